Source: an optimization exercise on an open RTL-to-GDS flow (aim: small area, a short achievable clock period and few clock cycles per item). Production flows keep margins and buffers that such runs may drop. At most, simulation tests tie the RTL to the original design; equivalence was not proved. Runs are listed by start time; runs that overlapped did not see each other's results, and the first one shown may already differ from the original design. The series may have gaps, and a smaller design here may also do less where the tests do not look. Only the layout flow was run in runs 1, 6, 13 and 19; the RTL was not checked for function there. No activity file was given, so power comes from the tool's default toggle rates.

--- flow/config.mk ---
export PLATFORM = sky130hd
export DESIGN_NAME = page_frame_replacement_top
export DESIGN_NICKNAME = page_frame_replacement_top
export VERILOG_FILES = /design/flow/design.v
export SDC_FILE = /design/flow/constraint.sdc
export NUM_CORES = 4
export LEC_CHECK = 0
export CAP_MARGIN = 20
export CORE_MARGIN = 2
export CORE_UTILIZATION = 40
export SLEW_MARGIN = 20
--- flow/constraint.sdc ---
create_clock -name core_clock -period 5.0 [get_ports {clk}]
set_input_delay 1.0000 -clock core_clock [delete_from_list [all_inputs] [get_ports {clk}]]
set_output_delay 1.0000 -clock core_clock [all_outputs]
set_load 0.01 [all_outputs]
--- flow/design.v ---
package pfr_pkg;
  localparam int NUM_FRAMES_DEF  = 16;
  localparam int STAMP_WIDTH_DEF = 32;
  localparam logic [1:0] OP_ALLOC   = 2'd0;
  localparam logic [1:0] OP_TOUCH   = 2'd1;
  localparam logic [1:0] OP_RELEASE = 2'd2;
  localparam logic [2:0] ST_FREE    = 3'd0;
  localparam logic [2:0] ST_EVICT   = 3'd1;
  localparam logic [2:0] ST_TOUCH   = 3'd2;
  localparam logic [2:0] ST_RELEASE = 3'd3;
  localparam logic [2:0] ST_REJECT  = 3'd4;
  typedef struct packed {
    logic [1:0] opcode;
    logic [3:0] frame_index;
    logic       is_write;
  } cmd_t;
  typedef struct packed {
    logic [3:0] result_frame;
    logic [2:0] status;
    logic       victim_dirty;
  } rsp_t;
endpackage
module page_frame_replacement_top #(
  parameter int NUM_FRAMES  = pfr_pkg::NUM_FRAMES_DEF,
  parameter int STAMP_WIDTH = pfr_pkg::STAMP_WIDTH_DEF
) (
  input  logic          clk,
  input  logic          rst,
  input  logic          start,
  output logic          busy,
  input  pfr_pkg::cmd_t cmd,
  output logic          done,
  output pfr_pkg::rsp_t rsp,
  input  logic          cfg_valid,
  output logic          cfg_ready,
  input  logic          cfg_data
);
  localparam int IDX_W = $clog2(NUM_FRAMES);
  localparam logic [IDX_W-1:0] LAST = IDX_W'(NUM_FRAMES - 1);
  typedef enum logic [2:0] {
    S_IDLE,
    S_FREE,
    S_CLOCK,
    S_LRU,
    S_GRANT
  } state_t;
  state_t                 state;
  logic [IDX_W-1:0]       pos;
  logic [IDX_W-1:0]       n;
  logic [1:0]             pass;
  logic [IDX_W-1:0]       victim;
  logic [IDX_W-1:0]       hand;
  logic [IDX_W-1:0]       cmp_pos;
  logic                   cmp_valid;
  logic [STAMP_WIDTH-1:0] best_stamp;
  logic [STAMP_WIDTH-1:0] ltime;
  logic                   policy;
  logic [NUM_FRAMES-1:0]  occ_bits;
  logic [NUM_FRAMES-1:0]  use_bits;
  logic [NUM_FRAMES-1:0]  dirty_bits;
  logic [STAMP_WIDTH-1:0] stamps [NUM_FRAMES];
  logic [STAMP_WIDTH-1:0] rd_data;
  logic [IDX_W+3:0]       idx_ext;
  logic [IDX_W-1:0]       idx_f;
  logic                   idx_ok;
  logic [IDX_W-1:0]       pos_wrap;
  logic [STAMP_WIDTH-1:0] ltime_next;
  logic                   clk_hit;
  logic                   lru_take;
  logic [IDX_W-1:0]       lru_victim;
  logic                   st_we;
  logic [IDX_W-1:0]       st_addr;
  logic [IDX_W+3:0]       victim_ext;
  assign busy      = (state != S_IDLE);
  assign cfg_ready = 1'b1;
  always_comb begin
    idx_ext    = {{IDX_W{1'b0}}, cmd.frame_index};
    idx_f      = idx_ext[IDX_W-1:0];
    idx_ok     = (idx_ext < (IDX_W + 4)'(NUM_FRAMES)) && occ_bits[idx_f];
    pos_wrap   = (pos == LAST) ? '0 : pos + 1'b1;
    ltime_next = (&ltime) ? ltime : ltime + 1'b1;
    clk_hit    = !use_bits[pos] && (dirty_bits[pos] == pass[0]);
    lru_take   = (cmp_pos == '0) || (rd_data < best_stamp);
    lru_victim = lru_take ? cmp_pos : victim;
    st_we      = (state == S_GRANT) ||
                 ((state == S_IDLE) && start && (cmd.opcode == pfr_pkg::OP_TOUCH) && idx_ok);
    st_addr    = (state == S_GRANT) ? victim : idx_f;
    victim_ext = {4'b0, victim};
  end
  always_ff @(posedge clk) begin
    if (st_we) begin
      stamps[st_addr] <= ltime_next;
    end
    rd_data <= stamps[pos];
  end
  always_ff @(posedge clk) begin
    if (rst) begin
      state      <= S_IDLE;
      done       <= 1'b0;
      occ_bits   <= '0;
      use_bits   <= '0;
      dirty_bits <= '0;
      hand       <= '0;
      ltime      <= '0;
      policy     <= 1'b0;
      pass       <= '0;
      n          <= '0;
      cmp_valid  <= 1'b0;
    end else begin
      done <= 1'b0;
      if (cfg_valid && cfg_ready) begin
        policy <= cfg_data;
      end
      unique case (state)
        S_IDLE: begin
          if (start) begin
            rsp.result_frame <= cmd.frame_index;
            rsp.victim_dirty <= 1'b0;
            rsp.status       <= pfr_pkg::ST_REJECT;
            done             <= (cmd.opcode != pfr_pkg::OP_ALLOC);
            unique case (cmd.opcode)
              pfr_pkg::OP_ALLOC: begin
                pos   <= '0;
                state <= S_FREE;
              end
              pfr_pkg::OP_TOUCH: begin
                if (idx_ok) begin
                  use_bits[idx_f] <= 1'b1;
                  if (cmd.is_write) begin
                    dirty_bits[idx_f] <= 1'b1;
                  end
                  ltime      <= ltime_next;
                  rsp.status <= pfr_pkg::ST_TOUCH;
                end
              end
              pfr_pkg::OP_RELEASE: begin
                if (idx_ok) begin
                  occ_bits[idx_f]   <= 1'b0;
                  use_bits[idx_f]   <= 1'b0;
                  dirty_bits[idx_f] <= 1'b0;
                  rsp.status        <= pfr_pkg::ST_RELEASE;
                end
              end
              default: begin
              end
            endcase
          end
        end
        S_FREE: begin
          if (!occ_bits[pos]) begin
            victim     <= pos;
            rsp.status <= pfr_pkg::ST_FREE;
            state      <= S_GRANT;
          end else if (pos == LAST) begin
            rsp.status <= pfr_pkg::ST_EVICT;
            if (policy) begin
              pos       <= '0;
              cmp_valid <= 1'b0;
              state     <= S_LRU;
            end else begin
              pos   <= hand;
              n     <= '0;
              pass  <= '0;
              state <= S_CLOCK;
            end
          end else begin
            pos <= pos_wrap;
          end
        end
        S_CLOCK: begin
          if (clk_hit) begin
            victim <= pos;
            hand   <= pos_wrap;
            state  <= S_GRANT;
          end else begin
            if (pass[0]) begin
              use_bits[pos] <= 1'b0;
            end
            pos <= pos_wrap;
            if (n == LAST) begin
              n    <= '0;
              pass <= pass + 1'b1;
            end else begin
              n <= n + 1'b1;
            end
          end
        end
        S_LRU: begin
          pos       <= pos_wrap;
          cmp_pos   <= pos;
          cmp_valid <= 1'b1;
          if (cmp_valid) begin
            if (lru_take) begin
              best_stamp <= rd_data;
            end
            victim <= lru_victim;
            if (cmp_pos == LAST) begin
              state <= S_GRANT;
            end
          end
        end
        S_GRANT: begin
          occ_bits[victim]   <= 1'b1;
          use_bits[victim]   <= 1'b1;
          dirty_bits[victim] <= 1'b0;
          ltime              <= ltime_next;
          rsp.result_frame   <= victim_ext[3:0];
          rsp.victim_dirty   <= (rsp.status == pfr_pkg::ST_EVICT) && dirty_bits[victim];
          done               <= 1'b1;
          state              <= S_IDLE;
        end
        default: state <= S_IDLE;
      endcase
    end
  end
endmodule
--- flow/run.sh ---
#!/bin/bash
# synth_recipe.tcl (not shown) runs the flow's synth.tcl, then flattens the netlist and writes it again
# the make line also repeats each setting of config.mk as NAME=value (left out here)
make -C /OpenROAD-flow-scripts/flow DESIGN_CONFIG=/design/flow/config.mk WORK_HOME=/design/flow/orfs CLKGATE_MAP_FILE= SYNTH_SCRIPT=/design/flow/synth_recipe.tcl finish
==> results of run 1 <==
cell families (layout without fill, tap and decap cells):
logic type | after synthesis | count (layout) | synth area share (%)
AOI/OAI and AO/OA | 252 | 252 | 5.858
xor gates and xnor gates | 63 | 63 | 1.881
adders and majority gates | 49 | 49 | 2.091
buffers and inverters | 161 | 279 | 2.244
DFF | 691 | 691 | 66.42
muxes | 209 | 209 | 14.85
other | 1 | 1 | 0.01279
and+or+nand+nor | 391 | 391 | 6.643
power by group through the flow:
stage               logic, mW  registers (mW)  clock network [mW]
finish                  0.472            6.20                5.46
floorplan               0.324            6.30                   0
global placement        0.467            6.32                   0
detailed placement      0.469            6.32                   0
CTS                     0.470            6.19                5.57
global route            0.506            6.19                5.79
final cells by class:
cell class | count | area (sq um)
clock buffer | 104 | 2090
timing repair buffer | 78 | 858.3
sequential | 691 | 19480
inverter | 59 | 221.5
multi-input combinational | 965 | 9482
tap | 959 | 1200
fill | 6139 | 39000
clock inverter | 38 | 376.6
routing by layer:
layer  vias up  part of all wire (%)
met3        90                   7.8
met4         0                   1.7
met1      8850                    46
met5         -                     0
li1       7341                     -
met2       624                    45
flip-flops by register name, indices dropped and copies added, names as in the netlist, named ones only:
register    count
ltime          32
occ_bits       16
victim          4
pos             4
rd_data        32
best_stamp     32
done            1
cmp_valid       1
pass            1
state           3
policy          1
n               4
stamps        512
cmp_pos         4
hand            4
rsp             8
cell usage in the layout (no fill, tap or decap), types with 11 or more instances in the layout:
master,count
a21o_1,14
a21oi_1,68
a31oi_1,23
and3_1,14
buf_12,14
buf_4,41
clkbuf_1,22
clkbuf_16,78
clkdlybuf4s50_1,20
clkinv_1,11
clkinv_2,14
dfxtp_1,127
edfxtp_1,564
ha_1,49
inv_1,57
mux2i_1,16
mux4_2,179
nand2_1,87
nand3_1,50
nand4_1,34
nor2_1,86
nor2_4,16
nor3_1,22
nor4_1,18
o211ai_1,19
o21ai_0,31
o21ai_1,14
xnor2_1,23
xnor2_2,13
xor2_1,19
worst paths after layout:
| kind | to | slack, ns |
|---|---|---|
| setup / recovery | victim[1] | 1.06 |
| hold / removal | best_stamp[22] | 0.43 |
| setup reg to reg | victim[1] | 1.06 |
| hold reg to reg | best_stamp[22] | 0.43 |
critical path, delay by kind of cell (launching register included):
kind | cells | cell delay, ns
DFF | 1 | 1.01
muxes | 2 | 0.86
and+or+nand+nor | 1 | 0.73
AOI/OAI and AO/OA | 3 | 1.03
stage by stage:
stage | instances | power, mW | instance area (sq um)
finish | 2894 | 12.13 | 33710
global route | 2894 | 12.49 | 33710
CTS | 2890 | 12.23 | 33590
detailed placement | 2748 | 6.786 | 31120
global placement | 2740 | 6.783 | 30950
floorplan | 1817 | 6.620 | 29330
==> results.py, run 1 <==
metrics = {
    "status": {
        "outcome": "finished clean",
    },
    "critical_path": {
        "r2r_start": "pos[0]",
        "crit_slowest_cell": "edfxtp_1",
        "critPathLaunch": "pos[0]",
        "crit_type": "reg -> reg",
        "arrival_ns": 4.25,
        "crit_path_max_fanout": 15,
        "rr_worst_depth": 6,
        "worst_ep_required_time_ns": 5.31,
        "path_cells": "mux4_2 -> mux2i_1 -> a211oi_1 -> a31oi_2 -> nor4bb_1 -> o21a_1",
        "cp_slowest_stage_delay_ns": 1.01,
        "start_kind": "flip-flop",
        "end_kind": "flip-flop",
    },
    "synth": {
        "postSynthCellCount": 1817,
        "yosysTopAreaCell": "edfxtp_1",
        "yosysSeqAreaShare_pct": 66.42,
        "synthTopCellsByCount": "edfxtp_1 (564), mux4_2 (179), dfxtp_1 (127), nor2_1 (103), nand2_1 (87)",
        "yosysMostFrequentCell": "edfxtp_1",
        "synth.cell_area_sq_um": 29330,
        "synth_top_area_share_pct": 57.75,
        "yosys-top-cells-area": "edfxtp_1 (58%), mux4_2 (14%), dfxtp_1 (8.7%)",
        "synth.avg_cell_area_sq_um": 16.14,
        "synthDistinctLibCells": 87,
        "synth_nets": 1878,
        "synth_ff_type": "edfxtp_1",
        "async_reset_ff_share_pct": 0,
        "ys_warn_count": 1,
        "synth_edf_count": 564,
        "ys_seq_elements": 691,
    },
    "clocking": {
        "clkSinkCount": 691,
        "root_buffer": "clkbuf_16",
        "cts_tree": "built",
        "htree_num_levels": 3,
        "cts_hold_buf": 0,
        "clock_latency_ns": 0.65,
        "clk_pin_slew_ns": 0.06,
        "post_cts_buffers": 0,
        "clockBufferDepth": 3,
        "cts_resized": 0,
        "cts_buffers": 76,
    },
    "grt": {
        "overflow": 0,
        "use_met3_pct": 4.032,
        "busiest_layer": "met1",
        "use_met1_pct": 29.66,
        "grt.total_usage_pct": 19.50,
        "grt_pass1_vias": 16702,
        "antenna_found_initial": 1,
        "grt_max_degree": 132,
        "grt_pass1_wl_um": 109200,
        "grt_use_met2_pct": 28.56,
    },
    "power": {
        "peakVddDrop_mv": 0.2557,
        "power_frac_comb_pct": 3.9,
        "p_sw_share_pct": 21.97,
        "p_leak_nw": 12.21,
        "switchingPower_mw": 2.664,
        "powerDensity_nw_per_um2": 359.8,
        "intPower_mw": 9.462,
        "seqPwrFrac_pct": 51.1,
        "clkPwrFrac_pct": 45.0,
    },
    "timing": {
        "rsz0062_at_grt": "false",
        "holdWs_ns": 0.4335,
        "drv_slew": 0,
        "fmax_ghz": 0.2536,
        "worst_pin_slew_ns": 1.077,
        "maxSlewHeadroom_pct": 27.85,
        "min_period_ns": 3.943,
        "postLayoutSetupSlackWorst_ns": 1.057,
        "hold_viol_final": 0,
        "worst_clock_skew_ns": 0.06179,
        "tns_ns": 0,
        "finalCritPeriodShare_pct": 78.87,
        "finalSetupViolCount": 0,
    },
    "placement": {
        "place_ws_ns": 0.6920,
        "place_congestion": 0.8989,
        "io_buffer_count": 21,
        "hpwl_um": 48160,
    },
    "routing": {
        "post_drt_wl_per_cell_um": 25.08,
        "drt-initial-drc-count": 1717,
        "drcViolationCount": 0,
        "viasPerCell": 5.841,
        "routed_wl_um": 72590,
        "ant_nets": 0,
        "vias": 16905,
        "firstDrtPassIters": 6,
    },
    "final_layout": {
        "nets": 1932,
        "final_util_pct": 46.36,
        "area_growth_syn_to_layout_pct": 14.93,
        "drive_above_1_share_pct": 21.91,
        "diodes": 0,
    },
    "floorplanning": {
        "start_util_pct": 40.33,
        "die_w_um": 274.8,
        "rows": 99,
        "core_sq_um": 72710,
        "die_h_um": 274.8,
        "dieArea_sq_um": 75500,
        "ios": 23,
    },
    "worst_hold_path": {
        "hold_start": "rd_data[22]",
        "hold_depth": 0,
        "hp-class": "reg -> reg",
    },
    "flow_run": {
        "cap_viol_max_count": 0,
    },
}
==> run 2: changes to the inputs <==
==> flow/design.v (replaced) <==
package pfr_pkg;
  localparam int NUM_FRAMES_DEF  = 16;
  localparam int STAMP_WIDTH_DEF = 32;
  localparam logic [1:0] OP_ALLOC   = 2'd0;
  localparam logic [1:0] OP_TOUCH   = 2'd1;
  localparam logic [1:0] OP_RELEASE = 2'd2;
  localparam logic [2:0] ST_FREE    = 3'd0;
  localparam logic [2:0] ST_EVICT   = 3'd1;
  localparam logic [2:0] ST_TOUCH   = 3'd2;
  localparam logic [2:0] ST_RELEASE = 3'd3;
  localparam logic [2:0] ST_REJECT  = 3'd4;
  typedef struct packed {
    logic [1:0] opcode;
    logic [3:0] frame_index;
    logic       is_write;
  } cmd_t;
  typedef struct packed {
    logic [3:0] result_frame;
    logic [2:0] status;
    logic       victim_dirty;
  } rsp_t;
endpackage
module page_frame_replacement_top #(
  parameter int NUM_FRAMES  = pfr_pkg::NUM_FRAMES_DEF,
  parameter int STAMP_WIDTH = pfr_pkg::STAMP_WIDTH_DEF
) (
  input  logic          clk,
  input  logic          rst,
  input  logic          start,
  output logic          busy,
  input  pfr_pkg::cmd_t cmd,
  output logic          done,
  output pfr_pkg::rsp_t rsp,
  input  logic          cfg_valid,
  output logic          cfg_ready,
  input  logic          cfg_data
);
  localparam int NF = 16;
  localparam logic [1:0] M_PASS0 = 2'd0;   
  localparam logic [1:0] M_PASS1 = 2'd1;   
  localparam logic [1:0] M_PASS2 = 2'd2;   
  localparam logic [1:0] M_PASS3 = 2'd3;   
  logic [NF-1:0] occ_bits;
  logic [NF-1:0] use_bits;
  logic [NF-1:0] dirty_bits;
  logic [3:0]    hand;
  logic          policy;
  logic [NF-1:0][NF-1:0] age;   
  logic [1:0]    mode;          
  logic          pend;          
  logic          acc;
  logic          req_alloc, is_touch, is_rel;
  logic          clk_ev, any_a, defer, do_alloc;
  logic [NF-1:0] idx_oh;
  logic          idx_occ;
  logic          all_occ;
  logic [NF-1:0] free_oh;
  logic [NF-1:0] lru_oh;
  logic [NF-1:0] clk_oh;
  logic [NF-1:0] vic_oh;
  logic [3:0]    vic_idx;
  logic [3:0]    hand_next;
  logic [NF-1:0] hmask;       
  logic [NF-1:0] cand, cand_hi;
  logic [31:0]   dbl, dbl_seen;   
  logic [NF-1:0] clr_use;
  logic [NF-1:0] grant, tch, rel, stamp;
  assign pend      = (mode != M_PASS0);
  assign busy      = pend;
  assign cfg_ready = 1'b1;
  always_comb begin
    acc       = start && !pend;
    req_alloc = acc && (cmd.opcode == pfr_pkg::OP_ALLOC);
    is_touch  = acc && (cmd.opcode == pfr_pkg::OP_TOUCH);
    is_rel    = acc && (cmd.opcode == pfr_pkg::OP_RELEASE);
    idx_oh    = NF'(1) << cmd.frame_index;
    idx_occ   = occ_bits[cmd.frame_index];
    all_occ = &occ_bits;
    clk_ev  = all_occ && !policy;
    any_a   = |(~use_bits & ~dirty_bits);
    defer   = req_alloc && clk_ev && !any_a;
    do_alloc = (req_alloc && !defer) || pend;
    for (int i = 0; i < NF; i++) begin
      free_oh[i] = !occ_bits[i];
      for (int k = 0; k < i; k++) begin
        if (!occ_bits[k]) free_oh[i] = 1'b0;
      end
    end
    for (int i = 0; i < NF; i++) begin
      lru_oh[i] = 1'b1;
      for (int j = 0; j < NF; j++) begin
        if (j < i) lru_oh[i] = lru_oh[i] & !age[j][i];
        if (j > i) lru_oh[i] = lru_oh[i] & age[i][j];
      end
    end
    for (int i = 0; i < NF; i++) hmask[i] = (4'(i) >= hand);
    unique case (mode)
      M_PASS0: cand = ~use_bits & ~dirty_bits;
      M_PASS1: cand = ~use_bits;
      M_PASS2: cand = ~dirty_bits;
      default: cand = '1;
    endcase
    cand_hi = cand & hmask;
    dbl     = {cand, cand_hi};
    for (int i = 0; i < 32; i++) begin
      dbl_seen[i] = 1'b0;
      for (int k = 0; k <= i; k++) begin
        if (dbl[k]) dbl_seen[i] = 1'b1;
      end
    end
    clk_oh = (cand_hi & ~{dbl_seen[14:0], 1'b0}) | (cand & ~dbl_seen[30:15]);
    hand_next = '0;
    for (int i = 0; i < NF; i++) begin
      if (clk_oh[i]) hand_next = hand_next | 4'(i + 1);
    end
    if (!all_occ)    vic_oh = free_oh;
    else if (policy) vic_oh = lru_oh;
    else             vic_oh = clk_oh;
    vic_idx = '0;
    for (int i = 0; i < NF; i++) begin
      if (vic_oh[i]) vic_idx = vic_idx | 4'(i);
    end
    unique case (mode)
      M_PASS0: clr_use = '0;
      M_PASS1: clr_use = (hmask & ~dbl_seen[15:0]) | ~dbl_seen[31:16];
      default: clr_use = '1;
    endcase
    grant = do_alloc ? vic_oh : '0;
    tch   = is_touch ? (idx_oh & occ_bits) : '0;
    rel   = is_rel ? (idx_oh & occ_bits) : '0;
    stamp = grant | tch;
  end
  always_ff @(posedge clk) begin
    if (rst) begin
      occ_bits <= '0;
      hand     <= '0;
      policy   <= 1'b0;
      done     <= 1'b0;
      mode     <= M_PASS0;
    end else begin
      done <= (acc && !defer) || pend;
      if (defer) begin
        if (|(~use_bits))        mode <= M_PASS1;
        else if (|(~dirty_bits)) mode <= M_PASS2;
        else                     mode <= M_PASS3;
      end else begin
        mode <= M_PASS0;
      end
      if (cfg_valid) policy <= cfg_data;
      occ_bits <= grant | (occ_bits & ~rel);
      if (do_alloc && clk_ev) hand <= hand_next;
    end
  end
  always_ff @(posedge clk) begin
    use_bits   <= grant | tch | (use_bits & ~clr_use);
    dirty_bits <= (cmd.is_write ? tch : '0) | (dirty_bits & ~grant);
  end
  always_ff @(posedge clk) begin
    rsp.result_frame <= do_alloc ? vic_idx : cmd.frame_index;
    rsp.victim_dirty <= do_alloc && all_occ && |(vic_oh & dirty_bits);
    if (do_alloc)                 rsp.status <= all_occ ? pfr_pkg::ST_EVICT : pfr_pkg::ST_FREE;
    else if (is_touch && idx_occ) rsp.status <= pfr_pkg::ST_TOUCH;
    else if (is_rel && idx_occ)   rsp.status <= pfr_pkg::ST_RELEASE;
    else                          rsp.status <= pfr_pkg::ST_REJECT;
  end
  always_ff @(posedge clk) begin
    for (int i = 0; i < NF; i++) begin
      for (int j = i + 1; j < NF; j++) begin
        if (stamp[i])      age[i][j] <= 1'b0;
        else if (stamp[j]) age[i][j] <= 1'b1;
      end
    end
  end
endmodule
==> results.py, run 2 <==
metrics = {
    "status": {
        "outcome": "finished clean",
    },
    "final_layout": {
        "fin_area_sq_um": 10320,
        "area_growth_syn_to_layout_pct": 12.62,
        "fillers": 2254,
        "layout_common_cells": "dfxtp_1 (184), nor2_1 (107), nand2_1 (96)",
        "layout_commonest_cell": "dfxtp_1",
        "nets": 1116,
        "largest_reg_flops": 120,
        "diodes": 0,
        "drive_above_1_share_pct": 10.38,
        "largest_register": "age",
    },
    "floorplanning": {
        "core_sq_um": 22570,
        "ios": 23,
        "die_h_um": 155.4,
        "rows": 55,
        "start_util_pct": 40.60,
        "dieArea_sq_um": 24140,
        "die_w_um": 155.4,
    },
    "synth": {
        "synth.avg_cell_area_sq_um": 8.415,
        "synthDistinctLibCells": 89,
        "postSynthCellCount": 1089,
        "synth_edf_count": 0,
        "yosysSeqAreaShare_pct": 40.20,
        "synth_ff_type": "dfxtp_1",
        "yosys-top-cells-area": "dfxtp_1 (40%), o21a_1 (7.7%), nor2_1 (4.4%)",
        "ys_seq_elements": 184,
        "yosysTopAreaCell": "dfxtp_1",
        "synth_nets": 1101,
        "async_reset_ff_share_pct": 0,
        "ys_warn_count": 1,
        "synth_top_area_share_pct": 40.20,
        "yosysMostFrequentCell": "dfxtp_1",
        "synth.cell_area_sq_um": 9164,
        "synthTopCellsByCount": "dfxtp_1 (184), nor2_1 (107), nand2_1 (96), o21a_1 (94), a21oi_1 (56)",
    },
    "critical_path": {
        "critPathLaunch": "mode[0]",
        "start_kind": "flip-flop",
        "arrival_ns": 4.37,
        "r2r_start": "mode[0]",
        "end_kind": "flip-flop",
        "crit_type": "reg -> reg",
        "worst_ep_required_time_ns": 5.34,
        "crit_path_max_fanout": 21,
    },
    "clocking": {
        "htree_num_levels": 4,
        "root_buffer": "clkbuf_16",
        "cts_hold_buf": 0,
        "cts_tree": "built",
        "clock_latency_ns": 0.45,
        "clkSinkCount": 184,
        "clockBufferDepth": 2,
        "cts_buffers": 17,
        "clk_pin_slew_ns": 0.08,
        "cts_resized": 0,
        "post_cts_buffers": 0,
    },
    "worst_hold_path": {
        "hp-class": "reg -> reg",
        "hold_start": "age[154]",
    },
    "timing": {
        "rsz0062_at_grt": "false",
        "finalCritPeriodShare_pct": 80.69,
        "worst_pin_slew_ns": 1.058,
        "tns_ns": 0,
        "hold_viol_final": 0,
        "min_period_ns": 4.035,
        "drv_slew": 0,
        "fmax_ghz": 0.2479,
        "worst_clock_skew_ns": 0.01425,
        "finalSetupViolCount": 0,
        "postLayoutSetupSlackWorst_ns": 0.9654,
        "maxSlewHeadroom_pct": 29.44,
    },
    "placement": {
        "place_ws_ns": 0.8288,
        "io_buffer_count": 21,
        "place_congestion": 1.045,
        "hpwl_um": 28180,
        "place_area_sq_um": 9681,
    },
    "grt": {
        "grt_pass1_vias": 8890,
        "grt_use_met2_pct": 49.41,
        "antenna_found_initial": 0,
        "overflow": 0,
        "use_met3_pct": 6.240,
        "grt_pass1_wl_um": 55870,
        "use_met1_pct": 40.19,
        "busiest_layer": "met2",
        "grt.total_usage_pct": 31.06,
        "grt_max_degree": 24,
    },
    "routing": {
        "vias": 9251,
        "routed_wl_um": 37320,
        "post_drt_wl_per_cell_um": 26.62,
        "ant_nets": 0,
        "drcViolationCount": 0,
        "drt-initial-drc-count": 1139,
        "firstDrtPassIters": 5,
        "viasPerCell": 6.598,
    },
    "power": {
        "design_power_total_mw": 3.030,
        "peakVddDrop_mv": 0.1845,
        "powerDensity_nw_per_um2": 293.6,
        "p_leak_nw": 3.632,
    },
    "flow_run": {
        "cap_viol_max_count": 0,
    },
}
## run 2: changes by cell type after synthesis, sizes merged, moves of 27 or more
cell / delta
edfxtp: -564
mux4: -177
o21a: +88
dfxtp: +57
ha: -49
clkbuf: -36
xnor2: -36
inv: -35
xor2: -27
## run 2: worst paths after layout
| path | endpoint | slack, ns | cells past startpoint |
|---|---|---|---|
| worst max register to register | age[90] | 0.97 | 10 |
| worst min register to register | age[154] | 0.49 | 2 |
| worst min-delay path | age[154] | 0.49 | 2 |
| worst max-delay path | age[90] | 0.97 | 10 |
## run 2: cell type report
| class | instances | area (sq um) | share of cell area (%) |
|---|---|---|---|
| multi-input cells | 827 | 5121 | 49.62 |
| inverters | 23 | 86.33 | 0.8366 |
| clock buffers | 17 | 425.4 | 4.122 |
| well taps | 285 | 356.6 | 3.455 |
| repair buffers | 51 | 439.2 | 4.256 |
| flip-flops and latches | 184 | 3684 | 35.69 |
| clock inverters | 15 | 207.7 | 2.013 |
## run 2: report_power, final
group | total (mW) | leakage [nW] | switching [mW] | internal [mW]
registers | 1.50 | 1.49 | 0.0155 | 1.48
clock network | 1.43 | 0.297 | 0.706 | 0.728
logic | 0.0984 | 1.85 | 0.0580 | 0.0404
total | 3.03 | 3.63 | 0.780 | 2.25
## run 2: critical path: stages (launching register included)
cell and delay, ns:
dfxtp_1 0.56, buf_4 0.31, nor2b_1 0.23, nor2_1 0.12, o31ai_1 0.51, nand4_1 0.32
o22ai_1 0.67, a221oi_2 0.17, a211oi_2 0.51, a32oi_2 0.31, o21a_1 0.21
## run 2: kinds of logic after synthesis
family | count (synthesis) | share of synthesized area [%]
simple gates | 459 | 26.23
compound gates | 362 | 28.67
flops | 184 | 40.20
buf+inv | 78 | 4.028
mux | 5 | 0.8328
other cells | 1 | 0.04092
## run 2: per-layer routing
layer | up-vias | wire length (um)
li1 | 4146 | -
met1 | 4474 | 15500
met2 | 503 | 16860
met3 | 128 | 3082
met4 | 0 | 1880
met5 | - | 0
## run 2: through the flow
step | instances | util [%] | hold WS [ns]
after floorplan | 1089 | - | 0.4365
after detailed placement | 1370 | 42.89 | 0.4706
final | 1402 | 45.72 | 0.4866
after CTS | 1402 | 45.69 | 0.4823
after global placement | 1369 | 42.84 | 0.4557
after global routing | 1402 | 45.72 | 0.5115
Testbench counts for the RTL of run 2, summed over its fixed seeds: cycles 6,620, requests 6,400.
==> run 3: changes to the inputs <==
--- a/flow/config.mk
+++ b/flow/config.mk
@@ -8,4 +8,5 @@
 export CAP_MARGIN = 20
 export CORE_MARGIN = 2
 export CORE_UTILIZATION = 40
+export SETUP_SLACK_MARGIN = 1.5
 export SLEW_MARGIN = 20
==> results.py, run 3 <==
metrics = {
    "placement": {
        "hpwl_um": 28180,
        "place_congestion": 1.045,
        "place_area_sq_um": 9681,
        "io_buffer_count": 21,
        "place_ws_ns": 0.8288,
    },
    "clocking": {
        "cts_tree": "built",
        "clk_pin_slew_ns": 0.08,
        "clockBufferDepth": 2,
        "clkSinkCount": 184,
        "cts_buffers": 17,
        "htree_num_levels": 4,
        "root_buffer": "clkbuf_16",
        "clock_latency_ns": 0.45,
    },
    "timing": {
        "finalSetupViolCount": 0,
        "holdWs_ns": 0.4889,
        "tns_ns": 0,
        "drv_slew": 0,
        "worst_clock_skew_ns": 0.01570,
        "postLayoutSetupSlackWorst_ns": 1.576,
        "rsz0062_at_grt": "true",
        "hold_viol_final": 0,
        "fmax_ghz": 0.2920,
        "min_period_ns": 3.424,
        "worst_pin_slew_ns": 0.9479,
        "maxSlewHeadroom_pct": 36.22,
        "finalCritPeriodShare_pct": 68.48,
    },
    "power": {
        "intPower_mw": 2.251,
        "powerDensity_nw_per_um2": 287.6,
        "p_sw_share_pct": 25.96,
        "power_frac_comb_pct": 3.3,
        "peakVddDrop_mv": 0.1865,
        "clkPwrFrac_pct": 47.4,
        "seqPwrFrac_pct": 49.3,
        "p_leak_nw": 3.687,
        "switchingPower_mw": 0.7893,
    },
    "critical_path": {
        "r2r_setup_slack_ns": 1.58,
        "start_kind": "flip-flop",
        "arrival_ns": 3.74,
        "end_kind": "flip-flop",
        "worst_ep_required_time_ns": 5.32,
        "crit_path_max_fanout": 21,
        "r2r_start": "mode[0]",
        "critPathLaunch": "mode[0]",
        "crit_type": "reg -> reg",
    },
    "synth": {
        "synthTopCellsByCount": "dfxtp_1 (184), nor2_1 (107), nand2_1 (96), o21a_1 (94), a21oi_1 (56)",
        "synth.avg_cell_area_sq_um": 8.415,
        "ys_warn_count": 1,
        "yosysMostFrequentCell": "dfxtp_1",
        "yosysTopAreaCell": "dfxtp_1",
        "synth_top_area_share_pct": 40.20,
        "synth.cell_area_sq_um": 9164,
        "yosysSeqAreaShare_pct": 40.20,
        "async_reset_ff_share_pct": 0,
        "postSynthCellCount": 1089,
        "synth_edf_count": 0,
        "synthDistinctLibCells": 89,
        "yosys-top-cells-area": "dfxtp_1 (40%), o21a_1 (7.7%), nor2_1 (4.4%)",
        "synth_nets": 1101,
        "synth_ff_type": "dfxtp_1",
        "ys_seq_elements": 184,
    },
    "final_layout": {
        "multi_input_area_sq_um": 5288,
        "final_util_pct": 46.83,
        "fin_area_sq_um": 10570,
        "fillers": 2230,
        "largest_register": "age",
        "drive_above_1_share_pct": 12.90,
        "layout_commonest_cell": "dfxtp_1",
        "layout_common_cells": "dfxtp_1 (179), nor2_1 (107), nand2_1 (96)",
        "largest_reg_flops": 120,
        "seq_area_sq_um": 3690,
        "diodes": 0,
        "area_growth_syn_to_layout_pct": 15.35,
        "nets": 1123,
    },
    "floorplanning": {
        "die_h_um": 155.4,
        "die_w_um": 155.4,
        "start_util_pct": 40.60,
        "rows": 55,
        "ios": 23,
        "core_sq_um": 22570,
        "dieArea_sq_um": 24140,
    },
    "worst_hold_path": {
        "hold_start": "age[39]",
        "hp-class": "reg -> reg",
    },
    "grt": {
        "grt.total_usage_pct": 31.07,
        "busiest_layer": "met2",
        "overflow": 0,
        "grt_pass1_wl_um": 55920,
        "grt_use_met2_pct": 49.71,
        "use_met3_pct": 5.710,
        "grt_max_degree": 24,
        "antenna_found_initial": 0,
        "use_met1_pct": 40.35,
        "grt_pass1_vias": 8875,
    },
    "routing": {
        "post_drt_wl_per_cell_um": 26.64,
        "routed_wl_um": 37540,
        "drcViolationCount": 0,
        "ant_nets": 0,
        "drt-initial-drc-count": 1006,
        "vias": 9245,
        "viasPerCell": 6.561,
        "firstDrtPassIters": 5,
    },
    "status": {
        "outcome": "finished clean",
    },
    "flow_run": {
        "cap_viol_max_count": 0,
    },
}
-- run 3: changes by cell type in the layout (fill, tap and decap cells not counted), sizes merged --
cell / change
buf: +7
-- run 3: area by class of cell --
cell class | count | share of cell area, %
clock buffers | 17 | 4.025
clock inverters | 15 | 1.965
inverters | 23 | 0.8168
multi-input cells | 827 | 50.02
flip-flops and latches | 184 | 34.91
well taps | 285 | 3.374
repair buffers | 58 | 4.889
-- run 3: worst max-delay path: stages (launching register included) --
cell	delay [ns]
dfxtp_2	0.45
buf_4	0.24
nor2b_1	0.29
nor2_1	0.17
o31ai_4	0.32
nand4_1	0.28
o22ai_2	0.48
a221oi_2	0.17
a211oi_4	0.43
a32o_1	0.38
nor2_1	0.08
-- run 3: final timing paths --
| check | end | depth (start not counted) |
|---|---|---|
| setup / recovery | age[91] | 10 |
| setup reg to reg | age[91] | 10 |
| hold / removal | age[39] | 1 |
| hold reg to reg | age[39] | 1 |
-- run 3: what timing repair did --
| action | 4_1_cts | 5_1_grt |
|---|---|---|
| setup buffers | 0 | 7 |
| resized for setup | 14 | 22 |
| hold buffers | 0 | 0 |
| setup endpoints to repair | 129 | 125 |
| pin swaps | 0 | 1 |
-- run 3: stage by stage --
stage | std cells | power, mW
detailed placement | 1370 | 1.628
global route | 1409 | 3.121
global placement | 1369 | 1.627
floorplan | 1089 | 1.579
CTS | 1402 | 3.045
finish | 1409 | 3.040
-- run 3: per-layer routing --
layer	vias up	part of all wire (%)
met5	-	0
met4	0	5.4
met3	140	8.6
met2	536	45
met1	4412	41
li1	4157	-
-- run 3: cell families after synthesis --
kind of cell / share of synthesized area [%]
AOI/OAI and AO/OA: 28.67
buffers and inverters: 4.028
DFF: 40.20
muxes: 0.8328
other: 0.04092
and+or+nand+nor: 26.23
-- run 3: power groups by stage --
stage | registers (mW) | logic, mW | clock network (mW)
3_5_place_dp | 1.53 | 0.0969 | 0
5_1_grt | 1.50 | 0.107 | 1.51
6_report | 1.50 | 0.101 | 1.44
4_1_cts | 1.50 | 0.0978 | 1.45
2_1_floorplan | 1.53 | 0.0519 | 0
3_3_place_gp | 1.53 | 0.0959 | 0
==> run 4: changes to the inputs <==
--- a/flow/config.mk
+++ b/flow/config.mk
@@ -8,5 +8,5 @@
 export CAP_MARGIN = 20
 export CORE_MARGIN = 2
 export CORE_UTILIZATION = 40
-export SETUP_SLACK_MARGIN = 1.5
+export SETUP_SLACK_MARGIN = 2.0
 export SLEW_MARGIN = 20
==> results.py, run 4 <==
metrics = {
    "synth": {
        "synthAdderAreaFrac_pct": 0,
        "synth.avg_cell_area_sq_um": 8.415,
        "synth-compound-area-share_pct": 28.67,
        "synth_ff_type": "dfxtp_1",
        "synth.cell_area_sq_um": 9164,
        "synth_mux_area_share_pct": 0.8329,
        "ys_seq_elements": 184,
        "ys_warn_count": 1,
        "synth_xor_area_share_pct": 0,
        "yosysSeqAreaShare_pct": 40.20,
        "postSynthCellCount": 1089,
        "yosysMostFrequentCell": "dfxtp_1",
        "synthTopCellsByCount": "dfxtp_1 (184), nor2_1 (107), nand2_1 (96), o21a_1 (94), a21oi_1 (56)",
        "async_reset_ff_share_pct": 0,
        "synth_edf_count": 0,
        "synth_top_area_share_pct": 40.20,
        "synthDistinctLibCells": 89,
        "yosys-top-cells-area": "dfxtp_1 (40%), o21a_1 (7.7%), nor2_1 (4.4%)",
        "yosys.area_share.simple_pct": 26.23,
        "yosysTopAreaCell": "dfxtp_1",
        "synth_comb_area_leader": "compound AO/OA/AOI/OAI gates",
        "synth_nets": 1101,
    },
    "timing": {
        "min_period_ns": 3.008,
        "tns_ns": 0,
        "hold_viol_final": 0,
        "maxSlewHeadroom_pct": 34.62,
        "drv_slew": 0,
        "finalCritPeriodShare_pct": 60.17,
        "fmax_ghz": 0.3324,
        "finalSetupViolCount": 0,
        "worst_clock_skew_ns": 0.01293,
        "worst_pin_slew_ns": 0.9717,
        "rsz0062_at_grt": "true",
    },
    "final_layout": {
        "final_util_pct": 50.30,
        "fillers": 2176,
        "drive_above_1_share_pct": 21.91,
        "layout_commonest_cell": "dfxtp_1",
        "largest_reg_flops": 120,
        "layout_common_cells": "dfxtp_1 (160), nor2_1 (102), nand2_1 (93)",
        "area_growth_syn_to_layout_pct": 23.89,
        "multi_input_area_sq_um": 5678,
        "nets": 1163,
        "largest_register": "age",
        "diodes": 0,
        "seq_area_sq_um": 3729,
    },
    "routing": {
        "routed_wl_um": 38830,
        "firstDrtPassIters": 5,
        "vias": 9569,
        "post_drt_wl_per_cell_um": 26.80,
        "wl_met2_um": 17620,
        "dr_wl_met3_um": 3456,
        "viasPerCell": 6.604,
        "drt-initial-drc-count": 1123,
        "top_layer": "met4",
        "wl_met1_um": 15790,
        "drcViolationCount": 0,
        "ant_nets": 0,
    },
    "critical_path": {
        "arrival_ns": 3.35,
        "start_kind": "flip-flop",
        "crit_type": "reg -> reg",
        "end_kind": "flip-flop",
        "crit_path_max_fanout": 13,
        "path_cells": "nor2_4 -> clkinv_4 -> buf_6 -> o2111ai_2 -> o32a_1 -> nand4_1 -> or4_4 -> a21oi_4 -> o21ai_4 -> o21ai_4 -> buf_6 -> o21ba_2",
        "worst_ep_required_time_ns": 5.34,
        "crit_slowest_cell": "or4_4",
        "cp_slowest_stage_delay_ns": 0.55,
        "r2r_setup_slack_ns": 1.99,
    },
    "floorplanning": {
        "core_sq_um": 22570,
        "rows": 55,
        "die_h_um": 155.4,
        "ios": 23,
        "dieArea_sq_um": 24140,
        "start_util_pct": 40.60,
        "die_w_um": 155.4,
    },
    "clocking": {
        "root_buffer": "clkbuf_16",
        "cts_tree": "built",
        "clock_latency_ns": 0.45,
        "cts_hold_buf": 0,
        "clk_pin_slew_ns": 0.08,
        "cts_buffers": 17,
        "htree_num_levels": 4,
        "clockBufferDepth": 2,
        "clkSinkCount": 184,
    },
    "placement": {
        "hpwl_um": 28180,
        "place_congestion": 1.045,
        "io_buffer_count": 21,
    },
    "grt": {
        "antenna_found_initial": 0,
        "grt_max_degree": 22,
        "grt_pass1_wl_um": 57240,
        "grt_pass1_vias": 9141,
        "grt.total_usage_pct": 31.73,
        "overflow": 0,
    },
    "worst_hold_path": {
        "hp-class": "reg -> reg",
    },
    "power": {
        "peakVddDrop_mv": 0.1853,
        "powerDensity_nw_per_um2": 267.8,
        "p_leak_nw": 4.082,
    },
    "flow_run": {
        "cap_viol_max_count": 0,
    },
    "status": {
        "outcome": "finished clean",
    },
}
[run 4: critical path: cells and delay by family, from the launching register on]
kind / cells / cell delay [ns]
buffers and inverters: 3 / 0.46
and+or+nand+nor: 3 / 0.89
AOI/OAI and AO/OA: 6 / 1.15
DFF: 1 / 0.41
[run 4: cells by family after synthesis]
group	count (synthesis)
flip-flops	184
other	1
multiplexers	5
buffers and inverters	78
AND/OR/NAND/NOR	459
AO/OA/AOI/OAI	362
[run 4: cell type report]
| class | count | share of cell area [%] |
|---|---|---|
| well taps | 285 | 3.141 |
| repair buffers | 97 | 7.626 |
| multi-input cells | 828 | 50.01 |
| clock buffers | 17 | 3.747 |
| clock inverters | 15 | 1.829 |
| inverters | 23 | 0.8045 |
| flip-flops and latches | 184 | 32.84 |
[run 4: report_power, final]
part           internal, mW  total, mW  switching, mW  leakage [nW]
logic                0.0433      0.105         0.0619          2.28
clock network         0.728       1.44          0.712         0.297
registers              1.48       1.49         0.0159          1.50
total                  2.25       3.04          0.790          4.08
[run 4: path summary, 6_finish.rpt]
| check | start | to | depth (start not counted) |
|---|---|---|---|
| max reg2reg | mode[1] | age[156] | 12 |
| min reg2reg | age[154] | age[154] | 2 |
| min | age[154] | age[154] | 2 |
| max | mode[1] | age[156] | 12 |
[run 4: what timing repair did]
| action | 4_1_cts | 5_1_grt |
|---|---|---|
| setup buffers | 23 | 23 |
| cloned | 0 | 1 |
| endpoints found under the setup margin | 177 | 149 |
| pin swaps | 13 | 22 |
| gates resized for setup | 78 | 79 |
[run 4: layer usage]
| layer | vias to the layer above | global-route usage [%] |
|---|---|---|
| met5 | - | 0 |
| met4 | 0 | 15.68 |
| met3 | 125 | 5.905 |
| met2 | 561 | 50.82 |
| met1 | 4643 | 41.10 |
| li1 | 4240 | - |
[run 4: through the flow]
stage / power [mW] / hold slack (ns) / cells / worst slack, ns / instance area, sq um
finish: 3.040 / 0.4807 / 1449 / 1.992 / 11350
global route: 3.124 / 0.5077 / 1449 / 1.964 / 11350
CTS: 3.046 / 0.4823 / 1425 / 1.998 / 10840
detailed placement: 1.628 / 0.4706 / 1370 / 0.8288 / 9681
global placement: 1.627 / 0.4557 / 1369 / 0.7504 / 9669
floorplan: 1.579 / 0.4365 / 1089 / 2.313 / 9164
==> run 5: changes to the inputs <==
--- a/flow/config.mk
+++ b/flow/config.mk
@@ -8,5 +8,5 @@
 export CAP_MARGIN = 20
 export CORE_MARGIN = 2
 export CORE_UTILIZATION = 40
-export SETUP_SLACK_MARGIN = 2.0
+export SETUP_SLACK_MARGIN = 2.5
 export SLEW_MARGIN = 20
==> results.py, run 5 <==
metrics = {
    "synth": {
        "yosysTopAreaCell": "dfxtp_1",
        "postSynthCellCount": 1089,
        "yosysSeqAreaShare_pct": 40.20,
        "async_reset_ff_share_pct": 0,
        "synth_nets": 1101,
        "yosys-top-cells-area": "dfxtp_1 (40%), o21a_1 (7.7%), nor2_1 (4.4%)",
        "ys_warn_count": 1,
        "synthTopCellsByCount": "dfxtp_1 (184), nor2_1 (107), nand2_1 (96), o21a_1 (94), a21oi_1 (56)",
        "synth_ff_type": "dfxtp_1",
        "ys_seq_elements": 184,
        "synth_edf_count": 0,
        "synth_top_area_share_pct": 40.20,
        "synth.cell_area_sq_um": 9164,
        "yosysMostFrequentCell": "dfxtp_1",
        "synthDistinctLibCells": 89,
        "synth.avg_cell_area_sq_um": 8.415,
    },
    "critical_path": {
        "cp_slowest_stage_delay_ns": 0.42,
        "crit_path_max_fanout": 7,
        "cpMostUsedCell": "buf_6",
        "crit_type": "reg -> reg",
        "arrival_ns": 3.67,
        "critPathBufInv": 3,
        "path_cells": "buf_6 -> nand2b_4 -> a22oi_2 -> buf_4 -> buf_6 -> and3_4 -> nand4_1 -> o22ai_4 -> a221oi_2 -> a211oi_4 -> a32o_2 -> o21a_1",
        "path_delay_family": "compound AO/OA/AOI/OAI gates",
        "worst_ep_required_time_ns": 5.38,
        "crit_slowest_cell": "dfxtp_4",
        "start_kind": "flip-flop",
        "end_kind": "flip-flop",
    },
    "final_layout": {
        "largest_register": "age",
        "layout_commonest_cell": "dfxtp_1",
        "fillers": 1816,
        "layout_common_cells": "dfxtp_1 (160), buf_4 (94), o21a_1 (88)",
        "drive_above_1_share_pct": 36.06,
        "diodes": 0,
        "area_growth_syn_to_layout_pct": 47.08,
        "nets": 1269,
        "fin_area_sq_um": 13480,
        "largest_reg_flops": 120,
    },
    "grt": {
        "grt.total_usage_pct": 37.14,
        "antenna_found_initial": 0,
        "grt_pass1_vias": 10278,
        "grt_pass1_wl_um": 65750,
        "overflow": 0,
        "grt_max_degree": 25,
    },
    "clocking": {
        "cts_tree": "built",
        "clkSinkCount": 184,
        "root_buffer": "clkbuf_16",
        "htree_num_levels": 4,
        "clock_latency_ns": 0.45,
        "cts_buffers": 17,
        "clk_pin_slew_ns": 0.08,
        "clockBufferDepth": 2,
        "cts_hold_buf": 0,
    },
    "floorplanning": {
        "die_h_um": 155.4,
        "ios": 23,
        "die_w_um": 155.4,
        "rows": 55,
        "start_util_pct": 40.60,
        "dieArea_sq_um": 24140,
        "core_sq_um": 22570,
    },
    "timing": {
        "min_period_ns": 3.289,
        "drv_slew": 0,
        "hold_viol_final": 0,
        "worst_clock_skew_ns": 0.01615,
        "finalSetupViolCount": 0,
        "tns_ns": 0,
        "rsz0062_at_grt": "true",
        "maxSlewHeadroom_pct": 40.22,
        "worst_pin_slew_ns": 0.8885,
        "finalCritPeriodShare_pct": 65.78,
        "fmax_ghz": 0.3041,
    },
    "routing": {
        "drt-initial-drc-count": 1708,
        "top_layer": "met4",
        "wl_met2_um": 19800,
        "dr_wl_met3_um": 6324,
        "firstDrtPassIters": 9,
        "post_drt_wl_per_cell_um": 29.68,
        "drcViolationCount": 0,
        "ant_nets": 0,
        "viasPerCell": 6.922,
        "wl_met1_um": 16280,
        "routed_wl_um": 46150,
        "vias": 10763,
    },
    "power": {
        "power_frac_comb_pct": 4.1,
        "seqPwrFrac_pct": 48.6,
        "intPower_mw": 2.265,
        "powerDensity_nw_per_um2": 228.1,
        "p_leak_nw": 4.860,
        "p_sw_share_pct": 26.33,
        "switchingPower_mw": 0.8096,
        "clkPwrFrac_pct": 47.3,
        "peakVddDrop_mv": 0.2241,
    },
    "placement": {
        "io_buffer_count": 21,
        "place_congestion": 1.066,
        "hpwl_um": 27800,
        "place_area_sq_um": 9729,
    },
    "worst_hold_path": {
        "hp-class": "reg -> reg",
    },
    "status": {
        "outcome": "finished clean",
    },
    "flow_run": {
        "cap_viol_max_count": 0,
    },
}
-- run 5: cell counts after synthesis --
No cell type changed its count.
-- run 5: repair_timing --
item,CTS,global route
setup buffers,125,24
gates cloned,13,1
pin swaps,78,57
endpoints found under the setup margin,184,178
resized for setup,304,92
-- run 5: final cells by class --
cell class | instances | area, sq um | area share [%]
Timing Repair Buffer | 194 | 2033 | 15.09
Clock inverter | 15 | 217.7 | 1.615
Multi-Input combinational cell | 837 | 6613 | 49.06
Inverter | 23 | 93.84 | 0.6963
Clock buffer | 17 | 425.4 | 3.156
Tap cell | 285 | 356.6 | 2.646
Sequential cell | 184 | 3739 | 27.74
-- run 5: worst paths after layout --
kind | startpoint | endpoint | slack, ns | cells after the start
worst max-delay path | mode[0] | age[53] | 1.71 | 12
worst min-delay path | age[1] | age[1] | 0.47 | 2
worst max register to register | mode[0] | age[53] | 1.71 | 12
worst min register to register | age[1] | age[1] | 0.47 | 2
-- run 5: through the flow --
stage / hold slack [ns] / total power [mW] / setup slack [ns] / utilization (%) / instances
5_1_grt: 0.4951 / 3.151 / 1.771 / 59.71 / 1555
3_5_place_dp: 0.4628 / 1.625 / 1.001 / 43.10 / 1360
4_1_cts: 0.4721 / 3.064 / 2.113 / 57.37 / 1530
2_1_floorplan: 0.4428 / 1.580 / 2.433 / - / 1089
6_report: 0.4704 / 3.074 / 1.711 / 59.71 / 1555
3_3_place_gp: 0.4559 / 1.625 / 1.017 / 43.10 / 1360
-- run 5: worst register-to-register path: stages (launching register included) --
cell and delay, ns:
dfxtp_4 0.42, buf_6 0.17, nand2b_4 0.17, a22oi_2 0.24, buf_4 0.18, buf_6 0.12, and3_4 0.19, nand4_1 0.32
o22ai_4 0.39, a221oi_2 0.14, a211oi_4 0.34, a32o_2 0.37, o21a_1 0.18
-- run 5: power groups by stage --
stage | clock network, mW | registers, mW | logic [mW]
after floorplan | 0 | 1.53 | 0.0532
after global placement | 0 | 1.53 | 0.0931
after detailed placement | 0 | 1.53 | 0.0925
after CTS | 1.45 | 1.50 | 0.116
after global routing | 1.52 | 1.50 | 0.131
final | 1.45 | 1.50 | 0.125
-- run 5: kinds of logic (layout without fill, tap and decap cells) --
family,count (synthesis),in the layout,share of synthesized area [%]
AO/OA/AOI/OAI,362,370,28.67
buffers and inverters,78,249,4.028
other,1,1,0.04092
AND/OR/NAND/NOR,459,461,26.23
flip-flops,184,184,40.20
multiplexers,5,5,0.8328
-- run 5: per-layer routing --
layer  vias up  global-route usage (%)
li1       4488                       -
met1      5113                   45.33
met2       894                   57.54
met3       268                   11.62
met4         0                   22.06
met5         -                       0
==> run 6: changes to the inputs <==
--- a/flow/design.v
+++ b/flow/design.v
@@ -36,17 +36,13 @@
   input  logic          cfg_data
 );
   localparam int NF = 16;
-  localparam logic [1:0] M_PASS0 = 2'd0;   
-  localparam logic [1:0] M_PASS1 = 2'd1;   
-  localparam logic [1:0] M_PASS2 = 2'd2;   
-  localparam logic [1:0] M_PASS3 = 2'd3;   
   logic [NF-1:0] occ_bits;
   logic [NF-1:0] use_bits;
   logic [NF-1:0] dirty_bits;
   logic [3:0]    hand;
   logic          policy;
   logic [NF-1:0][NF-1:0] age;   
-  logic [1:0]    mode;          
+  logic          want_nu, want_nd;
   logic          pend;          
   logic          acc;
   logic          req_alloc, is_touch, is_rel;
@@ -65,7 +61,7 @@
   logic [31:0]   dbl, dbl_seen;   
   logic [NF-1:0] clr_use;
   logic [NF-1:0] grant, tch, rel, stamp;
-  assign pend      = (mode != M_PASS0);
+  assign pend      = !(want_nu && want_nd);
   assign busy      = pend;
   assign cfg_ready = 1'b1;
   always_comb begin
@@ -94,12 +90,7 @@
       end
     end
     for (int i = 0; i < NF; i++) hmask[i] = (4'(i) >= hand);
-    unique case (mode)
-      M_PASS0: cand = ~use_bits & ~dirty_bits;
-      M_PASS1: cand = ~use_bits;
-      M_PASS2: cand = ~dirty_bits;
-      default: cand = '1;
-    endcase
+    cand = ~(use_bits & {NF{want_nu}}) & ~(dirty_bits & {NF{want_nd}});
     cand_hi = cand & hmask;
     dbl     = {cand, cand_hi};
     for (int i = 0; i < 32; i++) begin
@@ -120,11 +111,9 @@
     for (int i = 0; i < NF; i++) begin
       if (vic_oh[i]) vic_idx = vic_idx | 4'(i);
     end
-    unique case (mode)
-      M_PASS0: clr_use = '0;
-      M_PASS1: clr_use = (hmask & ~dbl_seen[15:0]) | ~dbl_seen[31:16];
-      default: clr_use = '1;
-    endcase
+    if (!want_nu)      clr_use = '1;
+    else if (!want_nd) clr_use = (hmask & ~dbl_seen[15:0]) | ~dbl_seen[31:16];
+    else               clr_use = '0;
     grant = do_alloc ? vic_oh : '0;
     tch   = is_touch ? (idx_oh & occ_bits) : '0;
     rel   = is_rel ? (idx_oh & occ_bits) : '0;
@@ -136,16 +125,12 @@
       hand     <= '0;
       policy   <= 1'b0;
       done     <= 1'b0;
-      mode     <= M_PASS0;
+      want_nu  <= 1'b1;
+      want_nd  <= 1'b1;
     end else begin
       done <= (acc && !defer) || pend;
-      if (defer) begin
-        if (|(~use_bits))        mode <= M_PASS1;
-        else if (|(~dirty_bits)) mode <= M_PASS2;
-        else                     mode <= M_PASS3;
-      end else begin
-        mode <= M_PASS0;
-      end
+      want_nu <= !defer || !(&use_bits);
+      want_nd <= !defer || ((&use_bits) && !(&dirty_bits));
       if (cfg_valid) policy <= cfg_data;
       occ_bits <= grant | (occ_bits & ~rel);
       if (do_alloc && clk_ev) hand <= hand_next;
--- a/flow/config.mk
+++ b/flow/config.mk
@@ -8,5 +8,5 @@
 export CAP_MARGIN = 20
 export CORE_MARGIN = 2
 export CORE_UTILIZATION = 40
-export SETUP_SLACK_MARGIN = 2.5
+export SETUP_SLACK_MARGIN = 2.0
 export SLEW_MARGIN = 20
==> results.py, run 6 <==
metrics = {
    "status": {
        "outcome": "finished clean",
    },
    "worst_hold_path": {
        "hp-class": "reg -> reg",
    },
    "placement": {
        "hpwl_um": 26520,
        "io_buffer_count": 21,
        "place_congestion": 1.014,
    },
    "grt": {
        "grt_max_degree": 28,
        "grt_pass1_vias": 8928,
        "grt.total_usage_pct": 31.80,
        "grt_pass1_wl_um": 56930,
        "antenna_found_initial": 0,
        "overflow": 0,
    },
    "critical_path": {
        "crit_type": "reg -> reg",
        "worst_ep_required_time_ns": 5.34,
        "start_kind": "flip-flop",
        "end_kind": "flip-flop",
        "arrival_ns": 3.35,
        "crit_path_max_fanout": 27,
    },
    "timing": {
        "tns_ns": 0,
        "worst_clock_skew_ns": 0.01922,
        "min_period_ns": 3.008,
        "drv_slew": 0,
        "maxSlewHeadroom_pct": 24.32,
        "fmax_ghz": 0.3324,
        "hold_viol_final": 0,
        "finalCritPeriodShare_pct": 60.17,
        "worst_pin_slew_ns": 1.125,
        "rsz0062_at_grt": "true",
        "finalSetupViolCount": 0,
    },
    "synth": {
        "ys_warn_count": 1,
        "synth_ff_type": "dfxtp_1",
        "yosysSeqAreaShare_pct": 40.50,
        "synth_edf_count": 0,
        "ys_seq_elements": 184,
        "synth.cell_area_sq_um": 9096,
        "yosysMostFrequentCell": "dfxtp_1",
        "synthDistinctLibCells": 95,
        "synth_nets": 1101,
        "yosys-top-cells-area": "dfxtp_1 (40%), nor2_1 (6.7%), o21a_1 (5.8%)",
        "postSynthCellCount": 1089,
        "synth_top_area_share_pct": 40.50,
        "async_reset_ff_share_pct": 0,
        "synth.avg_cell_area_sq_um": 8.353,
        "synthTopCellsByCount": "dfxtp_1 (184), nor2_1 (163), nand2_1 (96), o21a_1 (70), nand4_1 (52)",
        "yosysTopAreaCell": "dfxtp_1",
    },
    "final_layout": {
        "largest_register": "age",
        "layout_commonest_cell": "dfxtp_1",
        "nets": 1170,
        "layout_common_cells": "dfxtp_1 (169), nor2_1 (147), nand2_1 (89)",
        "area_growth_syn_to_layout_pct": 26.70,
        "final_util_pct": 51.21,
        "largest_reg_flops": 120,
        "drive_above_1_share_pct": 24.68,
        "diodes": 0,
    },
    "power": {
        "p_leak_nw": 4.215,
        "powerDensity_nw_per_um2": 267.9,
        "peakVddDrop_mv": 0.2316,
    },
    "floorplanning": {
        "die_h_um": 154.8,
        "dieArea_sq_um": 23960,
        "rows": 55,
        "core_sq_um": 22500,
        "ios": 23,
        "start_util_pct": 40.42,
        "die_w_um": 154.8,
    },
    "clocking": {
        "clk_pin_slew_ns": 0.07,
        "clockBufferDepth": 2,
        "cts_buffers": 17,
        "clkSinkCount": 184,
        "root_buffer": "clkbuf_16",
        "clock_latency_ns": 0.46,
        "cts_tree": "built",
        "htree_num_levels": 4,
    },
    "routing": {
        "viasPerCell": 6.589,
        "routed_wl_um": 38530,
        "firstDrtPassIters": 7,
        "drcViolationCount": 0,
        "ant_nets": 0,
        "vias": 9594,
        "post_drt_wl_per_cell_um": 26.46,
        "drt-initial-drc-count": 1347,
    },
    "flow_run": {
        "cap_viol_max_count": 0,
    },
}
==> run 6: layer usage <==
metal  global-route usage [%]  vias to the layer above  part of all wire, %  routed length, um
met5                        0                        -                    0                  0
met4                    18.56                        0                  7.7               2985
met3                    7.117                      194                   10               3947
met2                    49.83                      650                   44              16890
met1                    40.27                     4556                   38              14710
li1                         -                     4194                    -                  -
==> run 6: per-stage QoR <==
stage          instance area, sq um  power, mW  worst slack (ns)  hold WS [ns]  std cells
6_report                      11520      3.087             1.992        0.4748       1456
5_1_grt                       11520      3.182             1.936        0.5063       1456
4_1_cts                       11140      3.091             1.957        0.4722       1433
3_5_place_dp                   9493      1.730            0.8780        0.4573       1349
3_3_place_gp                   9493      1.729            0.9437        0.4549       1349
2_1_floorplan                  9178      1.668             2.042        0.4385       1089
==> run 6: worst max-delay path: stages (launching register included) <==
cell and delay (ns):
dfxtp_2 0.39, buf_12 0.20, a22oi_1 0.09, buf_4 0.18, a21oi_1 0.11, nand4_1 0.12, buf_4 0.19, a21oi_4 0.27
a32oi_2 0.17, nor2_2 0.34, a221oi_4 0.15, nor2_4 0.19, a31oi_4 0.05, buf_6 0.16, buf_12 0.13, a21boi_2 0.15
==> run 6: cell type report <==
type | instances | area [sq um]
inverters | 15 | 56.30
clock buffers | 20 | 456.7
repair buffers | 106 | 1096
clock inverters | 12 | 127.6
fillers | 2093 | 10980
flip-flops and latches | 184 | 3712
multi-input cells | 834 | 5719
well taps | 285 | 356.6
==> run 6: logic make-up (layout without fill, tap and decap cells) <==
group	after synthesis	after routing	share of synthesized area, %
and+or+nand+nor	512	513	28.76
AOI/OAI and AO/OA	308	312	25.21
other	1	1	0.04123
buffers and inverters	76	153	4.305
DFF	184	184	40.50
muxes	8	8	1.183
==> run 6: what timing repair did <==
item,CTS,global route
resized for setup,127,50
cloned,8,1
hold buffers,0,0
setup buffers,44,22
setup endpoints to repair,179,159
pin swaps,24,25
==> run 6: power breakdown <==
part / total (mW) / leakage (nW) / internal (mW) / switching (mW)
clock network: 1.36 / 0.286 / 0.692 / 0.667
registers: 1.55 / 1.51 / 1.51 / 0.0413
logic: 0.178 / 2.42 / 0.0804 / 0.0972
total: 3.09 / 4.22 / 2.28 / 0.806
==> run 6: path summary, 6_finish.rpt <==
path / startpoint / end / slack (ns) / cells after the start
worst min register to register: age[19] / age[19] / 0.47 / 2
worst max register to register: want_nd / age[18] / 1.99 / 15
worst min-delay path: age[19] / age[19] / 0.47 / 2
worst max-delay path: want_nd / age[18] / 1.99 / 15
==> run 7: changes to the inputs <==
==> flow/design.v: back to that of run 2 <==
--- a/flow/config.mk
+++ b/flow/config.mk
@@ -7,6 +7,6 @@
 export LEC_CHECK = 0
 export CAP_MARGIN = 20
 export CORE_MARGIN = 2
-export CORE_UTILIZATION = 40
+export CORE_UTILIZATION = 60
 export SETUP_SLACK_MARGIN = 2.0
 export SLEW_MARGIN = 20
==> results.py, run 7 <==
metrics = {
    "routing": {
        "post_drt_wl_per_cell_um": 28.08,
        "firstDrtPassIters": 10,
        "vias": 10034,
        "ant_nets": 0,
        "drt-initial-drc-count": 1739,
        "viasPerCell": 7.466,
        "routed_wl_um": 37740,
        "drcViolationCount": 0,
    },
    "synth": {
        "synth.cell_area_sq_um": 9164,
        "synth_top_area_share_pct": 40.20,
        "synth_edf_count": 0,
        "synth_ff_type": "dfxtp_1",
        "synth_nets": 1101,
        "ys_warn_count": 1,
        "synthTopCellsByCount": "dfxtp_1 (184), nor2_1 (107), nand2_1 (96), o21a_1 (94), a21oi_1 (56)",
        "synthDistinctLibCells": 89,
        "yosys-top-cells-area": "dfxtp_1 (40%), o21a_1 (7.7%), nor2_1 (4.4%)",
        "yosysSeqAreaShare_pct": 40.20,
        "ys_seq_elements": 184,
        "synth.avg_cell_area_sq_um": 8.415,
        "postSynthCellCount": 1089,
        "yosysMostFrequentCell": "dfxtp_1",
        "async_reset_ff_share_pct": 0,
        "yosysTopAreaCell": "dfxtp_1",
    },
    "clocking": {
        "clkSinkCount": 184,
        "clockBufferDepth": 2,
        "cts_hold_buf": 0,
        "cts_tree": "built",
        "root_buffer": "clkbuf_16",
        "cts_buffers": 17,
        "clock_latency_ns": 0.45,
        "htree_num_levels": 4,
        "clk_pin_slew_ns": 0.08,
    },
    "final_layout": {
        "nets": 1155,
        "seq_area_sq_um": 3714,
        "final_util_pct": 74.34,
        "largest_register": "age",
        "area_growth_syn_to_layout_pct": 22.42,
        "diodes": 0,
        "layout_commonest_cell": "dfxtp_1",
        "multi_input_area_sq_um": 5707,
        "fillers": 1109,
        "drive_above_1_share_pct": 21.11,
        "layout_common_cells": "dfxtp_1 (168), nor2_1 (102), nand2_1 (92)",
        "largest_reg_flops": 120,
    },
    "timing": {
        "min_period_ns": 3.021,
        "worst_pin_slew_ns": 1.008,
        "fmax_ghz": 0.3310,
        "drv_slew": 0,
        "worst_clock_skew_ns": 0.01135,
        "hold_viol_final": 0,
        "maxSlewHeadroom_pct": 32.21,
        "rsz0062_at_grt": "true",
        "tns_ns": 0,
        "finalCritPeriodShare_pct": 60.43,
        "postLayoutSetupSlackWorst_ns": 1.979,
        "finalSetupViolCount": 0,
    },
    "critical_path": {
        "rr_endpoint": "age[206]",
        "crit_path_max_fanout": 16,
        "arrival_ns": 3.37,
        "start_kind": "flip-flop",
        "path_cells": "buf_8 -> nand3b_1 -> o211ai_1 -> buf_4 -> nand3_2 -> nor3b_4 -> nand3_1 -> a211oi_4 -> o21ai_1 -> o21ai_4 -> buf_12 -> o21ba_2",
        "r2r_start": "mode[0]",
        "rr_worst_depth": 12,
        "end_kind": "flip-flop",
        "path_delay_family": "compound AO/OA/AOI/OAI gates",
        "crit_type": "reg -> reg",
        "worst_ep_required_time_ns": 5.35,
        "crit_slowest_cell": "dfxtp_4",
        "critPathBufInv": 3,
        "r2r_setup_slack_ns": 1.98,
        "cp_slowest_stage_delay_ns": 0.41,
    },
    "floorplanning": {
        "die_h_um": 127.6,
        "die_w_um": 127.6,
        "start_util_pct": 60.73,
        "core_sq_um": 15090,
        "rows": 45,
        "ios": 23,
        "dieArea_sq_um": 16280,
    },
    "grt": {
        "grt_pass1_vias": 9139,
        "antenna_found_initial": 0,
        "overflow": 0,
        "grt_max_degree": 25,
        "grt_pass1_wl_um": 55210,
        "grt.total_usage_pct": 45.28,
    },
    "worst_hold_path": {
        "hold_start": "age[18]",
        "hold_depth": 2,
        "min_to": "age[18]",
        "hp-class": "reg -> reg",
    },
    "placement": {
        "hpwl_um": 26100,
        "place_ws_ns": 0.9198,
        "io_buffer_count": 21,
        "place_congestion": 1.063,
    },
    "status": {
        "outcome": "finished clean",
    },
    "power": {
        "powerDensity_nw_per_um2": 270.9,
        "peakVddDrop_mv": 0.3355,
        "p_leak_nw": 4.030,
        "design_power_total_mw": 3.039,
    },
    "flow_run": {
        "cap_viol_max_count": 0,
    },
}
run 7: cell count changes after synthesis, moves of 6 or more:
cell	previous run	this run
or4_1	5	11
o211ai_1	12	4
a21o_1	1	9
nand2b_1	10	22
a21oi_1	48	56
nor2_1	163	107
o21a_1	70	94
buf_4	11	2
nor4_1	39	33
nor2b_1	9	15
inv_1	15	21
nand4_1	52	44
run 7: cells by family after synthesis:
kind of cell | Yosys count | synth area share (%)
other | 1 | 0.04092
buffers and inverters | 78 | 4.028
flip-flops | 184 | 40.20
AO/OA/AOI/OAI | 362 | 28.67
AND/OR/NAND/NOR | 459 | 26.23
multiplexers | 5 | 0.8328
run 7: worst min-delay path: cells and delay by family (launching register included):
family                 cells  cell delay (ns)
flip-flops                 1             0.33
AO/OA/AOI/OAI              1             0.06
buffers and inverters      1             0.05
run 7: per-layer routing:
layer  track usage [%]  vias up  wire (um)
li1                  -     4234          -
met1             56.13     4689      13700
met2             69.24      860      16010
met3             11.93      251       4742
met4             30.51        0       3279
met5                 0        -          0
run 7: worst max path at each step:
stage | from | end | cells past startpoint
final | mode[0] | age[206] | 12
after global routing | mode[0] | age[95] | 11
after CTS | dirty_bits[0] | age[127] | 9
after detailed placement | start | age[206] | 6
after global placement | mode[0] | use_bits[6] | 9
after floorplan | dirty_bits[2] | rsp[7] | 11
run 7: what timing repair did:
item	CTS	global route
resized for setup	81	69
pin swaps	9	13
setup buffers	14	37
setup endpoints to repair	178	149
run 7: area by class of cell:
class	instances	area share, %
Timing Repair Buffer	90	7.495
Inverter	23	0.7696
Tap cell	188	2.097
Multi-Input combinational cell	827	50.87
Sequential cell	184	33.10
Clock inverter	14	1.751
Clock buffer	18	3.915
run 7: through the flow:
stage	cell area [sq um]	hold WS, ns	cells
6_report	11220	0.4944	1344
2_1_floorplan	9164	0.4365	1089
5_1_grt	11220	0.5100	1344
4_1_cts	10600	0.4896	1307
3_5_place_dp	9465	0.4524	1261
3_3_place_gp	9465	0.4478	1261
run 7: power breakdown:
part           leakage [nW]  switching (mW)  internal (mW)  total [mW]
logic                  2.22          0.0624         0.0441       0.106
clock network         0.308           0.692          0.743        1.44
registers              1.50          0.0178           1.48        1.50
Testbench counts for the RTL of run 7, summed over its fixed seeds: cycles 6,620, requests 6,400.
==> run 8: changes to the inputs <==
--- a/flow/design.v
+++ b/flow/design.v
@@ -45,7 +45,14 @@
   logic [NF-1:0] dirty_bits;
   logic [3:0]    hand;
   logic          policy;
-  logic [NF-1:0][NF-1:0] age;   
+  logic [3:0]    lst [NF];      
+  logic          pv;            
+  logic [3:0]    pf;
+  logic [NF-1:0] pf_at;         
+  logic [NF-1:0] pf_after;      
+  logic [3:0]    lru_idx;
+  logic          stamp_any;
+  logic [3:0]    stamp_idx;
   logic [1:0]    mode;          
   logic          pend;          
   logic          acc;
@@ -58,13 +65,14 @@
   logic [NF-1:0] lru_oh;
   logic [NF-1:0] clk_oh;
   logic [NF-1:0] vic_oh;
-  logic [3:0]    vic_idx;
+  logic [3:0]    vic_idx, free_idx, clk_idx;
+  logic          vic_dirty;
   logic [3:0]    hand_next;
   logic [NF-1:0] hmask;       
   logic [NF-1:0] cand, cand_hi;
   logic [31:0]   dbl, dbl_seen;   
   logic [NF-1:0] clr_use;
-  logic [NF-1:0] grant, tch, rel, stamp;
+  logic [NF-1:0] grant, tch, rel;
   assign pend      = (mode != M_PASS0);
   assign busy      = pend;
   assign cfg_ready = 1'b1;
@@ -86,13 +94,15 @@
         if (!occ_bits[k]) free_oh[i] = 1'b0;
       end
     end
-    for (int i = 0; i < NF; i++) begin
-      lru_oh[i] = 1'b1;
-      for (int j = 0; j < NF; j++) begin
-        if (j < i) lru_oh[i] = lru_oh[i] & !age[j][i];
-        if (j > i) lru_oh[i] = lru_oh[i] & age[i][j];
-      end
-    end
+    for (int k = 0; k < NF; k++) pf_at[k] = (lst[k] == pf);
+    for (int k = 0; k < NF; k++) begin
+      pf_after[k] = 1'b0;
+      for (int j = k; j < NF; j++) begin
+        if (pf_at[j]) pf_after[k] = 1'b1;
+      end
+    end
+    lru_idx = (pv && pf_at[NF-1]) ? lst[NF-2] : lst[NF-1];
+    lru_oh  = NF'(1) << lru_idx;
     for (int i = 0; i < NF; i++) hmask[i] = (4'(i) >= hand);
     unique case (mode)
       M_PASS0: cand = ~use_bits & ~dirty_bits;
@@ -116,10 +126,16 @@
     if (!all_occ)    vic_oh = free_oh;
     else if (policy) vic_oh = lru_oh;
     else             vic_oh = clk_oh;
-    vic_idx = '0;
+    free_idx = '0;
+    clk_idx  = '0;
     for (int i = 0; i < NF; i++) begin
-      if (vic_oh[i]) vic_idx = vic_idx | 4'(i);
-    end
+      if (free_oh[i]) free_idx = free_idx | 4'(i);
+      if (clk_oh[i])  clk_idx  = clk_idx | 4'(i);
+    end
+    if (!all_occ)    vic_idx = free_idx;
+    else if (policy) vic_idx = lru_idx;
+    else             vic_idx = clk_idx;
+    vic_dirty = all_occ && (policy ? dirty_bits[lru_idx] : mode[0]);
     unique case (mode)
       M_PASS0: clr_use = '0;
       M_PASS1: clr_use = (hmask & ~dbl_seen[15:0]) | ~dbl_seen[31:16];
@@ -128,7 +144,8 @@
     grant = do_alloc ? vic_oh : '0;
     tch   = is_touch ? (idx_oh & occ_bits) : '0;
     rel   = is_rel ? (idx_oh & occ_bits) : '0;
-    stamp = grant | tch;
+    stamp_any = do_alloc || (is_touch && idx_occ);
+    stamp_idx = do_alloc ? vic_idx : cmd.frame_index;
   end
   always_ff @(posedge clk) begin
     if (rst) begin
@@ -157,18 +174,27 @@
   end
   always_ff @(posedge clk) begin
     rsp.result_frame <= do_alloc ? vic_idx : cmd.frame_index;
-    rsp.victim_dirty <= do_alloc && all_occ && |(vic_oh & dirty_bits);
+    rsp.victim_dirty <= do_alloc && vic_dirty;
     if (do_alloc)                 rsp.status <= all_occ ? pfr_pkg::ST_EVICT : pfr_pkg::ST_FREE;
     else if (is_touch && idx_occ) rsp.status <= pfr_pkg::ST_TOUCH;
     else if (is_rel && idx_occ)   rsp.status <= pfr_pkg::ST_RELEASE;
     else                          rsp.status <= pfr_pkg::ST_REJECT;
   end
   always_ff @(posedge clk) begin
-    for (int i = 0; i < NF; i++) begin
-      for (int j = i + 1; j < NF; j++) begin
-        if (stamp[i])      age[i][j] <= 1'b0;
-        else if (stamp[j]) age[i][j] <= 1'b1;
-      end
-    end
+    if (rst) begin
+      pv <= 1'b0;
+      for (int k = 0; k < NF; k++) lst[k] <= 4'(k);
+    end else begin
+      pv <= stamp_any;
+      if (pv) begin
+        lst[0] <= pf;
+        for (int k = 1; k < NF; k++) begin
+          if (pf_after[k]) lst[k] <= lst[k-1];
+        end
+      end
+    end
+  end
+  always_ff @(posedge clk) begin
+    pf <= stamp_idx;
   end
 endmodule
--- a/flow/config.mk
+++ b/flow/config.mk
@@ -7,6 +7,6 @@
 export LEC_CHECK = 0
 export CAP_MARGIN = 20
 export CORE_MARGIN = 2
-export CORE_UTILIZATION = 60
+export CORE_UTILIZATION = 40
 export SETUP_SLACK_MARGIN = 2.0
 export SLEW_MARGIN = 20
==> results.py, run 8 <==
metrics = {
    "placement": {
        "io_buffer_count": 21,
        "place_area_sq_um": 8242,
        "place_ws_ns": 1.088,
        "hpwl_um": 19750,
        "place_congestion": 0.9806,
    },
    "routing": {
        "routed_wl_um": 27700,
        "post_drt_wl_per_cell_um": 21.66,
        "drt-initial-drc-count": 1048,
        "viasPerCell": 6.203,
        "drcViolationCount": 0,
        "ant_nets": 0,
        "firstDrtPassIters": 5,
        "vias": 7934,
    },
    "synth": {
        "postSynthCellCount": 971,
        "synth.cell_area_sq_um": 7790,
        "synth_edf_count": 0,
        "yosysSeqAreaShare_pct": 33.15,
        "yosysMostFrequentCell": "dfxtp_1",
        "synth_ff_type": "dfxtp_1",
        "synth_nets": 983,
        "async_reset_ff_share_pct": 0,
        "yosys-top-cells-area": "dfxtp_1 (33%), mux2i_1 (5.9%), nor2_1 (5.5%)",
        "synthDistinctLibCells": 83,
        "ys_seq_elements": 129,
        "synth.avg_cell_area_sq_um": 8.023,
        "synthTopCellsByCount": "dfxtp_1 (129), nor2_1 (115), nand2_1 (74), a21oi_1 (46), mux2i_1 (46)",
        "synth_top_area_share_pct": 33.15,
        "yosysTopAreaCell": "dfxtp_1",
        "ys_warn_count": 2,
    },
    "critical_path": {
        "crit_type": "reg -> reg",
        "rr_endpoint": "dirty_bits[4]",
        "cp_slowest_stage_delay_ns": 0.54,
        "critPathBufInv": 2,
        "start_kind": "flip-flop",
        "crit_path_max_fanout": 7,
        "r2r_start": "mode[0]",
        "path_delay_family": "simple AND/OR/NAND/NOR gates",
        "r2r_setup_slack_ns": 1.90,
        "crit_slowest_cell": "or4_4",
        "end_kind": "flip-flop",
        "cp-endpoint": "dirty_bits[4]",
        "rr_worst_depth": 11,
        "worst_ep_required_time_ns": 5.32,
        "critPathLaunch": "mode[0]",
        "path_cells": "buf_8 -> nand2b_4 -> a222oi_1 -> buf_4 -> a211oi_4 -> or4_4 -> or3_4 -> o22ai_4 -> and2_4 -> o211ai_1 -> a32o_1",
        "cp.depth": 11,
        "arrival_ns": 3.42,
    },
    "final_layout": {
        "largest_register": "lst",
        "layout_common_cells": "dfxtp_1 (113), nor2_1 (108), nand2_1 (73)",
        "area_growth_syn_to_layout_pct": 23.80,
        "layout_commonest_cell": "dfxtp_1",
        "diodes": 0,
        "fin_area_sq_um": 9644,
        "drive_above_1_share_pct": 19.33,
        "nets": 1014,
        "largest_reg_flops": 64,
    },
    "floorplanning": {
        "die_w_um": 143.6,
        "rows": 51,
        "start_util_pct": 40.42,
        "ios": 23,
        "dieArea_sq_um": 20610,
        "core_sq_um": 19270,
        "die_h_um": 143.6,
    },
    "timing": {
        "drv_slew": 0,
        "tns_ns": 0,
        "finalSetupViolCount": 0,
        "postLayoutSetupSlackWorst_ns": 1.902,
        "hold_viol_final": 0,
        "min_period_ns": 3.098,
        "fmax_ghz": 0.3228,
        "worst_pin_slew_ns": 0.8961,
        "maxSlewHeadroom_pct": 40.26,
        "finalCritPeriodShare_pct": 61.97,
        "rsz0062_at_grt": "true",
        "worst_clock_skew_ns": 0.01152,
    },
    "power": {
        "p_leak_nw": 3.647,
        "peakVddDrop_mv": 0.2236,
        "powerDensity_nw_per_um2": 268.2,
    },
    "clocking": {
        "clockBufferDepth": 2,
        "htree_num_levels": 4,
        "clkSinkCount": 129,
        "root_buffer": "clkbuf_16",
        "cts_tree": "built",
        "cts_hold_buf": 0,
        "cts_buffers": 17,
        "clock_latency_ns": 0.43,
        "clk_pin_slew_ns": 0.06,
    },
    "grt": {
        "grt_pass1_vias": 7429,
        "grt_max_degree": 49,
        "overflow": 0,
        "antenna_found_initial": 0,
        "grt.total_usage_pct": 26.89,
        "grt_pass1_wl_um": 42610,
    },
    "status": {
        "outcome": "finished clean",
    },
    "worst_hold_path": {
        "hp-class": "reg -> reg",
    },
    "flow_run": {
        "cap_viol_max_count": 0,
    },
}
==> run 8: changes by cell type after synthesis, moves of 22 or more <==
cell     before  now
dfxtp_1     184  129
mux2i_1       2   46
nand2_1      96   74
nand4_1      44   17
o21a_1       94    6
xor2_1        0   39
==> run 8: repair_timing <==
item                       in CTS  in global routing
gates resized for setup        64                 64
pin swaps                      16                 19
setup endpoints to repair      77                 66
gates cloned                    1                  0
hold endpoints to repair        0                  0
setup buffers                  21                  6
==> run 8: kinds of logic after synthesis <==
family	count (synthesis)	share of synthesized area, %
AND/OR/NAND/NOR	382	24.78
AO/OA/AOI/OAI	266	23.96
flip-flops	129	33.15
buffers and inverters	81	4.096
XOR/XNOR	60	6.746
multiplexers	52	7.212
other	1	0.04814
==> run 8: where the power goes <==
| part | internal (mW) | switching [mW] |
|---|---|---|
| registers | 1.05 | 0.0260 |
| clock network | 0.832 | 0.475 |
| logic | 0.0832 | 0.125 |
| total | 1.96 | 0.626 |
==> run 8: layout make-up <==
| cell class | count | area [sq um] |
|---|---|---|
| multi-input combinational | 761 | 5399 |
| timing repair buffer | 64 | 573.1 |
| tap | 265 | 331.6 |
| fill | 1816 | 9627 |
| clock inverter | 13 | 188.9 |
| sequential | 129 | 2608 |
| inverter | 29 | 115.1 |
| clock buffer | 18 | 429.2 |
==> run 8: per-stage QoR <==
| stage | hold slack, ns | power (mW) | util (%) | std cells |
|---|---|---|---|---|
| after floorplan | 0.4596 | 1.220 | - | 971 |
| after global placement | 0.4758 | 1.281 | 42.77 | 1220 |
| after detailed placement | 0.4842 | 1.281 | 42.77 | 1220 |
| after CTS | 0.4925 | 2.594 | 48.26 | 1273 |
| after global routing | 0.5232 | 2.668 | 50.05 | 1279 |
| final | 0.4891 | 2.587 | 50.05 | 1279 |
==> run 8: worst min path at each step <==
stage,start,end,slack [ns],cells past startpoint
2_1_floorplan,lst[0][1],lst[0][1],0.46,2
3_3_place_gp,lst[0][1],lst[0][1],0.48,2
3_5_place_dp,lst[5][1],lst[5][1],0.48,2
4_1_cts,lst[5][3],lst[5][3],0.49,2
5_1_grt,lst[5][1],lst[5][1],0.52,2
6_report,lst[5][3],lst[5][3],0.49,2
==> run 8: worst reg2reg max path, delay by kind of cell, from the launching register on <==
kind                   cells  cell delay [ns]
buffers and inverters      2             0.33
AOI/OAI and AO/OA          5             1.03
DFF                        1             0.37
and+or+nand+nor            4             1.27
==> run 8: layer usage <==
layer	vias up	track usage, %	wire, um	part of all wire [%]
li1	3641	-	-	-
met1	3761	38.96	12300	44
met2	455	38.67	11770	42
met3	77	5.831	2676	9.7
met4	0	10.53	959	3.5
met5	-	0	0	0
Testbench counts for the RTL of run 8, summed over its fixed seeds: cycles 6,620, requests 6,400.
==> run 9: changes to the inputs <==
--- a/flow/config.mk
+++ b/flow/config.mk
@@ -8,5 +8,6 @@
 export CAP_MARGIN = 20
 export CORE_MARGIN = 2
 export CORE_UTILIZATION = 40
+export CTS_BUF_LIST = sky130_fd_sc_hd__clkbuf_4 sky130_fd_sc_hd__clkbuf_8
 export SETUP_SLACK_MARGIN = 2.0
 export SLEW_MARGIN = 20
==> results.py, run 9 <==
metrics = {
    "critical_path": {
        "worst_ep_required_time_ns": 5.35,
        "r2r_start": "mode[0]",
        "start_kind": "flip-flop",
        "arrival_ns": 3.46,
        "rr_endpoint": "dirty_bits[4]",
        "path_delay_family": "simple AND/OR/NAND/NOR gates",
        "crit_path_max_fanout": 7,
        "crit_slowest_cell": "or4_4",
        "r2r_setup_slack_ns": 1.89,
        "end_kind": "flip-flop",
        "rr_worst_depth": 11,
        "critPathBufInv": 2,
        "path_cells": "buf_8 -> nand2b_4 -> a222oi_1 -> buf_4 -> a211oi_4 -> or4_4 -> or3_4 -> o22ai_4 -> and2_4 -> o211ai_1 -> a32o_1",
        "cp_slowest_stage_delay_ns": 0.55,
        "crit_type": "reg -> reg",
    },
    "grt": {
        "grt_pass1_vias": 7416,
        "grt.total_usage_pct": 26.80,
        "grt_max_degree": 49,
        "antenna_found_initial": 0,
        "overflow": 0,
        "grt_pass1_wl_um": 42570,
    },
    "worst_hold_path": {
        "hp-class": "reg -> reg",
        "hold_start": "lst[5][3]",
        "hold_depth": 2,
        "min_to": "lst[5][3]",
    },
    "clocking": {
        "clkSinkCount": 129,
        "cts_hold_buf": 0,
        "root_buffer": "clkbuf_8",
        "cts_tree": "built",
        "cts_buffers": 17,
        "clockBufferDepth": 2,
        "htree_num_levels": 4,
        "clock_latency_ns": 0.45,
        "clk_pin_slew_ns": 0.08,
    },
    "floorplanning": {
        "die_w_um": 143.6,
        "ios": 23,
        "dieArea_sq_um": 20610,
        "start_util_pct": 40.42,
        "die_h_um": 143.6,
        "core_sq_um": 19270,
        "rows": 51,
    },
    "final_layout": {
        "largest_reg_flops": 64,
        "nets": 1020,
        "layout_common_cells": "dfxtp_1 (112), nor2_1 (109), nand2_1 (73)",
        "final_util_pct": 49.22,
        "layout_commonest_cell": "dfxtp_1",
        "drive_above_1_share_pct": 19.80,
        "fillers": 1844,
        "largest_register": "lst",
        "area_growth_syn_to_layout_pct": 21.76,
        "diodes": 0,
    },
    "routing": {
        "vias": 8027,
        "post_drt_wl_per_cell_um": 21.57,
        "drcViolationCount": 0,
        "drt-initial-drc-count": 1027,
        "routed_wl_um": 27710,
        "ant_nets": 0,
        "firstDrtPassIters": 6,
        "viasPerCell": 6.247,
    },
    "timing": {
        "finalCritPeriodShare_pct": 62.21,
        "maxSlewHeadroom_pct": 39.66,
        "fmax_ghz": 0.3215,
        "postLayoutSetupSlackWorst_ns": 1.890,
        "finalSetupViolCount": 0,
        "rsz0062_at_grt": "true",
        "tns_ns": 0,
        "drv_slew": 0,
        "hold_viol_final": 0,
        "min_period_ns": 3.110,
        "worst_pin_slew_ns": 0.8970,
        "worst_clock_skew_ns": 0.01906,
    },
    "power": {
        "peakVddDrop_mv": 0.1852,
        "seqPwrFrac_pct": 47.3,
        "p_sw_share_pct": 25.94,
        "intPower_mw": 1.673,
        "power_frac_comb_pct": 9.2,
        "p_leak_nw": 3.586,
        "clkPwrFrac_pct": 43.5,
        "powerDensity_nw_per_um2": 238.1,
        "switchingPower_mw": 0.5859,
    },
    "synth": {
        "yosysMostFrequentCell": "dfxtp_1",
        "async_reset_ff_share_pct": 0,
        "ys_seq_elements": 129,
        "synthDistinctLibCells": 83,
        "synth_edf_count": 0,
        "synth_ff_type": "dfxtp_1",
        "synth_nets": 983,
        "yosysTopAreaCell": "dfxtp_1",
        "postSynthCellCount": 971,
        "synthTopCellsByCount": "dfxtp_1 (129), nor2_1 (115), nand2_1 (74), a21oi_1 (46), mux2i_1 (46)",
        "synth.avg_cell_area_sq_um": 8.023,
        "synth_top_area_share_pct": 33.15,
        "synth.cell_area_sq_um": 7790,
        "ys_warn_count": 2,
        "yosys-top-cells-area": "dfxtp_1 (33%), mux2i_1 (5.9%), nor2_1 (5.5%)",
        "yosysSeqAreaShare_pct": 33.15,
    },
    "status": {
        "outcome": "finished clean",
    },
    "placement": {
        "io_buffer_count": 21,
        "hpwl_um": 19750,
        "place_congestion": 0.9806,
        "place_ws_ns": 1.088,
    },
    "flow_run": {
        "cap_viol_max_count": 0,
    },
}
==> run 9: cell counts after synthesis <==
Identical to the previous run, type by type.
==> run 9: area by class of cell <==
| class | instances | area, sq um | area share (%) |
|---|---|---|---|
| Tap cell | 265 | 331.6 | 3.496 |
| Inverter | 29 | 115.1 | 1.214 |
| Multi-Input combinational cell | 761 | 5378 | 56.69 |
| Sequential cell | 129 | 2614 | 27.56 |
| Clock buffer | 18 | 241.5 | 2.546 |
| Clock inverter | 13 | 188.9 | 1.992 |
| Timing Repair Buffer | 70 | 616.8 | 6.503 |
==> run 9: worst max path at each step <==
stage,cells after the start,slack [ns],to,startpoint
after floorplan,11,2.01,dirty_bits[7],mode[1]
after global placement,9,1.0,pf[2],mode[1]
after detailed placement,9,1.09,pf[2],mode[1]
after CTS,9,1.93,dirty_bits[6],pf[0]
after global routing,11,1.83,dirty_bits[7],mode[0]
final,11,1.89,dirty_bits[4],mode[0]
==> run 9: routing by layer <==
layer | share of wire (%) | vias up | GRT usage [%]
li1 | - | 3655 | -
met1 | 44 | 3816 | 39.32
met2 | 43 | 480 | 38.47
met3 | 9.3 | 76 | 5.332
met4 | 3.4 | 0 | 10.11
met5 | 0 | - | 0
==> run 9: metrics by stage <==
stage                     hold WS (ns)  cells  total power, mW  instance area (sq um)
final                           0.4942   1285            2.258                   9485
after global routing            0.5263   1285            2.337                   9485
after CTS                       0.4950   1274            2.267                   9143
after detailed placement        0.4842   1220            1.281                   8242
after global placement          0.4758   1220            1.281                   8242
after floorplan                 0.4596    971            1.220                   7802
==> run 9: worst min-delay path, delay by kind of cell, from the launching register on <==
family,cells,cell delay [ns]
AOI/OAI and AO/OA,1,0.05
DFF,1,0.34
and+or+nand+nor,1,0.06
==> run 9: timing repair <==
action | CTS | global route
setup endpoints to repair | 77 | 71
setup buffers | 22 | 11
gates resized for setup | 66 | 66
pin swaps | 16 | 24
cloned | 1 | 0
==> run 9: cell families after synthesis <==
kind of cell	Yosys count	share of synthesized area [%]
xor+xnor	60	6.746
buf+inv	81	4.096
other cells	1	0.04814
compound gates	266	23.96
simple gates	382	24.78
flops	129	33.15
mux	52	7.212
==> run 9: power by group through the flow <==
| stage | registers, mW | clock network [mW] | logic (mW) |
|---|---|---|---|
| after floorplan | 1.08 | 0 | 0.140 |
| after detailed placement | 1.09 | 0 | 0.188 |
| after global placement | 1.09 | 0 | 0.189 |
| after global routing | 1.07 | 1.04 | 0.224 |
| final | 1.07 | 0.983 | 0.207 |
| after CTS | 1.07 | 0.999 | 0.199 |
==> run 10: changes to the inputs <==
--- a/flow/config.mk
+++ b/flow/config.mk
@@ -9,5 +9,5 @@
 export CORE_MARGIN = 2
 export CORE_UTILIZATION = 40
 export CTS_BUF_LIST = sky130_fd_sc_hd__clkbuf_4 sky130_fd_sc_hd__clkbuf_8
-export SETUP_SLACK_MARGIN = 2.0
+export SETUP_SLACK_MARGIN = 1.7
 export SLEW_MARGIN = 20
==> results.py, run 10 <==
metrics = {
    "clocking": {
        "clkSinkCount": 129,
        "root_buffer": "clkbuf_8",
        "cts_tree": "built",
        "clock_latency_ns": 0.45,
        "clockBufferDepth": 2,
        "htree_num_levels": 4,
        "clk_pin_slew_ns": 0.08,
        "cts_buffers": 17,
    },
    "routing": {
        "routed_wl_um": 27260,
        "vias": 7893,
        "ant_nets": 0,
        "drcViolationCount": 0,
        "drt-initial-drc-count": 1060,
        "viasPerCell": 6.225,
        "firstDrtPassIters": 7,
        "post_drt_wl_per_cell_um": 21.50,
    },
    "synth": {
        "yosys-top-cells-area": "dfxtp_1 (33%), mux2i_1 (5.9%), nor2_1 (5.5%)",
        "async_reset_ff_share_pct": 0,
        "ys_seq_elements": 129,
        "synth_nets": 983,
        "synth.avg_cell_area_sq_um": 8.023,
        "yosysMostFrequentCell": "dfxtp_1",
        "synth_ff_type": "dfxtp_1",
        "synth_top_area_share_pct": 33.15,
        "synth_edf_count": 0,
        "yosysSeqAreaShare_pct": 33.15,
        "yosysTopAreaCell": "dfxtp_1",
        "ys_warn_count": 2,
        "postSynthCellCount": 971,
        "synthTopCellsByCount": "dfxtp_1 (129), nor2_1 (115), nand2_1 (74), a21oi_1 (46), mux2i_1 (46)",
        "synthDistinctLibCells": 83,
        "synth.cell_area_sq_um": 7790,
    },
    "power": {
        "powerDensity_nw_per_um2": 247.1,
        "peakVddDrop_mv": 0.1338,
        "p_leak_nw": 3.428,
    },
    "timing": {
        "fmax_ghz": 0.3063,
        "tns_ns": 0,
        "worst_clock_skew_ns": 0.01925,
        "finalSetupViolCount": 0,
        "min_period_ns": 3.265,
        "drv_slew": 0,
        "holdWs_ns": 0.4819,
        "worst_pin_slew_ns": 1.099,
        "maxSlewHeadroom_pct": 26.59,
        "finalCritPeriodShare_pct": 65.30,
        "hold_viol_final": 0,
        "rsz0062_at_grt": "true",
    },
    "grt": {
        "grt_max_degree": 55,
        "grt_pass1_vias": 7180,
        "grt.total_usage_pct": 26.60,
        "grt_pass1_wl_um": 42090,
        "overflow": 0,
        "antenna_found_initial": 0,
    },
    "critical_path": {
        "crit_type": "reg -> reg",
        "cpMostUsedCell": "or4_4",
        "path_cells": "buf_6 -> nand2b_4 -> a222oi_1 -> a211oi_2 -> or4_4 -> or4_4 -> a21boi_4 -> a21oi_1 -> a211o_1 -> a32o_1",
        "crit_path_max_fanout": 15,
        "cp_slowest_stage_delay_ns": 0.59,
        "end_kind": "flip-flop",
        "start_kind": "flip-flop",
        "rr_endpoint": "dirty_bits[7]",
        "crit_slowest_cell": "or4_4",
        "worst_ep_required_time_ns": 5.34,
        "r2r_start": "mode[0]",
        "rr_worst_depth": 10,
        "r2r_setup_slack_ns": 1.74,
        "arrival_ns": 3.61,
    },
    "final_layout": {
        "largest_register": "lst",
        "fillers": 1896,
        "area_growth_syn_to_layout_pct": 15.93,
        "drive_above_1_share_pct": 13.26,
        "diodes": 0,
        "nets": 1003,
        "layout_commonest_cell": "dfxtp_1",
        "largest_reg_flops": 64,
        "layout_common_cells": "dfxtp_1 (120), nor2_1 (112), nand2_1 (73)",
    },
    "floorplanning": {
        "rows": 51,
        "core_sq_um": 19270,
        "die_w_um": 143.6,
        "ios": 23,
        "die_h_um": 143.6,
        "dieArea_sq_um": 20610,
        "start_util_pct": 40.42,
    },
    "placement": {
        "place_congestion": 1.009,
        "hpwl_um": 19840,
        "io_buffer_count": 21,
    },
    "worst_hold_path": {
        "hp-class": "reg -> reg",
        "hold_start": "lst[5][3]",
        "hold_depth": 2,
        "min_to": "lst[5][3]",
    },
    "status": {
        "outcome": "finished clean",
    },
    "flow_run": {
        "cap_viol_max_count": 0,
    },
}
## run 10: cell type report
type / instances / area, sq um / area share, %
clock inverters: 14 / 180.2 / 1.995
multi-input cells: 761 / 5125 / 56.75
flip-flops and latches: 129 / 2599 / 28.78
well taps: 265 / 331.6 / 3.671
clock buffers: 17 / 234.0 / 2.591
inverters: 29 / 112.6 / 1.247
repair buffers: 53 / 449.2 / 4.974
## run 10: cells by family (layout without fill, tap and decap cells)
group | Yosys count | in the layout | synth area share, %
simple gates | 382 | 382 | 24.78
compound gates | 266 | 266 | 23.96
flops | 129 | 129 | 33.15
buf+inv | 81 | 113 | 4.096
xor+xnor | 60 | 60 | 6.746
mux | 52 | 52 | 7.212
other cells | 1 | 1 | 0.04814
## run 10: worst max path at each step
stage / from / end / slack [ns] / cells past startpoint
6_report: mode[0] / dirty_bits[7] / 1.74 / 10
3_3_place_gp: mode[0] / rsp[7] / 1.23 / 9
4_1_cts: mode[0] / dirty_bits[7] / 1.70 / 10
2_1_floorplan: mode[0] / dirty_bits[7] / 1.99 / 10
5_1_grt: pf[2] / lst[2][3] / 1.62 / 9
3_5_place_dp: mode[0] / pf[2] / 1.18 / 10
## run 10: power breakdown
part / switching (mW) / internal, mW
sequential: 0.0255 / 1.04
clock: 0.463 / 0.500
combinational: 0.118 / 0.0820
total: 0.607 / 1.63
## run 10: repair_timing
item,in CTS,in global routing
setup buffers,10,10
hold buffers,0,0
pin swaps,6,9
endpoints found under the setup margin,61,66
gates cloned,0,0
gates resized for setup,20,42
## run 10: worst max-delay path, delay by kind of cell (launching register included)
family / cells / cell delay (ns)
and+or+nand+nor: 3 / 1.21
DFF: 1 / 0.38
AOI/OAI and AO/OA: 6 / 1.42
buffers and inverters: 1 / 0.16
## run 10: per-stage QoR
step	instances	worst slack (ns)	util, %	total power, mW	cell area (sq um)
2_1_floorplan	971	1.993	-	1.220	7790
3_3_place_gp	1217	1.235	42.59	1.279	8207
3_5_place_dp	1217	1.182	42.59	1.280	8207
4_1_cts	1258	1.703	45.51	2.233	8771
5_1_grt	1268	1.623	46.86	2.314	9031
6_report	1268	1.735	46.86	2.232	9031
## run 10: per-layer routing
layer | global-route usage, % | vias up | share of wire [%]
li1 | - | 3616 | -
met1 | 38.39 | 3708 | 45
met2 | 37.74 | 470 | 42
met3 | 7.231 | 99 | 9.7
met4 | 9.494 | 0 | 3.7
met5 | 0 | - | 0
==> run 11: changes to the inputs <==
--- a/flow/config.mk
+++ b/flow/config.mk
@@ -9,5 +9,5 @@
 export CORE_MARGIN = 2
 export CORE_UTILIZATION = 40
 export CTS_BUF_LIST = sky130_fd_sc_hd__clkbuf_4 sky130_fd_sc_hd__clkbuf_8
-export SETUP_SLACK_MARGIN = 1.7
+export SETUP_SLACK_MARGIN = 2.3
 export SLEW_MARGIN = 20
==> results.py, run 11 <==
metrics = {
    "status": {
        "outcome": "finished clean",
    },
    "grt": {
        "use_met3_pct": 5.865,
        "grt.total_usage_pct": 29.37,
        "grt_pass1_vias": 7988,
        "busiest_layer": "met2",
        "use_met1_pct": 35.03,
        "grt_max_degree": 58,
        "antenna_found_initial": 0,
        "grt_use_met2_pct": 48.57,
        "grt_pass1_wl_um": 46000,
        "overflow": 0,
    },
    "final_layout": {
        "fillers": 1793,
        "area_growth_syn_to_layout_pct": 35.42,
        "diodes": 0,
        "drive_above_1_share_pct": 31.35,
        "largest_reg_flops": 64,
        "nets": 1077,
        "layout_commonest_cell": "nor2_1",
        "largest_register": "lst",
        "layout_common_cells": "nor2_1 (99), dfxtp_1 (98), buf_4 (90)",
    },
    "critical_path": {
        "critPathBufInv": 3,
        "start_kind": "flip-flop",
        "r2r_setup_slack_ns": 2.01,
        "crit_type": "reg -> reg",
        "worst_ep_required_time_ns": 5.34,
        "arrival_ns": 3.33,
        "crit_slowest_cell": "or4_4",
        "crit_path_max_fanout": 16,
        "path_cells": "buf_6 -> buf_6 -> nand2b_4 -> nand3_2 -> o211a_4 -> a21oi_4 -> or4_4 -> a21boi_4 -> buf_4 -> or4_4 -> o311ai_2 -> a21oi_1",
        "cp_slowest_stage_delay_ns": 0.55,
        "path_delay_family": "simple AND/OR/NAND/NOR gates",
        "r2r_start": "mode[0]",
        "rr_endpoint": "pf[0]",
        "rr_worst_depth": 12,
        "end_kind": "flip-flop",
    },
    "clocking": {
        "cts_buffers": 17,
        "clock_latency_ns": 0.46,
        "clk_pin_slew_ns": 0.08,
        "htree_num_levels": 4,
        "clockBufferDepth": 2,
        "clkSinkCount": 129,
        "cts_tree": "built",
        "cts_hold_buf": 0,
        "root_buffer": "clkbuf_8",
    },
    "synth": {
        "synth.avg_cell_area_sq_um": 8.023,
        "synthDistinctLibCells": 83,
        "synth_ff_type": "dfxtp_1",
        "yosysMostFrequentCell": "dfxtp_1",
        "postSynthCellCount": 971,
        "synth_top_area_share_pct": 33.15,
        "yosysTopAreaCell": "dfxtp_1",
        "synth_nets": 983,
        "async_reset_ff_share_pct": 0,
        "ys_warn_count": 2,
        "synth.cell_area_sq_um": 7790,
        "synthTopCellsByCount": "dfxtp_1 (129), nor2_1 (115), nand2_1 (74), a21oi_1 (46), mux2i_1 (46)",
        "yosysSeqAreaShare_pct": 33.15,
        "synth_edf_count": 0,
        "yosys-top-cells-area": "dfxtp_1 (33%), mux2i_1 (5.9%), nor2_1 (5.5%)",
        "ys_seq_elements": 129,
    },
    "routing": {
        "firstDrtPassIters": 5,
        "vias": 8348,
        "viasPerCell": 6.216,
        "drcViolationCount": 0,
        "ant_nets": 0,
        "drt-initial-drc-count": 735,
        "post_drt_wl_per_cell_um": 22.96,
        "routed_wl_um": 30840,
    },
    "floorplanning": {
        "die_w_um": 143.6,
        "core_sq_um": 19270,
        "die_h_um": 143.6,
        "rows": 51,
        "ios": 23,
        "start_util_pct": 40.42,
        "dieArea_sq_um": 20610,
    },
    "power": {
        "peakVddDrop_mv": 0.2460,
        "intPower_mw": 1.729,
        "p_leak_nw": 3.997,
        "p_sw_share_pct": 26.48,
        "clkPwrFrac_pct": 43.4,
        "design_power_total_mw": 2.352,
        "powerDensity_nw_per_um2": 222.9,
        "switchingPower_mw": 0.6229,
        "seqPwrFrac_pct": 45.0,
        "power_frac_comb_pct": 11.6,
    },
    "timing": {
        "worst_pin_slew_ns": 0.8503,
        "maxSlewHeadroom_pct": 42.52,
        "worst_clock_skew_ns": 0.01359,
        "finalSetupViolCount": 0,
        "min_period_ns": 2.991,
        "tns_ns": 0,
        "postLayoutSetupSlackWorst_ns": 2.010,
        "finalCritPeriodShare_pct": 59.81,
        "fmax_ghz": 0.3344,
        "hold_viol_final": 0,
        "rsz0062_at_grt": "true",
        "drv_slew": 0,
    },
    "worst_hold_path": {
        "hold_start": "lst[5][1]",
        "min_to": "lst[5][1]",
        "hp-class": "reg -> reg",
        "hold_depth": 2,
    },
    "flow_run": {
        "cap_viol_max_count": 0,
    },
    "placement": {
        "io_buffer_count": 21,
        "place_ws_ns": 1.375,
        "hpwl_um": 21080,
        "place_congestion": 0.9752,
    },
}
==> run 11: cell count changes in the layout (fill, tap and decap cells not counted), moves of 11 or more <==
cell	before	now
nand2b_1	36	25
dfxtp_1	120	98
nor2_1	112	99
buf_4	31	90
dfxtp_4	2	13
dfxtp_2	7	18
==> run 11: metal layers <==
metal	routed length, um	share of wire (%)
met4	2200	7.1
met5	0	0
met1	12030	39
met3	2202	7.1
met2	14410	47
==> run 11: tightest hold or removal path, stage by stage (launching register included) <==
cell and delay, ns:
dfxtp_1 0.34, nand2_1 0.06, a21oi_1 0.05
==> run 11: cells by family after synthesis <==
kind of cell	synth area share [%]
and+or+nand+nor	24.78
AOI/OAI and AO/OA	23.96
DFF	33.15
buffers and inverters	4.096
xor gates and xnor gates	6.746
muxes	7.212
other	0.04814
==> run 11: cell type report <==
cell class,instances,area (sq um),share of cell area (%)
flip-flops and latches,129,2654,25.16
clock buffers,22,302.8,2.870
well taps,265,331.6,3.143
inverters,29,115.1,1.091
clock inverters,10,146.4,1.388
repair buffers,126,1099,10.41
multi-input cells,762,5901,55.94
==> run 11: timing repair <==
| action | in CTS | in global routing |
|---|---|---|
| setup buffers | 56 | 38 |
| endpoints found under the setup margin | 114 | 90 |
| gates cloned | 1 | 0 |
| pin swaps | 50 | 46 |
| resized for setup | 165 | 95 |
==> run 11: power by group through the flow <==
stage          sequential, mW  clock (mW)  combinational, mW
2_1_floorplan            1.08           0              0.151
3_3_place_gp             1.10           0              0.192
3_5_place_dp             1.10           0              0.192
4_1_cts                  1.06        1.04              0.233
5_1_grt                  1.06        1.08              0.291
6_report                 1.06        1.02              0.272
==> run 11: how the worst max path moves through the flow <==
stage | startpoint | end | slack (ns) | cells after the start
global route | use_bits[1] | pf[0] | 1.94 | 10
detailed placement | mode[0] | dirty_bits[15] | 1.37 | 10
global placement | hand[3] | dirty_bits[4] | 1.31 | 9
finish | mode[0] | pf[0] | 2.01 | 12
floorplan | mode[0] | dirty_bits[7] | 2.12 | 11
CTS | mode[0] | dirty_bits[7] | 2.00 | 11
==> run 11: stage by stage <==
stage	cells	util, %	area (sq um)	hold slack [ns]
2_1_floorplan	971	-	7911	0.4596
3_3_place_gp	1216	42.96	8278	0.4679
3_5_place_dp	1216	42.96	8278	0.4799
4_1_cts	1305	50.97	9823	0.4987
5_1_grt	1343	54.74	10550	0.5056
6_report	1343	54.74	10550	0.4935
==> run 12: changes to the inputs <==
--- a/flow/config.mk
+++ b/flow/config.mk
@@ -9,5 +9,7 @@
 export CORE_MARGIN = 2
 export CORE_UTILIZATION = 40
 export CTS_BUF_LIST = sky130_fd_sc_hd__clkbuf_4 sky130_fd_sc_hd__clkbuf_8
-export SETUP_SLACK_MARGIN = 2.3
+export CTS_CLUSTER_DIAMETER = 100
+export CTS_CLUSTER_SIZE = 30
+export SETUP_SLACK_MARGIN = 2.0
 export SLEW_MARGIN = 20
==> results.py, run 12 <==
metrics = {
    "status": {
        "outcome": "finished clean",
    },
    "power": {
        "seqPwrFrac_pct": 47.3,
        "switchingPower_mw": 0.5859,
        "peakVddDrop_mv": 0.1852,
        "powerDensity_nw_per_um2": 238.1,
        "clkPwrFrac_pct": 43.5,
        "intPower_mw": 1.673,
        "p_sw_share_pct": 25.94,
        "power_frac_comb_pct": 9.2,
        "p_leak_nw": 3.586,
    },
    "synth": {
        "synth_comb_area_leader": "simple AND/OR/NAND/NOR gates",
        "synth_nets": 983,
        "postSynthCellCount": 971,
        "yosys.area_share.simple_pct": 24.78,
        "ys_seq_elements": 129,
        "yosysSeqAreaShare_pct": 33.15,
        "synthAdderAreaFrac_pct": 0,
        "synth_top_area_share_pct": 33.15,
        "synthDistinctLibCells": 83,
        "async_reset_ff_share_pct": 0,
        "synth-compound-area-share_pct": 23.96,
        "synth_mux_area_share_pct": 7.212,
        "synth_xor_area_share_pct": 6.746,
        "synth.cell_area_sq_um": 7790,
        "synth_edf_count": 0,
        "synth_ff_type": "dfxtp_1",
        "synth.avg_cell_area_sq_um": 8.023,
        "synthTopCellsByCount": "dfxtp_1 (129), nor2_1 (115), nand2_1 (74), a21oi_1 (46), mux2i_1 (46)",
        "yosys-top-cells-area": "dfxtp_1 (33%), mux2i_1 (5.9%), nor2_1 (5.5%)",
        "yosysTopAreaCell": "dfxtp_1",
        "ys_warn_count": 2,
        "yosysMostFrequentCell": "dfxtp_1",
    },
    "timing": {
        "rsz0062_at_grt": "true",
        "finalSetupViolCount": 0,
        "tns_ns": 0,
        "worst_clock_skew_ns": 0.01906,
        "min_period_ns": 3.110,
        "finalCritPeriodShare_pct": 62.21,
        "maxSlewHeadroom_pct": 39.66,
        "fmax_ghz": 0.3215,
        "drv_slew": 0,
        "worst_pin_slew_ns": 0.8970,
        "hold_viol_final": 0,
    },
    "grt": {
        "grt_max_degree": 49,
        "grt_pass1_wl_um": 42570,
        "antenna_found_initial": 0,
        "grt_pass1_vias": 7416,
        "grt.total_usage_pct": 26.80,
        "overflow": 0,
    },
    "clocking": {
        "cts_tree": "built",
        "clockBufferDepth": 2,
        "clkSinkCount": 129,
        "htree_num_levels": 4,
        "clk_pin_slew_ns": 0.08,
        "root_buffer": "clkbuf_8",
        "cts_hold_buf": 0,
        "cts_buffers": 17,
        "clock_latency_ns": 0.45,
    },
    "final_layout": {
        "layout_common_cells": "dfxtp_1 (112), nor2_1 (109), nand2_1 (73)",
        "fillers": 1844,
        "layout_commonest_cell": "dfxtp_1",
        "seq_area_sq_um": 2614,
        "largest_reg_flops": 64,
        "diodes": 0,
        "area_growth_syn_to_layout_pct": 21.76,
        "nets": 1020,
        "largest_register": "lst",
        "drive_above_1_share_pct": 19.80,
        "multi_input_area_sq_um": 5378,
        "final_cells": 1285,
    },
    "critical_path": {
        "crit_type": "reg -> reg",
        "crit_slowest_cell": "or4_4",
        "crit_path_max_fanout": 7,
        "worst_ep_required_time_ns": 5.35,
        "path_cells": "buf_8 -> nand2b_4 -> a222oi_1 -> buf_4 -> a211oi_4 -> or4_4 -> or3_4 -> o22ai_4 -> and2_4 -> o211ai_1 -> a32o_1",
        "end_kind": "flip-flop",
        "cp_slowest_stage_delay_ns": 0.55,
        "start_kind": "flip-flop",
        "r2r_setup_slack_ns": 1.89,
        "arrival_ns": 3.46,
    },
    "routing": {
        "drt-initial-drc-count": 1027,
        "ant_nets": 0,
        "firstDrtPassIters": 6,
        "post_drt_wl_per_cell_um": 21.57,
        "vias": 8027,
        "drcViolationCount": 0,
        "viasPerCell": 6.247,
        "routed_wl_um": 27710,
    },
    "placement": {
        "dp.cells": 1220,
        "hpwl_um": 19750,
        "place_congestion": 0.9806,
        "io_buffer_count": 21,
    },
    "floorplanning": {
        "die_w_um": 143.6,
        "core_sq_um": 19270,
        "ios": 23,
        "die_h_um": 143.6,
        "dieArea_sq_um": 20610,
        "start_util_pct": 40.42,
        "rows": 51,
    },
    "worst_hold_path": {
        "hp-class": "reg -> reg",
    },
    "flow_run": {
        "cap_viol_max_count": 0,
    },
}
==> run 12: kinds of logic (layout without fill, tap and decap cells) <==
| family | Yosys count | after routing |
|---|---|---|
| buf+inv | 81 | 130 |
| flops | 129 | 129 |
| compound gates | 266 | 266 |
| xor+xnor | 60 | 60 |
| mux | 52 | 52 |
| other cells | 1 | 1 |
| simple gates | 382 | 382 |
==> run 12: power groups by stage <==
stage          clock network [mW]  logic (mW)  registers [mW]
2_1_floorplan                   0       0.140            1.08
3_3_place_gp                    0       0.189            1.09
3_5_place_dp                    0       0.188            1.09
4_1_cts                     0.999       0.199            1.07
5_1_grt                      1.04       0.224            1.07
6_report                    0.983       0.207            1.07
==> run 12: final cells by class <==
| class | instances | area share (%) |
|---|---|---|
| Multi-Input combinational cell | 761 | 56.69 |
| Inverter | 29 | 1.214 |
| Clock buffer | 18 | 2.546 |
| Sequential cell | 129 | 27.56 |
| Timing Repair Buffer | 70 | 6.503 |
| Tap cell | 265 | 3.496 |
| Clock inverter | 13 | 1.992 |
==> run 12: routing by layer <==
layer  vias up  track usage [%]  share of wire (%)
met1      3816            39.32                 44
met2       480            38.47                 43
met4         0            10.11                3.4
met3        76            5.332                9.3
met5         -                0                  0
li1       3655                -                  -
==> run 12: critical path, delay by kind of cell (launching register included) <==
family,cells,cell delay (ns)
flops,1,0.38
compound gates,5,1.03
buf+inv,2,0.33
simple gates,4,1.27
==> run 12: final timing paths <==
kind              depth (start not counted)  startpoint       endpoint
hold reg to reg                           2   lst[5][3]      lst[5][3]
setup / recovery                         11     mode[0]  dirty_bits[4]
hold / removal                            2   lst[5][3]      lst[5][3]
setup reg to reg                         11     mode[0]  dirty_bits[4]
==> run 12: per-stage QoR <==
step	instance area (sq um)	total power [mW]	setup WS (ns)	hold slack (ns)	util (%)
final	9485	2.258	1.890	0.4942	49.22
after global routing	9485	2.337	1.830	0.5263	49.22
after CTS	9143	2.267	1.925	0.4950	47.44
after detailed placement	8242	1.281	1.088	0.4842	42.77
after global placement	8242	1.281	0.9968	0.4758	42.77
after floorplan	7802	1.220	2.008	0.4596	-
==> run 12: what timing repair did <==
| item | in CTS | in global routing |
|---|---|---|
| cloned | 1 | 0 |
| setup buffers | 22 | 11 |
| resized for setup | 66 | 66 |
| setup endpoints to repair | 77 | 71 |
| pin swaps | 16 | 24 |
==> run 13: changes to the inputs <==
--- a/flow/design.v
+++ b/flow/design.v
@@ -46,8 +46,7 @@
   logic [3:0]    hand;
   logic          policy;
   logic [3:0]    lst [NF];      
-  logic          pv;            
-  logic [3:0]    pf;
+  logic [3:0]    pf;            
   logic [NF-1:0] pf_at;         
   logic [NF-1:0] pf_after;      
   logic [3:0]    lru_idx;
@@ -101,7 +100,7 @@
         if (pf_at[j]) pf_after[k] = 1'b1;
       end
     end
-    lru_idx = (pv && pf_at[NF-1]) ? lst[NF-2] : lst[NF-1];
+    lru_idx = pf_at[NF-1] ? lst[NF-2] : lst[NF-1];
     lru_oh  = NF'(1) << lru_idx;
     for (int i = 0; i < NF; i++) hmask[i] = (4'(i) >= hand);
     unique case (mode)
@@ -182,19 +181,14 @@
   end
   always_ff @(posedge clk) begin
     if (rst) begin
-      pv <= 1'b0;
+      pf <= '0;
       for (int k = 0; k < NF; k++) lst[k] <= 4'(k);
     end else begin
-      pv <= stamp_any;
-      if (pv) begin
-        lst[0] <= pf;
-        for (int k = 1; k < NF; k++) begin
-          if (pf_after[k]) lst[k] <= lst[k-1];
-        end
+      if (stamp_any) pf <= stamp_idx;
+      lst[0] <= pf;
+      for (int k = 1; k < NF; k++) begin
+        if (pf_after[k]) lst[k] <= lst[k-1];
       end
     end
   end
-  always_ff @(posedge clk) begin
-    pf <= stamp_idx;
-  end
 endmodule
--- a/flow/config.mk
+++ b/flow/config.mk
@@ -9,7 +9,5 @@
 export CORE_MARGIN = 2
 export CORE_UTILIZATION = 40
 export CTS_BUF_LIST = sky130_fd_sc_hd__clkbuf_4 sky130_fd_sc_hd__clkbuf_8
-export CTS_CLUSTER_DIAMETER = 100
-export CTS_CLUSTER_SIZE = 30
 export SETUP_SLACK_MARGIN = 2.0
 export SLEW_MARGIN = 20
==> results.py, run 13 <==
metrics = {
    "timing": {
        "min_period_ns": 3.112,
        "tns_ns": 0,
        "worst_pin_slew_ns": 1.053,
        "maxSlewHeadroom_pct": 29.82,
        "finalCritPeriodShare_pct": 62.24,
        "rsz0062_at_grt": "true",
        "drv_slew": 0,
        "fmax_ghz": 0.3213,
        "hold_viol_final": 0,
        "finalSetupViolCount": 0,
        "worst_clock_skew_ns": 0.01824,
    },
    "synth": {
        "ys_seq_elements": 132,
        "synth_nets": 984,
        "yosysTopAreaCell": "dfxtp_1",
        "synthDistinctLibCells": 90,
        "yosysSeqAreaShare_pct": 32.74,
        "ys_warn_count": 2,
        "synth.cell_area_sq_um": 8070,
        "yosysMostFrequentCell": "dfxtp_1",
        "yosys-top-cells-area": "dfxtp_1 (33%), mux2i_1 (5.0%), nor2_1 (4.1%)",
        "synth_top_area_share_pct": 32.74,
        "synth_ff_type": "dfxtp_1",
        "postSynthCellCount": 972,
        "synth_edf_count": 0,
        "async_reset_ff_share_pct": 0,
        "synth.avg_cell_area_sq_um": 8.303,
        "synthTopCellsByCount": "dfxtp_1 (132), nor2_1 (88), nand2_1 (78), nor2b_1 (51), a21oi_1 (49)",
    },
    "grt": {
        "grt.total_usage_pct": 26.87,
        "antenna_found_initial": 0,
        "use_met3_pct": 4.375,
        "grt_use_met2_pct": 43.84,
        "overflow": 0,
        "busiest_layer": "met2",
        "grt_max_degree": 56,
        "grt_pass1_wl_um": 44770,
        "grt_pass1_vias": 7528,
        "use_met1_pct": 33.89,
    },
    "floorplanning": {
        "die_w_um": 146.0,
        "core_sq_um": 19650,
        "dieArea_sq_um": 21330,
        "start_util_pct": 41.06,
        "ios": 23,
        "rows": 51,
        "die_h_um": 146.0,
    },
    "power": {
        "p_sw_share_pct": 30.72,
        "clkPwrFrac_pct": 33.8,
        "intPower_mw": 1.876,
        "switchingPower_mw": 0.8318,
        "p_leak_nw": 3.806,
        "design_power_total_mw": 2.708,
        "power_frac_comb_pct": 22.0,
        "peakVddDrop_mv": 0.1808,
        "powerDensity_nw_per_um2": 264.7,
        "seqPwrFrac_pct": 44.2,
    },
    "routing": {
        "firstDrtPassIters": 5,
        "drt-initial-drc-count": 824,
        "ant_nets": 0,
        "vias": 8244,
        "viasPerCell": 6.213,
        "routed_wl_um": 29820,
        "post_drt_wl_per_cell_um": 22.47,
        "drcViolationCount": 0,
    },
    "final_layout": {
        "drive_above_1_share_pct": 25.61,
        "layout_common_cells": "dfxtp_1 (115), nor2_1 (85), buf_4 (81)",
        "area_growth_syn_to_layout_pct": 26.79,
        "diodes": 0,
        "largest_register": "lst",
        "largest_reg_flops": 64,
        "nets": 1061,
        "layout_commonest_cell": "dfxtp_1",
    },
    "critical_path": {
        "arrival_ns": 3.41,
        "r2r_start": "mode[0]",
        "crit_slowest_cell": "or4b_4",
        "cp-endpoint": "pf[1]",
        "worst_ep_required_time_ns": 5.30,
        "cpMostUsedCell": "buf_6",
        "r2r_setup_slack_ns": 1.89,
        "critPathBufInv": 5,
        "rr_worst_depth": 13,
        "rr_endpoint": "pf[1]",
        "cp.depth": 13,
        "path_delay_family": "compound AO/OA/AOI/OAI gates",
        "start_kind": "flip-flop",
        "crit_type": "reg -> reg",
        "critPathLaunch": "mode[0]",
        "end_kind": "flip-flop",
        "crit_path_max_fanout": 7,
        "path_cells": "buf_6 -> inv_8 -> a22o_4 -> o31a_1 -> o221ai_4 -> buf_6 -> buf_6 -> o31ai_4 -> nor2b_2 -> or4b_4 -> buf_6 -> o21ai_4 -> a311oi_2",
        "cp_slowest_stage_delay_ns": 0.52,
    },
    "clocking": {
        "cts_hold_buf": 0,
        "cts_buffers": 17,
        "root_buffer": "clkbuf_8",
        "clkSinkCount": 132,
        "clk_pin_slew_ns": 0.09,
        "cts_tree": "built",
        "clock_latency_ns": 0.46,
        "clockBufferDepth": 2,
        "htree_num_levels": 4,
    },
    "worst_hold_path": {
        "hold_start": "lst[0][0]",
        "hp-class": "reg -> reg",
        "hold_depth": 1,
    },
    "placement": {
        "hpwl_um": 21290,
        "io_buffer_count": 21,
        "place_congestion": 1.018,
    },
    "flow_run": {
        "cap_viol_max_count": 0,
    },
    "status": {
        "outcome": "finished clean",
    },
}
-- run 13: cell types whose count changed after synthesis, moves of 5 or more --
| cell | previous run | this run |
|---|---|---|
| nor2b_1 | 12 | 51 |
| nor2_1 | 115 | 88 |
| nand2b_1 | 39 | 24 |
| inv_1 | 28 | 16 |
| buf_4 | 1 | 10 |
| a31oi_1 | 16 | 8 |
| o2bb2ai_1 | 1 | 9 |
| a211oi_1 | 4 | 11 |
| xnor2_1 | 21 | 28 |
| xor2_1 | 39 | 32 |
| mux2i_1 | 46 | 40 |
| nor4_1 | 16 | 10 |
| buf_1 | 5 | 0 |
| or3_1 | 8 | 13 |
-- run 13: logic make-up (layout without fill, tap and decap cells) --
family / after synthesis / count (layout) / synth area share, %
multiplexers: 44 / 44 / 5.938
flip-flops: 132 / 132 / 32.74
AO/OA/AOI/OAI: 274 / 274 / 24.81
buffers and inverters: 75 / 165 / 4.419
other: 1 / 1 / 0.04647
XOR/XNOR: 60 / 60 / 6.512
AND/OR/NAND/NOR: 386 / 386 / 25.53
-- run 13: stage by stage --
stage	instances	utilization, %	instance area (sq um)	setup slack [ns]	hold slack [ns]
3_3_place_gp	1221	43.10	8471	1.212	0.4185
2_1_floorplan	972	-	8078	2.043	0.4120
5_1_grt	1327	52.06	10230	1.830	0.4513
3_5_place_dp	1221	43.10	8471	1.173	0.4211
6_report	1327	52.06	10230	1.888	0.4385
4_1_cts	1287	48.58	9548	1.917	0.4408
-- run 13: layout make-up --
cell class	instances	area, sq um
tap	265	331.6
multi-input combinational	765	5784
clock inverter	13	136.4
sequential	132	2679
fill	1896	9422
timing repair buffer	114	958.4
clock buffer	19	261.5
inverter	19	81.33
-- run 13: timing repair --
| item | 4_1_cts | 5_1_grt |
|---|---|---|
| gates resized for setup | 109 | 86 |
| setup endpoints to repair | 90 | 72 |
| pin swaps | 23 | 32 |
| setup buffers | 34 | 40 |
| gates cloned | 0 | 0 |
-- run 13: how the worst min path moves through the flow --
stage,to,slack (ns)
detailed placement,lst[1][0],0.42
floorplan,lst[1][0],0.41
global route,lst[1][0],0.45
finish,lst[1][0],0.44
CTS,lst[1][0],0.44
global placement,lst[1][0],0.42
-- run 13: routing by layer --
| metal | vias to the layer above | routed length (um) |
|---|---|---|
| met3 | 130 | 2194 |
| met5 | - | 0 |
| met1 | 3920 | 11900 |
| met2 | 437 | 13620 |
| li1 | 3757 | - |
| met4 | 0 | 2116 |
-- run 13: power by group through the flow --
stage	registers, mW	logic [mW]	clock network, mW
CTS	1.20	0.507	0.937
global route	1.21	0.646	0.974
floorplan	1.20	0.391	0
global placement	1.23	0.456	0
detailed placement	1.23	0.463	0
finish	1.20	0.596	0.915
==> run 14: changes to the inputs <==
--- a/flow/design.v
+++ b/flow/design.v
@@ -46,7 +46,8 @@
   logic [3:0]    hand;
   logic          policy;
   logic [3:0]    lst [NF];      
-  logic [3:0]    pf;            
+  logic          pv;            
+  logic [3:0]    pf;
   logic [NF-1:0] pf_at;         
   logic [NF-1:0] pf_after;      
   logic [3:0]    lru_idx;
@@ -100,7 +101,7 @@
         if (pf_at[j]) pf_after[k] = 1'b1;
       end
     end
-    lru_idx = pf_at[NF-1] ? lst[NF-2] : lst[NF-1];
+    lru_idx = (pv && pf_at[NF-1]) ? lst[NF-2] : lst[NF-1];
     lru_oh  = NF'(1) << lru_idx;
     for (int i = 0; i < NF; i++) hmask[i] = (4'(i) >= hand);
     unique case (mode)
@@ -181,14 +182,19 @@
   end
   always_ff @(posedge clk) begin
     if (rst) begin
-      pf <= '0;
+      pv <= 1'b0;
       for (int k = 0; k < NF; k++) lst[k] <= 4'(k);
     end else begin
-      if (stamp_any) pf <= stamp_idx;
-      lst[0] <= pf;
-      for (int k = 1; k < NF; k++) begin
-        if (pf_after[k]) lst[k] <= lst[k-1];
-      end
-    end
+      pv <= stamp_any;
+      if (pv) begin
+        lst[0] <= pf;
+        for (int k = 1; k < NF; k++) begin
+          if (pf_after[k]) lst[k] <= lst[k-1];
+        end
+      end
+    end
+  end
+  always_ff @(posedge clk) begin
+    pf <= stamp_idx;
   end
 endmodule
--- a/flow/config.mk
+++ b/flow/config.mk
@@ -11,3 +11,4 @@
 export CTS_BUF_LIST = sky130_fd_sc_hd__clkbuf_4 sky130_fd_sc_hd__clkbuf_8
 export SETUP_SLACK_MARGIN = 2.0
 export SLEW_MARGIN = 20
+export TNS_END_PERCENT = 10
==> results.py, run 14 <==
metrics = {
    "critical_path": {
        "crit_type": "reg -> reg",
        "arrival_ns": 3.47,
        "worst_ep_required_time_ns": 5.36,
        "end_kind": "flip-flop",
        "start_kind": "flip-flop",
        "path_delay_family": "simple AND/OR/NAND/NOR gates",
        "path_cells": "bufbuf_16 -> nand2b_1 -> a32o_1 -> or3_1 -> or3b_1 -> nor3_1 -> o211ai_1 -> buf_4 -> nor4_2 -> o31ai_2 -> a32o_1",
        "cp_slowest_stage_delay_ns": 0.41,
        "crit_slowest_cell": "or3b_1",
        "crit_path_max_fanout": 5,
        "critPathBufInv": 2,
        "cpMostUsedCell": "a32o_1",
    },
    "floorplanning": {
        "rows": 51,
        "die_h_um": 143.6,
        "dieArea_sq_um": 20610,
        "start_util_pct": 40.42,
        "core_sq_um": 19270,
        "die_w_um": 143.6,
        "ios": 23,
    },
    "clocking": {
        "htree_num_levels": 4,
        "cts_hold_buf": 0,
        "clk_pin_slew_ns": 0.09,
        "clkSinkCount": 129,
        "root_buffer": "clkbuf_8",
        "cts_tree": "built",
        "clockBufferDepth": 2,
        "cts_buffers": 17,
        "clock_latency_ns": 0.45,
    },
    "synth": {
        "yosysTopAreaCell": "dfxtp_1",
        "postSynthCellCount": 971,
        "synthTopCellsByCount": "dfxtp_1 (129), nor2_1 (115), nand2_1 (74), a21oi_1 (46), mux2i_1 (46)",
        "synth_nets": 983,
        "synth_ff_type": "dfxtp_1",
        "yosysMostFrequentCell": "dfxtp_1",
        "async_reset_ff_share_pct": 0,
        "synth.cell_area_sq_um": 7790,
        "synthDistinctLibCells": 83,
        "synth_edf_count": 0,
        "yosysSeqAreaShare_pct": 33.15,
        "ys_warn_count": 2,
        "synth_top_area_share_pct": 33.15,
        "yosys-top-cells-area": "dfxtp_1 (33%), mux2i_1 (5.9%), nor2_1 (5.5%)",
        "ys_seq_elements": 129,
        "synth.avg_cell_area_sq_um": 8.023,
    },
    "final_layout": {
        "largest_register": "lst",
        "nets": 1009,
        "drive_above_1_share_pct": 15.26,
        "layout_commonest_cell": "dfxtp_1",
        "diodes": 0,
        "largest_reg_flops": 64,
        "layout_common_cells": "dfxtp_1 (114), nor2_1 (111), nand2_1 (73)",
        "area_growth_syn_to_layout_pct": 17.89,
        "final_cells": 1274,
    },
    "grt": {
        "grt_pass1_wl_um": 42470,
        "overflow": 0,
        "grt.total_usage_pct": 26.68,
        "grt_pass1_vias": 7378,
        "antenna_found_initial": 0,
        "grt_max_degree": 49,
    },
    "timing": {
        "tns_ns": 0,
        "rsz0062_at_grt": "true",
        "finalCritPeriodShare_pct": 62.29,
        "min_period_ns": 3.114,
        "maxSlewHeadroom_pct": 39.78,
        "worst_pin_slew_ns": 0.8916,
        "drv_slew": 0,
        "fmax_ghz": 0.3211,
        "hold_viol_final": 0,
        "worst_clock_skew_ns": 0.02132,
        "finalSetupViolCount": 0,
    },
    "power": {
        "p_leak_nw": 3.499,
        "powerDensity_nw_per_um2": 244.9,
        "peakVddDrop_mv": 0.1817,
    },
    "routing": {
        "vias": 7956,
        "drcViolationCount": 0,
        "routed_wl_um": 27220,
        "ant_nets": 0,
        "drt-initial-drc-count": 898,
        "firstDrtPassIters": 5,
        "viasPerCell": 6.245,
        "post_drt_wl_per_cell_um": 21.37,
    },
    "placement": {
        "place_congestion": 0.9806,
        "hpwl_um": 19750,
        "dp.cells": 1220,
        "io_buffer_count": 21,
    },
    "status": {
        "outcome": "finished clean",
    },
    "worst_hold_path": {
        "hp-class": "reg -> reg",
    },
    "flow_run": {
        "cap_viol_max_count": 0,
    },
}
## run 14: per-layer routing
layer  vias to the layer above  GRT usage, %  part of all wire [%]
li1                       3624             -                     -
met1                      3765         39.28                    45
met2                       486         38.17                    42
met3                        81         5.498                   9.7
met4                         0         9.752                   3.8
met5                         -             0                     0
## run 14: cell families after synthesis
| kind of cell | Yosys count | share of synthesized area [%] |
|---|---|---|
| AND/OR/NAND/NOR | 382 | 24.78 |
| AO/OA/AOI/OAI | 266 | 23.96 |
| flip-flops | 129 | 33.15 |
| buffers and inverters | 81 | 4.096 |
| XOR/XNOR | 60 | 6.746 |
| multiplexers | 52 | 7.212 |
| other | 1 | 0.04814 |
## run 14: path summary, 6_finish.rpt
check / from / end / slack (ns) / depth (start not counted)
worst max-delay path: mode[0] / dirty_bits[13] / 1.89 / 11
worst min-delay path: lst[5][3] / lst[5][3] / 0.50 / 2
worst max register to register: mode[0] / dirty_bits[13] / 1.89 / 11
worst min register to register: lst[5][3] / lst[5][3] / 0.50 / 2
## run 14: timing repair
item | CTS | global route
endpoints found under the setup margin | 77 | 75
gates resized for setup | 55 | 25
gates cloned | 1 | 0
pin swaps | 12 | 7
setup buffers | 19 | 3
hold endpoints to repair | 0 | 0
## run 14: report_power, final
group / leakage [nW] / internal, mW / switching, mW
combinational: 2.24 / 0.0823 / 0.121
clock: 0.212 / 0.547 / 0.430
sequential: 1.05 / 1.04 / 0.0253
## run 14: layout make-up
cell class	instances	area, sq um
Fill cell	1890	10090
Tap cell	265	331.6
Timing Repair Buffer	59	535.5
Sequential cell	129	2609
Inverter	29	115.1
Clock inverter	13	188.9
Multi-Input combinational cell	761	5162
Clock buffer	18	241.5
## run 14: through the flow
step / cell area [sq um] / hold WS, ns / util [%] / power, mW / worst slack (ns)
floorplan: 7802 / 0.4596 / - / 1.220 / 2.008
CTS: 9065 / 0.4950 / 47.04 / 2.262 / 1.917
global route: 9184 / 0.5263 / 47.66 / 2.335 / 1.797
detailed placement: 8242 / 0.4842 / 42.77 / 1.281 / 1.088
global placement: 8242 / 0.4758 / 42.77 / 1.281 / 0.9968
finish: 9184 / 0.4962 / 47.66 / 2.249 / 1.886
## run 14: tightest hold or removal path: cells and delay by family (launching register included)
| family | cells | cell delay, ns |
|---|---|---|
| AOI/OAI and AO/OA | 1 | 0.05 |
| DFF | 1 | 0.34 |
| and+or+nand+nor | 1 | 0.06 |
Testbench counts for the RTL of run 14, summed over its fixed seeds: cycles 6,620, requests 6,400.
==> run 15: changes to the inputs <==
--- a/flow/config.mk
+++ b/flow/config.mk
@@ -9,6 +9,6 @@
 export CORE_MARGIN = 2
 export CORE_UTILIZATION = 40
 export CTS_BUF_LIST = sky130_fd_sc_hd__clkbuf_4 sky130_fd_sc_hd__clkbuf_8
+export PLACE_DENSITY = 0.8
 export SETUP_SLACK_MARGIN = 2.0
 export SLEW_MARGIN = 20
-export TNS_END_PERCENT = 10
==> results.py, run 15 <==
metrics = {
    "status": {
        "outcome": "finished clean",
    },
    "grt": {
        "grt_max_degree": 70,
        "antenna_found_initial": 0,
        "grt.total_usage_pct": 26.50,
        "grt_pass1_wl_um": 42020,
        "overflow": 0,
        "grt_pass1_vias": 7479,
    },
    "synth": {
        "async_reset_ff_share_pct": 0,
        "synth_nets": 983,
        "synth_edf_count": 0,
        "synth.cell_area_sq_um": 7790,
        "synthDistinctLibCells": 83,
        "yosysMostFrequentCell": "dfxtp_1",
        "yosys-top-cells-area": "dfxtp_1 (33%), mux2i_1 (5.9%), nor2_1 (5.5%)",
        "synthTopCellsByCount": "dfxtp_1 (129), nor2_1 (115), nand2_1 (74), a21oi_1 (46), mux2i_1 (46)",
        "synth_ff_type": "dfxtp_1",
        "yosysTopAreaCell": "dfxtp_1",
        "ys_warn_count": 2,
        "yosysSeqAreaShare_pct": 33.15,
        "ys_seq_elements": 129,
        "postSynthCellCount": 971,
        "synth.avg_cell_area_sq_um": 8.023,
        "synth_top_area_share_pct": 33.15,
    },
    "power": {
        "powerDensity_nw_per_um2": 237.4,
        "p_leak_nw": 3.528,
        "design_power_total_mw": 2.224,
        "peakVddDrop_mv": 0.1624,
    },
    "final_layout": {
        "layout_commonest_cell": "dfxtp_1",
        "final_util_pct": 48.62,
        "fin_area_sq_um": 9370,
        "largest_reg_flops": 64,
        "final_cells": 1280,
        "seq_area_sq_um": 2611,
        "nets": 1014,
        "fillers": 1804,
        "drive_above_1_share_pct": 19.01,
        "largest_register": "lst",
        "multi_input_area_sq_um": 5356,
        "area_growth_syn_to_layout_pct": 20.29,
        "diodes": 0,
        "layout_common_cells": "dfxtp_1 (112), nor2_1 (108), nand2_1 (71)",
    },
    "clocking": {
        "clock_latency_ns": 0.44,
        "clockBufferDepth": 2,
        "cts_hold_buf": 0,
        "clk_pin_slew_ns": 0.08,
        "root_buffer": "clkbuf_8",
        "clkSinkCount": 129,
        "htree_num_levels": 4,
        "cts_tree": "built",
        "cts_buffers": 17,
    },
    "timing": {
        "finalCritPeriodShare_pct": 61.84,
        "min_period_ns": 3.092,
        "worst_clock_skew_ns": 0.01696,
        "drv_slew": 0,
        "holdWs_ns": 0.4950,
        "finalSetupViolCount": 0,
        "maxSlewHeadroom_pct": 43.40,
        "postLayoutSetupSlackWorst_ns": 1.908,
        "tns_ns": 0,
        "rsz0062_at_grt": "true",
        "fmax_ghz": 0.3234,
        "worst_pin_slew_ns": 0.8254,
        "hold_viol_final": 0,
    },
    "routing": {
        "ant_nets": 0,
        "viasPerCell": 6.414,
        "vias": 8210,
        "drt-initial-drc-count": 1198,
        "routed_wl_um": 28210,
        "drcViolationCount": 0,
        "post_drt_wl_per_cell_um": 22.04,
        "firstDrtPassIters": 9,
    },
    "critical_path": {
        "crit_type": "reg -> reg",
        "start_kind": "flip-flop",
        "arrival_ns": 3.45,
        "crit_path_max_fanout": 17,
        "worst_ep_required_time_ns": 5.36,
        "end_kind": "flip-flop",
    },
    "flow_run": {
        "cap_viol_max_count": 0,
    },
    "placement": {
        "hpwl_um": 19800,
        "place_area_sq_um": 8212,
        "io_buffer_count": 21,
        "place_congestion": 1.031,
        "dp.cells": 1216,
        "place_ws_ns": 1.054,
    },
    "worst_hold_path": {
        "hp-class": "reg -> reg",
    },
    "floorplanning": {
        "start_util_pct": 40.42,
        "ios": 23,
        "rows": 51,
        "die_w_um": 143.6,
        "dieArea_sq_um": 20610,
        "core_sq_um": 19270,
        "die_h_um": 143.6,
    },
}
[run 15: cell counts after synthesis]
No cell type changed its count.
[run 15: critical path, cell delays in order (launching register included)]
cell	delay (ns)
dfxtp_1	0.33
buf_12	0.16
xor2_2	0.17
nor4_4	0.47
nand2_4	0.15
buf_4	0.17
mux2i_1	0.63
o22ai_1	0.20
o311ai_0	0.36
o211ai_1	0.17
a21oi_1	0.18
[run 15: layout make-up]
class | instances | area share [%]
Multi-Input combinational cell | 762 | 57.16
Sequential cell | 129 | 27.87
Timing Repair Buffer | 63 | 5.862
Tap cell | 265 | 3.539
Clock buffer | 19 | 2.791
Clock inverter | 13 | 1.616
Inverter | 29 | 1.162
[run 15: path summary, 6_finish.rpt]
path | slack (ns) | from | cells after the start | to
worst max-delay path | 1.91 | pf[1] | 10 | rsp[0]
worst min-delay path | 0.50 | lst[5][3] | 2 | lst[5][3]
worst max register to register | 1.91 | pf[1] | 10 | rsp[0]
worst min register to register | 0.50 | lst[5][3] | 2 | lst[5][3]
[run 15: cells by family after synthesis]
group,count (synthesis),share of synthesized area [%]
buffers and inverters,81,4.096
other,1,0.04814
and+or+nand+nor,382,24.78
xor gates and xnor gates,60,6.746
DFF,129,33.15
muxes,52,7.212
AOI/OAI and AO/OA,266,23.96
[run 15: metal layers]
metal | GRT usage [%] | part of all wire, %
met1 | 33.90 | 39
met2 | 42.06 | 44
met3 | 5.531 | 11
met4 | 13.78 | 6.3
met5 | 0 | 0
[run 15: repair_timing]
action / CTS / global route
pin swaps: 21 / 23
setup buffers: 24 / 7
cloned: 0 / 1
resized for setup: 75 / 56
endpoints found under the setup margin: 75 / 85
[run 15: where the power goes]
part	switching (mW)	internal (mW)	total, mW
Sequential	0.0174	1.04	1.06
Clock	0.462	0.480	0.941
Combinational	0.137	0.0863	0.223
==> run 16: changes to the inputs <==
--- a/flow/config.mk
+++ b/flow/config.mk
@@ -12,3 +12,4 @@
 export PLACE_DENSITY = 0.8
 export SETUP_SLACK_MARGIN = 2.0
 export SLEW_MARGIN = 20
+export TNS_END_PERCENT = 10
==> results.py, run 16 <==
metrics = {
    "floorplanning": {
        "die_w_um": 143.6,
        "ios": 23,
        "start_util_pct": 40.42,
        "core_sq_um": 19270,
        "die_h_um": 143.6,
        "rows": 51,
        "dieArea_sq_um": 20610,
    },
    "synth": {
        "postSynthCellCount": 971,
        "yosysTopAreaCell": "dfxtp_1",
        "yosysSeqAreaShare_pct": 33.15,
        "synth.cell_area_sq_um": 7790,
        "synth_nets": 983,
        "async_reset_ff_share_pct": 0,
        "yosysMostFrequentCell": "dfxtp_1",
        "synthTopCellsByCount": "dfxtp_1 (129), nor2_1 (115), nand2_1 (74), a21oi_1 (46), mux2i_1 (46)",
        "synthDistinctLibCells": 83,
        "ys_warn_count": 2,
        "yosys-top-cells-area": "dfxtp_1 (33%), mux2i_1 (5.9%), nor2_1 (5.5%)",
        "synth_top_area_share_pct": 33.15,
        "synth.avg_cell_area_sq_um": 8.023,
        "synth_ff_type": "dfxtp_1",
        "synth_edf_count": 0,
        "ys_seq_elements": 129,
    },
    "critical_path": {
        "arrival_ns": 3.46,
        "crit_path_max_fanout": 6,
        "crit_type": "reg -> reg",
        "end_kind": "flip-flop",
        "worst_ep_required_time_ns": 5.34,
        "start_kind": "flip-flop",
    },
    "routing": {
        "viasPerCell": 6.379,
        "routed_wl_um": 27780,
        "vias": 8088,
        "drt-initial-drc-count": 1097,
        "ant_nets": 0,
        "firstDrtPassIters": 7,
        "drcViolationCount": 0,
        "post_drt_wl_per_cell_um": 21.90,
    },
    "clocking": {
        "root_buffer": "clkbuf_8",
        "htree_num_levels": 4,
        "clk_pin_slew_ns": 0.08,
        "clock_latency_ns": 0.45,
        "cts_buffers": 17,
        "clkSinkCount": 129,
        "clockBufferDepth": 2,
        "cts_hold_buf": 0,
        "cts_tree": "built",
    },
    "final_layout": {
        "layout_commonest_cell": "dfxtp_1",
        "final_util_pct": 47.31,
        "layout_common_cells": "dfxtp_1 (112), nor2_1 (111), nand2_1 (73)",
        "diodes": 0,
        "area_growth_syn_to_layout_pct": 17.03,
        "fin_area_sq_um": 9116,
        "drive_above_1_share_pct": 14.96,
        "final_cells": 1268,
        "largest_reg_flops": 64,
        "largest_register": "lst",
        "nets": 1002,
    },
    "timing": {
        "tns_ns": 0,
        "maxSlewHeadroom_pct": 47.51,
        "hold_viol_final": 0,
        "finalCritPeriodShare_pct": 62.51,
        "rsz0062_at_grt": "true",
        "fmax_ghz": 0.3199,
        "holdWs_ns": 0.4919,
        "worst_clock_skew_ns": 0.01517,
        "drv_slew": 0,
        "min_period_ns": 3.126,
        "worst_pin_slew_ns": 0.7802,
        "finalSetupViolCount": 0,
        "postLayoutSetupSlackWorst_ns": 1.874,
    },
    "grt": {
        "overflow": 0,
        "grt.total_usage_pct": 26.24,
        "grt_pass1_vias": 7448,
        "grt_max_degree": 70,
        "grt_pass1_wl_um": 41610,
        "antenna_found_initial": 0,
    },
    "placement": {
        "hpwl_um": 19800,
        "dp.cells": 1216,
        "io_buffer_count": 21,
        "place_ws_ns": 1.054,
        "place_congestion": 1.031,
        "place_area_sq_um": 8212,
    },
    "power": {
        "p_leak_nw": 3.417,
        "peakVddDrop_mv": 0.1651,
        "design_power_total_mw": 2.218,
        "powerDensity_nw_per_um2": 243.3,
    },
    "flow_run": {
        "cap_viol_max_count": 0,
    },
    "worst_hold_path": {
        "hp-class": "reg -> reg",
    },
    "status": {
        "outcome": "finished clean",
    },
}
==> run 16: cell counts after synthesis <==
Identical to the previous run, type by type.
==> run 16: routing by layer <==
layer / part of all wire (%) / routed length (um) / track usage [%]
met1: 39 / 10910 / 33.46
met2: 44 / 12140 / 41.18
met3: 10 / 2901 / 5.798
met4: 6.5 / 1814 / 14.34
met5: 0 / 0 / 0
==> run 16: repair_timing <==
action | CTS | global route
endpoints found under the setup margin | 75 | 85
pin swaps | 9 | 10
resized for setup | 51 | 33
setup buffers | 15 | 5
==> run 16: layout make-up <==
class | count | area, sq um
Timing Repair Buffer | 52 | 459.2
Inverter | 29 | 108.9
Tap cell | 265 | 331.6
Clock inverter | 13 | 151.4
Sequential cell | 129 | 2616
Clock buffer | 19 | 261.5
Fill cell | 1844 | 10150
Multi-Input combinational cell | 761 | 5187
==> run 16: power by group <==
part | switching, mW | internal (mW)
clock | 0.460 | 0.479
sequential | 0.0169 | 1.04
combinational | 0.135 | 0.0855
==> run 16: cell families after synthesis <==
| family | share of synthesized area (%) |
|---|---|
| and+or+nand+nor | 24.78 |
| AOI/OAI and AO/OA | 23.96 |
| DFF | 33.15 |
| buffers and inverters | 4.096 |
| xor gates and xnor gates | 6.746 |
| muxes | 7.212 |
| other | 0.04814 |
==> run 16: critical path, stage by stage (launching register included) <==
cell,delay [ns]
dfxtp_1,0.52
a22oi_1,0.13
o221a_1,0.30
nor2b_1,0.17
or4_4,0.58
buf_4,0.17
or4_1,0.50
o31a_1,0.18
nor2_2,0.14
o21ai_2,0.11
a32o_1,0.22
==> run 16: path summary, 6_finish.rpt <==
kind,startpoint,to,slack (ns),cells past startpoint
hold / removal,lst[5][3],lst[5][3],0.49,2
hold reg to reg,lst[5][3],lst[5][3],0.49,2
setup / recovery,dirty_bits[9],dirty_bits[10],1.87,10
setup reg to reg,dirty_bits[9],dirty_bits[10],1.87,10
==> run 17: changes to the inputs <==
--- a/flow/design.v
+++ b/flow/design.v
@@ -72,7 +72,7 @@
   logic [NF-1:0] cand, cand_hi;
   logic [31:0]   dbl, dbl_seen;   
   logic [NF-1:0] clr_use;
-  logic [NF-1:0] grant, tch, rel;
+  logic [NF-1:0] grant, grant_free, grant_dirty, tch, rel;
   assign pend      = (mode != M_PASS0);
   assign busy      = pend;
   assign cfg_ready = 1'b1;
@@ -142,6 +142,8 @@
       default: clr_use = '1;
     endcase
     grant = do_alloc ? vic_oh : '0;
+    grant_free  = (do_alloc && !all_occ) ? free_oh : '0;
+    grant_dirty = (clk_ev && !mode[0]) ? '0 : grant;
     tch   = is_touch ? (idx_oh & occ_bits) : '0;
     rel   = is_rel ? (idx_oh & occ_bits) : '0;
     stamp_any = do_alloc || (is_touch && idx_occ);
@@ -164,13 +166,13 @@
         mode <= M_PASS0;
       end
       if (cfg_valid) policy <= cfg_data;
-      occ_bits <= grant | (occ_bits & ~rel);
+      occ_bits <= grant_free | (occ_bits & ~rel);
       if (do_alloc && clk_ev) hand <= hand_next;
     end
   end
   always_ff @(posedge clk) begin
     use_bits   <= grant | tch | (use_bits & ~clr_use);
-    dirty_bits <= (cmd.is_write ? tch : '0) | (dirty_bits & ~grant);
+    dirty_bits <= (cmd.is_write ? tch : '0) | (dirty_bits & ~grant_dirty);
   end
   always_ff @(posedge clk) begin
     rsp.result_frame <= do_alloc ? vic_idx : cmd.frame_index;
--- a/flow/config.mk
+++ b/flow/config.mk
@@ -9,7 +9,6 @@
 export CORE_MARGIN = 2
 export CORE_UTILIZATION = 40
 export CTS_BUF_LIST = sky130_fd_sc_hd__clkbuf_4 sky130_fd_sc_hd__clkbuf_8
-export PLACE_DENSITY = 0.8
 export SETUP_SLACK_MARGIN = 2.0
 export SLEW_MARGIN = 20
 export TNS_END_PERCENT = 10
==> results.py, run 17 <==
metrics = {
    "synth": {
        "ys_warn_count": 2,
        "ys_seq_elements": 129,
        "synth_nets": 1015,
        "async_reset_ff_share_pct": 0,
        "yosysSeqAreaShare_pct": 32.15,
        "synthDistinctLibCells": 84,
        "postSynthCellCount": 1003,
        "yosys-top-cells-area": "dfxtp_1 (32%), mux2i_1 (8.2%), nand2_1 (5.2%)",
        "yosysTopAreaCell": "dfxtp_1",
        "synth.cell_area_sq_um": 8031,
        "synth.avg_cell_area_sq_um": 8.007,
        "yosysMostFrequentCell": "dfxtp_1",
        "synth_edf_count": 0,
        "synthTopCellsByCount": "dfxtp_1 (129), nand2_1 (111), nor2_1 (98), mux2i_1 (66), a21oi_1 (51)",
        "synth_top_area_share_pct": 32.15,
        "synth_ff_type": "dfxtp_1",
    },
    "grt": {
        "busiest_layer": "met2",
        "grt_max_degree": 59,
        "use_met1_pct": 32.77,
        "overflow": 0,
        "grt_pass1_wl_um": 43210,
        "antenna_found_initial": 0,
        "grt_pass1_vias": 7668,
        "grt_use_met2_pct": 40.78,
        "grt.total_usage_pct": 25.91,
        "use_met3_pct": 5.235,
    },
    "final_layout": {
        "diodes": 0,
        "largest_register": "lst",
        "multi_input_area_sq_um": 5308,
        "seq_area_sq_um": 2600,
        "drive_above_1_share_pct": 13.61,
        "fillers": 1958,
        "layout_commonest_cell": "dfxtp_1",
        "largest_reg_flops": 64,
        "area_growth_syn_to_layout_pct": 14.32,
        "nets": 1028,
        "final_util_pct": 46.87,
        "layout_common_cells": "dfxtp_1 (117), nand2_1 (110), nor2_1 (97)",
    },
    "routing": {
        "post_drt_wl_per_cell_um": 21.53,
        "drt-initial-drc-count": 916,
        "ant_nets": 0,
        "viasPerCell": 6.311,
        "firstDrtPassIters": 8,
        "vias": 8166,
        "routed_wl_um": 27860,
        "drcViolationCount": 0,
    },
    "flow_run": {
        "cap_viol_max_count": 0,
    },
    "clocking": {
        "clkSinkCount": 129,
        "cts_buffers": 17,
        "clk_pin_slew_ns": 0.08,
        "clockBufferDepth": 2,
        "clock_latency_ns": 0.48,
        "root_buffer": "clkbuf_8",
        "htree_num_levels": 4,
        "cts_tree": "built",
    },
    "critical_path": {
        "critPathLaunch": "mode[1]",
        "crit_path_max_fanout": 20,
        "path_delay_family": "compound AO/OA/AOI/OAI gates",
        "r2r_start": "mode[1]",
        "path_cells": "buf_4 -> nand2b_1 -> o211ai_1 -> a41oi_1 -> buf_4 -> or4_4 -> o32a_1 -> o32a_1 -> o221ai_1 -> o21ai_1",
        "critPathBufInv": 2,
        "arrival_ns": 3.32,
        "crit_type": "reg -> reg",
        "start_kind": "flip-flop",
        "cp_slowest_stage_delay_ns": 0.58,
        "worst_ep_required_time_ns": 5.36,
        "end_kind": "flip-flop",
        "crit_slowest_cell": "or4_4",
    },
    "floorplanning": {
        "die_h_um": 145.7,
        "core_sq_um": 19590,
        "ios": 23,
        "start_util_pct": 41.00,
        "dieArea_sq_um": 21230,
        "rows": 51,
        "die_w_um": 145.7,
    },
    "timing": {
        "hold_viol_final": 0,
        "tns_ns": 0,
        "worst_clock_skew_ns": 0.01507,
        "postLayoutSetupSlackWorst_ns": 2.032,
        "fmax_ghz": 0.3369,
        "maxSlewHeadroom_pct": 32.76,
        "min_period_ns": 2.968,
        "rsz0062_at_grt": "true",
        "holdWs_ns": 0.4931,
        "finalCritPeriodShare_pct": 59.37,
        "finalSetupViolCount": 0,
        "worst_pin_slew_ns": 0.9981,
        "drv_slew": 0,
    },
    "power": {
        "intPower_mw": 1.612,
        "p_leak_nw": 3.577,
        "clkPwrFrac_pct": 42.1,
        "peakVddDrop_mv": 0.1658,
        "switchingPower_mw": 0.6119,
        "power_frac_comb_pct": 10.0,
        "design_power_total_mw": 2.224,
        "p_sw_share_pct": 27.51,
        "seqPwrFrac_pct": 47.9,
        "powerDensity_nw_per_um2": 242.2,
    },
    "placement": {
        "io_buffer_count": 21,
        "place_ws_ns": 1.361,
        "place_congestion": 1.000,
        "hpwl_um": 20190,
    },
    "status": {
        "outcome": "finished clean",
    },
    "worst_hold_path": {
        "hold_start": "lst[2][2]",
        "hp-class": "reg -> reg",
    },
}
[run 17: cell types whose count changed in the layout (fill, tap and decap cells not counted), sizes merged, moves of 14 or more]
cell,delta
nand2,+37
inv,-15
nor3,+15
nand2b,-14
mux2i,+20
a211o,-21
nor2,-17
[run 17: path summary, 6_finish.rpt]
check | to | slack, ns | cells past startpoint
worst max-delay path | dirty_bits[0] | 2.03 | 10
worst min register to register | lst[2][2] | 0.49 | 2
worst max register to register | dirty_bits[0] | 2.03 | 10
worst min-delay path | lst[2][2] | 0.49 | 2
[run 17: layer usage]
metal | up-vias | wire length, um | share of wire (%)
li1 | 3722 | - | -
met2 | 492 | 12510 | 45
met4 | 0 | 1834 | 6.6
met3 | 126 | 2218 | 8.0
met1 | 3826 | 11300 | 41
met5 | - | 0 | 0
[run 17: area by class of cell]
cell class	count	area share, %
Clock buffer	21	3.012
Sequential cell	129	28.32
Inverter	18	0.7768
Clock inverter	11	1.404
Timing Repair Buffer	52	5.069
Tap cell	265	3.611
Multi-Input combinational cell	798	57.81
[run 17: power by group through the flow]
stage	sequential [mW]	clock, mW	combinational [mW]
after CTS	1.06	0.947	0.214
after detailed placement	1.09	0	0.205
after floorplan	1.08	0	0.148
final	1.07	0.936	0.223
after global placement	1.09	0	0.205
after global routing	1.07	0.997	0.239
[run 17: metrics by stage]
step,area (sq um),instances
2_1_floorplan,8031,1003
3_3_place_gp,8422,1247
3_5_place_dp,8426,1247
4_1_cts,8956,1285
5_1_grt,9181,1294
6_report,9181,1294
[run 17: kinds of logic after synthesis]
logic type	after synthesis	synth area share [%]
xor gates and xnor gates	60	6.543
other	1	0.04669
muxes	71	9.207
buffers and inverters	76	4.237
DFF	129	32.15
AOI/OAI and AO/OA	230	20.21
and+or+nand+nor	436	27.61
[run 17: worst register-to-register path: cells and delay by family (launching register included)]
kind,cells,cell delay (ns)
AO/OA/AOI/OAI,6,1.29
flip-flops,1,0.34
AND/OR/NAND/NOR,2,0.80
buffers and inverters,2,0.43
[run 17: repair_timing]
action	in CTS	in global routing
setup buffers	6	9
pin swaps	4	7
hold buffers	0	0
endpoints found under the setup margin	64	53
gates resized for setup	17	39
Testbench counts for the RTL of run 17, summed over its fixed seeds: cycles 6,620, requests 6,400.
==> run 18: changes to the inputs <==
--- a/flow/config.mk
+++ b/flow/config.mk
@@ -9,6 +9,6 @@
 export CORE_MARGIN = 2
 export CORE_UTILIZATION = 40
 export CTS_BUF_LIST = sky130_fd_sc_hd__clkbuf_4 sky130_fd_sc_hd__clkbuf_8
-export SETUP_SLACK_MARGIN = 2.0
+export SETUP_SLACK_MARGIN = 2.3
 export SLEW_MARGIN = 20
 export TNS_END_PERCENT = 10
==> results.py, run 18 <==
metrics = {
    "status": {
        "outcome": "finished clean",
    },
    "timing": {
        "holdWs_ns": 0.4939,
        "fmax_ghz": 0.3541,
        "maxSlewHeadroom_pct": 46.53,
        "worst_pin_slew_ns": 0.7952,
        "hold_viol_final": 0,
        "rsz0062_at_grt": "true",
        "tns_ns": 0,
        "worst_clock_skew_ns": 0.01423,
        "finalCritPeriodShare_pct": 56.48,
        "min_period_ns": 2.824,
        "finalSetupViolCount": 0,
        "drv_slew": 0,
    },
    "critical_path": {
        "path_delay_family": "compound AO/OA/AOI/OAI gates",
        "end_kind": "flip-flop",
        "rr_endpoint": "use_bits[6]",
        "rr_worst_depth": 11,
        "cpMostUsedCell": "a22o_1",
        "critPathBufInv": 3,
        "crit_slowest_cell": "dfxtp_4",
        "crit_path_max_fanout": 16,
        "worst_ep_required_time_ns": 5.36,
        "arrival_ns": 3.18,
        "cp-endpoint": "use_bits[6]",
        "critPathLaunch": "mode[0]",
        "r2r_start": "mode[0]",
        "cp.depth": 11,
        "path_cells": "buf_12 -> nand2b_4 -> a22o_1 -> a22o_1 -> buf_4 -> nor4_4 -> buf_6 -> nand2_1 -> o21ai_0 -> a21oi_1 -> a311o_1",
        "start_kind": "flip-flop",
        "cp_slowest_stage_delay_ns": 0.38,
        "r2r_setup_slack_ns": 2.18,
        "crit_type": "reg -> reg",
    },
    "placement": {
        "place_congestion": 1.000,
        "io_buffer_count": 21,
        "hpwl_um": 20190,
    },
    "grt": {
        "overflow": 0,
        "busiest_layer": "met2",
        "antenna_found_initial": 0,
        "grt.total_usage_pct": 26.83,
        "grt_max_degree": 59,
        "grt_use_met2_pct": 42.15,
        "grt_pass1_wl_um": 44770,
        "use_met3_pct": 5.737,
        "grt_pass1_vias": 7938,
        "use_met1_pct": 33.45,
    },
    "synth": {
        "yosys-top-cells-area": "dfxtp_1 (32%), mux2i_1 (8.2%), nand2_1 (5.2%)",
        "ys_seq_elements": 129,
        "async_reset_ff_share_pct": 0,
        "synth_edf_count": 0,
        "synth.avg_cell_area_sq_um": 8.007,
        "synthDistinctLibCells": 84,
        "ys_warn_count": 2,
        "synth.cell_area_sq_um": 8031,
        "synthTopCellsByCount": "dfxtp_1 (129), nand2_1 (111), nor2_1 (98), mux2i_1 (66), a21oi_1 (51)",
        "synth_nets": 1015,
        "yosysMostFrequentCell": "dfxtp_1",
        "yosysSeqAreaShare_pct": 32.15,
        "synth_top_area_share_pct": 32.15,
        "postSynthCellCount": 1003,
        "synth_ff_type": "dfxtp_1",
        "yosysTopAreaCell": "dfxtp_1",
    },
    "worst_hold_path": {
        "hp-class": "reg -> reg",
    },
    "routing": {
        "vias": 8401,
        "post_drt_wl_per_cell_um": 21.91,
        "drcViolationCount": 0,
        "viasPerCell": 6.317,
        "ant_nets": 0,
        "drt-initial-drc-count": 893,
        "routed_wl_um": 29150,
        "firstDrtPassIters": 6,
    },
    "floorplanning": {
        "dieArea_sq_um": 21230,
        "die_w_um": 145.7,
        "core_sq_um": 19590,
        "rows": 51,
        "die_h_um": 145.7,
        "start_util_pct": 41.00,
        "ios": 23,
    },
    "clocking": {
        "cts_tree": "built",
        "clk_pin_slew_ns": 0.08,
        "root_buffer": "clkbuf_8",
        "clock_latency_ns": 0.48,
        "cts_hold_buf": 0,
        "clockBufferDepth": 2,
        "cts_buffers": 17,
        "clkSinkCount": 129,
        "htree_num_levels": 4,
    },
    "power": {
        "clkPwrFrac_pct": 41.7,
        "switchingPower_mw": 0.6204,
        "p_leak_nw": 3.867,
        "intPower_mw": 1.622,
        "peakVddDrop_mv": 0.1647,
        "p_sw_share_pct": 27.67,
        "powerDensity_nw_per_um2": 228.8,
        "seqPwrFrac_pct": 47.5,
        "power_frac_comb_pct": 10.8,
    },
    "final_layout": {
        "drive_above_1_share_pct": 20.38,
        "nets": 1064,
        "largest_reg_flops": 64,
        "largest_register": "lst",
        "fillers": 1879,
        "layout_common_cells": "dfxtp_1 (110), nand2_1 (109), nor2_1 (93)",
        "diodes": 0,
        "layout_commonest_cell": "dfxtp_1",
        "area_growth_syn_to_layout_pct": 22.03,
    },
    "flow_run": {
        "cap_viol_max_count": 0,
    },
}
## run 18: worst register-to-register path: stages, from the launching register on
cell,delay (ns)
dfxtp_4,0.38
buf_12,0.16
nand2b_4,0.14
a22o_1,0.23
a22o_1,0.23
buf_4,0.15
nor4_4,0.34
buf_6,0.21
nand2_1,0.08
o21ai_0,0.23
a21oi_1,0.18
a311o_1,0.36
## run 18: power groups by stage
| stage | logic [mW] | clock network (mW) | registers (mW) |
|---|---|---|---|
| after floorplan | 0.148 | 0 | 1.08 |
| after global placement | 0.205 | 0 | 1.09 |
| after detailed placement | 0.205 | 0 | 1.09 |
| after CTS | 0.227 | 0.947 | 1.07 |
| after global routing | 0.258 | 0.997 | 1.07 |
| final | 0.242 | 0.935 | 1.07 |
## run 18: area by class of cell
class | count | area, sq um | area share, %
Clock buffer | 21 | 276.5 | 2.821
Tap cell | 265 | 331.6 | 3.383
Multi-Input combinational cell | 798 | 5553 | 56.66
Inverter | 18 | 73.82 | 0.7532
Sequential cell | 129 | 2621 | 26.75
Timing Repair Buffer | 88 | 815.8 | 8.324
Clock inverter | 11 | 128.9 | 1.315
## run 18: kinds of logic after synthesis
| family | after synthesis | synth area share [%] |
|---|---|---|
| AND/OR/NAND/NOR | 436 | 27.61 |
| AO/OA/AOI/OAI | 230 | 20.21 |
| flip-flops | 129 | 32.15 |
| buffers and inverters | 76 | 4.237 |
| multiplexers | 71 | 9.207 |
| XOR/XNOR | 60 | 6.543 |
| other | 1 | 0.04669 |
## run 18: timing repair
action | in CTS | in global routing
setup endpoints to repair | 100 | 64
setup buffers | 35 | 15
resized for setup | 75 | 53
gates cloned | 1 | 0
pin swaps | 18 | 21
## run 18: per-layer routing
| metal | routed length, um | share of wire [%] |
|---|---|---|
| met4 | 2034 | 7.0 |
| met1 | 11460 | 39 |
| met3 | 2732 | 9.4 |
| met5 | 0 | 0 |
| met2 | 12920 | 44 |
## run 18: worst min-delay path by stage
stage                         from             end  slack [ns]  cells after the start
finish                   lst[2][2]       lst[2][2]        0.49                      2
global route             lst[1][0]       lst[2][0]        0.52                      2
CTS                      lst[2][3]       lst[2][3]        0.50                      2
detailed placement       lst[1][3]       lst[2][3]        0.48                      2
global placement         lst[0][0]       lst[0][0]        0.48                      2
floorplan           dirty_bits[11]  dirty_bits[11]        0.46                      2
## run 18: per-stage QoR
step                cell area (sq um)  power, mW  std cells  setup WS [ns]  util (%)
finish                           9801      2.242       1330          2.176     50.03
global route                     9801      2.322       1330          2.148     50.03
CTS                              9442      2.240       1315          2.205     48.20
detailed placement               8426      1.293       1247          1.361     43.01
global placement                 8422      1.293       1247          1.106     42.99
floorplan                        8031      1.227       1003          2.354         -
==> run 19: changes to the inputs <==
--- a/flow/design.v
+++ b/flow/design.v
@@ -73,7 +73,6 @@
   logic [31:0]   dbl, dbl_seen;   
   logic [NF-1:0] clr_use;
   logic [NF-1:0] grant, grant_free, grant_dirty, tch, rel;
-  assign pend      = (mode != M_PASS0);
   assign busy      = pend;
   assign cfg_ready = 1'b1;
   always_comb begin
@@ -156,8 +155,10 @@
       policy   <= 1'b0;
       done     <= 1'b0;
       mode     <= M_PASS0;
+      pend     <= 1'b0;
     end else begin
       done <= (acc && !defer) || pend;
+      pend <= defer;
       if (defer) begin
         if (|(~use_bits))        mode <= M_PASS1;
         else if (|(~dirty_bits)) mode <= M_PASS2;
--- a/flow/config.mk
+++ b/flow/config.mk
@@ -9,6 +9,6 @@
 export CORE_MARGIN = 2
 export CORE_UTILIZATION = 40
 export CTS_BUF_LIST = sky130_fd_sc_hd__clkbuf_4 sky130_fd_sc_hd__clkbuf_8
-export SETUP_SLACK_MARGIN = 2.3
+export SETUP_SLACK_MARGIN = 2.0
 export SLEW_MARGIN = 20
 export TNS_END_PERCENT = 10
==> results.py, run 19 <==
metrics = {
    "grt": {
        "antenna_found_initial": 0,
        "grt_pass1_vias": 7491,
        "grt_pass1_wl_um": 44120,
        "overflow": 0,
        "grt_max_degree": 71,
        "grt.total_usage_pct": 26.36,
    },
    "floorplanning": {
        "ios": 23,
        "die_w_um": 147.3,
        "rows": 52,
        "core_sq_um": 20170,
        "die_h_um": 147.3,
        "start_util_pct": 40.74,
        "dieArea_sq_um": 21700,
    },
    "clocking": {
        "htree_num_levels": 4,
        "cts_buffers": 17,
        "clock_latency_ns": 0.46,
        "clkSinkCount": 130,
        "cts_tree": "built",
        "clockBufferDepth": 2,
        "clk_pin_slew_ns": 0.08,
        "root_buffer": "clkbuf_8",
        "cts_hold_buf": 0,
    },
    "synth": {
        "synth_top_area_share_pct": 31.67,
        "synth_mux_area_share_pct": 7.492,
        "yosys-top-cells-area": "dfxtp_1 (32%), nor2_1 (6.6%), mux2i_1 (5.6%)",
        "postSynthCellCount": 1024,
        "synth_ff_type": "dfxtp_1",
        "synth_comb_area_leader": "simple AND/OR/NAND/NOR gates",
        "synth_xor_area_share_pct": 6.578,
        "async_reset_ff_share_pct": 0,
        "synth.avg_cell_area_sq_um": 8.024,
        "yosysMostFrequentCell": "nor2_1",
        "synth_edf_count": 0,
        "synthTopCellsByCount": "nor2_1 (145), dfxtp_1 (130), nand2_1 (70), xor2_1 (48), mux2i_1 (46)",
        "synthAdderAreaFrac_pct": 0,
        "ys_seq_elements": 130,
        "yosys.area_share.simple_pct": 28.14,
        "yosysSeqAreaShare_pct": 31.67,
        "synthDistinctLibCells": 92,
        "synth.cell_area_sq_um": 8217,
        "synth-compound-area-share_pct": 20.62,
        "yosysTopAreaCell": "dfxtp_1",
        "synth_nets": 1036,
        "ys_warn_count": 2,
    },
    "timing": {
        "fmax_ghz": 0.3317,
        "drv_slew": 0,
        "hold_viol_final": 0,
        "finalCritPeriodShare_pct": 60.30,
        "worst_pin_slew_ns": 0.9520,
        "finalSetupViolCount": 0,
        "min_period_ns": 3.015,
        "worst_clock_skew_ns": 0.01635,
        "rsz0062_at_grt": "true",
        "maxSlewHeadroom_pct": 35.70,
        "tns_ns": 0,
        "postLayoutSetupSlackWorst_ns": 1.985,
        "holdWs_ns": 0.4890,
    },
    "final_layout": {
        "layout_commonest_cell": "nor2_1",
        "diodes": 0,
        "final_util_pct": 47.74,
        "layout_common_cells": "nor2_1 (143), dfxtp_1 (114), nand2_1 (70)",
        "largest_register": "lst",
        "largest_reg_flops": 64,
        "nets": 1068,
        "area_growth_syn_to_layout_pct": 17.19,
        "final_cells": 1339,
        "drive_above_1_share_pct": 16.65,
        "fin_area_sq_um": 9629,
    },
    "placement": {
        "dp.cells": 1265,
        "place_ws_ns": 1.179,
        "hpwl_um": 20920,
        "place_area_sq_um": 8537,
        "io_buffer_count": 21,
        "place_congestion": 1.009,
    },
    "critical_path": {
        "arrival_ns": 3.37,
        "crit_path_max_fanout": 11,
        "start_kind": "flip-flop",
        "crit_type": "reg -> reg",
        "worst_ep_required_time_ns": 5.35,
        "end_kind": "flip-flop",
    },
    "power": {
        "p_leak_nw": 3.908,
        "design_power_total_mw": 2.263,
        "powerDensity_nw_per_um2": 235.0,
        "peakVddDrop_mv": 0.1965,
    },
    "routing": {
        "viasPerCell": 6.141,
        "drcViolationCount": 0,
        "routed_wl_um": 28990,
        "post_drt_wl_per_cell_um": 21.65,
        "firstDrtPassIters": 5,
        "drt-initial-drc-count": 785,
        "ant_nets": 0,
        "vias": 8223,
    },
    "worst_hold_path": {
        "hp-class": "reg -> reg",
    },
    "flow_run": {
        "cap_viol_max_count": 0,
    },
    "status": {
        "outcome": "finished clean",
    },
}
==> run 19: cell types whose count changed after synthesis, sizes merged, moves of 18 or more <==
cell | before | now
a211o | 1 | 27
inv | 16 | 34
mux2i | 66 | 48
nand2 | 111 | 71
nor2 | 99 | 146
xnor2 | 33 | 10
xor2 | 27 | 50
==> run 19: layer usage <==
layer  wire, um  up-vias  GRT usage [%]  part of all wire (%)
met3       2099      104          5.714                   7.2
met5          0        -              0                     0
met2      13370      379          41.78                    46
met4       1672        0          14.33                   5.8
met1      11840     3949          33.51                    41
li1           -     3791              -                     -
==> run 19: repair_timing <==
action / in CTS / in global routing
gates resized for setup: 23 / 61
pin swaps: 7 / 22
setup buffers: 8 / 34
setup endpoints to repair: 70 / 61
==> run 19: critical path, cell delays in order (launching register included) <==
cell and delay (ns):
dfxtp_4 0.39, nand4_4 0.13, nor4_4 0.46, nand4_4 0.21, or4_4 0.60, a21oi_4 0.24
nor3_2 0.05, buf_4 0.19, a221o_1 0.36, a311o_1 0.27
==> run 19: cells by family (layout without fill, tap and decap cells) <==
family	count (synthesis)	in the layout
simple gates	447	447
other cells	1	1
flops	130	130
xor+xnor	60	60
compound gates	232	232
mux	57	57
buf+inv	97	142
==> run 19: area by class of cell <==
cell class              count  area, sq um
well taps                 270        337.8
fillers                  2017        10540
repair buffers             76        668.1
clock buffers              18        247.7
multi-input cells         797         5425
inverters                  34        131.4
flip-flops and latches    130         2640
clock inverters            14        178.9
==> run 19: worst paths after layout <==
path	from	endpoint	slack (ns)	cells after the start
setup / recovery	occ_bits[0]	use_bits[12]	1.99	9
hold / removal	lst[0][1]	lst[1][1]	0.49	2
setup reg to reg	occ_bits[0]	use_bits[12]	1.99	9
hold reg to reg	lst[0][1]	lst[1][1]	0.49	2
==> run 19: power breakdown <==
| part | switching (mW) | total (mW) | internal, mW |
|---|---|---|---|
| combinational | 0.118 | 0.201 | 0.0825 |
| clock | 0.482 | 0.996 | 0.514 |
| sequential | 0.0187 | 1.07 | 1.05 |
| total | 0.619 | 2.26 | 1.64 |
==> run 20: changes to the inputs <==
--- a/flow/design.v
+++ b/flow/design.v
@@ -73,6 +73,7 @@
   logic [31:0]   dbl, dbl_seen;   
   logic [NF-1:0] clr_use;
   logic [NF-1:0] grant, grant_free, grant_dirty, tch, rel;
+  assign pend      = (mode != M_PASS0);
   assign busy      = pend;
   assign cfg_ready = 1'b1;
   always_comb begin
@@ -155,10 +156,8 @@
       policy   <= 1'b0;
       done     <= 1'b0;
       mode     <= M_PASS0;
-      pend     <= 1'b0;
     end else begin
       done <= (acc && !defer) || pend;
-      pend <= defer;
       if (defer) begin
         if (|(~use_bits))        mode <= M_PASS1;
         else if (|(~dirty_bits)) mode <= M_PASS2;
--- a/flow/config.mk
+++ b/flow/config.mk
@@ -11,4 +11,4 @@
 export CTS_BUF_LIST = sky130_fd_sc_hd__clkbuf_4 sky130_fd_sc_hd__clkbuf_8
 export SETUP_SLACK_MARGIN = 2.0
 export SLEW_MARGIN = 20
-export TNS_END_PERCENT = 10
+export TNS_END_PERCENT = 3
==> results.py, run 20 <==
metrics = {
    "final_layout": {
        "seq_area_sq_um": 2597,
        "fillers": 1958,
        "layout_commonest_cell": "dfxtp_1",
        "largest_register": "lst",
        "multi_input_area_sq_um": 5298,
        "diodes": 0,
        "largest_reg_flops": 64,
        "nets": 1027,
        "drive_above_1_share_pct": 13.13,
        "fin_area_sq_um": 9158,
        "layout_common_cells": "dfxtp_1 (119), nand2_1 (110), nor2_1 (97)",
        "final_cells": 1293,
        "area_growth_syn_to_layout_pct": 14.02,
    },
    "timing": {
        "finalSetupViolCount": 0,
        "tns_ns": 0,
        "holdWs_ns": 0.4934,
        "worst_clock_skew_ns": 0.01552,
        "worst_pin_slew_ns": 0.9676,
        "finalCritPeriodShare_pct": 59.75,
        "min_period_ns": 2.987,
        "fmax_ghz": 0.3347,
        "hold_viol_final": 0,
        "rsz0062_at_grt": "true",
        "drv_slew": 0,
        "maxSlewHeadroom_pct": 34.81,
    },
    "grt": {
        "overflow": 0,
        "grt_max_degree": 59,
        "grt_pass1_wl_um": 43170,
        "antenna_found_initial": 0,
        "grt.total_usage_pct": 25.91,
        "grt_pass1_vias": 7671,
    },
    "critical_path": {
        "end_kind": "flip-flop",
        "crit_path_max_fanout": 31,
        "worst_ep_required_time_ns": 5.32,
        "arrival_ns": 3.30,
        "start_kind": "flip-flop",
        "crit_type": "reg -> reg",
    },
    "clocking": {
        "clkSinkCount": 129,
        "clock_latency_ns": 0.48,
        "root_buffer": "clkbuf_8",
        "clockBufferDepth": 2,
        "htree_num_levels": 4,
        "clk_pin_slew_ns": 0.08,
        "cts_tree": "built",
        "cts_buffers": 17,
    },
    "power": {
        "design_power_total_mw": 2.221,
        "seqPwrFrac_pct": 48.0,
        "power_frac_comb_pct": 10.0,
        "clkPwrFrac_pct": 42.0,
        "powerDensity_nw_per_um2": 242.6,
        "peakVddDrop_mv": 0.1647,
        "switchingPower_mw": 0.6092,
        "p_sw_share_pct": 27.43,
        "p_leak_nw": 3.568,
        "intPower_mw": 1.612,
    },
    "synth": {
        "ys_warn_count": 2,
        "synth_ff_type": "dfxtp_1",
        "yosysTopAreaCell": "dfxtp_1",
        "yosysMostFrequentCell": "dfxtp_1",
        "synth_top_area_share_pct": 32.15,
        "postSynthCellCount": 1003,
        "synth_nets": 1015,
        "yosys-top-cells-area": "dfxtp_1 (32%), mux2i_1 (8.2%), nand2_1 (5.2%)",
        "synth.avg_cell_area_sq_um": 8.007,
        "ys_seq_elements": 129,
        "yosysSeqAreaShare_pct": 32.15,
        "synthDistinctLibCells": 84,
        "synthTopCellsByCount": "dfxtp_1 (129), nand2_1 (111), nor2_1 (98), mux2i_1 (66), a21oi_1 (51)",
        "async_reset_ff_share_pct": 0,
        "synth.cell_area_sq_um": 8031,
        "synth_edf_count": 0,
    },
    "placement": {
        "place_congestion": 1.000,
        "hpwl_um": 20190,
        "place_area_sq_um": 8426,
        "io_buffer_count": 21,
        "dp.cells": 1247,
    },
    "floorplanning": {
        "rows": 51,
        "core_sq_um": 19590,
        "die_h_um": 145.7,
        "ios": 23,
        "dieArea_sq_um": 21230,
        "start_util_pct": 41.00,
        "die_w_um": 145.7,
    },
    "flow_run": {
        "cap_viol_max_count": 0,
    },
    "routing": {
        "vias": 8165,
        "post_drt_wl_per_cell_um": 21.54,
        "drt-initial-drc-count": 902,
        "drcViolationCount": 0,
        "viasPerCell": 6.315,
        "routed_wl_um": 27850,
        "firstDrtPassIters": 6,
        "ant_nets": 0,
    },
    "status": {
        "outcome": "finished clean",
    },
    "worst_hold_path": {
        "hp-class": "reg -> reg",
    },
}
==> run 20: cell count changes after synthesis, moves of 6 or more <==
cell,before,now
nor2_1,145,98
nand2_1,70,111
a211o_1,27,1
xnor2_1,10,33
xor2_1,48,27
mux2i_1,46,66
inv_1,33,15
and3_1,16,5
a21oi_1,42,51
a21o_1,11,4
buf_2,11,17
o21ai_1,5,11
==> run 20: area by class of cell <==
cell class,instances,area share [%]
Clock inverter,11,1.407
Timing Repair Buffer,51,4.960
Inverter,18,0.7788
Multi-Input combinational cell,798,57.85
Clock buffer,21,3.020
Sequential cell,129,28.36
Tap cell,265,3.621
==> run 20: power groups by stage <==
stage               logic (mW)  registers [mW]  clock network [mW]
floorplan                0.148            1.08                   0
global route             0.238            1.07               0.997
global placement         0.205            1.09                   0
finish                   0.222            1.07               0.933
detailed placement       0.205            1.09                   0
CTS                      0.214            1.06               0.947
==> run 20: stage by stage <==
stage | worst slack, ns | utilization, %
4_1_cts | 1.907 | 45.70
6_report | 2.013 | 46.75
5_1_grt | 1.887 | 46.75
2_1_floorplan | 2.354 | -
3_5_place_dp | 1.361 | 43.01
3_3_place_gp | 1.106 | 42.99
==> run 20: path summary, 6_finish.rpt <==
check	start	end	slack, ns	cells past startpoint
setup / recovery	mode[0]	hand[3]	2.01	9
hold / removal	lst[2][2]	lst[2][2]	0.49	2
setup reg to reg	mode[0]	hand[3]	2.01	9
hold reg to reg	lst[2][2]	lst[2][2]	0.49	2
==> run 20: cells by family after synthesis <==
kind of cell	Yosys count	share of synthesized area, %
simple gates	436	27.61
compound gates	230	20.21
flops	129	32.15
buf+inv	76	4.237
mux	71	9.207
xor+xnor	60	6.543
other cells	1	0.04669
==> run 20: metal layers <==
layer / up-vias / track usage [%] / part of all wire [%]
met5: - / 0 / 0
met4: 0 / 15.49 / 6.4
met3: 126 / 5.329 / 8.4
met2: 484 / 40.97 / 45
met1: 3833 / 32.62 / 40
li1: 3722 / - / -
==> run 20: worst max-delay path, stage by stage (launching register included) <==
cell and delay [ns]:
dfxtp_2 0.45, buf_6 0.26, nor2b_1 0.11, o32ai_2 0.39, nand3b_1 0.33, nor4_2 0.13
a21oi_1 0.51, nand3_1 0.17, nor4b_2 0.33, a311oi_1 0.13
==> run 20: repair_timing <==
| action | in CTS | in global routing |
|---|---|---|
| gates resized for setup | 16 | 35 |
| pin swaps | 4 | 7 |
| hold buffers | 0 | 0 |
| setup buffers | 6 | 8 |
| setup endpoints to repair | 64 | 55 |
Testbench counts for the RTL of run 20, summed over its fixed seeds: cycles 6,620, requests 6,400.
==> run 21: changes to the inputs <==
--- a/flow/config.mk
+++ b/flow/config.mk
@@ -9,6 +9,6 @@
 export CORE_MARGIN = 2
 export CORE_UTILIZATION = 40
 export CTS_BUF_LIST = sky130_fd_sc_hd__clkbuf_4 sky130_fd_sc_hd__clkbuf_8
-export SETUP_SLACK_MARGIN = 2.0
+export SETUP_SLACK_MARGIN = 1.8
 export SLEW_MARGIN = 20
-export TNS_END_PERCENT = 3
+export TNS_END_PERCENT = 10
==> results.py, run 21 <==
metrics = {
    "timing": {
        "postLayoutSetupSlackWorst_ns": 1.787,
        "finalCritPeriodShare_pct": 64.26,
        "tns_ns": 0,
        "hold_viol_final": 0,
        "rsz0062_at_grt": "true",
        "drv_slew": 0,
        "min_period_ns": 3.213,
        "worst_clock_skew_ns": 0.01487,
        "maxSlewHeadroom_pct": 32.25,
        "finalSetupViolCount": 0,
        "worst_pin_slew_ns": 1.014,
        "fmax_ghz": 0.3112,
    },
    "critical_path": {
        "worst_ep_required_time_ns": 5.32,
        "arrival_ns": 3.54,
        "r2r_setup_slack_ns": 1.79,
        "crit_type": "reg -> reg",
        "cp_slowest_stage_delay_ns": 0.64,
        "start_kind": "flip-flop",
        "end_kind": "flip-flop",
        "crit_slowest_cell": "o21ai_1",
        "crit_path_max_fanout": 13,
        "path_cells": "o22ai_1 -> nor4_1 -> a31oi_1 -> o21ai_1 -> or2_2 -> nor2_1 -> a211oi_1 -> o211ai_1",
    },
    "power": {
        "p_leak_nw": 3.518,
        "powerDensity_nw_per_um2": 245.3,
        "peakVddDrop_mv": 0.1599,
    },
    "final_layout": {
        "area_growth_syn_to_layout_pct": 12.29,
        "layout_commonest_cell": "dfxtp_1",
        "drive_above_1_share_pct": 11.43,
        "diodes": 0,
        "nets": 1023,
        "largest_reg_flops": 64,
        "layout_common_cells": "dfxtp_1 (121), nand2_1 (110), nor2_1 (98)",
        "largest_register": "lst",
    },
    "floorplanning": {
        "die_h_um": 145.7,
        "ios": 23,
        "die_w_um": 145.7,
        "core_sq_um": 19590,
        "dieArea_sq_um": 21230,
        "start_util_pct": 41.00,
        "rows": 51,
    },
    "synth": {
        "synth_top_area_share_pct": 32.15,
        "synth_ff_type": "dfxtp_1",
        "synthDistinctLibCells": 84,
        "async_reset_ff_share_pct": 0,
        "synth_edf_count": 0,
        "yosys-top-cells-area": "dfxtp_1 (32%), mux2i_1 (8.2%), nand2_1 (5.2%)",
        "ys_warn_count": 2,
        "synth_nets": 1015,
        "yosysMostFrequentCell": "dfxtp_1",
        "ys_seq_elements": 129,
        "synth.cell_area_sq_um": 8031,
        "synthTopCellsByCount": "dfxtp_1 (129), nand2_1 (111), nor2_1 (98), mux2i_1 (66), a21oi_1 (51)",
        "synth.avg_cell_area_sq_um": 8.007,
        "yosysTopAreaCell": "dfxtp_1",
        "yosysSeqAreaShare_pct": 32.15,
        "postSynthCellCount": 1003,
    },
    "placement": {
        "hpwl_um": 20190,
        "place_congestion": 1.000,
        "io_buffer_count": 21,
        "place_ws_ns": 1.361,
    },
    "grt": {
        "grt_pass1_vias": 7579,
        "grt_max_degree": 59,
        "grt.total_usage_pct": 25.76,
        "antenna_found_initial": 0,
        "grt_pass1_wl_um": 42900,
        "overflow": 0,
    },
    "routing": {
        "routed_wl_um": 27720,
        "viasPerCell": 6.274,
        "vias": 8087,
        "drcViolationCount": 0,
        "drt-initial-drc-count": 912,
        "post_drt_wl_per_cell_um": 21.51,
        "ant_nets": 0,
        "firstDrtPassIters": 6,
    },
    "clocking": {
        "htree_num_levels": 4,
        "root_buffer": "clkbuf_8",
        "clock_latency_ns": 0.47,
        "clk_pin_slew_ns": 0.08,
        "cts_hold_buf": 0,
        "clkSinkCount": 129,
        "cts_tree": "built",
        "clockBufferDepth": 2,
        "cts_buffers": 17,
    },
    "status": {
        "outcome": "finished clean",
    },
    "flow_run": {
        "cap_viol_max_count": 0,
    },
    "worst_hold_path": {
        "hp-class": "reg -> reg",
    },
}
## run 21: final timing paths
kind                               startpoint           end  cells after the start
worst min register to register      lst[2][3]     lst[2][3]                      2
worst max register to register  dirty_bits[7]  use_bits[10]                      8
worst min-delay path                lst[2][3]     lst[2][3]                      2
worst max-delay path            dirty_bits[7]  use_bits[10]                      8
## run 21: layout make-up
| type | count | area, sq um |
|---|---|---|
| Clock inverter | 11 | 128.9 |
| Multi-Input combinational cell | 798 | 5199 |
| Fill cell | 1980 | 10570 |
| Clock buffer | 21 | 276.5 |
| Inverter | 18 | 71.32 |
| Sequential cell | 129 | 2595 |
| Timing Repair Buffer | 47 | 416.7 |
| Tap cell | 265 | 331.6 |
## run 21: layer usage
metal	wire length [um]	vias up	GRT usage, %
li1	-	3712	-
met1	11280	3782	32.98
met2	12410	462	40.47
met3	2170	131	4.922
met4	1862	0	15.10
met5	0	-	0
## run 21: critical path, delay by kind of cell, from the launching register on
kind             cells  cell delay, ns
AO/OA/AOI/OAI        5            1.55
AND/OR/NAND/NOR      3            0.94
flip-flops           1            0.57
## run 21: what timing repair did
action | 4_1_cts | 5_1_grt
setup buffers | 0 | 10
pin swaps | 0 | 5
endpoints found under the setup margin | 21 | 42
resized for setup | 2 | 27
## run 21: cells by family (layout without fill, tap and decap cells)
kind of cell           Yosys count  in the layout  synth area share, %
other                            1              1              0.04669
buffers and inverters           76             97                4.237
XOR/XNOR                        60             60                6.543
flip-flops                     129            129                32.15
AND/OR/NAND/NOR                436            436                27.61
multiplexers                    71             71                9.207
AO/OA/AOI/OAI                  230            230                20.21
## run 21: where the power goes
| group | total (mW) | internal [mW] | leakage (nW) | switching, mW |
|---|---|---|---|---|
| combinational | 0.217 | 0.0843 | 2.27 | 0.133 |
| sequential | 1.07 | 1.04 | 1.05 | 0.0230 |
| clock | 0.930 | 0.483 | 0.204 | 0.446 |
## run 21: through the flow
stage | util [%] | instance area, sq um | std cells | total power, mW | hold WS, ns
finish | 46.04 | 9019 | 1289 | 2.212 | 0.4938
CTS | 45.12 | 8840 | 1279 | 2.218 | 0.4956
detailed placement | 43.01 | 8426 | 1247 | 1.293 | 0.4847
global route | 46.04 | 9019 | 1289 | 2.299 | 0.5212
floorplan | - | 8031 | 1003 | 1.227 | 0.4576
global placement | 42.99 | 8422 | 1247 | 1.293 | 0.4778
==> run 22: changes to the inputs <==
--- a/flow/config.mk
+++ b/flow/config.mk
@@ -9,6 +9,7 @@
 export CORE_MARGIN = 2
 export CORE_UTILIZATION = 40
 export CTS_BUF_LIST = sky130_fd_sc_hd__clkbuf_4 sky130_fd_sc_hd__clkbuf_8
-export SETUP_SLACK_MARGIN = 1.8
+export GPL_ROUTABILITY_DRIVEN = 0
+export SETUP_SLACK_MARGIN = 2.0
 export SLEW_MARGIN = 20
 export TNS_END_PERCENT = 10
==> results.py, run 22 <==
metrics = {
    "status": {
        "outcome": "finished clean",
    },
    "clocking": {
        "clkSinkCount": 129,
        "root_buffer": "clkbuf_8",
        "cts_buffers": 17,
        "htree_num_levels": 4,
        "clockBufferDepth": 2,
        "clk_pin_slew_ns": 0.08,
        "cts_hold_buf": 0,
        "cts_tree": "built",
        "clock_latency_ns": 0.45,
    },
    "power": {
        "seqPwrFrac_pct": 46.3,
        "switchingPower_mw": 0.6215,
        "powerDensity_nw_per_um2": 250.5,
        "p_sw_share_pct": 27.01,
        "p_leak_nw": 3.584,
        "intPower_mw": 1.679,
        "clkPwrFrac_pct": 44.1,
        "power_frac_comb_pct": 9.6,
        "peakVddDrop_mv": 0.1593,
    },
    "critical_path": {
        "worst_ep_required_time_ns": 5.29,
        "arrival_ns": 3.28,
        "end_kind": "flip-flop",
        "crit_type": "reg -> reg",
        "crit_path_max_fanout": 15,
        "rr_worst_depth": 10,
        "start_kind": "flip-flop",
    },
    "floorplanning": {
        "die_h_um": 145.7,
        "core_sq_um": 19590,
        "start_util_pct": 41.00,
        "rows": 51,
        "ios": 23,
        "dieArea_sq_um": 21230,
        "die_w_um": 145.7,
    },
    "timing": {
        "postLayoutSetupSlackWorst_ns": 2.015,
        "fmax_ghz": 0.3350,
        "worst_pin_slew_ns": 0.9615,
        "finalCritPeriodShare_pct": 59.70,
        "tns_ns": 0,
        "finalSetupViolCount": 0,
        "drv_slew": 0,
        "maxSlewHeadroom_pct": 35.23,
        "holdWs_ns": 0.4888,
        "hold_viol_final": 0,
        "rsz0062_at_grt": "true",
        "min_period_ns": 2.985,
        "worst_clock_skew_ns": 0.01290,
    },
    "routing": {
        "vias": 8101,
        "drcViolationCount": 0,
        "ant_nets": 0,
        "drt-initial-drc-count": 984,
        "post_drt_wl_per_cell_um": 21.11,
        "firstDrtPassIters": 6,
        "viasPerCell": 6.256,
        "routed_wl_um": 27340,
    },
    "synth": {
        "synth.avg_cell_area_sq_um": 8.007,
        "postSynthCellCount": 1003,
        "synth_nets": 1015,
        "yosysTopAreaCell": "dfxtp_1",
        "synth_top_area_share_pct": 32.15,
        "synth_edf_count": 0,
        "synth_ff_type": "dfxtp_1",
        "synthTopCellsByCount": "dfxtp_1 (129), nand2_1 (111), nor2_1 (98), mux2i_1 (66), a21oi_1 (51)",
        "synthAdderAreaFrac_pct": 0,
        "synth_mux_area_share_pct": 9.207,
        "synth.cell_area_sq_um": 8031,
        "synthDistinctLibCells": 84,
        "async_reset_ff_share_pct": 0,
        "synth_xor_area_share_pct": 6.543,
        "yosysSeqAreaShare_pct": 32.15,
        "synth-compound-area-share_pct": 20.21,
        "ys_warn_count": 2,
        "ys_seq_elements": 129,
        "synth_comb_area_leader": "simple AND/OR/NAND/NOR gates",
        "yosys.area_share.simple_pct": 27.61,
        "yosysMostFrequentCell": "dfxtp_1",
        "yosys-top-cells-area": "dfxtp_1 (32%), mux2i_1 (8.2%), nand2_1 (5.2%)",
    },
    "final_layout": {
        "largest_reg_flops": 64,
        "layout_commonest_cell": "dfxtp_1",
        "seq_area_sq_um": 2608,
        "multi_input_area_sq_um": 5263,
        "fillers": 1926,
        "final_util_pct": 46.88,
        "largest_register": "lst",
        "nets": 1029,
        "drive_above_1_share_pct": 13.20,
        "area_growth_syn_to_layout_pct": 14.35,
        "diodes": 0,
        "final_cells": 1295,
        "layout_common_cells": "dfxtp_1 (117), nand2_1 (110), nor2_1 (96)",
    },
    "grt": {
        "use_met1_pct": 32.11,
        "antenna_found_initial": 0,
        "overflow": 0,
        "grt_max_degree": 59,
        "use_met3_pct": 4.984,
        "grt_use_met2_pct": 38.58,
        "busiest_layer": "met2",
        "grt.total_usage_pct": 24.76,
        "grt_pass1_vias": 7474,
        "grt_pass1_wl_um": 41670,
    },
    "worst_hold_path": {
        "hold_depth": 2,
        "hp-class": "reg -> reg",
    },
    "placement": {
        "dp.cells": 1246,
        "place_ws_ns": 1.320,
        "hpwl_um": 19700,
        "io_buffer_count": 21,
    },
    "flow_run": {
        "cap_viol_max_count": 0,
    },
}
==> run 22: cell counts after synthesis <==
No cell type changed its count.
==> run 22: final cells by class <==
type,instances,share of cell area [%]
tap,265,3.610
clock inverter,15,2.234
timing repair buffer,53,5.150
sequential,129,28.39
multi-input combinational,798,57.30
inverter,18,0.7629
clock buffer,17,2.548
==> run 22: kinds of logic after synthesis <==
kind of cell / Yosys count
and+or+nand+nor: 436
AOI/OAI and AO/OA: 230
DFF: 129
buffers and inverters: 76
muxes: 71
xor gates and xnor gates: 60
other: 1
==> run 22: path summary, 6_finish.rpt <==
path / from / to / slack, ns
worst min-delay path: lst[1][0] / lst[2][0] / 0.49
worst min register to register: lst[1][0] / lst[2][0] / 0.49
worst max-delay path: mode[0] / hand[0] / 2.01
worst max register to register: mode[0] / hand[0] / 2.01
==> run 22: power groups by stage <==
stage	Combinational (mW)	Clock, mW	Sequential [mW]
global route	0.239	1.07	1.07
finish	0.222	1.01	1.07
CTS	0.208	1.02	1.06
global placement	0.203	0	1.09
detailed placement	0.203	0	1.09
floorplan	0.148	0	1.08
==> run 22: timing repair <==
action / CTS / global route
gates resized for setup: 16 / 38
endpoints found under the setup margin: 76 / 59
setup buffers: 4 / 13
pin swaps: 3 / 9
==> run 22: critical path, cell delays in order (launching register included) <==
cell and delay, ns:
dfxtp_4 0.45, clkinv_1 0.28, a22o_1 0.33, a41oi_1 0.23, buf_4 0.24, nor4_4 0.08
buf_4 0.17, a22oi_2 0.31, nand4_1 0.28, nor4_1 0.36, nor3_1 0.09
==> run 22: per-stage QoR <==
step | area (sq um) | total power [mW]
floorplan | 8031 | 1.227
global placement | 8414 | 1.293
detailed placement | 8414 | 1.292
CTS | 8949 | 2.296
global route | 9184 | 2.379
finish | 9184 | 2.301
==> run 22: metal layers <==
metal  up-vias  wire length, um  part of all wire, %
met2       491            12210                   45
met4         0             1659                  6.1
met3       125             2508                  9.2
met1      3755            10950                   40
met5         -                0                    0
li1       3730                -                    -
==> run 23: changes to the inputs <==
--- a/flow/config.mk
+++ b/flow/config.mk
@@ -9,7 +9,6 @@
 export CORE_MARGIN = 2
 export CORE_UTILIZATION = 40
 export CTS_BUF_LIST = sky130_fd_sc_hd__clkbuf_4 sky130_fd_sc_hd__clkbuf_8
-export GPL_ROUTABILITY_DRIVEN = 0
-export SETUP_SLACK_MARGIN = 2.0
+export SETUP_SLACK_MARGIN = 2.1
 export SLEW_MARGIN = 20
 export TNS_END_PERCENT = 10
==> results.py, run 23 <==
metrics = {
    "critical_path": {
        "crit_type": "reg -> reg",
        "critPathLaunch": "dirty_bits[6]",
        "critPathBufInv": 0,
        "crit_path_max_fanout": 13,
        "rr_endpoint": "use_bits[2]",
        "cp.depth": 8,
        "worst_ep_required_time_ns": 5.33,
        "r2r_setup_slack_ns": 2.05,
        "rr_worst_depth": 8,
        "cp_slowest_stage_delay_ns": 0.55,
        "path_delay_family": "compound AO/OA/AOI/OAI gates",
        "r2r_start": "dirty_bits[6]",
        "start_kind": "flip-flop",
        "crit_slowest_cell": "dfxtp_1",
        "arrival_ns": 3.28,
        "cp-endpoint": "use_bits[2]",
        "end_kind": "flip-flop",
        "path_cells": "o22ai_1 -> nor4_1 -> a31oi_1 -> o21ai_4 -> or2_2 -> nor2_1 -> a311oi_1 -> o221ai_1",
    },
    "floorplanning": {
        "ios": 23,
        "start_util_pct": 41.00,
        "core_sq_um": 19590,
        "die_w_um": 145.7,
        "die_h_um": 145.7,
        "rows": 51,
        "dieArea_sq_um": 21230,
    },
    "power": {
        "peakVddDrop_mv": 0.1637,
        "intPower_mw": 1.617,
        "powerDensity_nw_per_um2": 237.5,
        "clkPwrFrac_pct": 41.9,
        "power_frac_comb_pct": 10.4,
        "seqPwrFrac_pct": 47.7,
        "p_leak_nw": 3.665,
        "p_sw_share_pct": 27.53,
        "switchingPower_mw": 0.6142,
    },
    "synth": {
        "ys_seq_elements": 129,
        "synthTopCellsByCount": "dfxtp_1 (129), nand2_1 (111), nor2_1 (98), mux2i_1 (66), a21oi_1 (51)",
        "postSynthCellCount": 1003,
        "synth.cell_area_sq_um": 8031,
        "synth_top_area_share_pct": 32.15,
        "synth.avg_cell_area_sq_um": 8.007,
        "synthDistinctLibCells": 84,
        "synth_ff_type": "dfxtp_1",
        "synth_edf_count": 0,
        "yosys-top-cells-area": "dfxtp_1 (32%), mux2i_1 (8.2%), nand2_1 (5.2%)",
        "yosysSeqAreaShare_pct": 32.15,
        "synth_nets": 1015,
        "ys_warn_count": 2,
        "yosysTopAreaCell": "dfxtp_1",
        "yosysMostFrequentCell": "dfxtp_1",
        "async_reset_ff_share_pct": 0,
    },
    "grt": {
        "grt_pass1_vias": 7684,
        "grt_max_degree": 59,
        "antenna_found_initial": 0,
        "use_met1_pct": 32.79,
        "use_met3_pct": 5.110,
        "overflow": 0,
        "grt_pass1_wl_um": 43220,
        "busiest_layer": "met2",
        "grt_use_met2_pct": 40.87,
        "grt.total_usage_pct": 25.91,
    },
    "clocking": {
        "htree_num_levels": 4,
        "cts_tree": "built",
        "cts_buffers": 17,
        "clkSinkCount": 129,
        "clk_pin_slew_ns": 0.08,
        "root_buffer": "clkbuf_8",
        "clock_latency_ns": 0.48,
        "clockBufferDepth": 2,
    },
    "routing": {
        "firstDrtPassIters": 5,
        "routed_wl_um": 28240,
        "post_drt_wl_per_cell_um": 21.56,
        "ant_nets": 0,
        "viasPerCell": 6.288,
        "vias": 8237,
        "drcViolationCount": 0,
        "drt-initial-drc-count": 1008,
    },
    "placement": {
        "io_buffer_count": 21,
        "place_congestion": 1.000,
        "dp.cells": 1247,
        "place_area_sq_um": 8426,
        "hpwl_um": 20190,
    },
    "final_layout": {
        "drive_above_1_share_pct": 16.08,
        "largest_reg_flops": 64,
        "layout_commonest_cell": "dfxtp_1",
        "fin_area_sq_um": 9394,
        "final_cells": 1310,
        "layout_common_cells": "dfxtp_1 (113), nand2_1 (109), nor2_1 (95)",
        "final_util_pct": 47.95,
        "area_growth_syn_to_layout_pct": 16.97,
        "nets": 1044,
        "largest_register": "lst",
        "diodes": 0,
    },
    "timing": {
        "fmax_ghz": 0.3392,
        "min_period_ns": 2.948,
        "tns_ns": 0,
        "drv_slew": 0,
        "hold_viol_final": 0,
        "finalSetupViolCount": 0,
        "holdWs_ns": 0.4927,
        "finalCritPeriodShare_pct": 58.97,
        "rsz0062_at_grt": "true",
        "worst_clock_skew_ns": 0.01650,
        "worst_pin_slew_ns": 0.9461,
        "maxSlewHeadroom_pct": 36.26,
    },
    "status": {
        "outcome": "finished clean",
    },
    "worst_hold_path": {
        "hp-class": "reg -> reg",
    },
    "flow_run": {
        "cap_viol_max_count": 0,
    },
}
==> run 23: cell counts after synthesis <==
Identical to the previous run, type by type.
==> run 23: stage by stage <==
| step | setup WS (ns) | power [mW] |
|---|---|---|
| floorplan | 2.354 | 1.227 |
| global placement | 1.106 | 1.293 |
| detailed placement | 1.361 | 1.293 |
| CTS | 1.965 | 2.228 |
| global route | 1.986 | 2.311 |
| finish | 2.052 | 2.231 |
==> run 23: worst reg2reg max path, stage by stage, from the launching register on <==
cell	delay [ns]
dfxtp_1	0.55
o22ai_1	0.19
nor4_1	0.46
a31oi_1	0.25
o21ai_4	0.33
or2_2	0.38
nor2_1	0.09
a311oi_1	0.39
o221ai_1	0.19
==> run 23: worst min path at each step <==
| stage | slack (ns) | cells after the start | start | end |
|---|---|---|---|---|
| after detailed placement | 0.48 | 2 | lst[1][3] | lst[2][3] |
| final | 0.49 | 2 | lst[2][2] | lst[2][2] |
| after floorplan | 0.46 | 2 | dirty_bits[11] | dirty_bits[11] |
| after CTS | 0.50 | 2 | lst[2][3] | lst[2][3] |
| after global placement | 0.48 | 2 | lst[0][0] | lst[0][0] |
| after global routing | 0.52 | 2 | lst[1][0] | lst[2][0] |
==> run 23: final cells by class <==
type | instances | area [sq um]
Clock buffer | 21 | 276.5
Sequential cell | 129 | 2608
Inverter | 18 | 73.82
Timing Repair Buffer | 68 | 598.1
Tap cell | 265 | 331.6
Fill cell | 1934 | 10200
Clock inverter | 11 | 128.9
Multi-Input combinational cell | 798 | 5378
==> run 23: cells by family after synthesis <==
family / count (synthesis) / share of synthesized area [%]
AOI/OAI and AO/OA: 230 / 20.21
xor gates and xnor gates: 60 / 6.543
muxes: 71 / 9.207
DFF: 129 / 32.15
and+or+nand+nor: 436 / 27.61
other: 1 / 0.04669
buffers and inverters: 76 / 4.237
==> run 23: metal layers <==
layer	vias up	wire length, um
met5	-	0
met4	0	1800
met3	124	2330
met2	505	12780
met1	3857	11330
li1	3751	-
==> run 23: timing repair <==
action,CTS,global route
hold buffers,0,0
resized for setup,28,51
gates cloned,0,2
setup buffers,8,21
endpoints found under the setup margin,81,54
pin swaps,5,17
hold endpoints to repair,0,0
==> run 23: power by group through the flow <==
stage          clock [mW]  sequential, mW  combinational, mW
3_3_place_gp            0            1.09              0.205
5_1_grt             0.997            1.07              0.247
3_5_place_dp            0            1.09              0.205
4_1_cts             0.947            1.06              0.216
2_1_floorplan           0            1.08              0.148
6_report            0.935            1.07              0.231
==> run 24: changes to the inputs <==
--- a/flow/config.mk
+++ b/flow/config.mk
@@ -7,8 +7,8 @@
 export LEC_CHECK = 0
 export CAP_MARGIN = 20
 export CORE_MARGIN = 2
-export CORE_UTILIZATION = 40
+export CORE_UTILIZATION = 50
 export CTS_BUF_LIST = sky130_fd_sc_hd__clkbuf_4 sky130_fd_sc_hd__clkbuf_8
-export SETUP_SLACK_MARGIN = 2.1
+export SETUP_SLACK_MARGIN = 2.0
 export SLEW_MARGIN = 20
 export TNS_END_PERCENT = 10
==> results.py, run 24 <==
metrics = {
    "worst_hold_path": {
        "hp-class": "reg -> reg",
    },
    "synth": {
        "synth.cell_area_sq_um": 8031,
        "yosysSeqAreaShare_pct": 32.15,
        "ys_seq_elements": 129,
        "synth_mux_area_share_pct": 9.207,
        "synth_xor_area_share_pct": 6.543,
        "async_reset_ff_share_pct": 0,
        "synth_nets": 1015,
        "yosys-top-cells-area": "dfxtp_1 (32%), mux2i_1 (8.2%), nand2_1 (5.2%)",
        "yosysTopAreaCell": "dfxtp_1",
        "postSynthCellCount": 1003,
        "synth_ff_type": "dfxtp_1",
        "synth_comb_area_leader": "simple AND/OR/NAND/NOR gates",
        "yosysMostFrequentCell": "dfxtp_1",
        "synth-compound-area-share_pct": 20.21,
        "synth.avg_cell_area_sq_um": 8.007,
        "yosys.area_share.simple_pct": 27.61,
        "ys_warn_count": 2,
        "synth_top_area_share_pct": 32.15,
        "synthDistinctLibCells": 84,
        "synthTopCellsByCount": "dfxtp_1 (129), nand2_1 (111), nor2_1 (98), mux2i_1 (66), a21oi_1 (51)",
        "synth_edf_count": 0,
        "synthAdderAreaFrac_pct": 0,
    },
    "timing": {
        "worst_clock_skew_ns": 0.008746,
        "drv_slew": 0,
        "rsz0062_at_grt": "true",
        "hold_viol_final": 0,
        "finalCritPeriodShare_pct": 61.03,
        "finalSetupViolCount": 0,
        "tns_ns": 0,
        "maxSlewHeadroom_pct": 40.78,
        "fmax_ghz": 0.3277,
        "worst_pin_slew_ns": 0.8823,
        "min_period_ns": 3.051,
    },
    "final_layout": {
        "area_growth_syn_to_layout_pct": 13.30,
        "drive_above_1_share_pct": 13.09,
        "layout_common_cells": "dfxtp_1 (117), nand2_1 (109), nor2_1 (98)",
        "seq_area_sq_um": 2603,
        "fillers": 1525,
        "multi_input_area_sq_um": 5269,
        "nets": 1031,
        "diodes": 0,
        "largest_register": "lst",
        "layout_commonest_cell": "dfxtp_1",
        "largest_reg_flops": 64,
    },
    "power": {
        "power_frac_comb_pct": 9.7,
        "switchingPower_mw": 0.6016,
        "clkPwrFrac_pct": 42.5,
        "seqPwrFrac_pct": 47.8,
        "peakVddDrop_mv": 0.1752,
        "powerDensity_nw_per_um2": 246.1,
        "design_power_total_mw": 2.239,
        "intPower_mw": 1.638,
        "p_sw_share_pct": 26.86,
        "p_leak_nw": 3.570,
    },
    "clocking": {
        "cts_buffers": 17,
        "clkSinkCount": 129,
        "clock_latency_ns": 0.46,
        "htree_num_levels": 4,
        "clockBufferDepth": 2,
        "root_buffer": "clkbuf_8",
        "clk_pin_slew_ns": 0.08,
        "cts_tree": "built",
    },
    "critical_path": {
        "cp_slowest_stage_delay_ns": 0.69,
        "end_kind": "flip-flop",
        "critPathBufInv": 2,
        "crit_path_max_fanout": 7,
        "path_delay_family": "simple AND/OR/NAND/NOR gates",
        "start_kind": "flip-flop",
        "worst_ep_required_time_ns": 5.34,
        "crit_slowest_cell": "or4_1",
        "arrival_ns": 3.39,
        "path_cells": "nand4_2 -> nor4_4 -> buf_4 -> nand2_2 -> or4_1 -> a21oi_4 -> buf_4 -> mux2i_1 -> a21oi_1",
        "crit_type": "reg -> reg",
        "cpMostUsedCell": "buf_4",
    },
    "floorplanning": {
        "die_h_um": 130.7,
        "ios": 23,
        "core_sq_um": 15770,
        "rows": 46,
        "dieArea_sq_um": 17090,
        "die_w_um": 130.7,
        "start_util_pct": 50.93,
    },
    "routing": {
        "routed_wl_um": 28120,
        "viasPerCell": 6.569,
        "drt-initial-drc-count": 969,
        "vias": 8191,
        "drcViolationCount": 0,
        "ant_nets": 0,
        "firstDrtPassIters": 5,
        "post_drt_wl_per_cell_um": 22.55,
    },
    "grt": {
        "grt_pass1_vias": 7599,
        "overflow": 0,
        "grt_max_degree": 38,
        "antenna_found_initial": 0,
        "grt.total_usage_pct": 33.22,
        "grt_pass1_wl_um": 42900,
    },
    "placement": {
        "io_buffer_count": 21,
        "hpwl_um": 20330,
        "place_congestion": 1.034,
    },
    "flow_run": {
        "cap_viol_max_count": 0,
    },
    "status": {
        "outcome": "finished clean",
    },
}
## run 24: cell counts after synthesis
No cell type changed its count.
## run 24: cell type report
| class | count | share of cell area [%] |
|---|---|---|
| multi-input cells | 798 | 57.90 |
| flip-flops and latches | 129 | 28.60 |
| repair buffers | 55 | 5.184 |
| well taps | 216 | 2.970 |
| clock buffers | 19 | 2.805 |
| clock inverters | 12 | 1.732 |
| inverters | 18 | 0.8112 |
## run 24: worst min-delay path, stage by stage, from the launching register on
cell and delay (ns):
dfxtp_1 0.34, nand2_1 0.06, a21oi_1 0.06
## run 24: worst paths after layout
check                           cells after the start        end         from  slack, ns
worst max-delay path                                9     rsp[7]  occ_bits[1]       1.95
worst min-delay path                                2  lst[2][2]    lst[1][2]       0.50
worst max register to register                      9     rsp[7]  occ_bits[1]       1.95
worst min register to register                      2  lst[2][2]    lst[1][2]       0.50
## run 24: cells by family (layout without fill, tap and decap cells)
group / after synthesis / in the layout
simple gates: 436 / 436
compound gates: 230 / 230
xor+xnor: 60 / 60
mux: 71 / 71
buf+inv: 76 / 104
flops: 129 / 129
other cells: 1 / 1
## run 24: what timing repair did
item                       in CTS  in global routing
pin swaps                       4                  9
setup endpoints to repair      61                 62
hold buffers                    0                  0
setup buffers                   8                 10
gates resized for setup        20                 30
## run 24: power groups by stage
stage	clock network, mW	registers, mW	logic, mW
final	0.952	1.07	0.218
after floorplan	0	1.08	0.148
after global routing	1.01	1.07	0.235
after CTS	0.967	1.07	0.211
after global placement	0	1.09	0.205
after detailed placement	0	1.09	0.203
## run 24: stage by stage
stage	cell area (sq um)	utilization, %	hold WS, ns	worst slack, ns	instances
2_1_floorplan	8031	-	0.4576	2.354	1003
5_1_grt	9100	57.70	0.5104	1.895	1247
3_3_place_gp	8361	53.01	0.4746	0.9756	1198
3_5_place_dp	8361	53.01	0.4879	1.085	1198
4_1_cts	8921	56.57	0.4988	1.848	1237
6_report	9100	57.70	0.4954	1.949	1247
## run 24: metal layers
metal	vias up	global-route usage, %	routed length, um
li1	3721	-	-
met1	3840	41.09	11080
met2	490	54.17	12970
met3	140	6.270	2271
met4	0	19.34	1801
met5	-	0	0

what the ideal ports hide:
The results above use ideal ports. As a check the final layouts listed here were re-extracted and re-timed, cells and wires unchanged. Step 1, drivers: a clkbuf_16 drives clk and a buf_2 each remaining input, both assumed. Step 2 moves the port delays by t, midway between the first and last clock arrival at a register: inputs arrive t later, outputs are due t later. That takes back most of the time a late clock gives input paths. a / b / c = ideal / step 1 / step 2; a / b = the first two.
run | t, ns | slack for setup (ns) | slew at the worst register clock pin (ns) | worst data-port slew with drivers (ns) | cell pins on the clock port's net
run 1 | 0.681 | 1.057 / 1.057 / 0.767 | 0.06 / 0.06 | 0.05 | 1
run 2 | 0.491 | 0.965 / 0.965 / 0.846 | 0.08 / 0.08 | 0.04 | 1
run 3 | 0.490 | 1.576 / 1.576 / 1.363 | 0.08 / 0.08 | 0.04 | 1
run 4 | 0.488 | 1.992 / 1.992 / 1.633 | 0.08 / 0.08 | 0.04 | 1
run 5 | 0.487 | 1.711 / 1.711 / 1.711 | 0.09 / 0.09 | 0.06 | 1
run 6 | 0.495 | 1.992 / 1.992 / 1.546 | 0.08 / 0.08 | 0.04 | 1
run 7 | 0.492 | 1.979 / 1.979 / 1.660 | 0.08 / 0.08 | 0.03 | 1
run 8 | 0.468 | 1.902 / 1.902 / 1.630 | 0.06 / 0.06 | 0.04 | 1
run 9 | 0.486 | 1.890 / 1.890 / 1.631 | 0.09 / 0.09 | 0.04 | 1
run 10 | 0.484 | 1.735 / 1.735 / 1.443 | 0.09 / 0.09 | 0.04 | 1
run 11 | 0.493 | 2.010 / 2.010 / 1.734 | 0.08 / 0.08 | 0.03 | 1
run 12 | 0.486 | 1.890 / 1.890 / 1.631 | 0.09 / 0.09 | 0.04 | 1
run 13 | 0.493 | 1.888 / 1.888 / 1.626 | 0.09 / 0.09 | 0.04 | 1
run 14 | 0.486 | 1.886 / 1.886 / 1.590 | 0.09 / 0.09 | 0.04 | 1
run 15 | 0.475 | 1.908 / 1.908 / 1.616 | 0.09 / 0.09 | 0.03 | 1
run 16 | 0.481 | 1.874 / 1.874 / 1.578 | 0.09 / 0.09 | 0.03 | 1
run 17 | 0.506 | 2.032 / 2.032 / 1.576 | 0.08 / 0.08 | 0.03 | 1
run 18 | 0.504 | 2.176 / 2.176 / 1.711 | 0.08 / 0.08 | 0.03 | 1
run 19 | 0.499 | 1.985 / 1.985 / 1.549 | 0.09 / 0.09 | 0.03 | 1
run 20 | 0.504 | 2.013 / 2.013 / 1.585 | 0.08 / 0.08 | 0.03 | 1
run 21 | 0.495 | 1.787 / 1.787 / 1.319 | 0.08 / 0.08 | 0.03 | 1
run 22 | 0.475 | 2.015 / 2.015 / 1.600 | 0.08 / 0.08 | 0.03 | 1
run 23 | 0.506 | 2.052 / 2.052 / 1.577 | 0.08 / 0.08 | 0.03 | 1
run 24 | 0.497 | 1.949 / 1.949 / 1.545 | 0.08 / 0.08 | 0.03 | 1
After both steps every run listed still meets setup and hold. For run 23, which loses most, drivers alone change the setup slack by 0.000 ns; drivers and shift together by -0.475 ns.
